This is an optimization exercise on Yosys and OpenROAD, whose aim is small area and a short achievable clock period, not a production implementation.
In this exercise RTL edits were held to simulation tests only and were not proved equivalent to the original.
Runs are listed by start time; runs that overlapped did not see each other's results, and the first one shown may already differ from the original design.
Some runs may be left out. An edit can pass the tests and still lose a function that they never use.
No activity file was given, so power comes from the tool's default toggle rates.

[flow/config.mk]
export PLATFORM = sky130hd
export DESIGN_NAME = bmu_top
export DESIGN_NICKNAME = bmu_top
export VERILOG_FILES = /design/flow/design.v
export SDC_FILE = /design/flow/constraint.sdc
export NUM_CORES = 4
export LEC_CHECK = 0
export CAP_MARGIN = 20
export CORE_MARGIN = 2
export CORE_UTILIZATION = 40
export PLACE_DENSITY = 0.6
export SLEW_MARGIN = 20
[flow/run.sh]
#!/bin/bash
# synth_recipe.tcl (not shown) runs the flow's synth.tcl, then flattens the netlist and writes it again
# the make line also repeats each setting of config.mk as NAME=value (left out here)
make -C /OpenROAD-flow-scripts/flow DESIGN_CONFIG=/design/flow/config.mk WORK_HOME=/design/flow/orfs CLKGATE_MAP_FILE= SYNTH_SCRIPT=/design/flow/synth_recipe.tcl finish
[flow/design.v]
package bmu_op_pkg;
  localparam int BMU_OP_W = 6;
  typedef enum logic [BMU_OP_W-1:0] {
    OP_NOP,
    OP_ADD,
    OP_SUB,
    OP_SLT,
    OP_SLTU,
    OP_AND,
    OP_OR,
    OP_XOR,
    OP_ANDN,
    OP_ORN,
    OP_XNOR,
    OP_SLL,
    OP_SRL,
    OP_SRA,
    OP_ROL,
    OP_ROR,
    OP_SH1ADD,
    OP_SH2ADD,
    OP_SH3ADD,
    OP_CLZ,
    OP_CTZ,
    OP_CPOP,
    OP_SEXT_B,
    OP_SEXT_H,
    OP_MIN,
    OP_MAX,
    OP_MINU,
    OP_MAXU,
    OP_PACK,
    OP_PACKU,
    OP_PACKH,
    OP_REV8,
    OP_ORC_B,
    OP_BSET,
    OP_BCLR,
    OP_BINV,
    OP_BEXT,
    OP_CSRW,
    OP_CSRWI
  } bmu_op_e;
endpackage
package bmu_data_pkg;
  localparam int BMU_XLEN = 32;
  localparam int BMU_SHAMT_W = $clog2(BMU_XLEN);
  localparam int BMU_COUNT_W = $clog2(BMU_XLEN) + 1;
  typedef logic [BMU_XLEN-1:0] bmu_word_t;
  typedef logic [BMU_SHAMT_W-1:0] bmu_shamt_t;
  typedef logic [BMU_COUNT_W-1:0] bmu_count_t;
endpackage
module bmu_decode #(
  parameter bit ZBA_EN = 1'b1,
  parameter bit ZBB_EN = 1'b1,
  parameter bit ZBS_EN = 1'b1,
  parameter bit ZBP_EN = 1'b1
) (
  input  bmu_op_pkg::bmu_op_e op,
  input  logic                csr_ren,
  output bmu_op_pkg::bmu_op_e legal_op,
  output logic                csr_sel,
  output logic                illegal
);
  logic ext_off;
  always_comb begin
    case (op)
      bmu_op_pkg::OP_SH1ADD, bmu_op_pkg::OP_SH2ADD, bmu_op_pkg::OP_SH3ADD:
        ext_off = !ZBA_EN;
      bmu_op_pkg::OP_CLZ, bmu_op_pkg::OP_CTZ, bmu_op_pkg::OP_CPOP, bmu_op_pkg::OP_SEXT_B, bmu_op_pkg::OP_SEXT_H,
      bmu_op_pkg::OP_MIN, bmu_op_pkg::OP_MAX, bmu_op_pkg::OP_MINU, bmu_op_pkg::OP_MAXU,
      bmu_op_pkg::OP_ANDN, bmu_op_pkg::OP_ORN, bmu_op_pkg::OP_XNOR, bmu_op_pkg::OP_ROL, bmu_op_pkg::OP_ROR,
      bmu_op_pkg::OP_REV8, bmu_op_pkg::OP_ORC_B, bmu_op_pkg::OP_PACK, bmu_op_pkg::OP_PACKH:
        ext_off = !ZBB_EN;
      bmu_op_pkg::OP_BSET, bmu_op_pkg::OP_BCLR, bmu_op_pkg::OP_BINV, bmu_op_pkg::OP_BEXT:
        ext_off = !ZBS_EN;
      bmu_op_pkg::OP_PACKU:
        ext_off = !ZBP_EN;
      default:
        ext_off = 1'b0;
    endcase
  end
  assign illegal = (csr_ren && (op != bmu_op_pkg::OP_NOP)) || ext_off;
  assign csr_sel = csr_ren && (op == bmu_op_pkg::OP_NOP);
  assign legal_op = illegal ? bmu_op_pkg::OP_NOP : op;
endmodule
module bmu_arith (
  input  bmu_op_pkg::bmu_op_e     op,
  input  bmu_data_pkg::bmu_word_t a,
  input  bmu_data_pkg::bmu_word_t b,
  output bmu_data_pkg::bmu_word_t arith_result
);
  logic              sub_sel;
  logic              unsigned_cmp;
  bmu_data_pkg::bmu_word_t         a_sh;
  bmu_data_pkg::bmu_word_t         b_op;
  logic [bmu_data_pkg::BMU_XLEN:0] add_full;
  bmu_data_pkg::bmu_word_t         sum;
  logic              cout;
  logic              ov;
  logic              lt;
  assign sub_sel = ((op == bmu_op_pkg::OP_SUB) || (op == bmu_op_pkg::OP_SLT) || (op == bmu_op_pkg::OP_SLTU) || (op == bmu_op_pkg::OP_MIN) || (op == bmu_op_pkg::OP_MAX) || (op == bmu_op_pkg::OP_MINU) || (op == bmu_op_pkg::OP_MAXU));
  assign unsigned_cmp = ((op == bmu_op_pkg::OP_SLTU) || (op == bmu_op_pkg::OP_MINU) || (op == bmu_op_pkg::OP_MAXU));
  always_comb begin
    case (op)
      bmu_op_pkg::OP_SH1ADD: a_sh = {a[bmu_data_pkg::BMU_XLEN-2:0], 1'b0};
      bmu_op_pkg::OP_SH2ADD: a_sh = {a[bmu_data_pkg::BMU_XLEN-3:0], 2'b0};
      bmu_op_pkg::OP_SH3ADD: a_sh = {a[bmu_data_pkg::BMU_XLEN-4:0], 3'b0};
      default:   a_sh = a;
    endcase
  end
  assign b_op = sub_sel ? ~b : b;
  assign add_full = {1'b0, a_sh} + {1'b0, b_op} + {{bmu_data_pkg::BMU_XLEN{1'b0}}, sub_sel};
  assign sum = add_full[bmu_data_pkg::BMU_XLEN-1:0];
  assign cout = add_full[bmu_data_pkg::BMU_XLEN];
  assign ov = (~a[bmu_data_pkg::BMU_XLEN-1] & ~b_op[bmu_data_pkg::BMU_XLEN-1] & sum[bmu_data_pkg::BMU_XLEN-1]) |
              (a[bmu_data_pkg::BMU_XLEN-1] & b_op[bmu_data_pkg::BMU_XLEN-1] & ~sum[bmu_data_pkg::BMU_XLEN-1]);
  assign lt = unsigned_cmp ? ~cout : (sum[bmu_data_pkg::BMU_XLEN-1] ^ ov);
  always_comb begin
    case (op)
      bmu_op_pkg::OP_ADD, bmu_op_pkg::OP_SUB, bmu_op_pkg::OP_SH1ADD, bmu_op_pkg::OP_SH2ADD, bmu_op_pkg::OP_SH3ADD:
        arith_result = sum;
      bmu_op_pkg::OP_SLT, bmu_op_pkg::OP_SLTU:
        arith_result = {{(bmu_data_pkg::BMU_XLEN-1){1'b0}}, lt};
      bmu_op_pkg::OP_MIN, bmu_op_pkg::OP_MINU:
        arith_result = lt ? a : b;
      bmu_op_pkg::OP_MAX, bmu_op_pkg::OP_MAXU:
        arith_result = lt ? b : a;
      default:
        arith_result = '0;
    endcase
  end
endmodule
module bmu_logic_shift (
  input  bmu_op_pkg::bmu_op_e     op,
  input  bmu_data_pkg::bmu_word_t a,
  input  bmu_data_pkg::bmu_word_t b,
  output bmu_data_pkg::bmu_word_t logic_shift_result
);
  logic                  invert_b;
  logic                  left;
  bmu_data_pkg::bmu_word_t             b_eff;
  bmu_data_pkg::bmu_shamt_t            shamt;
  bmu_data_pkg::bmu_shamt_t            fun_amt;
  bmu_data_pkg::bmu_word_t             sll_mask;
  logic [2*bmu_data_pkg::BMU_XLEN-2:0] fun_in;
  logic [2*bmu_data_pkg::BMU_XLEN-2:0] fun_out;
  assign invert_b = ((op == bmu_op_pkg::OP_ANDN) || (op == bmu_op_pkg::OP_ORN) || (op == bmu_op_pkg::OP_XNOR));
  assign b_eff = invert_b ? ~b : b;
  assign left = ((op == bmu_op_pkg::OP_SLL) || (op == bmu_op_pkg::OP_ROL));
  assign shamt = b[bmu_data_pkg::BMU_SHAMT_W-1:0];
  assign fun_amt = left ? bmu_data_pkg::bmu_shamt_t'(bmu_data_pkg::BMU_XLEN - shamt) : shamt;
  always_comb begin
    fun_in[bmu_data_pkg::BMU_XLEN-1:0] = a;
    case (op)
      bmu_op_pkg::OP_SRA:
        fun_in[2*bmu_data_pkg::BMU_XLEN-2:bmu_data_pkg::BMU_XLEN] = {(bmu_data_pkg::BMU_XLEN-1){a[bmu_data_pkg::BMU_XLEN-1]}};
      bmu_op_pkg::OP_SLL, bmu_op_pkg::OP_ROL, bmu_op_pkg::OP_ROR:
        fun_in[2*bmu_data_pkg::BMU_XLEN-2:bmu_data_pkg::BMU_XLEN] = a[bmu_data_pkg::BMU_XLEN-2:0];
      default:
        fun_in[2*bmu_data_pkg::BMU_XLEN-2:bmu_data_pkg::BMU_XLEN] = '0;
    endcase
  end
  assign fun_out = fun_in >> fun_amt;
  assign sll_mask = {bmu_data_pkg::BMU_XLEN{1'b1}} << shamt;
  always_comb begin
    case (op)
      bmu_op_pkg::OP_AND, bmu_op_pkg::OP_ANDN:
        logic_shift_result = a & b_eff;
      bmu_op_pkg::OP_OR, bmu_op_pkg::OP_ORN:
        logic_shift_result = a | b_eff;
      bmu_op_pkg::OP_XOR, bmu_op_pkg::OP_XNOR:
        logic_shift_result = a ^ b_eff;
      bmu_op_pkg::OP_SLL:
        logic_shift_result = fun_out[bmu_data_pkg::BMU_XLEN-1:0] & sll_mask;
      bmu_op_pkg::OP_SRL, bmu_op_pkg::OP_SRA, bmu_op_pkg::OP_ROL, bmu_op_pkg::OP_ROR:
        logic_shift_result = fun_out[bmu_data_pkg::BMU_XLEN-1:0];
      bmu_op_pkg::OP_BEXT:
        logic_shift_result = {{(bmu_data_pkg::BMU_XLEN-1){1'b0}}, fun_out[0]};
      default:
        logic_shift_result = '0;
    endcase
  end
endmodule
module bmu_bitcount (
  input  bmu_op_pkg::bmu_op_e      op,
  input  bmu_data_pkg::bmu_word_t  a,
  output bmu_data_pkg::bmu_count_t count_result
);
  bmu_data_pkg::bmu_word_t  lzc_in;
  bmu_data_pkg::bmu_count_t lz;
  bmu_data_pkg::bmu_count_t pop;
  always_comb begin
    for (int i = 0; i < bmu_data_pkg::BMU_XLEN; i++) begin
      lzc_in[i] = (op == bmu_op_pkg::OP_CTZ) ? a[bmu_data_pkg::BMU_XLEN-1-i] : a[i];
    end
  end
  always_comb begin
    lz = bmu_data_pkg::bmu_count_t'(bmu_data_pkg::BMU_XLEN);
    for (int i = 0; i < bmu_data_pkg::BMU_XLEN; i++) begin
      if (lzc_in[i]) begin
        lz = bmu_data_pkg::bmu_count_t'(bmu_data_pkg::BMU_XLEN - 1 - i);
      end
    end
  end
  always_comb begin
    pop = '0;
    for (int i = 0; i < bmu_data_pkg::BMU_XLEN; i++) begin
      pop = pop + bmu_data_pkg::bmu_count_t'(a[i]);
    end
  end
  assign count_result = (((op == bmu_op_pkg::OP_CLZ) || (op == bmu_op_pkg::OP_CTZ))) ? lz :
                        (op == bmu_op_pkg::OP_CPOP)              ? pop : '0;
endmodule
module bmu_bitfield (
  input  bmu_op_pkg::bmu_op_e     op,
  input  bmu_data_pkg::bmu_word_t a,
  input  bmu_data_pkg::bmu_word_t b,
  output bmu_data_pkg::bmu_word_t bitfield_result
);
  localparam int HALF = bmu_data_pkg::BMU_XLEN / 2;
  localparam int BYTES = bmu_data_pkg::BMU_XLEN / 8;
  bmu_data_pkg::bmu_word_t rev8;
  bmu_data_pkg::bmu_word_t orc_b;
  bmu_data_pkg::bmu_word_t one_hot;
  always_comb begin
    for (int k = 0; k < BYTES; k++) begin
      rev8[8*k +: 8] = a[bmu_data_pkg::BMU_XLEN-8-8*k +: 8];
      orc_b[8*k +: 8] = {8{|a[8*k +: 8]}};
    end
  end
  assign one_hot = bmu_data_pkg::bmu_word_t'(1) << bmu_data_pkg::bmu_shamt_t'(b[bmu_data_pkg::BMU_SHAMT_W-1:0]);
  always_comb begin
    case (op)
      bmu_op_pkg::OP_SEXT_B: bitfield_result = {{(bmu_data_pkg::BMU_XLEN-8){a[7]}}, a[7:0]};
      bmu_op_pkg::OP_SEXT_H: bitfield_result = {{HALF{a[HALF-1]}}, a[HALF-1:0]};
      bmu_op_pkg::OP_PACK:   bitfield_result = {b[HALF-1:0], a[HALF-1:0]};
      bmu_op_pkg::OP_PACKU:  bitfield_result = {b[bmu_data_pkg::BMU_XLEN-1:HALF], a[bmu_data_pkg::BMU_XLEN-1:HALF]};
      bmu_op_pkg::OP_PACKH:  bitfield_result = {{HALF{1'b0}}, b[7:0], a[7:0]};
      bmu_op_pkg::OP_REV8:   bitfield_result = rev8;
      bmu_op_pkg::OP_ORC_B:  bitfield_result = orc_b;
      bmu_op_pkg::OP_BSET:   bitfield_result = a | one_hot;
      bmu_op_pkg::OP_BCLR:   bitfield_result = a & ~one_hot;
      bmu_op_pkg::OP_BINV:   bitfield_result = a ^ one_hot;
      default:   bitfield_result = '0;
    endcase
  end
endmodule
module bmu_result (
  input  logic                     clk,
  input  logic                     rst_n,
  input  logic                     valid_in,
  input  bmu_op_pkg::bmu_op_e      op,
  input  bmu_data_pkg::bmu_word_t  a,
  input  bmu_data_pkg::bmu_word_t  b,
  input  logic                     csr_sel,
  input  bmu_data_pkg::bmu_word_t  csr_rddata,
  input  logic                     illegal,
  input  bmu_data_pkg::bmu_word_t  arith_result,
  input  bmu_data_pkg::bmu_word_t  logic_shift_result,
  input  bmu_data_pkg::bmu_count_t count_result,
  input  bmu_data_pkg::bmu_word_t  bitfield_result,
  output bmu_data_pkg::bmu_word_t  result,
  output logic                     error
);
  bmu_data_pkg::bmu_word_t csr_wr;
  bmu_data_pkg::bmu_word_t merged;
  bmu_data_pkg::bmu_word_t result_next;
  assign csr_wr = (op == bmu_op_pkg::OP_CSRW)  ? a :
                  (op == bmu_op_pkg::OP_CSRWI) ? b : '0;
  assign merged = arith_result | logic_shift_result | bmu_data_pkg::bmu_word_t'(count_result) |
                  bitfield_result | csr_wr;
  assign result_next = illegal ? '0 : (csr_sel ? csr_rddata : merged);
  always_ff @(posedge clk or negedge rst_n) begin
    if (!rst_n) begin
      result <= '0;
      error  <= 1'b0;
    end else if (valid_in) begin
      result <= result_next;
      error  <= illegal;
    end
  end
endmodule
module bmu_top #(
  parameter bit ZBA_EN = 1'b1,
  parameter bit ZBB_EN = 1'b1,
  parameter bit ZBS_EN = 1'b1,
  parameter bit ZBP_EN = 1'b1
) (
  input  logic                    clk,
  input  logic                    rst_n,
  input  logic                    valid_in,
  input  bmu_op_pkg::bmu_op_e     op,
  input  logic                    csr_ren,
  input  bmu_data_pkg::bmu_word_t csr_rddata,
  input  bmu_data_pkg::bmu_word_t a,
  input  bmu_data_pkg::bmu_word_t b,
  output bmu_data_pkg::bmu_word_t result,
  output logic                    error
);
  bmu_op_pkg::bmu_op_e    legal_op;
  logic       csr_sel;
  logic       illegal;
  bmu_data_pkg::bmu_word_t  arith_result;
  bmu_data_pkg::bmu_word_t  logic_shift_result;
  bmu_data_pkg::bmu_count_t count_result;
  bmu_data_pkg::bmu_word_t  bitfield_result;
  bmu_decode #(
    .ZBA_EN(ZBA_EN),
    .ZBB_EN(ZBB_EN),
    .ZBS_EN(ZBS_EN),
    .ZBP_EN(ZBP_EN)
  ) u_decode (
    .op      (op),
    .csr_ren (csr_ren),
    .legal_op(legal_op),
    .csr_sel (csr_sel),
    .illegal (illegal)
  );
  bmu_arith u_arith (.op(legal_op), .a(a), .b(b), .arith_result(arith_result));
  bmu_logic_shift u_logic_shift (
    .op                (legal_op),
    .a                 (a),
    .b                 (b),
    .logic_shift_result(logic_shift_result)
  );
  bmu_bitcount u_bitcount (.op(legal_op), .a(a), .count_result(count_result));
  bmu_bitfield u_bitfield (.op(legal_op), .a(a), .b(b), .bitfield_result(bitfield_result));
  bmu_result u_result (
    .clk               (clk),
    .rst_n             (rst_n),
    .valid_in          (valid_in),
    .op                (legal_op),
    .a                 (a),
    .b                 (b),
    .csr_sel           (csr_sel),
    .csr_rddata        (csr_rddata),
    .illegal           (illegal),
    .arith_result      (arith_result),
    .logic_shift_result(logic_shift_result),
    .count_result      (count_result),
    .bitfield_result   (bitfield_result),
    .result            (result),
    .error             (error)
  );
endmodule
[flow/constraint.sdc]
create_clock -name core_clock -period 7.5 [get_ports {clk}]
set_input_delay 1.5000 -clock core_clock [delete_from_list [all_inputs] [get_ports {clk}]]
set_output_delay 1.5000 -clock core_clock [all_outputs]
set_load 0.01 [all_outputs]
==> results of run 1 <==
==> what timing repair did <==
action                     CTS  global route
resized for setup            0             3
setup endpoints to repair    0             1
hold buffers                 0             0
==> layer usage <==
layer | GRT usage [%] | wire (um) | vias up
li1 | - | - | 7958
met1 | 58.0 | 34200 | 9008
met2 | 66.1 | 36100 | 1489
met3 | 16.8 | 13600 | 411
met4 | 31.6 | 7880 | 8
met5 | 0 | 57 | -
==> Yosys cell counts, types with 8 or more instances <==
library cell    n  area share [%]
ha_1          176              15
nand2_1       226             5.7
a21oi_1       132             4.5
nor2_1        132             3.4
inv_1          95             2.4
o21ai_1        12            0.41
o221ai_1       15            0.89
a2111oi_0      13            0.77
o2111ai_1      22             1.3
and3_1         10            0.42
mux4_2         20             3.0
nand2b_1       17            0.72
buf_1          22            0.56
nor3_1         43             1.5
buf_2          11            0.37
a221o_1        13            0.88
o31ai_1        14            0.71
nand4_1        19            0.80
a222oi_1        8            0.54
a21o_1         21             1.1
nand3_1        76             2.6
xor2_1         40             2.4
nor4_1         13            0.55
o211ai_1       27             1.4
or3_1          11            0.47
dfrtp_1        33             5.6
a22oi_1        82             4.2
o21a_1         12            0.61
mux2_1          9            0.69
a211oi_1       33             1.7
xnor2_1        51             3.0
clkbuf_1      151             3.8
fa_1           25             3.4
a221oi_1       42             2.5
o22ai_1        23            0.97
nor2b_1        10            0.42
a31oi_1        26             1.1
and2_1          9            0.38
o21ai_0       116             3.9
mux2i_1       113             7.6
==> worst max path at each step <==
| stage | start | endpoint | slack (ps) | depth (start not counted) |
|---|---|---|---|---|
| 2_1_floorplan | a[1] | u_result.result[4] | 640 | 21 |
| 3_5_place_dp | a[0] | u_result.result[1] | -290 | 18 |
| 6_report | a[0] | u_result.result[1] | 220 | 18 |
| 3_3_place_gp | a[0] | u_result.result[1] | -10 | 18 |
| 4_1_cts | a[0] | u_result.result[1] | 1 | 18 |
| 5_1_grt | a[1] | u_result.result[4] | 5 | 22 |
==> critical path: cells and delay by family <==
kind                       cells  cell delay [ps]
adders and majority gates      9             4120
buffers and inverters          4              750
and+or+nand+nor                2              290
AOI/OAI and AO/OA              3              760
==> cells in the final DEF (no fill, tap or decap), types with 22 or more instances in the layout <==
cell type	count
o2111ai_1	22
fa_1	25
a211oi_1	32
dfrtp_1	33
mux2i_1	112
inv_1	95
nor2_1	127
a31oi_1	25
buf_4	167
a221oi_1	42
nand2_1	224
o21ai_0	116
a22oi_1	82
o22ai_1	23
a21oi_1	132
clkdlybuf4s50_1	134
xor2_1	38
o211ai_1	27
nand3_1	76
xnor2_1	50
nor3_1	39
ha_1	176
==> layout make-up <==
type | count | area [um^2]
Clock buffer | 5 | 125
Tap cell | 468 | 586
Timing Repair Buffer | 307 | 2660
Antenna cell | 4 | 10.0
Sequential cell | 33 | 826
Fill cell | 3704 | 19000
Multi-Input combinational cell | 1729 | 12900
Inverter | 97 | 364
Clock inverter | 3 | 46.3
==> registers in the layout, indices dropped and copies added (netlist names) <==
register,cells
u_result.result,32
u_result.error,1
==> logic make-up (layout without fill, tap and decap cells) <==
| group | count (synthesis) | after routing | share of synthesized area (%) |
|---|---|---|---|
| compound gates | 689 | 689 | 32.3 |
| xor+xnor | 92 | 92 | 5.58 |
| simple gates | 602 | 602 | 19.0 |
| buf+inv | 287 | 412 | 7.61 |
| flops | 33 | 33 | 5.59 |
| mux | 145 | 145 | 11.6 |
| fa+ha+maj | 201 | 201 | 18.3 |
| other cells | 0 | 4 | 0 |
==> power breakdown <==
group | leakage, nW | switching [mW] | internal (mW)
logic | 6.86 | 0.994 | 0.645
registers | 0.432 | 0.0105 | 0.193
clock network | 0.0800 | 0.0894 | 0.157
total | 7.37 | 1.09 | 0.995
==> stage by stage <==
stage / area, um^2 / worst slack [ps] / util, %
after floorplan: 14800 / 635 / -
after global placement: 17400 / -10.2 / 47.5
after detailed placement: 17400 / -290 / 47.5
after CTS: 17500 / 1.43 / 48.0
after global routing: 17600 / 4.68 / 48.1
final: 17600 / 224 / 48.1
==> metrics.yaml, run 1 <==
run_status:
  status: "complete, no violations"
run:
  cap_violations: 0
place:
  dpl.cell_count: 2634
  place.gp.congestion: 1.08
  dp_hpwl_mm: 68.8
  port_buffers: 138
yosys:
  yosys_warnings: 6
  synth_nets: 2356
  synth_area_um2: 14800
  synth_edf_count: 0
  yosys_register_bits: 33
  ys.flop_type: "dfrtp_1"
  async_reset_ff_share_pct: 100
  ys_seq_area_share_pct: 5.59
  syn_avg_cell_area_um2: 7.22
  yosys.cell_types.count: 88
  syn_inst: 2049
sta:
  hold_viol_final: 0
  rsz0062_at_grt: "false"
  setup_tns_ps: 0
  fin_skew_ps: 0
  fin_hold_ws_ps: 508
  max_slew_margin_pct: 26.0
  fin_crit_sh_pct: 97.0
  max_freq_mhz: 137
  finalSetupViolCount: 0
  worstMarginPinSlew_ps: 1100
  maxSlewViolCount: 0
  finalCriticalPeriod_ps: 7280
setup_path:
  critical_path_class: "primary input to flop"
  cp-start-kind: "primary input"
  arrival_ps: 7420
  cpPeakStageDelay_ps: 560
  reg2reg_slack_ps: 5270
  worstPathCellList: "clkdlybuf4s50_1, inv_1, ha_1, inv_1, fa_1, fa_1, fa_1, fa_1, fa_1, fa_1, fa_1, fa_1, nor2_1, a2111oi_4, buf_4, nand4_1, o221ai_1, o221ai_1"
  path_max_fanout: 2
  reg2reg_depth: 7
  timing.rr.end: "u_result.result[13]"
  crit_slowest_cell: "fa_1"
  endpoint_kind: "flop"
  reg2reg_from: "u_result.result[13]"
  crit_top_cell: "fa_1"
  worstPathRequired_ps: 7640
global_route:
  grt_pass1_wl_mm: 130
  grt_overflow: 0
  first_global_vias: 17926
  antenna_found_initial: 8
  grt_usage_pct: 46.4
  grt_max_degree: 49
power:
  p_leak_nw: 7.37
  p_per_area_nw_per_um2: 119
  ir_drop_uv: 142
  fin_total_pwr_mw: 2.09
layout:
  syn2layout_area_growth_pct: 18.8
  instances_no_fill: 2646
  drive_gt1_share_pct: 11.8
  nets: 2480
clock_network:
  cts_tree: "done"
  h-tree-depth: 2
  cts_setup_buffers: 0
  cts-root-buf: "clkbuf_16"
  clk_pin_slew_worst_paths_ps: 60
  clkLatencyLatePin_ps: 280
  clk_path_buf_depth: 2
  cts_sinks: 33
  numCtsBuffers: 5
floorplan:
  die_area_um2: 38500
  die_w_um: 196
  start_util_pct: 40.5
  fp.dieH_um: 196
  core-area_um2: 36500
  rows: 70
  pin_count: 139
route:
  drc: 0
  drt_first_pass_iters: 7
  viasPerCell: 7.13
  vias: 18874
  totalWireLength_mm: 91.8
  drtIter0Drc: 2708
  wl_per_cell_um: 34.7
  final_antenna_net_count: 0
hold_path:
  min-delay-path-class: "flop to flop"
  hold_depth: 1
  holdPathEnd: "u_result.error"
  worstHoldStart: "u_result.error"
==> run 2, diff against run 1 <==
==> flow/design.v (replaced) <==
package bmu_op_pkg;
  localparam int BMU_OP_W = 6;
  typedef enum logic [BMU_OP_W-1:0] {
    OP_NOP,
    OP_ADD,
    OP_SUB,
    OP_SLT,
    OP_SLTU,
    OP_AND,
    OP_OR,
    OP_XOR,
    OP_ANDN,
    OP_ORN,
    OP_XNOR,
    OP_SLL,
    OP_SRL,
    OP_SRA,
    OP_ROL,
    OP_ROR,
    OP_SH1ADD,
    OP_SH2ADD,
    OP_SH3ADD,
    OP_CLZ,
    OP_CTZ,
    OP_CPOP,
    OP_SEXT_B,
    OP_SEXT_H,
    OP_MIN,
    OP_MAX,
    OP_MINU,
    OP_MAXU,
    OP_PACK,
    OP_PACKU,
    OP_PACKH,
    OP_REV8,
    OP_ORC_B,
    OP_BSET,
    OP_BCLR,
    OP_BINV,
    OP_BEXT,
    OP_CSRW,
    OP_CSRWI
  } bmu_op_e;
endpackage
package bmu_data_pkg;
  localparam int BMU_XLEN = 32;
  localparam int BMU_SHAMT_W = $clog2(BMU_XLEN);
  localparam int BMU_COUNT_W = $clog2(BMU_XLEN) + 1;
  typedef logic [BMU_XLEN-1:0] bmu_word_t;
  typedef logic [BMU_SHAMT_W-1:0] bmu_shamt_t;
  typedef logic [BMU_COUNT_W-1:0] bmu_count_t;
endpackage
module bmu_top #(
  parameter bit ZBA_EN = 1'b1,
  parameter bit ZBB_EN = 1'b1,
  parameter bit ZBS_EN = 1'b1,
  parameter bit ZBP_EN = 1'b1
) (
  input  logic        clk,
  input  logic        rst_n,
  input  logic        valid_in,
  input  logic [5:0]  op,
  input  logic        csr_ren,
  input  logic [31:0] csr_rddata,
  input  logic [31:0] a,
  input  logic [31:0] b,
  output logic [31:0] result,
  output logic        error
);
  logic ext_off;
  always_comb begin
    case (op)
      6'd16, 6'd17, 6'd18:
        ext_off = !ZBA_EN;
      6'd8, 6'd9, 6'd10, 6'd14, 6'd15, 6'd19, 6'd20, 6'd21, 6'd22, 6'd23,
      6'd24, 6'd25, 6'd26, 6'd27, 6'd28, 6'd30, 6'd31, 6'd32:
        ext_off = !ZBB_EN;
      6'd33, 6'd34, 6'd35, 6'd36:
        ext_off = !ZBS_EN;
      6'd29:
        ext_off = !ZBP_EN;
      default:
        ext_off = 1'b0;
    endcase
  end
  logic illegal, csr_sel, en;
  assign illegal = (csr_ren && (op != 6'd0)) || ext_off;
  assign csr_sel = csr_ren && (op == 6'd0);
  assign en      = !csr_ren && !ext_off;
  logic [63:0] d;
  assign d = {63'd0, en} << op;
  logic o_add, o_sub, o_slt, o_sltu, o_and, o_or, o_xor, o_andn, o_orn, o_xnor;
  logic o_sll, o_srl, o_sra, o_rol, o_ror, o_sh1, o_sh2, o_sh3, o_clz, o_ctz;
  logic o_cpop, o_sextb, o_sexth, o_min, o_max, o_minu, o_maxu, o_pack, o_packu;
  logic o_packh, o_rev8, o_orcb, o_bset, o_bclr, o_binv, o_bext, o_csrw, o_csrwi;
  assign o_add   = d[1];
  assign o_sub   = d[2];
  assign o_slt   = d[3];
  assign o_sltu  = d[4];
  assign o_and   = d[5];
  assign o_or    = d[6];
  assign o_xor   = d[7];
  assign o_andn  = d[8];
  assign o_orn   = d[9];
  assign o_xnor  = d[10];
  assign o_sll   = d[11];
  assign o_srl   = d[12];
  assign o_sra   = d[13];
  assign o_rol   = d[14];
  assign o_ror   = d[15];
  assign o_sh1   = d[16];
  assign o_sh2   = d[17];
  assign o_sh3   = d[18];
  assign o_clz   = d[19];
  assign o_ctz   = d[20];
  assign o_cpop  = d[21];
  assign o_sextb = d[22];
  assign o_sexth = d[23];
  assign o_min   = d[24];
  assign o_max   = d[25];
  assign o_minu  = d[26];
  assign o_maxu  = d[27];
  assign o_pack  = d[28];
  assign o_packu = d[29];
  assign o_packh = d[30];
  assign o_rev8  = d[31];
  assign o_orcb  = d[32];
  assign o_bset  = d[33];
  assign o_bclr  = d[34];
  assign o_binv  = d[35];
  assign o_bext  = d[36];
  assign o_csrw  = d[37];
  assign o_csrwi = d[38];
  logic cmp, cmp_s, mn, mx, shx, eoh, inv, cin, kc, k1, k2;
  assign mn    = o_min | o_minu;
  assign mx    = o_max | o_maxu;
  assign cmp_s = o_slt | o_min | o_max;
  assign cmp   = cmp_s | o_sltu | o_minu | o_maxu;
  assign shx   = o_sh1 | o_sh2 | o_sh3;
  assign eoh   = o_bset | o_bclr | o_binv;
  assign inv   = o_sub | cmp | o_andn | o_orn | o_xnor | o_bclr;
  assign cin   = inv;
  assign kc    = o_add | o_sub | shx;
  assign k1    = o_and | o_andn | o_or | o_orn | o_bset | o_bclr;
  assign k2    = kc | o_xor | o_xnor | o_or | o_orn | o_bset | o_binv;
  logic [4:0]  s;
  logic [31:0] oh, am, bm, p, g, c, x;
  assign s = b[4:0];
  always_comb begin
    for (int i = 0; i < 32; i++) begin
      oh[i] = (s == i[4:0]);
      am[i] = (a[i] & ~shx) | ((i >= 1) ? (a[(i+31)%32] & o_sh1) : 1'b0) |
              ((i >= 2) ? (a[(i+30)%32] & o_sh2) : 1'b0) | ((i >= 3) ? (a[(i+29)%32] & o_sh3) : 1'b0);
      bm[i] = (eoh ? oh[i] : b[i]) ^ inv;
    end
  end
  assign p = am ^ bm;
  assign g = am & bm;
  always_comb begin
    for (int i = 0; i < 32; i++) begin
      x[i] = ((p[i] & k2) | (g[i] & k1)) ^ (c[i] & kc);
    end
  end
  logic lt;
  assign lt = ~((cmp_s ? (~a[31] & b[31]) : g[31]) | (p[31] & c[31]));
  logic sel_a, sel_b, pa_lo8, pa_lo16, pa_hi, pb_lo, pb_hi;
  assign sel_a   = (mn & lt) | (mx & ~lt);
  assign sel_b   = (mn & ~lt) | (mx & lt);
  assign pa_hi   = sel_a | o_csrw;
  assign pa_lo16 = pa_hi | o_sexth | o_pack;
  assign pa_lo8  = pa_lo16 | o_sextb | o_packh;
  assign pb_lo   = sel_b | o_csrwi;
  assign pb_hi   = pb_lo | o_packu;
  logic [31:0] cp;
  always_comb begin
    for (int i = 0; i < 32; i++) begin
      cp[i] = (a[i] & ((i < 8) ? pa_lo8 : (i < 16) ? pa_lo16 : pa_hi)) |
              (b[i] & ((i < 16) ? pb_lo : pb_hi));
    end
  end
  logic        left;
  logic [4:0]  r;
  logic [31:0] rot0, rot1, rot2, rot3, rot4, rot;
  assign left = o_sll | o_rol;
  assign r[0] = s[0];
  assign r[1] = s[1] ^ (left & s[0]);
  assign r[2] = s[2] ^ (left & (|s[1:0]));
  assign r[3] = s[3] ^ (left & (|s[2:0]));
  assign r[4] = s[4] ^ (left & (|s[3:0]));
  assign rot0 = r[0] ? {a[0], a[31:1]} : a;
  assign rot1 = r[1] ? {rot0[1:0], rot0[31:2]} : rot0;
  assign rot2 = r[2] ? {rot1[3:0], rot1[31:4]} : rot1;
  assign rot3 = r[3] ? {rot2[7:0], rot2[31:8]} : rot2;
  assign rot  = r[4] ? {rot3[15:0], rot3[31:16]} : rot3;
  logic [31:0] t, shv;
  logic rotate, right;
  assign rotate = o_rol | o_ror;
  assign right  = o_srl | o_sra;
  always_comb begin
    for (int j = 0; j < 32; j++) t[j] = (s <= j[4:0]);
    for (int i = 0; i < 32; i++) begin
      shv[i] = (rot[i] & (rotate | (o_sll & t[i]) | (right & t[31-i]))) |
               (o_sra & a[31] & ~t[31-i]);
    end
  end
  logic [5:0] pop, lzc, tzc, cnt;
  assign cnt = ({6{o_cpop}} & pop) | ({6{o_clz}} & lzc) | ({6{o_ctz}} & tzc);
  logic [31:0] y;
  always_comb begin
    for (int i = 0; i < 32; i++) begin
      y[i] = (o_rev8 & a[8*(3-i/8) + i%8]) | (o_orcb & (|a[8*(i/8) +: 8]));
      if (i >= 8)             y[i] = y[i] | (o_sextb & a[7]);
      if (i >= 16)            y[i] = y[i] | (o_sexth & a[15]) | (o_pack & b[(i+16)%32]);
      if (i < 16)             y[i] = y[i] | (o_packu & a[(i+16)%32]);
      if (i >= 8 && i < 16)   y[i] = y[i] | (o_packh & b[(i+24)%32]);
    end
  end
  logic [31:0] result_next;
  always_comb begin
    result_next = x | shv | y | cp | (csr_rddata & {32{csr_sel}});
    result_next[5:0] = result_next[5:0] | cnt;
    result_next[0] = result_next[0] | (lt & (o_slt | o_sltu)) | (o_bext & rot[0]);
  end
  always_ff @(posedge clk or negedge rst_n) begin
    if (!rst_n) begin
      result <= '0;
      error  <= 1'b0;
    end else if (valid_in) begin
      result <= result_next;
      error  <= illegal;
    end
  end
  logic pc_1;
  logic pc_2;
  logic pc_3;
  logic pc_4;
  logic pc_5;
  logic pc_6;
  logic pc_7;
  logic pc_8;
  logic pc_9;
  logic pc_10;
  logic pc_11;
  logic pc_12;
  logic pc_13;
  logic pc_14;
  logic pc_15;
  logic pc_16;
  logic pc_17;
  logic pc_18;
  logic pc_19;
  logic pc_20;
  logic pc_21;
  logic pc_22;
  logic pc_23;
  logic pc_24;
  logic pc_25;
  logic pc_26;
  logic pc_27;
  logic pc_28;
  logic pc_29;
  logic pc_30;
  logic pc_31;
  logic pc_32;
  logic pc_33;
  logic pc_34;
  logic pc_35;
  logic pc_36;
  logic pc_37;
  logic pc_38;
  logic pc_39;
  logic pc_40;
  logic pc_41;
  logic pc_42;
  logic pc_43;
  logic pc_44;
  logic pc_45;
  logic pc_46;
  logic pc_47;
  logic pc_48;
  logic pc_49;
  logic pc_50;
  logic pc_51;
  logic pc_52;
  logic pc_o0;
  logic pc_o1;
  logic pc_o2;
  logic pc_o3;
  logic pc_o4;
  logic pc_o5;
  logic lz_v1_0;
  logic lz_c1_0_0;
  logic lz_v1_1;
  logic lz_c1_1_0;
  logic lz_v1_2;
  logic lz_c1_2_0;
  logic lz_v1_3;
  logic lz_c1_3_0;
  logic lz_v1_4;
  logic lz_c1_4_0;
  logic lz_v1_5;
  logic lz_c1_5_0;
  logic lz_v1_6;
  logic lz_c1_6_0;
  logic lz_v1_7;
  logic lz_c1_7_0;
  logic lz_v1_8;
  logic lz_c1_8_0;
  logic lz_v1_9;
  logic lz_c1_9_0;
  logic lz_v1_10;
  logic lz_c1_10_0;
  logic lz_v1_11;
  logic lz_c1_11_0;
  logic lz_v1_12;
  logic lz_c1_12_0;
  logic lz_v1_13;
  logic lz_c1_13_0;
  logic lz_v1_14;
  logic lz_c1_14_0;
  logic lz_v1_15;
  logic lz_c1_15_0;
  logic lz_v2_0;
  logic lz_c2_0_0;
  logic lz_c2_0_1;
  logic lz_v2_1;
  logic lz_c2_1_0;
  logic lz_c2_1_1;
  logic lz_v2_2;
  logic lz_c2_2_0;
  logic lz_c2_2_1;
  logic lz_v2_3;
  logic lz_c2_3_0;
  logic lz_c2_3_1;
  logic lz_v2_4;
  logic lz_c2_4_0;
  logic lz_c2_4_1;
  logic lz_v2_5;
  logic lz_c2_5_0;
  logic lz_c2_5_1;
  logic lz_v2_6;
  logic lz_c2_6_0;
  logic lz_c2_6_1;
  logic lz_v2_7;
  logic lz_c2_7_0;
  logic lz_c2_7_1;
  logic lz_v3_0;
  logic lz_c3_0_0;
  logic lz_c3_0_1;
  logic lz_c3_0_2;
  logic lz_v3_1;
  logic lz_c3_1_0;
  logic lz_c3_1_1;
  logic lz_c3_1_2;
  logic lz_v3_2;
  logic lz_c3_2_0;
  logic lz_c3_2_1;
  logic lz_c3_2_2;
  logic lz_v3_3;
  logic lz_c3_3_0;
  logic lz_c3_3_1;
  logic lz_c3_3_2;
  logic lz_v4_0;
  logic lz_c4_0_0;
  logic lz_c4_0_1;
  logic lz_c4_0_2;
  logic lz_c4_0_3;
  logic lz_v4_1;
  logic lz_c4_1_0;
  logic lz_c4_1_1;
  logic lz_c4_1_2;
  logic lz_c4_1_3;
  logic lz_v5_0;
  logic lz_c5_0_0;
  logic lz_c5_0_1;
  logic lz_c5_0_2;
  logic lz_c5_0_3;
  logic lz_c5_0_4;
  logic tz_v1_0;
  logic tz_c1_0_0;
  logic tz_v1_1;
  logic tz_c1_1_0;
  logic tz_v1_2;
  logic tz_c1_2_0;
  logic tz_v1_3;
  logic tz_c1_3_0;
  logic tz_v1_4;
  logic tz_c1_4_0;
  logic tz_v1_5;
  logic tz_c1_5_0;
  logic tz_v1_6;
  logic tz_c1_6_0;
  logic tz_v1_7;
  logic tz_c1_7_0;
  logic tz_v1_8;
  logic tz_c1_8_0;
  logic tz_v1_9;
  logic tz_c1_9_0;
  logic tz_v1_10;
  logic tz_c1_10_0;
  logic tz_v1_11;
  logic tz_c1_11_0;
  logic tz_v1_12;
  logic tz_c1_12_0;
  logic tz_v1_13;
  logic tz_c1_13_0;
  logic tz_v1_14;
  logic tz_c1_14_0;
  logic tz_v1_15;
  logic tz_c1_15_0;
  logic tz_v2_0;
  logic tz_c2_0_0;
  logic tz_c2_0_1;
  logic tz_v2_1;
  logic tz_c2_1_0;
  logic tz_c2_1_1;
  logic tz_v2_2;
  logic tz_c2_2_0;
  logic tz_c2_2_1;
  logic tz_v2_3;
  logic tz_c2_3_0;
  logic tz_c2_3_1;
  logic tz_v2_4;
  logic tz_c2_4_0;
  logic tz_c2_4_1;
  logic tz_v2_5;
  logic tz_c2_5_0;
  logic tz_c2_5_1;
  logic tz_v2_6;
  logic tz_c2_6_0;
  logic tz_c2_6_1;
  logic tz_v2_7;
  logic tz_c2_7_0;
  logic tz_c2_7_1;
  logic tz_v3_0;
  logic tz_c3_0_0;
  logic tz_c3_0_1;
  logic tz_c3_0_2;
  logic tz_v3_1;
  logic tz_c3_1_0;
  logic tz_c3_1_1;
  logic tz_c3_1_2;
  logic tz_v3_2;
  logic tz_c3_2_0;
  logic tz_c3_2_1;
  logic tz_c3_2_2;
  logic tz_v3_3;
  logic tz_c3_3_0;
  logic tz_c3_3_1;
  logic tz_c3_3_2;
  logic tz_v4_0;
  logic tz_c4_0_0;
  logic tz_c4_0_1;
  logic tz_c4_0_2;
  logic tz_c4_0_3;
  logic tz_v4_1;
  logic tz_c4_1_0;
  logic tz_c4_1_1;
  logic tz_c4_1_2;
  logic tz_c4_1_3;
  logic tz_v5_0;
  logic tz_c5_0_0;
  logic tz_c5_0_1;
  logic tz_c5_0_2;
  logic tz_c5_0_3;
  logic tz_c5_0_4;
  logic bk_g1_1;
  logic bk_p1_1;
  logic bk_g1_3;
  logic bk_p1_3;
  logic bk_g1_5;
  logic bk_p1_5;
  logic bk_g1_7;
  logic bk_p1_7;
  logic bk_g1_9;
  logic bk_p1_9;
  logic bk_g1_11;
  logic bk_p1_11;
  logic bk_g1_13;
  logic bk_p1_13;
  logic bk_g1_15;
  logic bk_p1_15;
  logic bk_g1_17;
  logic bk_p1_17;
  logic bk_g1_19;
  logic bk_p1_19;
  logic bk_g1_21;
  logic bk_p1_21;
  logic bk_g1_23;
  logic bk_p1_23;
  logic bk_g1_25;
  logic bk_p1_25;
  logic bk_g1_27;
  logic bk_p1_27;
  logic bk_g1_29;
  logic bk_p1_29;
  logic bk_g1_31;
  logic bk_p1_31;
  logic bk_g2_3;
  logic bk_p2_3;
  logic bk_g2_7;
  logic bk_p2_7;
  logic bk_g2_11;
  logic bk_p2_11;
  logic bk_g2_15;
  logic bk_p2_15;
  logic bk_g2_19;
  logic bk_p2_19;
  logic bk_g2_23;
  logic bk_p2_23;
  logic bk_g2_27;
  logic bk_p2_27;
  logic bk_g2_31;
  logic bk_p2_31;
  logic bk_g4_7;
  logic bk_p4_7;
  logic bk_g4_15;
  logic bk_p4_15;
  logic bk_g4_23;
  logic bk_p4_23;
  logic bk_g4_31;
  logic bk_p4_31;
  logic bk_g8_15;
  logic bk_p8_15;
  logic bk_g8_31;
  logic bk_p8_31;
  logic bk_g16_31;
  logic bk_p16_31;
  logic bk_h8_23;
  logic bk_h4_11;
  logic bk_h4_19;
  logic bk_h4_27;
  logic bk_h2_5;
  logic bk_h2_9;
  logic bk_h2_13;
  logic bk_h2_17;
  logic bk_h2_21;
  logic bk_h2_25;
  logic bk_h2_29;
  logic bk_h1_2;
  logic bk_h1_4;
  logic bk_h1_6;
  logic bk_h1_8;
  logic bk_h1_10;
  logic bk_h1_12;
  logic bk_h1_14;
  logic bk_h1_16;
  logic bk_h1_18;
  logic bk_h1_20;
  logic bk_h1_22;
  logic bk_h1_24;
  logic bk_h1_26;
  logic bk_h1_28;
  logic bk_h1_30;
  assign pc_1 = a[0] ^ a[10] ^ a[11];
  assign pc_2 = (a[0] & a[10]) | (a[0] & a[11]) | (a[10] & a[11]);
  assign pc_3 = a[12] ^ a[13] ^ a[14];
  assign pc_4 = (a[12] & a[13]) | (a[12] & a[14]) | (a[13] & a[14]);
  assign pc_5 = a[15] ^ a[16] ^ a[17];
  assign pc_6 = (a[15] & a[16]) | (a[15] & a[17]) | (a[16] & a[17]);
  assign pc_7 = a[18] ^ a[19] ^ a[1];
  assign pc_8 = (a[18] & a[19]) | (a[18] & a[1]) | (a[19] & a[1]);
  assign pc_9 = a[20] ^ a[21] ^ a[22];
  assign pc_10 = (a[20] & a[21]) | (a[20] & a[22]) | (a[21] & a[22]);
  assign pc_11 = a[23] ^ a[24] ^ a[25];
  assign pc_12 = (a[23] & a[24]) | (a[23] & a[25]) | (a[24] & a[25]);
  assign pc_13 = a[26] ^ a[27] ^ a[28];
  assign pc_14 = (a[26] & a[27]) | (a[26] & a[28]) | (a[27] & a[28]);
  assign pc_15 = a[29] ^ a[2] ^ a[30];
  assign pc_16 = (a[29] & a[2]) | (a[29] & a[30]) | (a[2] & a[30]);
  assign pc_17 = a[31] ^ a[3] ^ a[4];
  assign pc_18 = (a[31] & a[3]) | (a[31] & a[4]) | (a[3] & a[4]);
  assign pc_19 = a[5] ^ a[6] ^ a[7];
  assign pc_20 = (a[5] & a[6]) | (a[5] & a[7]) | (a[6] & a[7]);
  assign pc_21 = a[8] ^ a[9] ^ pc_1;
  assign pc_22 = (a[8] & a[9]) | (a[8] & pc_1) | (a[9] & pc_1);
  assign pc_23 = pc_11 ^ pc_13 ^ pc_15;
  assign pc_24 = (pc_11 & pc_13) | (pc_11 & pc_15) | (pc_13 & pc_15);
  assign pc_25 = pc_17 ^ pc_19 ^ pc_3;
  assign pc_26 = (pc_17 & pc_19) | (pc_17 & pc_3) | (pc_19 & pc_3);
  assign pc_27 = pc_5 ^ pc_7 ^ pc_9;
  assign pc_28 = (pc_5 & pc_7) | (pc_5 & pc_9) | (pc_7 & pc_9);
  assign pc_29 = pc_21 ^ pc_23 ^ pc_25;
  assign pc_30 = (pc_21 & pc_23) | (pc_21 & pc_25) | (pc_23 & pc_25);
  assign pc_31 = pc_10 ^ pc_12 ^ pc_14;
  assign pc_32 = (pc_10 & pc_12) | (pc_10 & pc_14) | (pc_12 & pc_14);
  assign pc_33 = pc_16 ^ pc_18 ^ pc_2;
  assign pc_34 = (pc_16 & pc_18) | (pc_16 & pc_2) | (pc_18 & pc_2);
  assign pc_35 = pc_20 ^ pc_4 ^ pc_6;
  assign pc_36 = (pc_20 & pc_4) | (pc_20 & pc_6) | (pc_4 & pc_6);
  assign pc_37 = pc_8 ^ pc_22 ^ pc_24;
  assign pc_38 = (pc_8 & pc_22) | (pc_8 & pc_24) | (pc_22 & pc_24);
  assign pc_39 = pc_26 ^ pc_28 ^ pc_31;
  assign pc_40 = (pc_26 & pc_28) | (pc_26 & pc_31) | (pc_28 & pc_31);
  assign pc_41 = pc_33 ^ pc_35 ^ pc_30;
  assign pc_42 = (pc_33 & pc_35) | (pc_33 & pc_30) | (pc_35 & pc_30);
  assign pc_43 = pc_37 ^ pc_39;
  assign pc_44 = pc_37 & pc_39;
  assign pc_45 = pc_32 ^ pc_34 ^ pc_36;
  assign pc_46 = (pc_32 & pc_34) | (pc_32 & pc_36) | (pc_34 & pc_36);
  assign pc_47 = pc_38 ^ pc_40 ^ pc_45;
  assign pc_48 = (pc_38 & pc_40) | (pc_38 & pc_45) | (pc_40 & pc_45);
  assign pc_49 = pc_44 ^ pc_42;
  assign pc_50 = pc_44 & pc_42;
  assign pc_51 = pc_46 ^ pc_48;
  assign pc_52 = pc_46 & pc_48;
  assign pc_o0 = (pc_27 ^ pc_29) ^ (1'b0);
  assign pc_o1 = (pc_43 ^ pc_41) ^ (((pc_27 & pc_29)));
  assign pc_o2 = (pc_47 ^ pc_49) ^ (((pc_27 & pc_29) & (pc_43 | pc_41)) | ((pc_43 & pc_41)));
  assign pc_o3 = (pc_50 ^ pc_51) ^ (((pc_27 & pc_29) & (pc_43 | pc_41) & (pc_47 | pc_49)) | ((pc_43 & pc_41) & (pc_47 | pc_49)) | ((pc_47 & pc_49)));
  assign pc_o4 = pc_52 ^ (((pc_27 & pc_29) & (pc_43 | pc_41) & (pc_47 | pc_49) & (pc_50 | pc_51)) | ((pc_43 & pc_41) & (pc_47 | pc_49) & (pc_50 | pc_51)) | ((pc_47 & pc_49) & (pc_50 | pc_51)) | ((pc_50 & pc_51)));
  assign pc_o5 = 1'b0 ^ (((pc_27 & pc_29) & (pc_43 | pc_41) & (pc_47 | pc_49) & (pc_50 | pc_51) & pc_52) | ((pc_43 & pc_41) & (pc_47 | pc_49) & (pc_50 | pc_51) & pc_52) | ((pc_47 & pc_49) & (pc_50 | pc_51) & pc_52) | ((pc_50 & pc_51) & pc_52) | (1'b0));
  assign lz_v1_0 = a[1] | a[0];
  assign lz_c1_0_0 = ~a[1];
  assign lz_v1_1 = a[3] | a[2];
  assign lz_c1_1_0 = ~a[3];
  assign lz_v1_2 = a[5] | a[4];
  assign lz_c1_2_0 = ~a[5];
  assign lz_v1_3 = a[7] | a[6];
  assign lz_c1_3_0 = ~a[7];
  assign lz_v1_4 = a[9] | a[8];
  assign lz_c1_4_0 = ~a[9];
  assign lz_v1_5 = a[11] | a[10];
  assign lz_c1_5_0 = ~a[11];
  assign lz_v1_6 = a[13] | a[12];
  assign lz_c1_6_0 = ~a[13];
  assign lz_v1_7 = a[15] | a[14];
  assign lz_c1_7_0 = ~a[15];
  assign lz_v1_8 = a[17] | a[16];
  assign lz_c1_8_0 = ~a[17];
  assign lz_v1_9 = a[19] | a[18];
  assign lz_c1_9_0 = ~a[19];
  assign lz_v1_10 = a[21] | a[20];
  assign lz_c1_10_0 = ~a[21];
  assign lz_v1_11 = a[23] | a[22];
  assign lz_c1_11_0 = ~a[23];
  assign lz_v1_12 = a[25] | a[24];
  assign lz_c1_12_0 = ~a[25];
  assign lz_v1_13 = a[27] | a[26];
  assign lz_c1_13_0 = ~a[27];
  assign lz_v1_14 = a[29] | a[28];
  assign lz_c1_14_0 = ~a[29];
  assign lz_v1_15 = a[31] | a[30];
  assign lz_c1_15_0 = ~a[31];
  assign lz_v2_0 = lz_v1_1 | lz_v1_0;
  assign lz_c2_0_0 = lz_v1_1 ? lz_c1_1_0 : lz_c1_0_0;
  assign lz_c2_0_1 = ~lz_v1_1;
  assign lz_v2_1 = lz_v1_3 | lz_v1_2;
  assign lz_c2_1_0 = lz_v1_3 ? lz_c1_3_0 : lz_c1_2_0;
  assign lz_c2_1_1 = ~lz_v1_3;
  assign lz_v2_2 = lz_v1_5 | lz_v1_4;
  assign lz_c2_2_0 = lz_v1_5 ? lz_c1_5_0 : lz_c1_4_0;
  assign lz_c2_2_1 = ~lz_v1_5;
  assign lz_v2_3 = lz_v1_7 | lz_v1_6;
  assign lz_c2_3_0 = lz_v1_7 ? lz_c1_7_0 : lz_c1_6_0;
  assign lz_c2_3_1 = ~lz_v1_7;
  assign lz_v2_4 = lz_v1_9 | lz_v1_8;
  assign lz_c2_4_0 = lz_v1_9 ? lz_c1_9_0 : lz_c1_8_0;
  assign lz_c2_4_1 = ~lz_v1_9;
  assign lz_v2_5 = lz_v1_11 | lz_v1_10;
  assign lz_c2_5_0 = lz_v1_11 ? lz_c1_11_0 : lz_c1_10_0;
  assign lz_c2_5_1 = ~lz_v1_11;
  assign lz_v2_6 = lz_v1_13 | lz_v1_12;
  assign lz_c2_6_0 = lz_v1_13 ? lz_c1_13_0 : lz_c1_12_0;
  assign lz_c2_6_1 = ~lz_v1_13;
  assign lz_v2_7 = lz_v1_15 | lz_v1_14;
  assign lz_c2_7_0 = lz_v1_15 ? lz_c1_15_0 : lz_c1_14_0;
  assign lz_c2_7_1 = ~lz_v1_15;
  assign lz_v3_0 = lz_v2_1 | lz_v2_0;
  assign lz_c3_0_0 = lz_v2_1 ? lz_c2_1_0 : lz_c2_0_0;
  assign lz_c3_0_1 = lz_v2_1 ? lz_c2_1_1 : lz_c2_0_1;
  assign lz_c3_0_2 = ~lz_v2_1;
  assign lz_v3_1 = lz_v2_3 | lz_v2_2;
  assign lz_c3_1_0 = lz_v2_3 ? lz_c2_3_0 : lz_c2_2_0;
  assign lz_c3_1_1 = lz_v2_3 ? lz_c2_3_1 : lz_c2_2_1;
  assign lz_c3_1_2 = ~lz_v2_3;
  assign lz_v3_2 = lz_v2_5 | lz_v2_4;
  assign lz_c3_2_0 = lz_v2_5 ? lz_c2_5_0 : lz_c2_4_0;
  assign lz_c3_2_1 = lz_v2_5 ? lz_c2_5_1 : lz_c2_4_1;
  assign lz_c3_2_2 = ~lz_v2_5;
  assign lz_v3_3 = lz_v2_7 | lz_v2_6;
  assign lz_c3_3_0 = lz_v2_7 ? lz_c2_7_0 : lz_c2_6_0;
  assign lz_c3_3_1 = lz_v2_7 ? lz_c2_7_1 : lz_c2_6_1;
  assign lz_c3_3_2 = ~lz_v2_7;
  assign lz_v4_0 = lz_v3_1 | lz_v3_0;
  assign lz_c4_0_0 = lz_v3_1 ? lz_c3_1_0 : lz_c3_0_0;
  assign lz_c4_0_1 = lz_v3_1 ? lz_c3_1_1 : lz_c3_0_1;
  assign lz_c4_0_2 = lz_v3_1 ? lz_c3_1_2 : lz_c3_0_2;
  assign lz_c4_0_3 = ~lz_v3_1;
  assign lz_v4_1 = lz_v3_3 | lz_v3_2;
  assign lz_c4_1_0 = lz_v3_3 ? lz_c3_3_0 : lz_c3_2_0;
  assign lz_c4_1_1 = lz_v3_3 ? lz_c3_3_1 : lz_c3_2_1;
  assign lz_c4_1_2 = lz_v3_3 ? lz_c3_3_2 : lz_c3_2_2;
  assign lz_c4_1_3 = ~lz_v3_3;
  assign lz_v5_0 = lz_v4_1 | lz_v4_0;
  assign lz_c5_0_0 = lz_v4_1 ? lz_c4_1_0 : lz_c4_0_0;
  assign lz_c5_0_1 = lz_v4_1 ? lz_c4_1_1 : lz_c4_0_1;
  assign lz_c5_0_2 = lz_v4_1 ? lz_c4_1_2 : lz_c4_0_2;
  assign lz_c5_0_3 = lz_v4_1 ? lz_c4_1_3 : lz_c4_0_3;
  assign lz_c5_0_4 = ~lz_v4_1;
  assign tz_v1_0 = a[0] | a[1];
  assign tz_c1_0_0 = ~a[0];
  assign tz_v1_1 = a[2] | a[3];
  assign tz_c1_1_0 = ~a[2];
  assign tz_v1_2 = a[4] | a[5];
  assign tz_c1_2_0 = ~a[4];
  assign tz_v1_3 = a[6] | a[7];
  assign tz_c1_3_0 = ~a[6];
  assign tz_v1_4 = a[8] | a[9];
  assign tz_c1_4_0 = ~a[8];
  assign tz_v1_5 = a[10] | a[11];
  assign tz_c1_5_0 = ~a[10];
  assign tz_v1_6 = a[12] | a[13];
  assign tz_c1_6_0 = ~a[12];
  assign tz_v1_7 = a[14] | a[15];
  assign tz_c1_7_0 = ~a[14];
  assign tz_v1_8 = a[16] | a[17];
  assign tz_c1_8_0 = ~a[16];
  assign tz_v1_9 = a[18] | a[19];
  assign tz_c1_9_0 = ~a[18];
  assign tz_v1_10 = a[20] | a[21];
  assign tz_c1_10_0 = ~a[20];
  assign tz_v1_11 = a[22] | a[23];
  assign tz_c1_11_0 = ~a[22];
  assign tz_v1_12 = a[24] | a[25];
  assign tz_c1_12_0 = ~a[24];
  assign tz_v1_13 = a[26] | a[27];
  assign tz_c1_13_0 = ~a[26];
  assign tz_v1_14 = a[28] | a[29];
  assign tz_c1_14_0 = ~a[28];
  assign tz_v1_15 = a[30] | a[31];
  assign tz_c1_15_0 = ~a[30];
  assign tz_v2_0 = tz_v1_0 | tz_v1_1;
  assign tz_c2_0_0 = tz_v1_0 ? tz_c1_0_0 : tz_c1_1_0;
  assign tz_c2_0_1 = ~tz_v1_0;
  assign tz_v2_1 = tz_v1_2 | tz_v1_3;
  assign tz_c2_1_0 = tz_v1_2 ? tz_c1_2_0 : tz_c1_3_0;
  assign tz_c2_1_1 = ~tz_v1_2;
  assign tz_v2_2 = tz_v1_4 | tz_v1_5;
  assign tz_c2_2_0 = tz_v1_4 ? tz_c1_4_0 : tz_c1_5_0;
  assign tz_c2_2_1 = ~tz_v1_4;
  assign tz_v2_3 = tz_v1_6 | tz_v1_7;
  assign tz_c2_3_0 = tz_v1_6 ? tz_c1_6_0 : tz_c1_7_0;
  assign tz_c2_3_1 = ~tz_v1_6;
  assign tz_v2_4 = tz_v1_8 | tz_v1_9;
  assign tz_c2_4_0 = tz_v1_8 ? tz_c1_8_0 : tz_c1_9_0;
  assign tz_c2_4_1 = ~tz_v1_8;
  assign tz_v2_5 = tz_v1_10 | tz_v1_11;
  assign tz_c2_5_0 = tz_v1_10 ? tz_c1_10_0 : tz_c1_11_0;
  assign tz_c2_5_1 = ~tz_v1_10;
  assign tz_v2_6 = tz_v1_12 | tz_v1_13;
  assign tz_c2_6_0 = tz_v1_12 ? tz_c1_12_0 : tz_c1_13_0;
  assign tz_c2_6_1 = ~tz_v1_12;
  assign tz_v2_7 = tz_v1_14 | tz_v1_15;
  assign tz_c2_7_0 = tz_v1_14 ? tz_c1_14_0 : tz_c1_15_0;
  assign tz_c2_7_1 = ~tz_v1_14;
  assign tz_v3_0 = tz_v2_0 | tz_v2_1;
  assign tz_c3_0_0 = tz_v2_0 ? tz_c2_0_0 : tz_c2_1_0;
  assign tz_c3_0_1 = tz_v2_0 ? tz_c2_0_1 : tz_c2_1_1;
  assign tz_c3_0_2 = ~tz_v2_0;
  assign tz_v3_1 = tz_v2_2 | tz_v2_3;
  assign tz_c3_1_0 = tz_v2_2 ? tz_c2_2_0 : tz_c2_3_0;
  assign tz_c3_1_1 = tz_v2_2 ? tz_c2_2_1 : tz_c2_3_1;
  assign tz_c3_1_2 = ~tz_v2_2;
  assign tz_v3_2 = tz_v2_4 | tz_v2_5;
  assign tz_c3_2_0 = tz_v2_4 ? tz_c2_4_0 : tz_c2_5_0;
  assign tz_c3_2_1 = tz_v2_4 ? tz_c2_4_1 : tz_c2_5_1;
  assign tz_c3_2_2 = ~tz_v2_4;
  assign tz_v3_3 = tz_v2_6 | tz_v2_7;
  assign tz_c3_3_0 = tz_v2_6 ? tz_c2_6_0 : tz_c2_7_0;
  assign tz_c3_3_1 = tz_v2_6 ? tz_c2_6_1 : tz_c2_7_1;
  assign tz_c3_3_2 = ~tz_v2_6;
  assign tz_v4_0 = tz_v3_0 | tz_v3_1;
  assign tz_c4_0_0 = tz_v3_0 ? tz_c3_0_0 : tz_c3_1_0;
  assign tz_c4_0_1 = tz_v3_0 ? tz_c3_0_1 : tz_c3_1_1;
  assign tz_c4_0_2 = tz_v3_0 ? tz_c3_0_2 : tz_c3_1_2;
  assign tz_c4_0_3 = ~tz_v3_0;
  assign tz_v4_1 = tz_v3_2 | tz_v3_3;
  assign tz_c4_1_0 = tz_v3_2 ? tz_c3_2_0 : tz_c3_3_0;
  assign tz_c4_1_1 = tz_v3_2 ? tz_c3_2_1 : tz_c3_3_1;
  assign tz_c4_1_2 = tz_v3_2 ? tz_c3_2_2 : tz_c3_3_2;
  assign tz_c4_1_3 = ~tz_v3_2;
  assign tz_v5_0 = tz_v4_0 | tz_v4_1;
  assign tz_c5_0_0 = tz_v4_0 ? tz_c4_0_0 : tz_c4_1_0;
  assign tz_c5_0_1 = tz_v4_0 ? tz_c4_0_1 : tz_c4_1_1;
  assign tz_c5_0_2 = tz_v4_0 ? tz_c4_0_2 : tz_c4_1_2;
  assign tz_c5_0_3 = tz_v4_0 ? tz_c4_0_3 : tz_c4_1_3;
  assign tz_c5_0_4 = ~tz_v4_0;
  assign pop[0] = pc_o0;
  assign lzc[0] = (lz_c5_0_0 & lz_v5_0);
  assign tzc[0] = (tz_c5_0_0 & tz_v5_0);
  assign pop[1] = pc_o1;
  assign lzc[1] = (lz_c5_0_1 & lz_v5_0);
  assign tzc[1] = (tz_c5_0_1 & tz_v5_0);
  assign pop[2] = pc_o2;
  assign lzc[2] = (lz_c5_0_2 & lz_v5_0);
  assign tzc[2] = (tz_c5_0_2 & tz_v5_0);
  assign pop[3] = pc_o3;
  assign lzc[3] = (lz_c5_0_3 & lz_v5_0);
  assign tzc[3] = (tz_c5_0_3 & tz_v5_0);
  assign pop[4] = pc_o4;
  assign lzc[4] = (lz_c5_0_4 & lz_v5_0);
  assign tzc[4] = (tz_c5_0_4 & tz_v5_0);
  assign pop[5] = pc_o5;
  assign lzc[5] = ~lz_v5_0;
  assign tzc[5] = ~tz_v5_0;
  assign bk_g1_1 = g[1] | (p[1] & (g[0] | (p[0] & cin)));
  assign bk_p1_1 = p[1] & p[0];
  assign bk_g1_3 = g[3] | (p[3] & g[2]);
  assign bk_p1_3 = p[3] & p[2];
  assign bk_g1_5 = g[5] | (p[5] & g[4]);
  assign bk_p1_5 = p[5] & p[4];
  assign bk_g1_7 = g[7] | (p[7] & g[6]);
  assign bk_p1_7 = p[7] & p[6];
  assign bk_g1_9 = g[9] | (p[9] & g[8]);
  assign bk_p1_9 = p[9] & p[8];
  assign bk_g1_11 = g[11] | (p[11] & g[10]);
  assign bk_p1_11 = p[11] & p[10];
  assign bk_g1_13 = g[13] | (p[13] & g[12]);
  assign bk_p1_13 = p[13] & p[12];
  assign bk_g1_15 = g[15] | (p[15] & g[14]);
  assign bk_p1_15 = p[15] & p[14];
  assign bk_g1_17 = g[17] | (p[17] & g[16]);
  assign bk_p1_17 = p[17] & p[16];
  assign bk_g1_19 = g[19] | (p[19] & g[18]);
  assign bk_p1_19 = p[19] & p[18];
  assign bk_g1_21 = g[21] | (p[21] & g[20]);
  assign bk_p1_21 = p[21] & p[20];
  assign bk_g1_23 = g[23] | (p[23] & g[22]);
  assign bk_p1_23 = p[23] & p[22];
  assign bk_g1_25 = g[25] | (p[25] & g[24]);
  assign bk_p1_25 = p[25] & p[24];
  assign bk_g1_27 = g[27] | (p[27] & g[26]);
  assign bk_p1_27 = p[27] & p[26];
  assign bk_g1_29 = g[29] | (p[29] & g[28]);
  assign bk_p1_29 = p[29] & p[28];
  assign bk_g1_31 = g[31] | (p[31] & g[30]);
  assign bk_p1_31 = p[31] & p[30];
  assign bk_g2_3 = bk_g1_3 | (bk_p1_3 & bk_g1_1);
  assign bk_p2_3 = bk_p1_3 & bk_p1_1;
  assign bk_g2_7 = bk_g1_7 | (bk_p1_7 & bk_g1_5);
  assign bk_p2_7 = bk_p1_7 & bk_p1_5;
  assign bk_g2_11 = bk_g1_11 | (bk_p1_11 & bk_g1_9);
  assign bk_p2_11 = bk_p1_11 & bk_p1_9;
  assign bk_g2_15 = bk_g1_15 | (bk_p1_15 & bk_g1_13);
  assign bk_p2_15 = bk_p1_15 & bk_p1_13;
  assign bk_g2_19 = bk_g1_19 | (bk_p1_19 & bk_g1_17);
  assign bk_p2_19 = bk_p1_19 & bk_p1_17;
  assign bk_g2_23 = bk_g1_23 | (bk_p1_23 & bk_g1_21);
  assign bk_p2_23 = bk_p1_23 & bk_p1_21;
  assign bk_g2_27 = bk_g1_27 | (bk_p1_27 & bk_g1_25);
  assign bk_p2_27 = bk_p1_27 & bk_p1_25;
  assign bk_g2_31 = bk_g1_31 | (bk_p1_31 & bk_g1_29);
  assign bk_p2_31 = bk_p1_31 & bk_p1_29;
  assign bk_g4_7 = bk_g2_7 | (bk_p2_7 & bk_g2_3);
  assign bk_p4_7 = bk_p2_7 & bk_p2_3;
  assign bk_g4_15 = bk_g2_15 | (bk_p2_15 & bk_g2_11);
  assign bk_p4_15 = bk_p2_15 & bk_p2_11;
  assign bk_g4_23 = bk_g2_23 | (bk_p2_23 & bk_g2_19);
  assign bk_p4_23 = bk_p2_23 & bk_p2_19;
  assign bk_g4_31 = bk_g2_31 | (bk_p2_31 & bk_g2_27);
  assign bk_p4_31 = bk_p2_31 & bk_p2_27;
  assign bk_g8_15 = bk_g4_15 | (bk_p4_15 & bk_g4_7);
  assign bk_p8_15 = bk_p4_15 & bk_p4_7;
  assign bk_g8_31 = bk_g4_31 | (bk_p4_31 & bk_g4_23);
  assign bk_p8_31 = bk_p4_31 & bk_p4_23;
  assign bk_g16_31 = bk_g8_31 | (bk_p8_31 & bk_g8_15);
  assign bk_p16_31 = bk_p8_31 & bk_p8_15;
  assign bk_h8_23 = bk_g4_23 | (bk_p4_23 & bk_g8_15);
  assign bk_h4_11 = bk_g2_11 | (bk_p2_11 & bk_g4_7);
  assign bk_h4_19 = bk_g2_19 | (bk_p2_19 & bk_g8_15);
  assign bk_h4_27 = bk_g2_27 | (bk_p2_27 & bk_h8_23);
  assign bk_h2_5 = bk_g1_5 | (bk_p1_5 & bk_g2_3);
  assign bk_h2_9 = bk_g1_9 | (bk_p1_9 & bk_g4_7);
  assign bk_h2_13 = bk_g1_13 | (bk_p1_13 & bk_h4_11);
  assign bk_h2_17 = bk_g1_17 | (bk_p1_17 & bk_g8_15);
  assign bk_h2_21 = bk_g1_21 | (bk_p1_21 & bk_h4_19);
  assign bk_h2_25 = bk_g1_25 | (bk_p1_25 & bk_h8_23);
  assign bk_h2_29 = bk_g1_29 | (bk_p1_29 & bk_h4_27);
  assign bk_h1_2 = g[2] | (p[2] & bk_g1_1);
  assign bk_h1_4 = g[4] | (p[4] & bk_g2_3);
  assign bk_h1_6 = g[6] | (p[6] & bk_h2_5);
  assign bk_h1_8 = g[8] | (p[8] & bk_g4_7);
  assign bk_h1_10 = g[10] | (p[10] & bk_h2_9);
  assign bk_h1_12 = g[12] | (p[12] & bk_h4_11);
  assign bk_h1_14 = g[14] | (p[14] & bk_h2_13);
  assign bk_h1_16 = g[16] | (p[16] & bk_g8_15);
  assign bk_h1_18 = g[18] | (p[18] & bk_h2_17);
  assign bk_h1_20 = g[20] | (p[20] & bk_h4_19);
  assign bk_h1_22 = g[22] | (p[22] & bk_h2_21);
  assign bk_h1_24 = g[24] | (p[24] & bk_h8_23);
  assign bk_h1_26 = g[26] | (p[26] & bk_h2_25);
  assign bk_h1_28 = g[28] | (p[28] & bk_h4_27);
  assign bk_h1_30 = g[30] | (p[30] & bk_h2_29);
  assign c[0] = cin;
  assign c[1] = (g[0] | (p[0] & cin));
  assign c[2] = bk_g1_1;
  assign c[3] = bk_h1_2;
  assign c[4] = bk_g2_3;
  assign c[5] = bk_h1_4;
  assign c[6] = bk_h2_5;
  assign c[7] = bk_h1_6;
  assign c[8] = bk_g4_7;
  assign c[9] = bk_h1_8;
  assign c[10] = bk_h2_9;
  assign c[11] = bk_h1_10;
  assign c[12] = bk_h4_11;
  assign c[13] = bk_h1_12;
  assign c[14] = bk_h2_13;
  assign c[15] = bk_h1_14;
  assign c[16] = bk_g8_15;
  assign c[17] = bk_h1_16;
  assign c[18] = bk_h2_17;
  assign c[19] = bk_h1_18;
  assign c[20] = bk_h4_19;
  assign c[21] = bk_h1_20;
  assign c[22] = bk_h2_21;
  assign c[23] = bk_h1_22;
  assign c[24] = bk_h8_23;
  assign c[25] = bk_h1_24;
  assign c[26] = bk_h2_25;
  assign c[27] = bk_h1_26;
  assign c[28] = bk_h4_27;
  assign c[29] = bk_h1_28;
  assign c[30] = bk_h2_29;
  assign c[31] = bk_h1_30;
endmodule
--- a/flow/config.mk
+++ b/flow/config.mk
@@ -7,2 +7,3 @@
 export LEC_CHECK = 0
+export ABC_AREA = 1
 export CAP_MARGIN = 20
==> metrics.yaml, run 2 <==
setup_path:
  worstPathRequired_ps: 7680  # +40 ps
  endpoint_kind: "flop"
  cp-start-kind: "primary input"
  arrival_ps: 7490  # +70 ps
  path_max_fanout: 10  # +8
  critical_path_class: "primary input to flop"
global_route:
  grt_max_degree: 58  # +18%
  antenna_found_initial: 3  # -5
  grt_busiest_layer: "met2"
  grt_use_met1_pct: 58.4  # +0.43 points
  grt_pass1_wl_mm: 90.3  # -30%
  grt_use_met3_pct: 17.2  # +0.36 points
  grt_overflow: 0  # unchanged
  gr-usage-met2_pct: 67.5  # +1.4 points
  first_global_vias: 13502  # -25%
  grt_usage_pct: 46.6  # +0.28 points
power:
  p_leak_nw: 5.43  # -26%
  p_per_area_nw_per_um2: 127  # +6.8%
  ir_drop_uv: 255  # +79%
layout:
  largest_reg_flops: 32  # unchanged
  fin_util_pct: 49.6  # +1.5 points
  reg.largest.list: "result x32, error x1"
  final_common_cell: "nand2_1"
  instances_no_fill: 2287  # -14%
  regMostFlops: "result"
  drive_gt1_share_pct: 7.57  # -4.3 points
  syn2layout_area_growth_pct: 21.5
  most-common-layout-cells: "nand2_1, inv_1, nor2_1"
  nets: 2132  # -14%
clock_network:
  clkLatencyLatePin_ps: 300  # +20 ps
  cts_sinks: 33  # unchanged
  cts_setup_buffers: 0  # unchanged
  cts_tree: "done"
  cts-root-buf: "clkbuf_16"
  h-tree-depth: 2  # unchanged
  clk_path_buf_depth: 2  # unchanged
  numCtsBuffers: 5  # unchanged
  clk_pin_slew_worst_paths_ps: 60  # about the same
sta:
  fin_crit_sh_pct: 97.5  # +0.46 points
  fin_skew_ps: 0  # unchanged
  max_slew_margin_pct: 23.2  # -2.8 points
  final.setup.worst_slack_ps: 189  # -34.9 ps
  worstMarginPinSlew_ps: 1150  # +46.5 ps
  max_freq_mhz: 137  # -0.48%
  finalCriticalPeriod_ps: 7310  # +34.9 ps
  hold_viol_final: 0  # unchanged
  rsz0062_at_grt: "false"
  finalSetupViolCount: 0  # unchanged
  maxSlewViolCount: 0  # unchanged
floorplan:
  start_util_pct: 40.9  # +0.37 points
  die_area_um2: 27000  # -30%
  core-area_um2: 25200  # -31%
  rows: 58  # -17%
  die_w_um: 164  # -16%
  fp.dieH_um: 164  # -16%
  pin_count: 139  # unchanged
route:
  viasPerCell: 6.46  # -9.5%
  wl_per_cell_um: 28.1  # -19%
  vias: 14769  # -22%
  totalWireLength_mm: 64.3  # -30%
  drt_first_pass_iters: 8  # +1
  drc: 0  # unchanged
  drtIter0Drc: 2496  # -7.8%
  final_antenna_net_count: 0  # unchanged
place:
  place.gp.congestion: 1.16  # +8.1%
  dp_hpwl_mm: 51.8  # -25%
  dpl_worst_slack_ps: -182  # +108 ps
  port_buffers: 138  # unchanged
  dpl.cell_count: 2278  # -14%
yosys:
  yosys_register_bits: 33  # unchanged
  yosysTopAreaCellShare_pct: 16.2  # +1.3 points
  syn_avg_cell_area_um2: 5.61  # -22%
  synth_nets: 2010  # -15%
  yosys_warnings: 1  # -5
  synth_edf_count: 0  # unchanged
  synth_area_leaders: "nand2_1, o21ai_0, inv_1"
  yosys.area.top_type: "nand2_1"
  ys_seq_area_share_pct: 8.03  # +2.4 points
  ys.flop_type: "dfrtp_1"
  synth_area_um2: 10300  # -30%
  synth_most_common_cell: "nand2_1"
  async_reset_ff_share_pct: 100  # unchanged
  yosys.cell_types.count: 55  # -38%
  synthTopCellsByCount: "nand2_1, inv_1, nor2_1, o21ai_0, a21oi_1"
  syn_inst: 1833  # -11%
hold_path:
  min-delay-path-class: "flop to flop"
run:
  cap_violations: 0  # unchanged
run_status:
  status: "complete, no violations"
-- run 2: path summary, 6_finish.rpt --
kind                            start  slack, ps  cells after the start    endpoint
setup / recovery                 a[7]        190                     17   result[2]
hold / removal             result[19]        520                      2  result[19]
setup reg to reg                error       6760                      2       error
hold reg to reg            result[19]        520                      2  result[19]
max in group asynchronous       rst_n       5650                      1   result[2]
min in group asynchronous       rst_n       1310                      1  result[21]
-- run 2: final cells by class --
type / instances / area, um^2
fillers: 2707 / 12700
multi-input cells: 1450 / 8200
repair buffers: 216 / 1960
inverters: 249 / 935
flip-flops and latches: 33 / 826
well taps: 330 / 413
clock buffers: 7 / 153
clock inverters: 1 / 5.00
diodes: 1 / 2.50
-- run 2: cells by family after synthesis --
logic type      synth area share, %
compound gates                 32.9
xor+xnor                       3.39
fa+ha+maj                      10.4
buf+inv                        13.1
flops                          8.03
mux                           0.645
simple gates                   31.6
-- run 2: per-layer routing --
metal  part of all wire (%)  wire (um)  vias to the layer above
met5                  0.036         23                        -
met2                     40      25500                     1219
met4                    7.6       4880                        4
met3                     15       9960                      292
li1                       -          -                     6449
met1                     37      24000                     6805
-- run 2: stage by stage --
step | total power, mW | area, um^2 | setup TNS, ps | hold slack [ps]
global route | 1.68 | 12500 | 0 | 552
floorplan | 0.869 | 10300 | 0 | 518
finish | 1.59 | 12500 | 0 | 522
CTS | 1.55 | 12500 | 0 | 526
global placement | 1.30 | 12300 | -322 | 510
detailed placement | 1.32 | 12300 | -182 | 511
-- run 2: what timing repair did --
| action | CTS | global route |
|---|---|---|
| endpoints found under the setup margin | 0 | 1 |
| endpoints found under the hold margin | 0 | 0 |
| hold buffers | 0 | 0 |
| resized for setup | 0 | 1 |
-- run 2: critical path: stages --
cell,delay (ps)
clkdlybuf4s50_1,910
inv_1,360
fa_1,590
fa_1,430
fa_1,400
fa_1,530
inv_1,80
fa_1,380
xor2_1,180
nand2_1,120
o21ai_0,90
a2111oi_0,630
o221ai_1,280
a221oi_2,530
nand4_1,180
a21oi_1,190
a21oi_1,90
-- run 2: power by group --
group | internal, mW | switching, mW
Combinational | 0.414 | 0.705
Sequential | 0.216 | 0.0239
Clock | 0.141 | 0.0871
Total | 0.771 | 0.816
==> run 3, diff against run 2 <==
--- a/flow/design.v
+++ b/flow/design.v
@@ -133,12 +133,16 @@
   assign o_csrwi = d[38];
-  logic cmp, cmp_s, mn, mx, shx, eoh, inv, cin, kc, k1, k2;
+  logic shx, sh1, sh2, sh3, eoh, inv, cin, cmp_s;
+  assign shx   = op[4] & ~op[3];
+  assign sh1   = shx & ~op[1] & ~op[0];
+  assign sh2   = shx & op[0];
+  assign sh3   = shx & op[1];
+  assign eoh   = op[5];
+  assign inv   = op[3] | (~op[4] & ~op[2] & ~op[0]) | (op[2] & ~op[1] & ~op[0]) |
+                 (~op[5] & ~op[2] & op[1] & op[0]);
+  assign cin   = op[3] | (~op[4] & ~op[0]) | (op[1] & op[0]);
+  assign cmp_s = op[4] ? ~op[1] : op[0];
+  logic mn, mx, kc, k1, k2;
   assign mn    = o_min | o_minu;
   assign mx    = o_max | o_maxu;
-  assign cmp_s = o_slt | o_min | o_max;
-  assign cmp   = cmp_s | o_sltu | o_minu | o_maxu;
-  assign shx   = o_sh1 | o_sh2 | o_sh3;
-  assign eoh   = o_bset | o_bclr | o_binv;
-  assign inv   = o_sub | cmp | o_andn | o_orn | o_xnor | o_bclr;
-  assign cin   = inv;
-  assign kc    = o_add | o_sub | shx;
+  assign kc    = o_add | o_sub | o_sh1 | o_sh2 | o_sh3;
   assign k1    = o_and | o_andn | o_or | o_orn | o_bset | o_bclr;
@@ -151,4 +155,4 @@
       oh[i] = (s == i[4:0]);
-      am[i] = (a[i] & ~shx) | ((i >= 1) ? (a[(i+31)%32] & o_sh1) : 1'b0) |
-              ((i >= 2) ? (a[(i+30)%32] & o_sh2) : 1'b0) | ((i >= 3) ? (a[(i+29)%32] & o_sh3) : 1'b0);
+      am[i] = (a[i] & ~shx) | ((i >= 1) ? (a[(i+31)%32] & sh1) : 1'b0) |
+              ((i >= 2) ? (a[(i+30)%32] & sh2) : 1'b0) | ((i >= 3) ? (a[(i+29)%32] & sh3) : 1'b0);
       bm[i] = (eoh ? oh[i] : b[i]) ^ inv;
@@ -183,3 +187,3 @@
   logic [31:0] rot0, rot1, rot2, rot3, rot4, rot;
-  assign left = o_sll | o_rol;
+  assign left = ~op[2] | (op[1] & ~op[0]);
   assign r[0] = s[0];
==> flow/flow/run.sh (new file) <==
#!/bin/bash
# The standard layout (standard.sh), with two changes made on its make
# command line / environment:
#  - ADDER_MAP_FILE is left empty, so synthesis does not extract full and
#    half adder cells and ABC maps the adder and popcount trees from gates;
#    the rest of synth_recipe.tcl runs unchanged, so the registers and their
#    names are the standard synthesis's
#  - ports are buffered with sky130_fd_sc_hd__buf_2 instead of the default
#    delay buffer
set -euo pipefail
sed 's#SYNTH_SCRIPT=#ADDER_MAP_FILE= SYNTH_SCRIPT=#' standard.sh > flow_standard.sh
grep -q "ADDER_MAP_FILE= SYNTH_SCRIPT=" flow_standard.sh
export BUFFER_PORTS_ARGS="-buffer_cell sky130_fd_sc_hd__buf_2"
bash flow_standard.sh > flow_make.log 2>&1
==> flow/standard.sh (new file) <==
#!/bin/bash
# synth_recipe.tcl (not shown) runs the flow's synth.tcl, then flattens the netlist and writes it again
# the make line also repeats each setting of config.mk as NAME=value (left out here)
make -C /OpenROAD-flow-scripts/flow DESIGN_CONFIG=/design/flow/config.mk WORK_HOME=/design/flow/orfs CLKGATE_MAP_FILE= SYNTH_SCRIPT=/design/flow/synth_recipe.tcl "${@:-finish}"
--- a/flow/config.mk
+++ b/flow/config.mk
@@ -10,4 +10,5 @@
 export CORE_MARGIN = 2
-export CORE_UTILIZATION = 40
-export PLACE_DENSITY = 0.6
+export CORE_UTILIZATION = 75
+export PLACE_DENSITY = 0.85
+export SETUP_SLACK_MARGIN = 3.0
 export SLEW_MARGIN = 20
removed: flow/run.sh
==> metrics.yaml, run 3 <==
floorplan:
  start_util_pct: 76.9  # +36 points
  die_w_um: 124  # -25%
  fp.dieH_um: 124  # -25%
  pin_count: 139  # unchanged
  rows: 43  # -26%
yosys:
  yosys.area.top_type: "nand2_1"
  synth_nets: 2178  # +8.4%
  syn_avg_cell_area_um2: 5.17  # -7.8%
  synth_area_um2: 10700  # +4.2%
  yosys_register_bits: 33  # unchanged
  yosysTopAreaCellShare_pct: 22.3  # +6.1 points
  synthTopCellsByCount: "nand2_1, inv_1, nor2_1, o21ai_0, a21oi_1"
  ys.flop_type: "dfrtp_1"
  syn_inst: 2072  # +13%
  synth_area_leaders: "nand2_1, inv_1, nor2_1"
  ys_seq_area_share_pct: 7.70  # -0.32 points
  yosys.cell_types.count: 63  # +15%
  synth_edf_count: 0  # unchanged
  yosys_warnings: 1  # unchanged
  synth_most_common_cell: "nand2_1"
  async_reset_ff_share_pct: 100  # unchanged
run_status:
  status: "stopped before the end"
  toolErrorMsg: "[ERROR GRT-0116] Global routing finished with congestion. Check the congestion regions in the DRC Viewer."
  stop_stage: "global routing (5_1_grt)"
clock_network:
  numCtsBuffers: 5  # unchanged
  cts-root-buf: "clkbuf_16"
  cts_sinks: 33  # unchanged
  h-tree-depth: 2  # unchanged
  clk_path_buf_depth: 2  # unchanged
global_route:
  grt_usage_pct: 78.2
  grt_max_degree: 41
  grt_pass1_wl_mm: 91.2
  first_global_vias: 16629
  grt_overflow: 164
place:
  port_buffers: 138  # unchanged
  dp_hpwl_mm: 38.4  # -26%
  dpl.cell_count: 2287  # +0.40%
  place.gp.congestion: 1.43  # +23%
run 3: cell count changes after synthesis, sizes merged, moves of 14 or more:
cell     change
nand2      +205
ha          -47
nor2        +35
o2111ai     -30
buf         +27
fa          -24
a21oi       +19
nand3       +16
clkbuf      -14
run 3: how the worst max path moves through the flow:
stage	slack (ps)	startpoint	endpoint	cells past startpoint
4_1_cts	3000	op[0]	result[24]	32
3_5_place_dp	2020	op[5]	result[2]	32
3_3_place_gp	2220	op[5]	result[5]	32
2_1_floorplan	3330	op[4]	result[6]	31
run 3: per-layer routing:
metal	global-route usage, %	overflow
met5	39.2	0
met4	75.2	75
met3	59.9	7
met2	93.5	77
met1	81.2	5
run 3: power by group through the flow:
stage | registers, mW | clock network [mW] | logic [mW]
2_1_floorplan | 0.244 | 0 | 0.711
3_3_place_gp | 0.228 | 0 | 0.962
3_5_place_dp | 0.229 | 0 | 0.990
4_1_cts | 0.228 | 0.245 | 1.05
run 3: kinds of logic after synthesis:
group | count (synthesis) | synth area share, %
xor gates and xnor gates | 45 | 3.75
DFF | 33 | 7.70
and+or+nand+nor | 1067 | 41.9
AOI/OAI and AO/OA | 563 | 32.4
buffers and inverters | 364 | 14.3
run 3: per-stage QoR:
step           hold slack (ps)  area, um^2  worst slack [ps]
2_1_floorplan              518       10700              3330
3_3_place_gp               482       11200              2220
3_5_place_dp               497       11200              2020
4_1_cts                    509       12000              3000
run 3: timing repair:
item	in CTS
setup buffers	21
pin swaps	11
hold buffers	0
endpoints found under the setup margin	32
gates resized for setup	70
cloned	9
==> run 4, diff against run 3 <==
--- a/flow/config.mk
+++ b/flow/config.mk
@@ -10,4 +10,4 @@
 export CORE_MARGIN = 2
-export CORE_UTILIZATION = 75
-export PLACE_DENSITY = 0.85
+export CORE_UTILIZATION = 50
+export PLACE_DENSITY = 0.7
 export SETUP_SLACK_MARGIN = 3.0
==> metrics.yaml, run 4 <==
run_status:
  status: "complete, but fails checks"
  violations: "capacitance limit, slew limit"
layout:
  final_common_cell: "nand2_1"
  regMostFlops: "result"
  most-common-layout-cells: "nand2_1, inv_1, nor2_1"
  syn2layout_area_growth_pct: 34.0
  largest_reg_flops: 32
  n_fill_cell: 1849
  reg.largest.list: "result x32, error x1"
  register_area_um2: 826
  multi_input_area_um2: 9680
  drive_gt1_share_pct: 26.4
  nets: 2366
  finalInstanceArea_um2: 14400
setup_path:
  arrival_ps: 5100
  cp-startpoint: "a[7]"
  cp-endpoint: "result[11]"
  worstPathRequired_ps: 7680
  reg2reg_from: "result[0]"
  cp-start-kind: "primary input"
  timing.rr.end: "result[0]"
  reg2reg_slack_ps: 6790
  reg2reg_depth: 2
  critical_path_class: "primary input to flop"
  path_max_fanout: 9
  endpoint_kind: "flop"
global_route:
  first_global_vias: 14818
  grt_usage_pct: 57.1
  antenna_found_initial: 6
  grt_max_degree: 35
  grt_pass1_wl_mm: 93.6
  grt_overflow: 0
clock_network:
  cts_sinks: 33  # unchanged
  cts_tree: "done"
  clkLatencyLatePin_ps: 290
  cts-root-buf: "clkbuf_16"
  clk_path_buf_depth: 2  # unchanged
  h-tree-depth: 2  # unchanged
  clk_pin_slew_worst_paths_ps: 60
  hold_buffers: 0  # unchanged
  numCtsBuffers: 5  # unchanged
sta:
  fin_crit_sh_pct: 65.7
  worstMarginPinSlew_ps: 1810
  finalSetupViolCount: 0
  fin_skew_ps: 0
  rsz0062_at_grt: "true"
  finalCriticalPeriod_ps: 4930
  max_slew_margin_pct: -22.1
  maxSlewViolCount: 2
  setup_tns_ps: 0
  hold_viol_final: 0
  max_freq_mhz: 203
yosys:
  yosys.cell_types.count: 63  # unchanged
  ys_seq_area_share_pct: 7.70  # unchanged
  synth_area_leaders: "nand2_1, inv_1, nor2_1"
  yosysTopAreaCellShare_pct: 22.3  # unchanged
  syn_inst: 2072  # unchanged
  synth_edf_count: 0  # unchanged
  synth_nets: 2178  # unchanged
  async_reset_ff_share_pct: 100  # unchanged
  yosys_warnings: 1  # unchanged
  synth_area_um2: 10700  # unchanged
  yosys.area.top_type: "nand2_1"
  synth_most_common_cell: "nand2_1"
  ys.flop_type: "dfrtp_1"
  syn_avg_cell_area_um2: 5.17  # unchanged
  synthTopCellsByCount: "nand2_1, inv_1, nor2_1, o21ai_0, a21oi_1"
  yosys_register_bits: 33  # unchanged
route:
  final_antenna_net_count: 0
  viasPerCell: 6.98
  drc: 0
  totalWireLength_mm: 71.3
  vias: 17707
  wl_per_cell_um: 28.1
  drt_first_pass_iters: 14
  drtIter0Drc: 3406
floorplan:
  die_w_um: 150  # +22%
  die_area_um2: 22600
  pin_count: 139  # unchanged
  start_util_pct: 51.0  # -26 points
  rows: 53  # +23%
  fp.dieH_um: 150  # +22%
  core-area_um2: 21000
place:
  placed_cell_area_um2: 11400  # +1.5%
  place.gp.congestion: 1.15  # -20%
  port_buffers: 138  # unchanged
  dp_hpwl_mm: 48.3  # +26%
power:
  p_leak_nw: 6.45
  ir_drop_uv: 128
  p_per_area_nw_per_um2: 127
hold_path:
  hold_depth: 2
  min-delay-path-class: "flop to flop"
run:
  cap_violations: 1
run 4: kinds of logic (layout without fill, tap and decap cells):
logic type	count (synthesis)	count (layout)	synth area share, %
buffers and inverters	364	540	14.3
AOI/OAI and AO/OA	563	563	32.4
xor gates and xnor gates	45	50	3.75
and+or+nand+nor	1067	1073	41.9
other	0	2	0
DFF	33	33	7.70
run 4: cell type report:
| cell class | count | area share [%] |
|---|---|---|
| clock inverter | 1 | 0.0348 |
| multi-input combinational | 1686 | 67.4 |
| clock buffer | 5 | 0.871 |
| timing repair inverter | 2 | 0.0871 |
| tap | 275 | 2.40 |
| timing repair buffer | 282 | 16.0 |
| inverter | 250 | 7.44 |
| antenna | 2 | 0.0348 |
| sequential | 33 | 5.75 |
run 4: where the power goes:
part | total [mW] | internal [mW] | switching [mW] | leakage, nW
logic | 1.39 | 0.459 | 0.926 | 6.00
registers | 0.230 | 0.210 | 0.0199 | 0.394
clock network | 0.207 | 0.119 | 0.0878 | 0.0655
run 4: routing by layer:
metal,part of all wire [%],up-vias,global-route usage (%)
li1,-,7303,-
met1,31,7790,65.8
met2,37,1844,79.2
met5,0.22,-,0.455
met4,13,10,50.0
met3,19,760,25.5
run 4: critical path, cell delays in order:
cell        delay [ps]
clkbuf_4           220
clkinvlp_4         170
buf_4              160
buf_4              170
nor3_1              70
nor2_2             360
inv_1              310
nor4_1            1530
nand4_1            310
a21oi_2            200
a21oi_1             90
run 4: how the worst min path moves through the flow:
stage,start,end
after floorplan,error,error
after global placement,result[28],result[28]
after detailed placement,error,error
after CTS,error,error
after global routing,error,error
final,error,error
run 4: repair_timing:
item	in CTS	in global routing
cloned	14	5
resized for setup	141	260
pin swaps	20	70
setup endpoints to repair	32	32
setup buffers	32	89
run 4: per-stage QoR:
| step | util, % | hold WS, ps | cells | power (mW) | setup slack (ps) |
|---|---|---|---|---|---|
| CTS | 60.2 | 515 | 2440 | 1.57 | 3000 |
| global route | 68.3 | 532 | 2534 | 1.90 | 2520 |
| global placement | 54.0 | 488 | 2388 | 1.24 | 1600 |
| detailed placement | 54.0 | 499 | 2388 | 1.26 | 1450 |
| floorplan | - | 518 | 2072 | 0.955 | 3330 |
| finish | 68.3 | 516 | 2536 | 1.82 | 2570 |
==> run 5, diff against run 4 <==
==> flow/run.sh (new file) <==
#!/bin/bash
# synth_recipe.tcl (not shown) runs the flow's synth.tcl, then flattens the netlist and writes it again
# the make line also repeats each setting of config.mk as NAME=value (left out here)
make -C /OpenROAD-flow-scripts/flow DESIGN_CONFIG=/design/flow/config.mk WORK_HOME=/design/flow/orfs CLKGATE_MAP_FILE= SYNTH_SCRIPT=/design/flow/synth_recipe.tcl finish
--- a/flow/config.mk
+++ b/flow/config.mk
@@ -12,3 +12,3 @@
 export PLACE_DENSITY = 0.7
-export SETUP_SLACK_MARGIN = 3.0
+export SETUP_SLACK_MARGIN = 2.0
 export SLEW_MARGIN = 20
removed: flow/flow/run.sh
removed: flow/standard.sh
==> metrics.yaml, run 5 <==
run_status:
  status: "complete, no violations"
power:
  p_per_area_nw_per_um2: 144  # +14%
  p_leak_nw: 5.80  # -10%
  p_switching_mw: 0.998  # -3.4%
  p_clk_share_pct: 13.2  # +1.8 points
  swShare_pct: 51.8  # -4.9 points
  ir_drop_uv: 334  # +160%
  p_comb_share_pct: 74.8  # -1.2 points
  p_int_mw: 0.928  # +18%
  fin_total_pwr_mw: 1.93  # +5.7%
  seq_power_share_pct: 12.0  # -0.6 points
setup_path:
  reg2reg_slack_ps: 6800  # about the same
  endpoint_kind: "flop"
  worstPathRequired_ps: 7670  # about the same
  cp-start-kind: "primary input"
  timing.rr.end: "result[31]"
  critical_path_class: "primary input to flop"
  reg2reg_from: "result[31]"
  arrival_ps: 5750  # +650 ps
  reg2reg_depth: 2  # unchanged
  path_max_fanout: 6  # -3
yosys:
  syn_inst: 1826  # -12%
  synth_nets: 2003  # -8.0%
  ys_seq_area_share_pct: 7.99  # +0.29 points
  syn_avg_cell_area_um2: 5.66  # +9.4%
  synth_most_common_cell: "nand2_1"
  synth_area_um2: 10300  # -3.6%
  async_reset_ff_share_pct: 100  # unchanged
  ys.flop_type: "dfrtp_1"
  synth_edf_count: 0  # unchanged
  yosys_register_bits: 33  # unchanged
  synth_area_leaders: "nand2_1, inv_1, dfrtp_1"
  yosys_warnings: 1  # unchanged
  yosysTopAreaCellShare_pct: 15.6  # -6.7 points
  yosys.cell_types.count: 56  # -11%
  yosys.area.top_type: "nand2_1"
  synthTopCellsByCount: "nand2_1, inv_1, nor2_1, o21ai_0, a21oi_1"
hold_path:
  min-delay-path-class: "flop to flop"
  worstHoldStart: "error"
  hold_depth: 2  # unchanged
  holdPathEnd: "error"
clock_network:
  numCtsBuffers: 5  # unchanged
  cts-root-buf: "clkbuf_16"
  cts_sinks: 33  # unchanged
  hold_buffers: 0  # unchanged
  clk_path_buf_depth: 2  # unchanged
  h-tree-depth: 2  # unchanged
  clkLatencyLatePin_ps: 290  # about the same
  clk_pin_slew_worst_paths_ps: 60  # about the same
  cts_tree: "done"
sta:
  max_slew_margin_pct: 14.1  # +36 points
  rsz0062_at_grt: "false"
  final.setup.worst_slack_ps: 1920  # -647 ps
  hold_viol_final: 0  # unchanged
  fin_crit_sh_pct: 74.3  # +8.6 points
  fin_skew_ps: 0  # unchanged
  max_freq_mhz: 179  # -12%
  finalSetupViolCount: 0  # unchanged
  worstMarginPinSlew_ps: 1260  # -558 ps
  maxSlewViolCount: 0  # -2
  finalCriticalPeriod_ps: 5580  # +647 ps
  setup_tns_ps: 0  # unchanged
global_route:
  grt_overflow: 0  # unchanged
  grt_pass1_wl_mm: 88.3  # -5.7%
  grt_max_degree: 41  # +17%
  grt_usage_pct: 55.1  # -2.1 points
  first_global_vias: 13611  # -8.1%
  antenna_found_initial: 2  # -4
run:
  cap_violations: 0  # -1
layout:
  n_fill_cell: 1864  # +0.81%
  fin_util_pct: 66.0  # -2.3 points
  finalInstanceArea_um2: 13400  # -7.0%
  most-common-layout-cells: "nand2_1, inv_1, nor2_1"
  largest_reg_flops: 32  # unchanged
  reg.largest.list: "result x32, error x1"
  final_common_cell: "nand2_1"
  drive_gt1_share_pct: 14.4  # -12 points
  regMostFlops: "result"
  nets: 2162  # -8.6%
  syn2layout_area_growth_pct: 29.3
floorplan:
  pin_count: 139  # unchanged
  start_util_pct: 51.1  # +0.079 points
  core-area_um2: 20200  # -3.7%
  die_area_um2: 21800  # -3.5%
  rows: 52  # -1.9%
  die_w_um: 148  # -1.8%
  fp.dieH_um: 148  # -1.8%
place:
  port_buffers: 138  # unchanged
  dpl_worst_slack_ps: 898  # -554 ps
  place.gp.congestion: 1.20  # +4.2%
  placed_cell_area_um2: 12100  # +6.7%
  dp_hpwl_mm: 46.6  # -3.6%
route:
  drtIter0Drc: 2663  # -22%
  drc: 0  # unchanged
  vias: 15516  # -12%
  wl_per_cell_um: 28.2  # +0.21%
  final_antenna_net_count: 0  # unchanged
  drt_first_pass_iters: 11  # -3
  totalWireLength_mm: 63.6  # -11%
  viasPerCell: 6.87  # -1.5%
run 5: changes by cell type after synthesis, moves of 13 or more:
cell,delta
nand2_1,-207
inv_1,+38
buf_4,-13
or2_2,-18
nor2_1,-53
ha_1,+47
fa_1,+24
run 5: worst max-delay path by stage:
stage	start	end	slack, ps	cells after the start
after floorplan	a[2]	result[5]	2250	19
after global placement	a[22]	result[4]	920	19
after detailed placement	a[22]	result[4]	900	19
after CTS	op[5]	result[19]	1990	30
after global routing	op[3]	result[1]	1900	28
final	csr_ren	result[16]	1920	15
run 5: area by class of cell:
| type | count | area (um^2) | share of cell area, % |
|---|---|---|---|
| Sequential cell | 33 | 826 | 6.18 |
| Timing Repair Buffer | 248 | 2400 | 17.9 |
| Clock inverter | 1 | 30.0 | 0.225 |
| Antenna cell | 1 | 2.50 | 0.0187 |
| Inverter | 283 | 1110 | 8.32 |
| Tap cell | 270 | 338 | 2.53 |
| Clock buffer | 7 | 143 | 1.07 |
| Multi-Input combinational cell | 1414 | 8520 | 63.7 |
run 5: layer usage:
layer	global-route usage (%)	vias to the layer above	routed length (um)
met4	39.4	2	7010
met5	0	-	36
met1	66.6	6903	20900
li1	-	6502	-
met3	23.3	518	11100
met2	78.1	1591	24500
run 5: kinds of logic (layout without fill, tap and decap cells):
group                      after synthesis  count (layout)  synth area share (%)
adders and majority gates               71              71                  10.3
AOI/OAI and AO/OA                      557             557                  33.7
xor gates and xnor gates                39              39                  3.56
muxes                                    4               4                 0.436
other                                    0               1                     0
and+or+nand+nor                        740             743                  29.6
buffers and inverters                  382             539                  14.3
DFF                                     33              33                  7.99
run 5: power groups by stage:
stage	Clock (mW)	Combinational, mW	Sequential, mW
finish	0.253	1.44	0.232
CTS	0.249	1.23	0.230
global placement	0	1.17	0.232
global route	0.260	1.53	0.234
detailed placement	0	1.18	0.233
floorplan	0	0.744	0.246
run 5: stage by stage:
step | hold slack (ps) | cells
finish | 497 | 2257
global route | 544 | 2256
CTS | 493 | 2212
floorplan | 518 | 1826
global placement | 484 | 2189
detailed placement | 478 | 2189
run 5: worst max-delay path, stage by stage:
cell and delay, ps:
clkdlybuf4s50_1 610, nor2_1 90, nand3_1 180, inv_1 80, nand2_1 160, nor3_1 70, nor2_1 440, o21ai_0 590
inv_1 260, nand2_1 180, a2111oi_0 980, nand3_1 160, o21bai_1 210, a21oi_1 120, a21oi_1 90
run 5: repair_timing:
item / in CTS / in global routing
pin swaps: 14 / 47
hold endpoints to repair: 0 / 0
resized for setup: 80 / 141
gates cloned: 3 / 2
setup buffers: 12 / 42
endpoints found under the setup margin: 32 / 32
==> run 6, diff against run 5 <==
==> flow/flow/run.sh (new file) <==
#!/bin/bash
# The standard layout (standard.sh), with two changes made on its make
# command line / environment:
#  - ADDER_MAP_FILE is left empty, so synthesis does not extract full and
#    half adder cells and ABC maps the adder and popcount trees from gates;
#    the rest of synth_recipe.tcl runs unchanged, so the registers and their
#    names are the standard synthesis's
#  - ports are buffered with sky130_fd_sc_hd__buf_2 instead of the default
#    delay buffer
set -euo pipefail
sed 's#SYNTH_SCRIPT=#ADDER_MAP_FILE= SYNTH_SCRIPT=#' standard.sh > flow_standard.sh
grep -q "ADDER_MAP_FILE= SYNTH_SCRIPT=" flow_standard.sh
export BUFFER_PORTS_ARGS="-buffer_cell sky130_fd_sc_hd__buf_2"
bash flow_standard.sh > flow_make.log 2>&1
==> flow/standard.sh (new file) <==
#!/bin/bash
# synth_recipe.tcl (not shown) runs the flow's synth.tcl, then flattens the netlist and writes it again
# the make line also repeats each setting of config.mk as NAME=value (left out here)
make -C /OpenROAD-flow-scripts/flow DESIGN_CONFIG=/design/flow/config.mk WORK_HOME=/design/flow/orfs CLKGATE_MAP_FILE= SYNTH_SCRIPT=/design/flow/synth_recipe.tcl "${@:-finish}"
--- a/flow/config.mk
+++ b/flow/config.mk
@@ -10,5 +10,5 @@
 export CORE_MARGIN = 2
-export CORE_UTILIZATION = 50
-export PLACE_DENSITY = 0.7
-export SETUP_SLACK_MARGIN = 2.0
+export CORE_UTILIZATION = 40
+export PLACE_DENSITY = 0.6
+export SETUP_SLACK_MARGIN = 3.0
 export SLEW_MARGIN = 20
removed: flow/run.sh
==> metrics.yaml, run 6 <==
run_status:
  status: "complete, no violations"
yosys:
  synth_edf_count: 0  # unchanged
  yosys_warnings: 1  # unchanged
  ys_seq_area_share_pct: 7.70  # -0.29 points
  synth_area_um2: 10700  # +3.7%
  yosys_register_bits: 33  # unchanged
  syn_inst: 2072  # +13%
  synth_most_common_cell: "nand2_1"
  synth_nets: 2178  # +8.7%
  synth_xor_area_share_pct: 3.75  # +0.19 points
  yosysTopAreaCellShare_pct: 22.3  # +6.7 points
  yosys.cell_types.count: 63  # +13%
  synthTopCellsByCount: "nand2_1, inv_1, nor2_1, o21ai_0, a21oi_1"
  synth_area_leaders: "nand2_1, inv_1, nor2_1"
  synth_compound_area_share_pct: 32.4  # -1.3 points
  synth-simple-area-share_pct: 41.9  # +12 points
  ys.flop_type: "dfrtp_1"
  syn_avg_cell_area_um2: 5.17  # -8.6%
  yosys.area.top_type: "nand2_1"
  synth_mux_area_share_pct: 0  # -0.44 points
  async_reset_ff_share_pct: 100  # unchanged
  synth_comb_area_leader: "simple AND/OR/NAND/NOR gates"
  synthAdderAreaFrac_pct: 0  # -10 points
clock_network:
  h-tree-depth: 2  # unchanged
  cts_sinks: 33  # unchanged
  cts_tree: "done"
  clk_pin_slew_worst_paths_ps: 70  # about the same
  clk_path_buf_depth: 2  # unchanged
  clkLatencyLatePin_ps: 300  # about the same
  cts-root-buf: "clkbuf_16"
  numCtsBuffers: 5  # unchanged
route:
  drtIter0Drc: 2420  # -9.1%
  viasPerCell: 6.35  # -7.6%
  final_antenna_net_count: 0  # unchanged
  wl_per_cell_um: 26.6  # -5.7%
  vias: 16509  # +6.4%
  drc: 0  # unchanged
  drt_first_pass_iters: 9  # -2
  totalWireLength_mm: 69.0  # +8.6%
place:
  dpl_worst_slack_ps: 1920  # +1020 ps
  port_buffers: 138  # unchanged
  place.gp.congestion: 1.10  # -8.0%
  dp_hpwl_mm: 51.6  # +11%
floorplan:
  core-area_um2: 26200  # +30%
  fp.dieH_um: 168  # +13%
  pin_count: 139  # unchanged
  rows: 59  # +13%
  die_w_um: 168  # +13%
  die_area_um2: 28100  # +29%
  start_util_pct: 40.9  # -10 points
setup_path:
  path_max_fanout: 13  # +7
  crit_top_cell: "nand2_2"
  arrival_ps: 4690  # -1060 ps
  crit_slowest_cell: "o22ai_1"
  endpoint_kind: "flop"
  cpPeakStageDelay_ps: 280  # -700 ps
  worstPathRequired_ps: 7680  # about the same
  critical_path_class: "primary input to flop"
  cp-start-kind: "primary input"
layout:
  drive_gt1_share_pct: 26.4  # +12 points
  reg.largest.list: "result x32, error x1"
  final_common_cell: "nand2_1"
  n_antenna_cell: 0  # -1
  most-common-layout-cells: "nand2_1, nor2_1, inv_1"
  regMostFlops: "result"
  syn2layout_area_growth_pct: 34.4
  largest_reg_flops: 32  # unchanged
  nets: 2369  # +9.6%
sta:
  rsz0062_at_grt: "true"
  max_slew_margin_pct: 34.4  # +20 points
  setup_tns_ps: 0  # unchanged
  fin_crit_sh_pct: 60.1  # -14 points
  fin_skew_ps: 0  # unchanged
  hold_viol_final: 0  # unchanged
  finalCriticalPeriod_ps: 4510  # -1070 ps
  worstMarginPinSlew_ps: 982  # -273 ps
  final.setup.worst_slack_ps: 2990  # +1070 ps
  maxSlewViolCount: 0  # unchanged
  max_freq_mhz: 222  # +24%
  finalSetupViolCount: 0  # unchanged
global_route:
  antenna_found_initial: 1  # -1
  grt_pass1_wl_mm: 95.7  # +8.4%
  grt_max_degree: 64  # +56%
  first_global_vias: 14432  # +6.0%
  grt_overflow: 0  # unchanged
  grt_usage_pct: 46.5  # -8.6 points
hold_path:
  min-delay-path-class: "flop to flop"
power:
  p_per_area_nw_per_um2: 125  # -13%
  p_leak_nw: 6.49  # +12%
  ir_drop_uv: 110  # -67%
  fin_total_pwr_mw: 1.81  # -6.2%
run:
  cap_violations: 0  # unchanged
run 6: cell count changes after synthesis, sizes merged, moves of 18 or more:
cell   previous run  this run
inv             275       246
nor2            181       242
nand2           438       657
or2              12        30
ha               47         0
fa               24         0
run 6: per-layer routing:
metal	GRT usage, %	share of wire [%]	up-vias
li1	-	-	7297
met1	57.8	37	7533
met2	67.5	39	1303
met3	13.0	13	372
met4	36.0	11	4
met5	1.57	0.11	-
run 6: final cells by class:
class | instances | area (um^2)
clock inverters | 1 | 5.00
inverters | 250 | 1090
repair buffers | 291 | 2380
flip-flops and latches | 33 | 826
multi-input cells | 1681 | 9540
clock buffers | 7 | 153
well taps | 335 | 419
fillers | 2794 | 11800
repair inverters | 1 | 5.00
run 6: worst paths after layout:
path | startpoint | endpoint | slack [ps] | cells after the start
max in group asynchronous | rst_n | result[2] | 5580 | 1
worst max-delay path | b[4] | result[2] | 2990 | 29
worst min register to register | error | error | 510 | 2
worst min-delay path | error | error | 510 | 2
worst max register to register | result[31] | result[31] | 6800 | 2
min in group asynchronous | rst_n | result[21] | 1340 | 1
run 6: critical path: cells and delay by family:
family          cells  cell delay, ps
simple gates       24            2460
compound gates      2             330
buf+inv             3             380
run 6: kinds of logic after synthesis:
logic type | after synthesis
buffers and inverters | 364
flip-flops | 33
AND/OR/NAND/NOR | 1067
XOR/XNOR | 45
AO/OA/AOI/OAI | 563
run 6: stage by stage:
stage	area (um^2)	std cells	utilization (%)	hold WS, ps
after floorplan	10700	2072	-	518
after global placement	11500	2454	43.8	490
after detailed placement	11500	2454	43.8	482
after CTS	12600	2508	48.1	506
after global routing	14400	2599	55.0	532
final	14400	2599	55.0	508
run 6: where the power goes:
part           switching [mW]  internal, mW  leakage, nW
sequential             0.0171         0.210        0.394
clock                  0.0947         0.141       0.0799
combinational           0.888         0.456         6.01
total                   0.999         0.807         6.49
run 6: timing repair:
item / in CTS / in global routing
pin swaps: 16 / 68
endpoints found under the setup margin: 32 / 32
setup buffers: 39 / 89
hold buffers: 0 / 0
resized for setup: 123 / 260
cloned: 7 / 2
==> run 7, diff against run 6 <==
--- a/flow/flow/run.sh
+++ b/flow/flow/run.sh
@@ -1,3 +1,3 @@
 #!/bin/bash
-# The standard layout (standard.sh), with two changes made on its make
+# The standard layout (standard.sh), with these changes made on its make
 # command line / environment:
@@ -9,6 +9,13 @@
 #    delay buffer
+#  - the steps up to clock tree synthesis repair timing to the setup margin
+#    of config.mk; routing and the steps after it repair to a margin of
+#    flow/late_margin only
 set -euo pipefail
+LATE=$(cat flow/late_margin)
 sed 's#SYNTH_SCRIPT=#ADDER_MAP_FILE= SYNTH_SCRIPT=#' standard.sh > flow_standard.sh
 grep -q "ADDER_MAP_FILE= SYNTH_SCRIPT=" flow_standard.sh
+sed "s#SETUP_SLACK_MARGIN=[^ ]*#SETUP_SLACK_MARGIN=$LATE#" flow_standard.sh > flow_standard_late.sh
+grep -q "SETUP_SLACK_MARGIN=$LATE " flow_standard_late.sh
 export BUFFER_PORTS_ARGS="-buffer_cell sky130_fd_sc_hd__buf_2"
-bash flow_standard.sh > flow_make.log 2>&1
+bash flow_standard.sh cts > flow_make_early.log 2>&1
+bash flow_standard_late.sh > flow_make_late.log 2>&1
==> flow/flow/late_margin (new file) <==
0.5
--- a/flow/config.mk
+++ b/flow/config.mk
@@ -10,4 +10,4 @@
 export CORE_MARGIN = 2
-export CORE_UTILIZATION = 40
-export PLACE_DENSITY = 0.6
+export CORE_UTILIZATION = 45
+export PLACE_DENSITY = 0.65
 export SETUP_SLACK_MARGIN = 3.0
==> metrics.yaml, run 7 <==
run_status:
  status: "complete, no violations"
sta:
  maxSlewViolCount: 0  # unchanged
  fin_skew_ps: 0  # unchanged
  max_freq_mhz: 212  # -4.3%
  max_slew_margin_pct: 19.9  # -15 points
  fin_crit_sh_pct: 62.8  # +2.7 points
  finalSetupViolCount: 0  # unchanged
  setup_tns_ps: 0  # unchanged
  worstMarginPinSlew_ps: 1170  # +189 ps
  finalCriticalPeriod_ps: 4710  # +203 ps
  rsz0062_at_grt: "false"
  hold_viol_final: 0  # unchanged
yosys:
  yosys_warnings: 1  # unchanged
  synth_most_common_cell: "nand2_1"
  async_reset_ff_share_pct: 100  # unchanged
  ys_seq_area_share_pct: 7.70  # unchanged
  yosys.cell_types.count: 63  # unchanged
  synth_area_um2: 10700  # unchanged
  synthTopCellsByCount: "nand2_1, inv_1, nor2_1, o21ai_0, a21oi_1"
  synth_area_leaders: "nand2_1, inv_1, nor2_1"
  yosysTopAreaCellShare_pct: 22.3  # unchanged
  syn_avg_cell_area_um2: 5.17  # unchanged
  synth_edf_count: 0  # unchanged
  yosys.area.top_type: "nand2_1"
  syn_inst: 2072  # unchanged
  yosys_register_bits: 33  # unchanged
  synth_nets: 2178  # unchanged
  ys.flop_type: "dfrtp_1"
setup_path:
  timing.rr.end: "result[31]"
  path_max_fanout: 19  # +6
  arrival_ps: 4890  # +200 ps
  reg2reg_slack_ps: 6830  # +30 ps
  worst-path-stages: 17  # -41%
  cp_top_family: "compound AO/OA/AOI/OAI gates"
  reg2reg_from: "result[31]"
  worst-path-buf-inv: 4  # +1
  cp-endpoint: "result[10]"
  crit_slowest_cell: "xor2_2"
  critical_path_class: "primary input to flop"
  cpPeakStageDelay_ps: 720  # +440 ps
  reg2reg_depth: 2  # unchanged
  endpoint_kind: "flop"
  cp-start-kind: "primary input"
  worstPathCellList: "buf_2, inv_1, o21ai_0, buf_4, nand2_2, xor2_2, o21a_1, nor2_1, a21oi_1, inv_1, o21ai_0, nand2_1, nand3_1, nand4_1, o21bai_1, a21oi_2, a21oi_1"
  cp-startpoint: "op[1]"
  worstPathRequired_ps: 7680  # about the same
clock_network:
  clk_path_buf_depth: 2  # unchanged
  cts-root-buf: "clkbuf_16"
  cts_sinks: 33  # unchanged
  clk_pin_slew_worst_paths_ps: 60  # about the same
  cts_tree: "done"
  numCtsBuffers: 5  # unchanged
  h-tree-depth: 2  # unchanged
  clkLatencyLatePin_ps: 290  # about the same
  hold_buffers: 0  # unchanged
power:
  p_int_mw: 0.720  # -11%
  p_per_area_nw_per_um2: 132  # +5.3%
  fin_total_pwr_mw: 1.66  # -7.9%
  p_comb_share_pct: 72.4  # -2.0 points
  p_leak_nw: 5.85  # -9.8%
  p_clk_share_pct: 14.0  # +0.9 points
  p_switching_mw: 0.944  # -5.6%
  seq_power_share_pct: 13.7  # +1.2 points
  swShare_pct: 56.7  # +1.4 points
  ir_drop_uv: 139  # +26%
global_route:
  grt_max_degree: 67  # +4.7%
  grt_overflow: 0  # unchanged
  grt_pass1_wl_mm: 95.7  # about the same
  antenna_found_initial: 1  # unchanged
  grt_usage_pct: 53.3  # +6.9 points
  first_global_vias: 14498  # +0.46%
layout:
  syn2layout_area_growth_pct: 17.6
  multi_input_area_um2: 8880  # -6.9%
  nets: 2276  # -3.9%
  largest_reg_flops: 32  # unchanged
  regMostFlops: "result"
  fin_util_pct: 53.9  # -1.1 points
  final_common_cell: "nand2_1"
  reg.largest.list: "result x32, error x1"
  n_fill_cell: 2564  # -8.2%
  register_area_um2: 826  # unchanged
  most-common-layout-cells: "nand2_1, inv_1, nor2_1"
  drive_gt1_share_pct: 17.2  # -9.2 points
route:
  totalWireLength_mm: 67.8  # -1.7%
  drt_first_pass_iters: 9  # unchanged
  viasPerCell: 6.52  # +2.6%
  drtIter0Drc: 2536  # +4.8%
  wl_per_cell_um: 27.2  # +2.5%
  vias: 16235  # -1.7%
  final_antenna_net_count: 0  # unchanged
  drc: 0  # unchanged
floorplan:
  start_util_pct: 45.8  # +4.9 points
  rows: 56  # -5.1%
  die_w_um: 158  # -5.6%
  fp.dieH_um: 158  # -5.6%
  pin_count: 139  # unchanged
  core-area_um2: 23400  # -11%
  die_area_um2: 25100  # -11%
run:
  cap_violations: 0  # unchanged
hold_path:
  min-delay-path-class: "flop to flop"
  worstHoldStart: "error"
place:
  dp_hpwl_mm: 50.6  # -1.9%
  place.gp.congestion: 1.10  # -0.57%
  port_buffers: 138  # unchanged
run 7: cell count changes in the layout (fill, tap and decap cells not counted), sizes merged:
cell      delta
buf         -75
bufbuf       +1
clkbuf      -20
clkinv       -1
clkinvlp    -17
diode        +1
inv         +18
nor2         +1
run 7: worst register-to-register path, stage by stage (launching register included):
cell and delay, ps:
dfrtp_1 410, nor2_1 100, a21oi_1 40
run 7: cells by family (layout without fill, tap and decap cells):
| family | Yosys count | in the layout | synth area share, % |
|---|---|---|---|
| flops | 33 | 33 | 7.70 |
| simple gates | 1067 | 1071 | 41.9 |
| xor+xnor | 45 | 48 | 3.75 |
| buf+inv | 364 | 456 | 14.3 |
| other cells | 0 | 1 | 0 |
| compound gates | 563 | 563 | 32.4 |
run 7: per-stage QoR:
| stage | hold WS, ps | instances | area [um^2] | worst slack [ps] |
|---|---|---|---|---|
| final | 512 | 2491 | 12600 | 2790 |
| after global routing | 524 | 2490 | 12600 | 2440 |
| after CTS | 508 | 2490 | 12600 | 3000 |
| after detailed placement | 489 | 2433 | 11400 | 1680 |
| after global placement | 480 | 2433 | 11400 | 1880 |
| after floorplan | 518 | 2072 | 10700 | 3330 |
run 7: how the worst min path moves through the flow:
stage          endpoint  slack, ps  depth (start not counted)
2_1_floorplan     error        520                          2
3_3_place_gp      error        480                          2
3_5_place_dp      error        490                          2
4_1_cts           error        510                          2
5_1_grt           error        520                          2
6_report          error        510                          2
run 7: metal layers:
metal  wire length [um]  vias to the layer above  GRT usage (%)
met5                  0                        -           1.04
met4               7760                        0           45.8
met3               9940                      429           19.3
met2              26400                     1391           76.1
met1              23700                     7311           62.9
li1                   -                     7104              -
run 7: cell type report:
class | instances | share of cell area (%)
Clock buffer | 7 | 1.21
Timing Repair inverter | 1 | 0.0397
Timing Repair Buffer | 197 | 10.7
Tap cell | 319 | 3.17
Inverter | 250 | 7.83
Multi-Input combinational cell | 1682 | 70.4
Sequential cell | 33 | 6.55
Clock inverter | 1 | 0.0397
Antenna cell | 1 | 0.0199
run 7: power groups by stage:
stage	Sequential, mW	Clock [mW]	Combinational, mW
global placement	0.228	0	1.03
detailed placement	0.229	0	1.05
global route	0.231	0.235	1.29
floorplan	0.244	0	0.711
finish	0.227	0.232	1.20
CTS	0.227	0.229	1.14
run 7: timing repair:
action | CTS | global route
setup buffers | 39 | 0
resized for setup | 127 | 0
setup endpoints to repair | 32 | 0
endpoints found under the hold margin | 0 | 0
==> run 8, diff against run 7 <==
--- a/flow/config.mk
+++ b/flow/config.mk
@@ -10,4 +10,4 @@
 export CORE_MARGIN = 2
-export CORE_UTILIZATION = 45
-export PLACE_DENSITY = 0.65
+export CORE_UTILIZATION = 40
+export PLACE_DENSITY = 0.6
 export SETUP_SLACK_MARGIN = 3.0
==> metrics.yaml, run 8 <==
run_status:
  status: "complete, no violations"
sta:
  hold_viol_final: 0  # unchanged
  worstMarginPinSlew_ps: 1160  # -10.5 ps
  max_slew_margin_pct: 20.6  # +0.72 points
  finalSetupViolCount: 0  # unchanged
  rsz0062_at_grt: "false"
  finalCriticalPeriod_ps: 4710  # -4.46 ps
  fin_crit_sh_pct: 62.8  # about the same
  fin_skew_ps: 0  # unchanged
  setup_tns_ps: 0  # unchanged
  maxSlewViolCount: 0  # unchanged
  max_freq_mhz: 212  # about the same
layout:
  n_fill_cell: 2985  # +16%
  syn2layout_area_growth_pct: 17.5  # about the same
  reg.largest.list: "result x32, error x1"
  fin_util_pct: 48.1  # -5.8 points
  most-common-layout-cells: "nand2_1, inv_1, nor2_1"
  drive_gt1_share_pct: 17.3  # +0.12 points
  largest_reg_flops: 32  # unchanged
  instances_no_fill: 2509  # +0.72%
  final_common_cell: "nand2_1"
  nets: 2278  # +0.088%
  regMostFlops: "result"
route:
  drt_first_pass_iters: 8  # -1
  viasPerCell: 6.32  # -3.0%
  final_antenna_net_count: 0  # unchanged
  totalWireLength_mm: 67.4  # -0.68%
  wl_per_cell_um: 26.9  # -1.4%
  vias: 15865  # -2.3%
  drtIter0Drc: 2332  # -8.0%
  drc: 0  # unchanged
clock_network:
  h-tree-depth: 2  # unchanged
  clkLatencyLatePin_ps: 300  # about the same
  cts_sinks: 33  # unchanged
  clk_pin_slew_worst_paths_ps: 70  # about the same
  numCtsBuffers: 5  # unchanged
  clk_path_buf_depth: 2  # unchanged
  cts-root-buf: "clkbuf_16"
  cts_tree: "done"
power:
  p_leak_nw: 5.84  # -0.19%
  fin_total_pwr_mw: 1.65  # -0.78%
  p_per_area_nw_per_um2: 131  # -0.73%
  ir_drop_uv: 106  # -24%
setup_path:
  cp-start-kind: "primary input"
  arrival_ps: 4890  # about the same
  cpPeakStageDelay_ps: 940  # +220 ps
  reg2reg_slack_ps: 6800  # -30 ps
  path_max_fanout: 11  # -8
  crit_slowest_cell: "a2111oi_0"
  critical_path_class: "primary input to flop"
  endpoint_kind: "flop"
  worstPathRequired_ps: 7680  # about the same
  worstPathCellList: "buf_2, nor2_1, inv_1, nor2_1, inv_1, nor2_1, inv_1, a21oi_1, nand2_1, a2111oi_0, nand4_1, a21oi_2, a21oi_2"
global_route:
  antenna_found_initial: 3  # +2
  grt_pass1_wl_mm: 95.7  # about the same
  grt_overflow: 0  # unchanged
  first_global_vias: 14432  # -0.46%
  grt_max_degree: 64  # -4.5%
  grt_usage_pct: 46.5  # -6.9 points
yosys:
  syn_avg_cell_area_um2: 5.17  # unchanged
  synth_area_leaders: "nand2_1, inv_1, nor2_1"
  yosys_register_bits: 33  # unchanged
  synth_most_common_cell: "nand2_1"
  synthTopCellsByCount: "nand2_1, inv_1, nor2_1, o21ai_0, a21oi_1"
  syn_inst: 2072  # unchanged
  async_reset_ff_share_pct: 100  # unchanged
  synth_nets: 2178  # unchanged
  yosys.area.top_type: "nand2_1"
  synth_area_um2: 10700  # unchanged
  yosys_warnings: 1  # unchanged
  ys.flop_type: "dfrtp_1"
  ys_seq_area_share_pct: 7.70  # unchanged
  synth_edf_count: 0  # unchanged
  yosys.cell_types.count: 63  # unchanged
  yosysTopAreaCellShare_pct: 22.3  # unchanged
floorplan:
  fp.dieH_um: 168  # +5.9%
  start_util_pct: 40.9  # -4.9 points
  core-area_um2: 26200  # +12%
  die_area_um2: 28100  # +12%
  die_w_um: 168  # +5.9%
  pin_count: 139  # unchanged
  rows: 59  # +5.4%
place:
  dpl.cell_count: 2454  # +0.86%
  port_buffers: 138  # unchanged
  dp_hpwl_mm: 51.6  # +2.0%
  place.gp.congestion: 1.10  # +0.58%
hold_path:
  min-delay-path-class: "flop to flop"
run:
  cap_violations: 0  # unchanged
## run 8: through the flow
step	hold WS (ps)	area, um^2	setup WS, ps
after floorplan	518	10700	3330
after global placement	490	11500	1980
after detailed placement	482	11500	1920
after CTS	506	12600	2990
after global routing	532	12600	2570
final	501	12600	2790
## run 8: what timing repair did
item,CTS,global route
resized for setup,123,0
hold buffers,0,0
setup endpoints to repair,32,0
setup buffers,39,0
hold endpoints to repair,0,0
## run 8: worst max-delay path, delay by kind of cell
kind / cells / cell delay [ps]
simple gates: 5 / 1090
buf+inv: 4 / 550
compound gates: 4 / 1760
## run 8: path summary, 6_finish.rpt
path                       startpoint    endpoint  cells past startpoint
max                             a[26]  result[28]                     13
max in group asynchronous       rst_n   result[2]                      1
min                             error       error                      2
min reg2reg                     error       error                      2
max reg2reg                result[31]  result[31]                      2
min in group asynchronous       rst_n  result[21]                      1
## run 8: routing by layer
metal / part of all wire, % / vias up / GRT usage, %
met5: 0.11 / - / 1.57
met4: 10 / 6 / 36.0
met3: 13 / 330 / 13.0
met2: 39 / 1219 / 67.5
met1: 37 / 7186 / 57.8
li1: - / 7124 / -
## run 8: kinds of logic (layout without fill, tap and decap cells)
logic type                count (synthesis)  count (layout)  synth area share, %
AOI/OAI and AO/OA                       563             563                 32.4
xor gates and xnor gates                 45              48                 3.75
buffers and inverters                   364             460                 14.3
DFF                                      33              33                 7.70
other                                     0               1                    0
and+or+nand+nor                        1067            1069                 41.9
## run 8: layout make-up
type                            instances  area (um^2)  area share (%)
Clock buffer                            7          153            1.21
Timing Repair inverter                  1         5.00          0.0397
Timing Repair Buffer                  201         1370            10.9
Clock inverter                          1         5.00          0.0397
Antenna cell                            1         2.50          0.0199
Tap cell                              335          419            3.33
Inverter                              250          992            7.88
Sequential cell                        33          826            6.55
Multi-Input combinational cell       1680         8830            70.1
## run 8: where the power goes
part / internal (mW) / switching (mW)
registers: 0.210 / 0.0170
clock network: 0.141 / 0.0955
logic: 0.367 / 0.820
==> run 9, diff against run 8 <==
==> flow/flow/late_margin (replaced) <==
1.5
--- a/flow/config.mk
+++ b/flow/config.mk
@@ -10,4 +10,4 @@
 export CORE_MARGIN = 2
-export CORE_UTILIZATION = 40
-export PLACE_DENSITY = 0.6
+export CORE_UTILIZATION = 45
+export PLACE_DENSITY = 0.65
 export SETUP_SLACK_MARGIN = 3.0
==> metrics.yaml, run 9 <==
yosys:
  syn_avg_cell_area_um2: 5.17  # unchanged
  syn_inst: 2072  # unchanged
  ys_seq_area_share_pct: 7.70  # unchanged
  synth_nets: 2178  # unchanged
  yosys.cell_types.count: 63  # unchanged
  yosys_warnings: 1  # unchanged
  synthTopCellsByCount: "nand2_1, inv_1, nor2_1, o21ai_0, a21oi_1"
  yosys.area.top_type: "nand2_1"
  async_reset_ff_share_pct: 100  # unchanged
  synth_edf_count: 0  # unchanged
  synth_area_leaders: "nand2_1, inv_1, nor2_1"
  yosys_register_bits: 33  # unchanged
  synth_area_um2: 10700  # unchanged
  synth_most_common_cell: "nand2_1"
  yosysTopAreaCellShare_pct: 22.3  # unchanged
  ys.flop_type: "dfrtp_1"
power:
  ir_drop_uv: 139  # +31%
  p_per_area_nw_per_um2: 132  # +0.74%
  p_comb_share_pct: 72.4  # +0.5 points
  p_clk_share_pct: 14.0  # -0.3 points
  p_switching_mw: 0.944  # +1.2%
  swShare_pct: 56.7  # +0.22 points
  seq_power_share_pct: 13.7  # about the same
  p_int_mw: 0.720  # +0.27%
  p_leak_nw: 5.85  # +0.19%
clock_network:
  clk_pin_slew_worst_paths_ps: 60  # about the same
  hold_buffers: 0  # unchanged
  clk_path_buf_depth: 2  # unchanged
  cts-root-buf: "clkbuf_16"
  cts_sinks: 33  # unchanged
  h-tree-depth: 2  # unchanged
  clkLatencyLatePin_ps: 290  # about the same
  cts_tree: "done"
  numCtsBuffers: 5  # unchanged
setup_path:
  arrival_ps: 4890  # about the same
  cpPeakStageDelay_ps: 720  # -220 ps
  critical_path_class: "primary input to flop"
  cp_top_family: "compound AO/OA/AOI/OAI gates"
  worstPathRequired_ps: 7680  # about the same
  crit_slowest_cell: "xor2_2"
  path_max_fanout: 19  # +8
  worstPathCellList: "buf_2, inv_1, o21ai_0, buf_4, nand2_2, xor2_2, o21a_1, nor2_1, a21oi_1, inv_1, o21ai_0, nand2_1, nand3_1, nand4_1, o21bai_1, a21oi_2, a21oi_1"
  endpoint_kind: "flop"
  cp-start-kind: "primary input"
  worst-path-buf-inv: 4  # unchanged
layout:
  syn2layout_area_growth_pct: 17.6  # about the same
  reg.largest.list: "result x32, error x1"
  largest_reg_flops: 32  # unchanged
  final_common_cell: "nand2_1"
  regMostFlops: "result"
  drive_gt1_share_pct: 17.2  # -0.12 points
  multi_input_area_um2: 8880  # +0.54%
  nets: 2276  # -0.088%
  register_area_um2: 826  # unchanged
  n_fill_cell: 2564  # -14%
  fin_util_pct: 53.9  # +5.8 points
  most-common-layout-cells: "nand2_1, inv_1, nor2_1"
  finalInstanceArea_um2: 12600  # about the same
place:
  place.gp.congestion: 1.10  # -0.57%
  port_buffers: 138  # unchanged
  dpl_worst_slack_ps: 1680  # -239 ps
  placed_cell_area_um2: 11400  # -0.49%
  dp_hpwl_mm: 50.6  # -1.9%
global_route:
  first_global_vias: 14498  # +0.46%
  grt_overflow: 0  # unchanged
  antenna_found_initial: 1  # -2
  grt_max_degree: 67  # +4.7%
  grt_usage_pct: 53.3  # +6.9 points
  grt_pass1_wl_mm: 95.7  # about the same
route:
  wl_per_cell_um: 27.2  # +1.4%
  drc: 0  # unchanged
  final_antenna_net_count: 0  # unchanged
  viasPerCell: 6.52  # +3.1%
  totalWireLength_mm: 67.8  # +0.68%
  drt_first_pass_iters: 9  # +1
  drtIter0Drc: 2536  # +8.7%
  vias: 16235  # +2.3%
sta:
  fin_skew_ps: 0  # unchanged
  worstMarginPinSlew_ps: 1170  # +10.5 ps
  rsz0062_at_grt: "false"
  fin_hold_ws_ps: 512  # +10.2 ps
  finalSetupViolCount: 0  # unchanged
  fin_crit_sh_pct: 62.8  # about the same
  maxSlewViolCount: 0  # unchanged
  final.setup.worst_slack_ps: 2790  # -4.46 ps
  finalCriticalPeriod_ps: 4710  # +4.46 ps
  max_freq_mhz: 212  # about the same
  setup_tns_ps: 0  # unchanged
  max_slew_margin_pct: 19.9  # -0.72 points
  hold_viol_final: 0  # unchanged
floorplan:
  fp.dieH_um: 158  # -5.6%
  start_util_pct: 45.8  # +4.9 points
  pin_count: 139  # unchanged
  rows: 56  # -5.1%
  die_w_um: 158  # -5.6%
  core-area_um2: 23400  # -11%
  die_area_um2: 25100  # -11%
run_status:
  status: "complete, no violations"
run:
  cap_violations: 0  # unchanged
hold_path:
  min-delay-path-class: "flop to flop"
[run 9: cell counts after synthesis]
Identical to the previous run, type by type.
[run 9: worst paths after layout]
| check | from | endpoint | slack, ps | depth (start not counted) |
|---|---|---|---|---|
| setup / recovery | op[1] | result[10] | 2790 | 17 |
| hold / removal | error | error | 510 | 2 |
| setup reg to reg | result[31] | result[31] | 6830 | 2 |
| hold reg to reg | error | error | 510 | 2 |
| max in group asynchronous | rst_n | result[4] | 5650 | 1 |
| min in group asynchronous | rst_n | result[20] | 1310 | 1 |
[run 9: area by class of cell]
cell class,instances,share of cell area [%]
inverters,250,7.83
repair buffers,197,10.7
well taps,319,3.17
diodes,1,0.0199
clock inverters,1,0.0397
multi-input cells,1682,70.4
repair inverters,1,0.0397
clock buffers,7,1.21
flip-flops and latches,33,6.55
[run 9: power by group through the flow]
stage               registers, mW  clock network [mW]  logic, mW
global placement            0.228                   0       1.03
global route                0.231               0.235       1.29
CTS                         0.227               0.229       1.14
finish                      0.227               0.232       1.20
detailed placement          0.229                   0       1.05
floorplan                   0.244                   0      0.711
[run 9: what timing repair did]
item,CTS,global route
resized for setup,127,0
endpoints found under the setup margin,32,0
setup buffers,39,0
[run 9: logic make-up (layout without fill, tap and decap cells)]
kind of cell,count (synthesis),after routing,synth area share [%]
AO/OA/AOI/OAI,563,563,32.4
XOR/XNOR,45,48,3.75
buffers and inverters,364,456,14.3
flip-flops,33,33,7.70
other,0,1,0
AND/OR/NAND/NOR,1067,1071,41.9
[run 9: worst reg2reg max path, stage by stage (launching register included)]
cell and delay, ps:
dfrtp_1 410, nor2_1 100, a21oi_1 40
[run 9: metal layers]
metal	share of wire, %	global-route usage, %
met4	11	45.8
met5	0	1.04
met1	35	62.9
met2	39	76.1
met3	15	19.3
[run 9: per-stage QoR]
| step | cells | power, mW |
|---|---|---|
| final | 2491 | 1.66 |
| after global routing | 2490 | 1.75 |
| after CTS | 2490 | 1.60 |
| after detailed placement | 2433 | 1.28 |
| after global placement | 2433 | 1.26 |
| after floorplan | 2072 | 0.955 |
==> run 10, diff against run 9 <==
==> flow/flow/late_margin (replaced) <==
2.7
--- a/flow/config.mk
+++ b/flow/config.mk
@@ -10,4 +10,4 @@
 export CORE_MARGIN = 2
-export CORE_UTILIZATION = 45
-export PLACE_DENSITY = 0.65
+export CORE_UTILIZATION = 40
+export PLACE_DENSITY = 0.6
 export SETUP_SLACK_MARGIN = 3.0
==> metrics.yaml, run 10 <==
run_status:
  status: "complete, no violations"
power:
  p_comb_share_pct: 72.2  # -0.2 points
  fin_total_pwr_mw: 1.67  # +0.21%
  p_clk_share_pct: 14.2  # +0.2 points
  p_int_mw: 0.728  # +1.1%
  seq_power_share_pct: 13.6  # about the same
  p_per_area_nw_per_um2: 130  # -1.5%
  p_leak_nw: 5.91  # +0.91%
  ir_drop_uv: 106  # -23%
  p_switching_mw: 0.939  # -0.45%
  swShare_pct: 56.4  # -0.37 points
global_route:
  first_global_vias: 14432  # -0.46%
  grt_max_degree: 64  # -4.5%
  grt_pass1_wl_mm: 95.7  # about the same
  antenna_found_initial: 3  # +2
  grt_overflow: 0  # unchanged
  grt_usage_pct: 46.5  # -6.9 points
clock_network:
  cts_sinks: 33  # unchanged
  clkLatencyLatePin_ps: 300  # about the same
  cts-root-buf: "clkbuf_16"
  numCtsBuffers: 5  # unchanged
  hold_buffers: 0  # unchanged
  cts_tree: "done"
  clk_path_buf_depth: 2  # unchanged
  h-tree-depth: 2  # unchanged
  clk_pin_slew_worst_paths_ps: 70  # about the same
layout:
  multi_input_area_um2: 8890  # +0.18%
  register_area_um2: 826  # unchanged
  regMostFlops: "result"
  largest_reg_flops: 32  # unchanged
  fin_util_pct: 48.9  # -4.9 points
  most-common-layout-cells: "nand2_1, nor2_1, inv_1"
  n_fill_cell: 2959  # +15%
  n_antenna_cell: 0  # -1
  reg.largest.list: "result x32, error x1"
  syn2layout_area_growth_pct: 19.6
  final_common_cell: "nand2_1"
  drive_gt1_share_pct: 18.6  # +1.4 points
  nets: 2292  # +0.70%
  instances_no_fill: 2522  # +1.2%
yosys:
  yosysTopAreaCellShare_pct: 22.3  # unchanged
  synth_area_um2: 10700  # unchanged
  yosys.area.top_type: "nand2_1"
  synth_most_common_cell: "nand2_1"
  ys_seq_area_share_pct: 7.70  # unchanged
  synth_nets: 2178  # unchanged
  async_reset_ff_share_pct: 100  # unchanged
  syn_inst: 2072  # unchanged
  yosys_warnings: 1  # unchanged
  synthTopCellsByCount: "nand2_1, inv_1, nor2_1, o21ai_0, a21oi_1"
  syn_avg_cell_area_um2: 5.17  # unchanged
  yosys.cell_types.count: 63  # unchanged
  yosys_register_bits: 33  # unchanged
  ys.flop_type: "dfrtp_1"
  synth_area_leaders: "nand2_1, inv_1, nor2_1"
  synth_edf_count: 0  # unchanged
sta:
  maxSlewViolCount: 0  # unchanged
  rsz0062_at_grt: "true"
  max_freq_mhz: 210  # -0.95%
  fin_hold_ws_ps: 502  # -9.73 ps
  worstMarginPinSlew_ps: 1020  # -154 ps
  fin_crit_sh_pct: 63.4  # +0.60 points
  finalCriticalPeriod_ps: 4760  # +45.3 ps
  setup_tns_ps: 0  # unchanged
  finalSetupViolCount: 0  # unchanged
  hold_viol_final: 0  # unchanged
  fin_skew_ps: 0  # unchanged
  max_slew_margin_pct: 30.4  # +11 points
setup_path:
  critical_path_class: "primary input to flop"
  timing.rr.end: "result[31]"
  worst-path-stages: 20  # +3
  cpPeakStageDelay_ps: 300  # -420 ps
  worstPathRequired_ps: 7680  # about the same
  worst-path-buf-inv: 7  # +3
  path_max_fanout: 11  # -8
  endpoint_kind: "flop"
  arrival_ps: 4940  # +50 ps
  cp-startpoint: "op[1]"
  reg2reg_depth: 2  # unchanged
  reg2reg_slack_ps: 6800  # -30 ps
  cp_top_family: "compound AO/OA/AOI/OAI gates"
  crit_slowest_cell: "xor2_4"
  cp-endpoint: "result[1]"
  worstPathCellList: "buf_2, inv_1, o21ai_0, buf_4, nand2_2, xor2_4, buf_12, buf_4, o21ai_0, inv_1, o21ai_0, inv_1, a21oi_2, nand2_1, nand3_1, o2111ai_1, a31oi_1, nand2_1, a21oi_1, a21oi_1"
  cp-start-kind: "primary input"
  reg2reg_from: "result[31]"
route:
  totalWireLength_mm: 67.7  # -0.21%
  viasPerCell: 6.32  # -3.0%
  final_antenna_net_count: 0  # unchanged
  wl_per_cell_um: 26.8  # -1.4%
  drt_first_pass_iters: 9  # unchanged
  vias: 15950  # -1.8%
  drtIter0Drc: 2304  # -9.1%
  drc: 0  # unchanged
floorplan:
  fp.dieH_um: 168  # +5.9%
  start_util_pct: 40.9  # -4.9 points
  die_w_um: 168  # +5.9%
  rows: 59  # +5.4%
  core-area_um2: 26200  # +12%
  die_area_um2: 28100  # +12%
  pin_count: 139  # unchanged
place:
  dp_hpwl_mm: 51.6  # +2.0%
  place.gp.congestion: 1.10  # +0.58%
  port_buffers: 138  # unchanged
  dpl.cell_count: 2454  # +0.86%
run:
  cap_violations: 0  # unchanged
hold_path:
  min-delay-path-class: "flop to flop"
## run 10: worst min-delay path by stage
| stage | slack [ps] | cells after the start | start | end |
|---|---|---|---|---|
| detailed placement | 480 | 2 | error | error |
| CTS | 510 | 2 | error | error |
| global placement | 490 | 2 | error | error |
| finish | 500 | 2 | error | error |
| floorplan | 520 | 2 | error | error |
| global route | 530 | 2 | result[23] | result[23] |
## run 10: area by class of cell
type	count	share of cell area, %
well taps	335	3.27
flip-flops and latches	33	6.44
clock buffers	7	1.19
clock inverters	1	0.0390
repair inverters	1	0.0390
multi-input cells	1680	69.3
repair buffers	215	11.8
inverters	250	7.93
## run 10: repair_timing
| action | in CTS | in global routing |
|---|---|---|
| endpoints found under the setup margin | 32 | 31 |
| setup buffers | 39 | 14 |
| gates resized for setup | 123 | 29 |
| gates cloned | 7 | 0 |
| pin swaps | 16 | 9 |
## run 10: per-layer routing
layer	vias to the layer above	share of wire, %	GRT usage (%)
met4	6	9.8	36.0
met3	329	13	13.0
met1	7232	37	57.8
li1	7146	-	-
met2	1237	40	67.5
met5	-	0.040	1.57
## run 10: through the flow
| stage | setup WS, ps | instance area (um^2) |
|---|---|---|
| after floorplan | 3330 | 10700 |
| after global placement | 1980 | 11500 |
| after detailed placement | 1920 | 11500 |
| after CTS | 2990 | 12600 |
| after global routing | 2680 | 12800 |
| final | 2740 | 12800 |
## run 10: worst reg2reg max path: stages, from the launching register on
cell     delay (ps)
dfrtp_1         420
nor2_1          110
a21oi_1          50
## run 10: power groups by stage
stage | Clock (mW) | Sequential [mW] | Combinational (mW)
after floorplan | 0 | 0.244 | 0.711
after global placement | 0 | 0.229 | 1.05
after detailed placement | 0 | 0.229 | 1.06
after CTS | 0.234 | 0.227 | 1.15
after global routing | 0.242 | 0.230 | 1.30
final | 0.236 | 0.227 | 1.20
## run 10: kinds of logic after synthesis
kind of cell / Yosys count / share of synthesized area, %
simple gates: 1067 / 41.9
flops: 33 / 7.70
compound gates: 563 / 32.4
xor+xnor: 45 / 3.75
buf+inv: 364 / 14.3
==> run 11, diff against run 10 <==
==> flow/flow/late_margin (replaced) <==
0.5
--- a/flow/config.mk
+++ b/flow/config.mk
@@ -12,3 +12,3 @@
 export PLACE_DENSITY = 0.6
-export SETUP_SLACK_MARGIN = 3.0
+export SETUP_SLACK_MARGIN = 2.8
 export SLEW_MARGIN = 20
==> metrics.yaml, run 11 <==
run_status:
  status: "complete, no violations"
layout:
  final_common_cell: "nand2_1"
  nets: 2252  # -1.7%
  n_fill_cell: 3037  # +2.6%
  most-common-layout-cells: "nand2_1, inv_1, nor2_1"
  drive_gt1_share_pct: 14.6  # -4.0 points
  syn2layout_area_growth_pct: 12.3
  reg.largest.list: "result x32, error x1"
  regMostFlops: "result"
  register_area_um2: 826  # unchanged
  largest_reg_flops: 32  # unchanged
  multi_input_area_um2: 8600  # -3.3%
  finalInstanceArea_um2: 12000  # -6.1%
sta:
  fin_crit_sh_pct: 66.1  # +2.7 points
  maxSlewViolCount: 0  # unchanged
  finalSetupViolCount: 0  # unchanged
  finalCriticalPeriod_ps: 4960  # +199 ps
  rsz0062_at_grt: "false"
  max_slew_margin_pct: 15.8  # -15 points
  fin_skew_ps: 0  # unchanged
  max_freq_mhz: 202  # -4.0%
  setup_tns_ps: 0  # unchanged
  worstMarginPinSlew_ps: 1230  # +213 ps
  hold_viol_final: 0  # unchanged
yosys:
  synthTopCellsByCount: "nand2_1, inv_1, nor2_1, o21ai_0, a21oi_1"
  syn_inst: 2072  # unchanged
  yosys_register_bits: 33  # unchanged
  synth_area_um2: 10700  # unchanged
  syn_avg_cell_area_um2: 5.17  # unchanged
  synth_nets: 2178  # unchanged
  yosys_warnings: 1  # unchanged
  ys_seq_area_share_pct: 7.70  # unchanged
  synth_area_leaders: "nand2_1, inv_1, nor2_1"
  yosysTopAreaCellShare_pct: 22.3  # unchanged
  yosys.cell_types.count: 63  # unchanged
  ys.flop_type: "dfrtp_1"
  yosys.area.top_type: "nand2_1"
  synth_most_common_cell: "nand2_1"
  async_reset_ff_share_pct: 100  # unchanged
  synth_edf_count: 0  # unchanged
route:
  wl_per_cell_um: 26.5  # -1.4%
  totalWireLength_mm: 65.7  # -3.0%
  vias: 15625  # -2.0%
  drtIter0Drc: 2111  # -8.4%
  final_antenna_net_count: 0  # unchanged
  drt_first_pass_iters: 8  # -1
  drc: 0  # unchanged
  viasPerCell: 6.29  # -0.50%
place:
  dp_hpwl_mm: 51.6  # unchanged
  place.gp.congestion: 1.10  # unchanged
  placed_cell_area_um2: 11500  # unchanged
  port_buffers: 138  # unchanged
setup_path:
  cp-start-kind: "primary input"
  arrival_ps: 5130  # +190 ps
  reg2reg_depth: 2  # unchanged
  critical_path_class: "primary input to flop"
  worstPathRequired_ps: 7680  # about the same
  path_max_fanout: 26  # +15
  endpoint_kind: "flop"
power:
  p_leak_nw: 5.66  # -4.2%
  p_per_area_nw_per_um2: 132  # +1.6%
  ir_drop_uv: 105  # -1.2%
clock_network:
  cts_sinks: 33  # unchanged
  clk_pin_slew_worst_paths_ps: 70  # about the same
  cts-root-buf: "clkbuf_16"
  cts_tree: "done"
  h-tree-depth: 2  # unchanged
  clk_path_buf_depth: 2  # unchanged
  numCtsBuffers: 5  # unchanged
  clkLatencyLatePin_ps: 300  # about the same
global_route:
  grt_use_met3_pct: 11.7  # -1.3 points
  grt_use_met1_pct: 56.5  # -1.3 points
  first_global_vias: 14086  # -2.4%
  grt_overflow: 0  # unchanged
  grt_busiest_layer: "met2"
  gr-usage-met2_pct: 66.1  # -1.4 points
  grt_pass1_wl_mm: 93.4  # -2.4%
  antenna_found_initial: 0  # -3
  grt_usage_pct: 45.3  # -1.2 points
  grt_max_degree: 64  # unchanged
floorplan:
  pin_count: 139  # unchanged
  die_w_um: 168  # unchanged
  fp.dieH_um: 168  # unchanged
  start_util_pct: 40.9  # unchanged
  die_area_um2: 28100  # unchanged
  rows: 59  # unchanged
  core-area_um2: 26200  # unchanged
hold_path:
  min-delay-path-class: "flop to flop"
  hold_depth: 2  # unchanged
run:
  cap_violations: 0  # unchanged
run 11: cell families after synthesis:
logic type      synth area share, %
simple gates                   41.9
compound gates                 32.4
buf+inv                        14.3
xor+xnor                       3.75
flops                          7.70
run 11: final timing paths:
check,endpoint,from,slack (ps)
max,result[28],op[5],2540
min,error,error,510
max reg2reg,result[31],result[31],6800
min reg2reg,error,error,510
max in group asynchronous,result[2],rst_n,5600
min in group asynchronous,result[21],rst_n,1330
run 11: through the flow:
stage / instances / total power, mW / hold WS, ps / util, % / worst slack, ps
4_1_cts: 2482 / 1.55 / 506 / 45.9 / 2800
5_1_grt: 2482 / 1.70 / 532 / 45.9 / 2400
6_report: 2483 / 1.59 / 507 / 46.0 / 2540
3_3_place_gp: 2454 / 1.28 / 490 / 43.8 / 1980
3_5_place_dp: 2454 / 1.29 / 482 / 43.8 / 1920
2_1_floorplan: 2072 / 0.955 / 518 / - / 3330
run 11: what timing repair did:
action	in CTS	in global routing
setup buffers	17	0
resized for setup	41	0
hold endpoints to repair	0	0
hold buffers	0	0
setup endpoints to repair	32	0
run 11: per-layer routing:
layer / up-vias / wire length (um)
met2: 1164 / 26100
met4: 0 / 6690
met3: 307 / 8020
met1: 7108 / 24900
met5: - / 0
li1: 7046 / -
run 11: where the power goes:
group / total, mW / internal [mW] / switching [mW]
combinational: 1.13 / 0.340 / 0.787
clock: 0.236 / 0.141 / 0.0952
sequential: 0.227 / 0.210 / 0.0170
run 11: area by class of cell:
type,instances,area share [%]
multi-input cells,1678,71.4
repair buffers,178,9.07
inverters,250,7.90
flip-flops and latches,33,6.86
well taps,335,3.48
clock buffers,7,1.27
clock inverters,1,0.0416
diodes,1,0.0208
run 11: critical path: stages:
cell and delay, ps:
buf_2 90, buf_4 330, nor2_1 180, inv_1 260, nor2_1 70, inv_1 120
nor2_1 180, inv_1 610, o21ai_0 160, a2111oi_0 1050, nand4_1 300, a21oi_2 190
a21oi_2 60
==> run 12, diff against run 11 <==
--- a/flow/config.mk
+++ b/flow/config.mk
@@ -8,3 +8,3 @@
 export ABC_AREA = 1
-export CAP_MARGIN = 20
+export CAP_MARGIN = 10
 export CORE_MARGIN = 2
@@ -12,3 +12,3 @@
 export PLACE_DENSITY = 0.6
-export SETUP_SLACK_MARGIN = 2.8
-export SLEW_MARGIN = 20
+export SETUP_SLACK_MARGIN = 3.0
+export SLEW_MARGIN = 10
==> metrics.yaml, run 12 <==
yosys:
  yosys.area.top_type: "nand2_1"
  synth_edf_count: 0  # unchanged
  syn_inst: 2072  # unchanged
  yosys.cell_types.count: 63  # unchanged
  syn_avg_cell_area_um2: 5.17  # unchanged
  synth_area_um2: 10700  # unchanged
  synth_most_common_cell: "nand2_1"
  yosys_warnings: 1  # unchanged
  yosysTopAreaCellShare_pct: 22.3  # unchanged
  yosys_register_bits: 33  # unchanged
  synthTopCellsByCount: "nand2_1, inv_1, nor2_1, o21ai_0, a21oi_1"
  ys_seq_area_share_pct: 7.70  # unchanged
  async_reset_ff_share_pct: 100  # unchanged
  synth_area_leaders: "nand2_1, inv_1, nor2_1"
  synth_nets: 2178  # unchanged
  ys.flop_type: "dfrtp_1"
clock_network:
  cts-root-buf: "clkbuf_16"
  clk_path_buf_depth: 2  # unchanged
  cts_tree: "done"
  clk_pin_slew_worst_paths_ps: 70  # about the same
  hold_buffers: 0  # unchanged
  h-tree-depth: 2  # unchanged
  cts_sinks: 33  # unchanged
  clkLatencyLatePin_ps: 300  # about the same
  numCtsBuffers: 5  # unchanged
route:
  wl_per_cell_um: 26.9  # +1.5%
  viasPerCell: 6.32  # +0.48%
  drt_first_pass_iters: 8  # unchanged
  totalWireLength_mm: 67.4  # +2.6%
  wl_met1_mm: 25.1  # +0.80%
  final_antenna_net_count: 0  # unchanged
  drc: 0  # unchanged
  highest_layer: "met5"
  wl_met2_mm: 26.6  # +1.7%
  dr_wl_met3_mm: 8.88  # +11%
  vias: 15865  # +1.5%
  drtIter0Drc: 2332  # +10%
run:
  cap_violations: 0  # unchanged
setup_path:
  worstPathRequired_ps: 7680  # about the same
  reg2reg_from: "result[31]"
  endpoint_kind: "flop"
  cp-start-kind: "primary input"
  path_max_fanout: 11  # -58%
  cp-startpoint: "a[26]"
  reg2reg_depth: 2  # unchanged
  timing.rr.end: "result[31]"
  reg2reg_slack_ps: 6800  # about the same
  arrival_ps: 4890  # -240 ps
  critical_path_class: "primary input to flop"
  cp-endpoint: "result[28]"
layout:
  most-common-layout-cells: "nand2_1, inv_1, nor2_1"
  drive_gt1_share_pct: 17.3  # +2.7 points
  n_fill_cell: 2985  # -1.7%
  fin_util_pct: 48.1  # +2.1 points
  final_common_cell: "nand2_1"
  regMostFlops: "result"
  syn2layout_area_growth_pct: 17.5
  largest_reg_flops: 32  # unchanged
  nets: 2278  # +1.2%
  multi_input_area_um2: 8830  # +2.7%
  register_area_um2: 826  # unchanged
  instances_no_fill: 2509  # +1.0%
  reg.largest.list: "result x32, error x1"
sta:
  max_slew_margin_pct: 20.6  # +4.7 points
  finalSetupViolCount: 0  # unchanged
  max_freq_mhz: 212  # +5.3%
  final.setup.worst_slack_ps: 2790  # +249 ps
  worstMarginPinSlew_ps: 1160  # -69.4 ps
  maxSlewViolCount: 0  # unchanged
  hold_viol_final: 0  # unchanged
  fin_skew_ps: 0  # unchanged
  fin_hold_ws_ps: 501  # -5.48 ps
  rsz0062_at_grt: "false"
  finalCriticalPeriod_ps: 4710  # -249 ps
  fin_crit_sh_pct: 62.8  # -3.3 points
  setup_tns_ps: 0  # unchanged
place:
  port_buffers: 138  # unchanged
  place.gp.congestion: 1.10  # unchanged
  dpl.cell_count: 2454  # unchanged
  dpl_worst_slack_ps: 1920  # unchanged
  dp_hpwl_mm: 51.6  # unchanged
global_route:
  grt_max_degree: 64  # unchanged
  grt_pass1_wl_mm: 95.7  # +2.5%
  first_global_vias: 14432  # +2.5%
  antenna_found_initial: 3  # +3
  grt_usage_pct: 46.5  # +1.2 points
  grt_overflow: 0  # unchanged
hold_path:
  min-delay-path-class: "flop to flop"
power:
  p_per_area_nw_per_um2: 131  # -0.76%
  ir_drop_uv: 106  # +1.0%
  p_leak_nw: 5.84  # +3.3%
floorplan:
  start_util_pct: 40.9  # unchanged
  pin_count: 139  # unchanged
  rows: 59  # unchanged
  fp.dieH_um: 168  # unchanged
  core-area_um2: 26200  # unchanged
  die_area_um2: 28100  # unchanged
  die_w_um: 168  # unchanged
run_status:
  status: "complete, no violations"
run 12: cell counts after synthesis:
Identical to the previous run, type by type.
run 12: how the worst min path moves through the flow:
| stage | from | endpoint | slack [ps] | cells after the start |
|---|---|---|---|---|
| after detailed placement | error | error | 480 | 2 |
| after global routing | result[23] | result[23] | 530 | 2 |
| after CTS | error | error | 510 | 2 |
| after floorplan | error | error | 520 | 2 |
| after global placement | error | error | 490 | 2 |
| final | error | error | 500 | 2 |
run 12: timing repair:
action | in CTS | in global routing
resized for setup | 123 | 0
setup endpoints to repair | 32 | 0
setup buffers | 39 | 0
run 12: stage by stage:
stage / total power [mW] / cell area [um^2]
finish: 1.65 / 12600
global route: 1.75 / 12600
CTS: 1.61 / 12600
detailed placement: 1.29 / 11500
global placement: 1.28 / 11500
floorplan: 0.955 / 10700
run 12: logic make-up after synthesis:
| logic type | Yosys count | synth area share [%] |
|---|---|---|
| flops | 33 | 7.70 |
| xor+xnor | 45 | 3.75 |
| compound gates | 563 | 32.4 |
| buf+inv | 364 | 14.3 |
| simple gates | 1067 | 41.9 |
run 12: layout make-up:
cell class,count,share of cell area (%)
diodes,1,0.0199
multi-input cells,1680,70.1
repair inverters,1,0.0397
clock buffers,7,1.21
repair buffers,201,10.9
clock inverters,1,0.0397
well taps,335,3.33
flip-flops and latches,33,6.55
inverters,250,7.88
run 12: worst max-delay path, cell delays in order:
cell	delay, ps
buf_2	230
nor2_1	280
inv_1	90
nor2_1	220
inv_1	90
nor2_1	150
inv_1	140
a21oi_1	570
nand2_1	140
a2111oi_0	940
nand4_1	300
a21oi_2	190
a21oi_2	60
run 12: where the power goes:
group	leakage (nW)	switching (mW)	internal (mW)
Combinational	5.37	0.820	0.367
Clock	0.0799	0.0955	0.141
Sequential	0.394	0.0170	0.210
Total	5.84	0.932	0.718
run 12: routing by layer:
layer / global-route usage, % / vias up
li1: - / 7124
met5: 1.57 / -
met1: 57.8 / 7186
met4: 36.0 / 6
met2: 67.5 / 1219
met3: 13.0 / 330
==> run 13, diff against run 12 <==
--- a/flow/config.mk
+++ b/flow/config.mk
@@ -8,3 +8,3 @@
 export ABC_AREA = 1
-export CAP_MARGIN = 10
+export CAP_MARGIN = 20
 export CORE_MARGIN = 2
@@ -12,3 +12,3 @@
 export PLACE_DENSITY = 0.6
-export SETUP_SLACK_MARGIN = 3.0
-export SLEW_MARGIN = 10
+export SETUP_SLACK_MARGIN = 3.15
+export SLEW_MARGIN = 20
==> metrics.yaml, run 13 <==
run_status:
  status: "complete, no violations"
yosys:
  syn_inst: 2072  # unchanged
  synth_area_leaders: "nand2_1, inv_1, nor2_1"
  synth_edf_count: 0  # unchanged
  yosysTopAreaCellShare_pct: 22.3  # unchanged
  synthTopCellsByCount: "nand2_1, inv_1, nor2_1, o21ai_0, a21oi_1"
  synth_nets: 2178  # unchanged
  yosys_warnings: 1  # unchanged
  async_reset_ff_share_pct: 100  # unchanged
  yosys.cell_types.count: 63  # unchanged
  synth_area_um2: 10700  # unchanged
  synth_most_common_cell: "nand2_1"
  yosys.area.top_type: "nand2_1"
  syn_avg_cell_area_um2: 5.17  # unchanged
  ys_seq_area_share_pct: 7.70  # unchanged
  ys.flop_type: "dfrtp_1"
  yosys_register_bits: 33  # unchanged
power:
  p_comb_share_pct: 73.9  # +2.0 points
  p_int_mw: 0.797  # +11%
  p_per_area_nw_per_um2: 129  # -1.7%
  ir_drop_uv: 106  # +0.21%
  seq_power_share_pct: 12.8  # -0.9 points
  p_clk_share_pct: 13.3  # -1.0 points
  swShare_pct: 55.1  # -1.4 points
  p_switching_mw: 0.978  # +4.9%
  p_leak_nw: 6.33  # +8.4%
sta:
  finalSetupViolCount: 0  # unchanged
  max_freq_mhz: 219  # +3.1%
  setup_tns_ps: 0  # unchanged
  finalCriticalPeriod_ps: 4570  # -140 ps
  fin_crit_sh_pct: 60.9  # -1.9 points
  hold_viol_final: 0  # unchanged
  maxSlewViolCount: 0  # unchanged
  rsz0062_at_grt: "false"
  worstMarginPinSlew_ps: 984  # -177 ps
  fin_skew_ps: 0  # unchanged
  max_slew_margin_pct: 34.3  # +14 points
  fin_hold_ws_ps: 508  # +6.10 ps
layout:
  reg.largest.list: "result x32, error x1"
  regMostFlops: "result"
  syn2layout_area_growth_pct: 28.5
  nets: 2356  # +3.4%
  fin_util_pct: 52.6  # +4.5 points
  multi_input_area_um2: 9160  # +3.7%
  register_area_um2: 826  # unchanged
  final_common_cell: "nand2_1"
  n_antenna_cell: 0  # -1
  largest_reg_flops: 32  # unchanged
  most-common-layout-cells: "nand2_1, nor2_1, inv_1"
  n_fill_cell: 2876  # -3.7%
  drive_gt1_share_pct: 23.0  # +5.7 points
  instances_no_fill: 2586  # +3.1%
route:
  vias: 16435  # +3.6%
  drtIter0Drc: 2440  # +4.6%
  totalWireLength_mm: 69.2  # +2.7%
  wl_per_cell_um: 26.8  # -0.37%
  drc: 0  # unchanged
  drt_first_pass_iters: 9  # +1
  viasPerCell: 6.36  # +0.51%
  final_antenna_net_count: 0  # unchanged
global_route:
  grt_pass1_wl_mm: 98.8  # +3.2%
  grt_max_degree: 64  # unchanged
  grt_usage_pct: 47.7  # +1.2 points
  grt_overflow: 0  # unchanged
  first_global_vias: 15066  # +4.4%
  antenna_found_initial: 2  # -1
clock_network:
  numCtsBuffers: 5  # unchanged
  clk_path_buf_depth: 2  # unchanged
  clk_pin_slew_worst_paths_ps: 70  # about the same
  clkLatencyLatePin_ps: 300  # about the same
  cts_tree: "done"
  h-tree-depth: 2  # unchanged
  cts-root-buf: "clkbuf_16"
  cts_sinks: 33  # unchanged
place:
  dpl.cell_count: 2454  # unchanged
  port_buffers: 138  # unchanged
  place.gp.congestion: 1.10  # unchanged
  dp_hpwl_mm: 51.6  # unchanged
setup_path:
  worstPathCellList: "buf_2, nor2_1, inv_1, nor2_1, inv_1, nor2_2, inv_1, nor2_4, inv_1, nor2_1, nor2_1, o2111ai_1, o2111ai_1, nor3_1, nand2_1, a311oi_2, o21ai_0, a21oi_1, a21oi_1"
  crit_slowest_cell: "a311oi_2"
  critical_path_class: "primary input to flop"
  endpoint_kind: "flop"
  path_max_fanout: 8  # -3
  worstPathRequired_ps: 7690  # about the same
  arrival_ps: 4760  # -130 ps
  cpPeakStageDelay_ps: 310  # -630 ps
  cp-start-kind: "primary input"
floorplan:
  die_area_um2: 28100  # unchanged
  rows: 59  # unchanged
  fp.dieH_um: 168  # unchanged
  start_util_pct: 40.9  # unchanged
  pin_count: 139  # unchanged
  core-area_um2: 26200  # unchanged
  die_w_um: 168  # unchanged
hold_path:
  min-delay-path-class: "flop to flop"
run:
  cap_violations: 0  # unchanged
run 13: changes by cell type in the layout (fill, tap and decap cells not counted), sizes merged:
cell,before,now
buf,200,277
clkinvlp,8,20
diode,1,0
inv,239,227
nand2,659,660
run 13: area by class of cell:
type | count | share of cell area, %
sequential | 33 | 5.99
inverter | 250 | 7.69
clock buffer | 7 | 1.11
timing repair inverter | 1 | 0.0363
tap | 335 | 3.04
timing repair buffer | 278 | 15.7
multi-input combinational | 1681 | 66.4
clock inverter | 1 | 0.0363
run 13: cell families after synthesis:
kind of cell | count (synthesis) | synth area share (%)
AOI/OAI and AO/OA | 563 | 32.4
buffers and inverters | 364 | 14.3
DFF | 33 | 7.70
and+or+nand+nor | 1067 | 41.9
xor gates and xnor gates | 45 | 3.75
run 13: timing repair:
item | CTS | global route
setup buffers | 115 | 0
hold buffers | 0 | 0
gates resized for setup | 261 | 0
endpoints found under the setup margin | 32 | 0
run 13: worst max-delay path: cells and delay by family:
| kind | cells | cell delay [ps] |
|---|---|---|
| AO/OA/AOI/OAI | 6 | 1080 |
| buffers and inverters | 5 | 710 |
| AND/OR/NAND/NOR | 8 | 1430 |
run 13: power by group through the flow:
stage	combinational (mW)	sequential, mW	clock (mW)
global route	1.40	0.231	0.242
detailed placement	1.06	0.229	0
global placement	1.05	0.229	0
CTS	1.26	0.227	0.234
floorplan	0.711	0.244	0
finish	1.31	0.227	0.237
run 13: routing by layer:
metal / global-route usage [%] / vias up / routed length, um / part of all wire (%)
met4: 38.7 / 4 / 7230 / 10
li1: - / 7270 / - / -
met2: 69.4 / 1382 / 27400 / 40
met5: 0 / - / 24 / 0.035
met3: 12.9 / 345 / 9210 / 13
met1: 58.9 / 7434 / 25400 / 37
run 13: stage by stage:
stage	power (mW)	worst slack, ps	instance area, um^2
finish	1.78	2930	13800
global placement	1.28	1980	11500
CTS	1.72	3150	13800
floorplan	0.955	3330	10700
global route	1.88	2720	13800
detailed placement	1.29	1920	11500
run 13: final timing paths:
check / from / endpoint / slack (ps) / depth (start not counted)
setup / recovery: a[20] / result[0] / 2930 / 19
hold / removal: error / error / 510 / 2
setup reg to reg: result[31] / result[31] / 6780 / 2
hold reg to reg: error / error / 510 / 2
max in group asynchronous: rst_n / result[2] / 5600 / 1
min in group asynchronous: rst_n / result[21] / 1330 / 1

[what the ideal ports hide]
Ports are ideal in the flow. The routed layouts listed here were re-timed in OpenROAD.
Step 1, drivers: a clkbuf_16 drives clk and a buf_2 each remaining input, both assumed.
Step 2 times the ports against the registers' clock, not the clock port: input delays grow and output delays shrink by t, the midpoint of the rising clock arrivals with the driver on.
Slacks: no drivers / after step 1 / after step 2; pairs: no drivers / after step 1.
run | shift t [ns] | setup slack, ns | worst register clock-pin slew, ns | worst data-port slew with drivers (ns)
run 1 | 0.318 | 0.224 / 0.227 / -0.091 | 0.06 / 0.06 | 0.07
run 2 | 0.337 | 0.189 / 0.203 / -0.133 | 0.06 / 0.06 | 0.05
run 4 | 0.337 | 2.571 / 2.589 / 2.252 | 0.06 / 0.06 | 0.15
run 5 | 0.328 | 1.925 / 1.942 / 1.614 | 0.06 / 0.06 | 0.05
run 6 | 0.339 | 2.991 / 2.975 / 2.636 | 0.07 / 0.07 | 0.09
run 7 | 0.338 | 2.788 / 2.774 / 2.436 | 0.06 / 0.06 | 0.15
run 8 | 0.341 | 2.792 / 2.815 / 2.474 | 0.07 / 0.07 | 0.07
run 9 | 0.338 | 2.788 / 2.774 / 2.436 | 0.06 / 0.06 | 0.15
run 10 | 0.341 | 2.742 / 2.765 / 2.425 | 0.07 / 0.07 | 0.07
run 11 | 0.340 | 2.543 / 2.567 / 2.227 | 0.07 / 0.07 | 0.04
run 12 | 0.341 | 2.792 / 2.815 / 2.474 | 0.07 / 0.07 | 0.07
run 13 | 0.332 | 2.932 / 2.937 / 2.605 | 0.07 / 0.07 | 0.09
Met with ideal ports but missed after step 2: setup timing in run 1 and run 2. The setup slack of run 6, which loses most, moves by -0.016 ns with the drivers and by -0.355 ns with both steps.
